This is an optimization exercise on Yosys and OpenROAD, whose aim is small area and few clock cycles per item, not a production implementation.
Where RTL was checked, it was by simulation tests only, not by an equivalence proof against the original.
The runs stand in the order in which they began. Some may have run side by side, so a run need not build on the results above it, and the first need not be the original design.
Some runs may be left out. An edit can pass the tests and still lose a function that they never use.
The RTL of run 24 was laid out without a check of its function.
No activity file was given, so power comes from the tool's default toggle rates.

==> flow/design.v <==
package etok_pkg;
    localparam int MAX_FRAC_DIGITS_DEF = 9;
    localparam int INT_BITS_DEF        = 16;
    localparam int CH_W     = 8;
    localparam int KIND_W   = 3;
    localparam int VALUE_W  = 32;
    localparam int SYMBOL_W = 8;
    localparam int FCNT_W   = 4;
    localparam logic [KIND_W-1:0] KIND_NUM   = 3'd0;
    localparam logic [KIND_W-1:0] KIND_OPER  = 3'd1;
    localparam logic [KIND_W-1:0] KIND_OPEN  = 3'd2;
    localparam logic [KIND_W-1:0] KIND_CLOSE = 3'd3;
    localparam logic [KIND_W-1:0] KIND_INVAL = 3'd4;
    localparam logic [KIND_W-1:0] KIND_END   = 3'd5;
    localparam logic [CH_W-1:0] CH_NUL   = 8'h00;
    localparam logic [CH_W-1:0] CH_BANG  = 8'h21;
    localparam logic [CH_W-1:0] CH_DEL   = 8'h7F;
    localparam logic [CH_W-1:0] CH_PLUS  = 8'h2B;
    localparam logic [CH_W-1:0] CH_STAR  = 8'h2A;
    localparam logic [CH_W-1:0] CH_TILDE = 8'h7E;
    localparam logic [CH_W-1:0] CH_SLASH = 8'h2F;
    localparam logic [CH_W-1:0] CH_CARET = 8'h5E;
    localparam logic [CH_W-1:0] CH_R     = 8'h52;
    localparam logic [CH_W-1:0] CH_L     = 8'h4C;
    localparam logic [CH_W-1:0] CH_POINT = 8'h2E;
    localparam logic [CH_W-1:0] CH_OPEN  = 8'h28;
    localparam logic [CH_W-1:0] CH_CLOSE = 8'h29;
    localparam logic [CH_W-1:0] CH_ZERO  = 8'h30;
    localparam logic [CH_W-1:0] CH_NINE  = 8'h39;
    localparam int GUARD_W     = 40;
    localparam int ROUND_SLACK = 128;
    localparam int FIFO_DEPTH = 4;
    localparam int FIFO_AW    = 2;
    localparam int FIFO_CW    = 3;
    localparam int TOKEN_W    = KIND_W + VALUE_W + SYMBOL_W + 1;
    typedef struct packed {
        logic [KIND_W-1:0]   kind;
        logic [VALUE_W-1:0]  value;
        logic [SYMBOL_W-1:0] symbol;
        logic                last;
    } token_t;
endpackage
import etok_pkg::*;
module expression_tokenizer_unit #(
    parameter int MAX_FRAC_DIGITS = etok_pkg::MAX_FRAC_DIGITS_DEF,
    parameter int INT_BITS        = etok_pkg::INT_BITS_DEF
) (
    input  logic                      clk,
    input  logic                      rst_n,
    input  logic                      s_axis_tvalid,
    output logic                      s_axis_tready,
    input  logic [etok_pkg::CH_W-1:0] s_axis_tdata,    
    input  logic                      s_axis_tlast,    
    output logic                      m_axis_tvalid,
    input  logic                      m_axis_tready,
    output logic [39:0]               m_axis_tdata,    
    output logic [etok_pkg::KIND_W-1:0] m_axis_tuser,  
    output logic                      m_axis_tlast     
);
    localparam int FRAC_BITS = VALUE_W - INT_BITS;
    localparam int IPART_W   = INT_BITS + 1;
    localparam int IX10_W    = IPART_W + 4;
    localparam int ACC_W     = FRAC_BITS + GUARD_W;
    localparam int SUM_W     = VALUE_W + 1;
    localparam logic [IPART_W-1:0] INT_LIMIT = {1'b1, {INT_BITS{1'b0}}};
    localparam logic [FCNT_W-1:0]  FRAC_MAX  = FCNT_W'(MAX_FRAC_DIGITS);
    localparam logic [ACC_W:0]   ACC_ONE   = {1'b1, {ACC_W{1'b0}}};
    localparam logic [ACC_W-1:0] WEIGHT_1  = ACC_W'(ACC_ONE / 10);
    localparam logic [ACC_W-1:0] WEIGHT_2  = ACC_W'(ACC_ONE / 100);
    localparam logic [ACC_W-1:0] WEIGHT_3  = ACC_W'(ACC_ONE / 1000);
    localparam logic [ACC_W-1:0] WEIGHT_4  = ACC_W'(ACC_ONE / 10000);
    localparam logic [ACC_W-1:0] WEIGHT_5  = ACC_W'(ACC_ONE / 100000);
    localparam logic [ACC_W-1:0] WEIGHT_6  = ACC_W'(ACC_ONE / 1000000);
    localparam logic [ACC_W-1:0] WEIGHT_7  = ACC_W'(ACC_ONE / 10000000);
    localparam logic [ACC_W-1:0] WEIGHT_8  = ACC_W'(ACC_ONE / 100000000);
    localparam logic [ACC_W-1:0] WEIGHT_9  = ACC_W'(ACC_ONE / 1000000000);
    localparam logic [ACC_W:0]   ROUND_ADD = (ACC_ONE >> (FRAC_BITS + 1)) + ROUND_SLACK;
    localparam logic [1:0] MODE_IDLE  = 2'd0;
    localparam logic [1:0] MODE_INT   = 2'd1;
    localparam logic [1:0] MODE_POINT = 2'd2;
    localparam logic [1:0] MODE_FRAC  = 2'd3;
    logic [1:0]         mode_reg, mode_next;
    logic [IPART_W-1:0] ipart_reg, ipart_next;
    logic [ACC_W-1:0]   facc_reg, facc_next;
    logic [FCNT_W-1:0]  fcnt_reg, fcnt_next;
    logic [TOKEN_W-1:0] fifo_reg [0:FIFO_DEPTH-1];
    etok_pkg::token_t             head_tok;
    logic [FIFO_AW-1:0] wr_ptr_reg, wr_ptr_next;
    logic [FIFO_AW-1:0] rd_ptr_reg, rd_ptr_next;
    logic [FIFO_CW-1:0] count_reg, count_next;
    logic                 advance, accept;
    logic [CH_W-1:0]      ch;
    logic [3:0]           digit;
    logic                 is_end, is_skip, is_digit, is_point_int, is_other;
    logic                 emit_num, emit_tok;
    logic [KIND_W-1:0]    tok_kind;
    logic [SYMBOL_W-1:0]  tok_symbol;
    logic [IX10_W-1:0]    ipart_x10;
    logic [ACC_W-1:0]     weight, facc_term;
    logic                 frac_sat;
    logic [ACC_W:0]       frac_rnd;
    logic [FRAC_BITS:0]   frac_q;
    logic [SUM_W-1:0]     num_sum;
    logic [VALUE_W-1:0]   num_value;
    etok_pkg::token_t num_tok, op_tok;
    logic   push_num, push_tok, pop;
    assign advance       = (count_reg <= FIFO_CW'(FIFO_DEPTH - 2));
    assign s_axis_tready = advance;
    assign accept        = s_axis_tvalid && advance;
    assign ch           = s_axis_tdata;
    assign digit        = ch[3:0];    
    assign is_end       = s_axis_tlast || (ch == CH_NUL);
    assign is_skip      = !is_end && ((ch < CH_BANG) || (ch == CH_DEL));
    assign is_digit     = !is_end && (ch >= CH_ZERO) && (ch <= CH_NINE);
    assign is_point_int = !is_end && (ch == CH_POINT) && (mode_reg == MODE_INT);
    assign is_other     = !is_end && !is_skip && !is_digit && !is_point_int;
    assign emit_tok     = is_end || is_other;
    assign emit_num     = emit_tok && (mode_reg != MODE_IDLE);
    always_comb
    begin
        tok_kind   = KIND_INVAL;
        tok_symbol = ch;
        if (is_end)
        begin
            tok_kind   = KIND_END;
            tok_symbol = '0;
        end
        else
        begin
            case (ch)
                CH_PLUS, CH_STAR, CH_TILDE, CH_SLASH, CH_CARET, CH_R, CH_L:
                begin
                    tok_kind = KIND_OPER;
                end
                CH_OPEN:
                begin
                    tok_kind   = KIND_OPEN;
                    tok_symbol = '0;
                end
                CH_CLOSE:
                begin
                    tok_kind   = KIND_CLOSE;
                    tok_symbol = '0;
                end
                default:
                begin
                    tok_kind = KIND_INVAL;
                end
            endcase
        end
    end
    assign ipart_x10 = ({4'd0, ipart_reg} << 3) + ({4'd0, ipart_reg} << 1)
                     + IX10_W'(digit);
    assign frac_sat  = ipart_reg[INT_BITS];
    always_comb
    begin
        case (fcnt_reg)
            4'd0:    weight = WEIGHT_1;
            4'd1:    weight = WEIGHT_2;
            4'd2:    weight = WEIGHT_3;
            4'd3:    weight = WEIGHT_4;
            4'd4:    weight = WEIGHT_5;
            4'd5:    weight = WEIGHT_6;
            4'd6:    weight = WEIGHT_7;
            4'd7:    weight = WEIGHT_8;
            4'd8:    weight = WEIGHT_9;
            default: weight = '0;
        endcase
    end
    assign facc_term = (digit[0] ? weight        : '0)
                     + (digit[1] ? (weight << 1) : '0)
                     + (digit[2] ? (weight << 2) : '0)
                     + (digit[3] ? (weight << 3) : '0);
    always_comb
    begin
        mode_next  = mode_reg;
        ipart_next = ipart_reg;
        facc_next  = facc_reg;
        fcnt_next  = fcnt_reg;
        if (accept)
        begin
            if (emit_tok)
            begin
                mode_next  = MODE_IDLE;
                ipart_next = '0;
                facc_next  = '0;
                fcnt_next  = '0;
            end
            else if (is_digit)
            begin
                unique case (mode_reg)
                    MODE_IDLE:
                    begin
                        ipart_next = IPART_W'(digit);
                        facc_next  = '0;
                        fcnt_next  = '0;
                        mode_next  = MODE_INT;
                    end
                    MODE_INT:
                    begin
                        if (ipart_x10 > IX10_W'(INT_LIMIT))
                        begin
                            ipart_next = INT_LIMIT;
                        end
                        else
                        begin
                            ipart_next = ipart_x10[IPART_W-1:0];
                        end
                    end
                    MODE_POINT, MODE_FRAC:
                    begin
                        if (!frac_sat && (fcnt_reg < FRAC_MAX))
                        begin
                            facc_next = facc_reg + facc_term;
                            fcnt_next = fcnt_reg + 1'b1;
                        end
                        mode_next = MODE_FRAC;
                    end
                    default:
                    begin
                        mode_next = MODE_IDLE;
                    end
                endcase
            end
            else if (is_point_int)
            begin
                mode_next = MODE_POINT;
            end
        end
    end
    assign frac_rnd  = {1'b0, facc_reg} + ROUND_ADD;
    assign frac_q    = frac_rnd[ACC_W:GUARD_W];
    assign num_sum   = (SUM_W'(ipart_reg[INT_BITS-1:0]) << FRAC_BITS) + SUM_W'(frac_q);
    assign num_value = (frac_sat || num_sum[VALUE_W]) ? {VALUE_W{1'b1}}
                                                      : num_sum[VALUE_W-1:0];
    always_ff @(posedge clk or negedge rst_n)
    begin
        if (!rst_n)
        begin
            mode_reg  <= MODE_IDLE;
            ipart_reg <= '0;
            facc_reg  <= '0;
            fcnt_reg  <= '0;
        end
        else
        begin
            mode_reg  <= mode_next;
            ipart_reg <= ipart_next;
            facc_reg  <= facc_next;
            fcnt_reg  <= fcnt_next;
        end
    end
    always_comb
    begin
        num_tok.kind   = KIND_NUM;
        num_tok.value  = num_value;
        num_tok.symbol = '0;
        num_tok.last   = 1'b0;
        op_tok.kind    = tok_kind;
        op_tok.value   = '0;
        op_tok.symbol  = tok_symbol;
        op_tok.last    = 1'b1;
    end
    assign push_num = accept && emit_num;
    assign push_tok = accept && emit_tok;
    assign pop      = m_axis_tvalid && m_axis_tready;
    always_ff @(posedge clk)
    begin
        if (push_num)
        begin
            fifo_reg[wr_ptr_reg] <= num_tok;
        end
        if (push_tok)
        begin
            if (push_num)
            begin
                fifo_reg[wr_ptr_reg + FIFO_AW'(1)] <= op_tok;
            end
            else
            begin
                fifo_reg[wr_ptr_reg] <= op_tok;
            end
        end
    end
    always_comb
    begin
        wr_ptr_next = wr_ptr_reg + FIFO_AW'(push_num) + FIFO_AW'(push_tok);
        rd_ptr_next = rd_ptr_reg + FIFO_AW'(pop);
        count_next  = count_reg + FIFO_CW'(push_num) + FIFO_CW'(push_tok)
                    - FIFO_CW'(pop);
    end
    always_ff @(posedge clk or negedge rst_n)
    begin
        if (!rst_n)
        begin
            wr_ptr_reg <= '0;
            rd_ptr_reg <= '0;
            count_reg  <= '0;
        end
        else
        begin
            wr_ptr_reg <= wr_ptr_next;
            rd_ptr_reg <= rd_ptr_next;
            count_reg  <= count_next;
        end
    end
    assign m_axis_tvalid = (count_reg != '0);
    assign head_tok      = fifo_reg[rd_ptr_reg];
    assign m_axis_tdata  = {head_tok.symbol, head_tok.value};
    assign m_axis_tuser  = head_tok.kind;
    assign m_axis_tlast  = head_tok.last;
endmodule
==> flow/run.sh <==
#!/bin/bash
# synth_recipe.tcl (not shown) runs the flow's synth.tcl, then flattens the netlist and writes it again
# the make line also repeats each setting of config.mk as NAME=value (left out here)
make -C /OpenROAD-flow-scripts/flow DESIGN_CONFIG=/design/flow/config.mk WORK_HOME=/design/flow/orfs CLKGATE_MAP_FILE= SYNTH_SCRIPT=/design/flow/synth_recipe.tcl finish
==> flow/config.mk <==
export PLATFORM = sky130hd
export DESIGN_NAME = expression_tokenizer_unit
export DESIGN_NICKNAME = expression_tokenizer_unit
export VERILOG_FILES = /design/flow/design.v
export SDC_FILE = /design/flow/constraint.sdc
export NUM_CORES = 4
export LEC_CHECK = 0
export CAP_MARGIN = 20
export CORE_MARGIN = 2
export CORE_UTILIZATION = 40
export SLEW_MARGIN = 20
==> flow/constraint.sdc <==
create_clock -name core_clock -period 10.0 [get_ports {clk}]
set_input_delay 2.0000 -clock core_clock [delete_from_list [all_inputs] [get_ports {clk}]]
set_output_delay 2.0000 -clock core_clock [all_outputs]
set_load 0.01 [all_outputs]
==> results.py, run 1 <==
metrics = {
    "place": {
        "io_buffers": 58,
        "hpwl_mm": 44.7,
        "place.gp.congestion": 0.944,
    },
    "die": {
        "core_sq_mm": 0.0516,
        "start_util": 0.407,
        "io_pins": 59,
        "die_h_microns": 233,
        "die_w_microns": 233,
        "rows": 83,
        "dieArea_sq_mm": 0.0543,
    },
    "critical_path": {
        "worstPathArrival_ns": 7.83,
        "worstSetupPathType": "flip-flop to flip-flop",
        "critical-path-slowest-cell": "dfrtp_1",
        "crit_required_ns": 10.45,
        "critical_path.max_fanout": 16,
        "setup.worst_path.start_class": "flip-flop",
        "slowest_delay_ns": 0.78,
        "end_kind": "flip-flop",
        "path_cells": "clkinv_1, ha_1, nor2b_1, nor3_1, nand2_1, fa_1, inv_1, fa_1, inv_1, fa_1, inv_1, ha_1, a211oi_1, nor2_1, o31a_1, a211oi_1, o31a_1, o21ai_1, a31oi_1, xor2_1, o31ai_1",
    },
    "final_layout": {
        "syn_to_final_growth_pct": 10.2,
        "fill_cells": 5019,
        "fin_util": 0.448,
        "multi_input_area_sq_mm": 0.0130,
        "nets": 2614,
        "drive_above_1_share": 0.0755,
        "seqCellArea_sq_mm": 0.00612,
        "largest_reg_flops": 176,
        "num_antenna_cells": 0,
    },
    "logic_synthesis": {
        "synth_edf_count": 44,
        "yosysUniqueCellTypes": 92,
        "ys.warnings.count": 1,
        "async_flop_share": 0.328,
        "synth_fp_nets": 2615,
        "synth_area_sq_mm": 0.0210,
        "synth-seq-cells": 262,
        "yosysSeqAreaShare": 0.291,
        "synth_top_area_frac": 0.145,
        "syn_avg_cell_area_sq_um": 8.99,
        "synthFlopType": "dfxtp_1",
        "syn_inst": 2335,
        "synth_area_leader_cell": "fa_1",
        "ys_top_cells_by_area": "fa_1, dfxtp_1, dfrtp_1",
    },
    "cts": {
        "cts_hold_buf": 0,
        "path_clk_slew_ns": 0.06,
        "clk_path_buf_depth": 3,
        "postCtsSetupBuffers": 0,
        "postCtsResizedCells": 0,
        "cts_tree": "done",
        "h-tree-depth": 1,
        "clockRootBuffer": "clkbuf_16",
        "cts_buffers": 31,
        "clock_sinks": 262,
        "insertion_delay_ns": 0.61,
    },
    "pwr": {
        "pwr_density_cell_mw_per_mm2": 172,
        "vdd_drop_max_v": 0.000190,
        "power.leakage_nw": 10.4,
    },
    "grt": {
        "antenna_found_initial": 0,
        "grt_pass1_wl_mm": 96.9,
        "grt.overflow.total": 0,
        "grt_pass1_vias": 17528,
        "grt_max_degree": 50,
        "track_usage": 0.226,
    },
    "timing": {
        "min_period_ns": 7.38,
        "whs_ns": 0.446,
        "worst_slew_pin_slew_ns": 0.931,
        "rsz0062_at_grt": "no",
        "maxSlewHeadroom": 0.377,
        "hold_violations": 0,
        "post-route-period-util": 0.738,
        "max_freq_ghz": 0.135,
        "setup-tns-final_ns": 0,
        "drv_slew": 0,
        "setup_viol": 0,
        "fin_skew_ns": 0.0367,
    },
    "drt": {
        "wire_per_inst_microns": 19.8,
        "drtIter0Drc": 1187,
        "drc": 0,
        "routed_wirelength_mm": 60.1,
        "vias": 16911,
        "drt_pass1_iterations": 6,
        "viasPerCell": 5.56,
        "ant_nets": 0,
    },
    "status": {
        "outcome": "complete, no violations",
    },
    "hold_path": {
        "min_path_type": "flip-flop to flip-flop",
    },
    "job": {
        "drv_cap": 0,
    },
}
[cell type report]
class,instances,share of cell area
multi-input cells,1608,0.564
flip-flops and latches,262,0.265
inverters,356,0.0578
clock buffers,48,0.0425
well taps,680,0.0368
repair buffers,75,0.0299
clock inverters,10,0.00417
[where the power goes]
part           internal [mW]  switching, mW
combinational          0.610          0.764
sequential              1.28          0.126
clock                  0.703          0.488
total                   2.60           1.38
[placed cells by master (no fill, tap or decap), types with 18 or more instances in the layout]
cell,netlist,layout
ha_1,115,115
o21ai_0,134,134
o22ai_1,44,44
mux4_2,44,44
buf_4,5,18
dfxtp_1,132,132
nor3_1,20,20
clkbuf_16,0,34
o2bb2ai_1,20,20
clkdlybuf4s50_1,0,54
nor2b_1,20,20
xnor2_1,60,60
nand2_1,292,292
a21oi_1,92,92
inv_1,354,354
dfrtp_1,86,84
a31oi_1,18,18
o21bai_1,18,18
xor2_1,33,33
and2_1,42,42
edfxtp_1,44,44
nand2b_1,24,24
nand3_1,41,41
a21o_1,40,40
nand4_1,29,29
nor2_1,125,125
a22o_1,42,42
fa_1,152,152
[per-stage QoR]
step / setup slack, ns / instances / total power [mW] / cell area (sq um)
2_1_floorplan: 3.09 / 2335 / 2.33 / 21000
3_3_place_gp: 2.30 / 2981 / 2.78 / 22000
3_5_place_dp: 2.23 / 2981 / 2.80 / 22000
4_1_cts: 2.76 / 3039 / 4.01 / 23100
5_1_grt: 2.22 / 3039 / 4.20 / 23100
6_report: 2.62 / 3039 / 3.97 / 23100
[layer usage]
metal / track usage / wire [microns]
met4: 0.0796 / 2280
met5: 0 / 0
met2: 0.376 / 27900
met3: 0.0360 / 3650
met1: 0.299 / 26300
[worst max-delay path: cells and delay by family (launching register included)]
family / cells / cell delay, ns
buffers and inverters: 4 / 0.78
AND/OR/NAND/NOR: 4 / 1.00
flip-flops: 1 / 0.78
adder cells (fa/ha/maj): 5 / 2.49
AO/OA/AOI/OAI: 7 / 2.00
XOR/XNOR: 1 / 0.17
[kinds of logic after synthesis]
logic type | count (synthesis) | share of synthesized area
xor+xnor | 93 | 0.0388
compound gates | 533 | 0.169
flops | 262 | 0.291
simple gates | 667 | 0.151
mux | 48 | 0.0492
fa+ha+maj | 267 | 0.214
buf+inv | 465 | 0.0869
[cells in the mapped netlist, drive strengths merged (42+ instances only)]
| cell type | instances |
|---|---|
| ha | 115 |
| a21oi | 98 |
| fa | 152 |
| mux4 | 44 |
| and2 | 45 |
| nand2 | 293 |
| dfxtp | 132 |
| clkbuf | 67 |
| o21ai | 153 |
| o22ai | 44 |
| xnor2 | 60 |
| inv | 354 |
| dfrtp | 86 |
| buf | 42 |
| nor2 | 128 |
| a22o | 51 |
| edfxtp | 44 |
[final timing paths]
path	from	to	slack [ns]	depth (start not counted)
min reg2reg	fifo_reg[0][0]$_SDFFE_PP1P_	fifo_reg[0][0]$_SDFFE_PP1P_	0.45	2
max reg2reg	fcnt_reg[0]$_DFFE_PN0P_	facc_reg[33]$_DFFE_PN0P_	2.62	21
min	fifo_reg[0][0]$_SDFFE_PP1P_	fifo_reg[0][0]$_SDFFE_PP1P_	0.45	2
max in group asynchronous	rst_n	ipart_reg[15]$_DFFE_PN0P_	7.43	2
min in group asynchronous	rst_n	facc_reg[24]$_DFFE_PN0P_	1.39	1
max	fcnt_reg[0]$_DFFE_PN0P_	facc_reg[33]$_DFFE_PN0P_	2.62	21
Testbench counts, summed over its fixed seeds: cycles 31,140, tokens 10,951.
==> run 2, diff against run 1 <==
==> flow/design.v (replaced) <==
package etok_pkg;
    localparam int CH_W     = 8;
    localparam int KIND_W   = 3;
    localparam int VALUE_W  = 32;
    localparam int SYMBOL_W = 8;
    localparam int MAX_FRAC_DIGITS_DEF = 9;
    localparam int INT_BITS_DEF        = 16;
    localparam logic [KIND_W-1:0] KIND_NUM   = 3'd0;
    localparam logic [KIND_W-1:0] KIND_OPER  = 3'd1;
    localparam logic [KIND_W-1:0] KIND_OPEN  = 3'd2;
    localparam logic [KIND_W-1:0] KIND_CLOSE = 3'd3;
    localparam logic [KIND_W-1:0] KIND_INVAL = 3'd4;
    localparam logic [KIND_W-1:0] KIND_END   = 3'd5;
    localparam int GUARD_W   = 25;
    localparam int ACC_W     = 18 + GUARD_W;
    localparam int FRAC_BIAS = -3;
endpackage
import etok_pkg::*;
module expression_tokenizer_unit #(
    parameter int MAX_FRAC_DIGITS = etok_pkg::MAX_FRAC_DIGITS_DEF,
    parameter int INT_BITS        = etok_pkg::INT_BITS_DEF
) (
    input  logic                      clk,
    input  logic                      rst_n,
    input  logic                      s_axis_tvalid,
    output logic                      s_axis_tready,
    input  logic [etok_pkg::CH_W-1:0] s_axis_tdata,    
    input  logic                      s_axis_tlast,    
    output logic                      m_axis_tvalid,
    input  logic                      m_axis_tready,
    output logic [39:0]               m_axis_tdata,    
    output logic [etok_pkg::KIND_W-1:0] m_axis_tuser,  
    output logic                      m_axis_tlast     
);
    logic             act_reg;       
    logic             frac_reg;      
    logic [3:0]       fcnt_reg;      
    logic [16:0]      ipart_reg;     
    logic [ACC_W-1:0] acc_reg;       
    logic             hold_v_reg;
    logic             hold_end_reg;
    logic [7:0]       hold_ch_reg;
    logic [7:0] ch;
    logic [3:0] digit;
    logic       is_end, is_skip, is_digit, is_point, emit_tok, accept;
    assign ch       = s_axis_tdata;
    assign digit    = ch[3:0];
    assign is_end   = s_axis_tlast || (ch == 8'h00);
    assign is_skip  = (ch <= 8'h20) || (ch == 8'h7F);
    assign is_digit = (ch >= 8'h30) && (ch <= 8'h39);
    assign is_point = (ch == 8'h2E) && act_reg && !frac_reg;
    assign emit_tok = is_end || !(is_skip || is_digit || is_point);
    assign s_axis_tready = !emit_tok || (m_axis_tready && !(hold_v_reg && act_reg));
    assign accept        = s_axis_tvalid && s_axis_tready;
    logic [ACC_W-1:0] weight, weight3, part_lo, part_hi;
    logic [19:0]      ipart_x10;
    always_comb
    begin
        weight  = '0;
        weight3 = '0;
        if (fcnt_reg == 4'd0) begin weight = weight | 43'h6666666667; weight3 = weight3 | 43'h13333333335; end
        if (fcnt_reg == 4'd1) begin weight = weight | 43'ha3d70a3d7; weight3 = weight3 | 43'h1eb851eb85; end
        if (fcnt_reg == 4'd2) begin weight = weight | 43'h10624dd30; weight3 = weight3 | 43'h3126e9790; end
        if (fcnt_reg == 4'd3) begin weight = weight | 43'h1a36e2eb; weight3 = weight3 | 43'h4ea4a8c1; end
        if (fcnt_reg == 4'd4) begin weight = weight | 43'h29f16b1; weight3 = weight3 | 43'h7dd4413; end
        if (fcnt_reg == 4'd5) begin weight = weight | 43'h431bde; weight3 = weight3 | 43'hc9539a; end
        if (fcnt_reg == 4'd6) begin weight = weight | 43'h6b5fc; weight3 = weight3 | 43'h1421f4; end
        if (fcnt_reg == 4'd7) begin weight = weight | 43'habcd; weight3 = weight3 | 43'h20367; end
        if (fcnt_reg == 4'd8) begin weight = weight | 43'h112e; weight3 = weight3 | 43'h338a; end
    end
    always_comb
    begin
        case (digit[1:0])
            2'd0:    part_lo = '0;
            2'd1:    part_lo = weight;
            2'd2:    part_lo = weight << 1;
            default: part_lo = weight3;
        endcase
        case (digit[3:2])
            2'd0:    part_hi = '0;
            2'd1:    part_hi = weight << 2;
            default: part_hi = weight << 3;
        endcase
    end
    assign ipart_x10 = ({3'd0, ipart_reg} << 3) + ({3'd0, ipart_reg} << 1) + 20'(digit);
    always_ff @(posedge clk or negedge rst_n)
    begin
        if (!rst_n)
        begin
            act_reg  <= 1'b0;
            frac_reg <= 1'b0;
        end
        else if (accept)
        begin
            if (emit_tok)
            begin
                act_reg  <= 1'b0;
                frac_reg <= 1'b0;
            end
            else if (is_digit)
            begin
                act_reg <= 1'b1;
            end
            else if (is_point)
            begin
                frac_reg <= 1'b1;
            end
        end
    end
    always_ff @(posedge clk)
    begin
        if (accept && !emit_tok && is_digit)
        begin
            if (!act_reg)
            begin
                ipart_reg <= 17'(digit);
                acc_reg   <= ACC_W'((1 << GUARD_W) + FRAC_BIAS);
                fcnt_reg  <= 4'd0;
            end
            else if (!frac_reg)
            begin
                ipart_reg <= (ipart_x10 > 20'd65536) ? 17'd65536 : ipart_x10[16:0];
            end
            else if (fcnt_reg != 4'd9)
            begin
                acc_reg  <= acc_reg + part_lo + part_hi;
                fcnt_reg <= fcnt_reg + 4'd1;
            end
        end
    end
    logic [16:0] int_sum;
    logic [31:0] num_value;
    assign int_sum   = {1'b0, ipart_reg[15:0]} + 17'(acc_reg[ACC_W-1]);
    assign num_value = (ipart_reg[16] || int_sum[16]) ? 32'hFFFF_FFFF
                     : {int_sum[15:0], acc_reg[ACC_W-2:GUARD_W+1]};
    logic hold_load;
    assign hold_load = accept && emit_tok && (hold_v_reg || act_reg);
    always_ff @(posedge clk or negedge rst_n)
    begin
        if (!rst_n)
        begin
            hold_v_reg <= 1'b0;
        end
        else
        begin
            hold_v_reg <= hold_load || (hold_v_reg && !m_axis_tready);
        end
    end
    always_ff @(posedge clk)
    begin
        if (hold_load)
        begin
            hold_ch_reg  <= ch;
            hold_end_reg <= is_end;
        end
    end
    logic       out_num, tok_end;
    logic [7:0] tok_ch;
    assign out_num = !hold_v_reg && act_reg;
    assign tok_ch  = hold_v_reg ? hold_ch_reg  : ch;
    assign tok_end = hold_v_reg ? hold_end_reg : is_end;
    assign m_axis_tvalid = hold_v_reg || (s_axis_tvalid && emit_tok);
    always_comb
    begin
        m_axis_tuser = KIND_INVAL;
        m_axis_tdata = {tok_ch, 32'd0};
        m_axis_tlast = 1'b1;
        if (out_num)
        begin
            m_axis_tuser = KIND_NUM;
            m_axis_tdata = {8'd0, num_value};
            m_axis_tlast = 1'b0;
        end
        else if (tok_end)
        begin
            m_axis_tuser = KIND_END;
            m_axis_tdata = '0;
        end
        else
        begin
            case (tok_ch)
                8'h2B, 8'h2A, 8'h7E, 8'h2F, 8'h5E, 8'h52, 8'h4C:
                begin
                    m_axis_tuser = KIND_OPER;
                end
                8'h28:
                begin
                    m_axis_tuser = KIND_OPEN;
                    m_axis_tdata = '0;
                end
                8'h29:
                begin
                    m_axis_tuser = KIND_CLOSE;
                    m_axis_tdata = '0;
                end
                default:
                begin
                    m_axis_tuser = KIND_INVAL;
                end
            endcase
        end
    end
endmodule
==> results.py, run 2 <==
metrics = {
    "drt": {
        "routed_wirelength_mm": 25.2,
        "vias": 8508,
        "dr_wl_met3_mm": 1.17,
        "met2_wirelength_mm": 11.0,
        "drtIter0Drc": 639,
        "top_layer": "met4",
        "viasPerCell": 5.53,
        "drc": 0,
        "drt-met1-wl_mm": 12.6,
        "wire_per_inst_microns": 16.4,
        "drt_pass1_iterations": 5,
        "ant_nets": 0,
    },
    "place": {
        "hpwl_mm": 19.1,
        "placed_cells": 1522,
        "place.gp.congestion": 0.913,
        "io_buffers": 58,
    },
    "grt": {
        "grt_pass1_vias": 8129,
        "antenna_found_initial": 0,
        "grt_pass1_wl_mm": 42.5,
        "grt_max_degree": 61,
        "grt.overflow.total": 0,
        "track_usage": 0.212,
    },
    "cts": {
        "path_clk_slew_ns": 0.06,
        "clk_path_buf_depth": 2,
        "cts_buffers": 9,
        "insertion_delay_ns": 0.35,
        "cts_hold_buf": 0,
        "cts_tree": "done",
        "postCtsSetupBuffers": 0,
        "postCtsResizedCells": 0,
        "clockRootBuffer": "clkbuf_16",
        "h-tree-depth": 3,
        "clock_sinks": 76,
    },
    "pwr": {
        "power.leakage_nw": 4.61,
        "vdd_drop_max_v": 0.0000780,
        "pwr_density_cell_mw_per_mm2": 87.9,
    },
    "timing": {
        "drv_slew": 0,
        "post-route-period-util": 0.748,
        "setup_viol": 0,
        "rsz0062_at_grt": "no",
        "maxSlewHeadroom": 0.440,
        "setup-tns-final_ns": 0,
        "worst_slew_pin_slew_ns": 0.833,
        "max_freq_ghz": 0.134,
        "fin_skew_ns": 0.0114,
        "min_period_ns": 7.48,
        "hold_violations": 0,
    },
    "logic_synthesis": {
        "synthFlopType": "edfxtp_1",
        "ys_top_cells_by_area": "edfxtp_1, ha_1, fa_1",
        "synth_area_sq_mm": 0.00951,
        "synth_common_cells": "inv_1, a21oi_1, nand2_1",
        "synth-seq-cells": 76,
        "syn_avg_cell_area_sq_um": 7.97,
        "synth_most_common_cell": "inv_1",
        "syn_inst": 1193,
        "synth_edf_count": 73,
        "synth_area_leader_cell": "edfxtp_1",
        "yosysUniqueCellTypes": 72,
        "synth_top_area_frac": 0.231,
        "ys.warnings.count": 1,
        "yosysSeqAreaShare": 0.238,
        "async_flop_share": 0.0395,
        "synth_fp_nets": 1332,
    },
    "die": {
        "io_pins": 59,
        "dieArea_sq_mm": 0.0250,
        "rows": 56,
        "core_sq_mm": 0.0234,
        "start_util": 0.406,
        "die_w_microns": 158,
        "die_h_microns": 158,
    },
    "critical_path": {
        "worstPathArrival_ns": 7.67,
        "setup.worst_path.start_class": "input pin",
        "critical_path.max_fanout": 60,
        "crit_family": "compound AO/OA/AOI/OAI gates",
        "end_kind": "flip-flop",
        "slowest_delay_ns": 0.73,
        "critical-path-slowest-cell": "o41ai_1",
        "crit_required_ns": 10.19,
        "path_cells": "buf_2, buf_4, clkinv_1, nor2_1, a22oi_1, fa_1, inv_1, ha_1, a21oi_1, nand2_1, o41ai_1, o311ai_1, a21o_1, a211o_1, a31oi_1, a2111oi_0, or3_1, a21oi_1",
        "crit_buf_inv": 4,
        "worstSetupPathType": "input pin to flip-flop",
        "crit_top_cell": "a21oi_1",
    },
    "final_layout": {
        "final_common_cell": "inv_1",
        "instances_no_fill": 1538,
        "final_cell_mix": "inv_1, a21oi_1, nand2_1, nor2_1, ha_1",
        "num_antenna_cells": 0,
        "syn_to_final_growth_pct": 12.5,
        "largest_reg_flops": 43,
        "nets": 1353,
        "drive_above_1_share": 0.0443,
        "fill_cells": 2391,
    },
    "hold_path": {
        "min_path_type": "flip-flop to flip-flop",
    },
    "job": {
        "drv_cap": 0,
    },
    "status": {
        "outcome": "complete, no violations",
    },
}
## run 2: metal layers
metal | track usage | up-vias
li1 | - | 4270
met1 | 0.314 | 3984
met2 | 0.318 | 217
met3 | 0.0293 | 37
met4 | 0.0652 | 0
met5 | 0 | -
## run 2: worst paths after layout
check	start	to	slack [ns]	depth (start not counted)
worst max-delay path	s_axis_tdata[1]	acc_reg[42]$_SDFFCE_PN0P_	2.52	18
worst min-delay path	frac_reg$_DFFE_PN0P_	frac_reg$_DFFE_PN0P_	0.58	2
worst max register to register	fcnt_reg[3]$_SDFFCE_PN0P_	acc_reg[42]$_SDFFCE_PN0P_	3.57	20
worst min register to register	frac_reg$_DFFE_PN0P_	frac_reg$_DFFE_PN0P_	0.58	2
max in group asynchronous	rst_n	frac_reg$_DFFE_PN0P_	8.00	1
min in group asynchronous	rst_n	hold_v_reg$_DFF_PN0_	1.84	1
## run 2: cells by family after synthesis
| kind of cell | synth area share |
|---|---|
| XOR/XNOR | 0.0470 |
| AO/OA/AOI/OAI | 0.246 |
| flip-flops | 0.238 |
| AND/OR/NAND/NOR | 0.184 |
| multiplexers | 0.00842 |
| buffers and inverters | 0.0767 |
| adder cells (fa/ha/maj) | 0.199 |
## run 2: worst register-to-register path: stages, from the launching register on
cell	delay, ns
edfxtp_1	0.63
nor2_1	0.63
nand2_1	0.37
o21ai_0	0.31
nand2b_1	0.27
nor2_1	0.06
a31oi_1	0.18
a22oi_1	0.11
fa_1	0.55
inv_1	0.04
ha_1	0.35
a21oi_1	0.17
nand2_1	0.07
o41ai_1	0.73
o311ai_1	0.22
a21o_1	0.26
a211o_1	0.30
a31oi_1	0.33
a2111oi_0	0.19
or3_1	0.33
a21oi_1	0.17
## run 2: area by class of cell
cell class	instances	area [sq um]	share of cell area
Multi-Input combinational cell	923	6530	0.610
Timing Repair Buffer	69	653	0.0611
Clock buffer	9	225	0.0211
Sequential cell	76	2270	0.212
Tap cell	319	399	0.0373
Inverter	135	507	0.0474
Clock inverter	7	115	0.0108
## run 2: report_power, final
| part | leakage [nW] | total [mW] | internal (mW) | switching (mW) |
|---|---|---|---|---|
| Clock | 0.163 | 0.386 | 0.243 | 0.143 |
| Sequential | 0.705 | 0.350 | 0.348 | 0.00206 |
| Combinational | 3.74 | 0.203 | 0.0832 | 0.120 |
| Total | 4.61 | 0.940 | 0.675 | 0.265 |
## run 2: per-stage QoR
| step | utilization | hold WS (ns) | setup slack [ns] | cell area [sq um] | power [mW] |
|---|---|---|---|---|---|
| detailed placement | 0.442 | 0.558 | 2.19 | 10400 | 0.559 |
| finish | 0.457 | 0.575 | 2.52 | 10700 | 0.940 |
| floorplan | - | 0.501 | 3.76 | 9510 | 0.500 |
| CTS | 0.457 | 0.581 | 2.54 | 10700 | 0.948 |
| global route | 0.457 | 0.628 | 2.07 | 10700 | 0.989 |
| global placement | 0.442 | 0.565 | 2.40 | 10400 | 0.558 |
Testbench counts for the RTL of run 2, summed over its fixed seeds: cycles 31,132, tokens 10,951.
==> run 3, diff against run 2 <==
--- a/flow/design.v
+++ b/flow/design.v
@@ -35,7 +35,8 @@
     logic             act_reg;       
     logic             frac_reg;      
     logic [3:0]       fcnt_reg;      
-    logic [16:0]      ipart_reg;     
+    logic [15:0]      ipart_reg;     
+    logic             sat_reg;       
     logic [ACC_W-1:0] acc_reg;       
     logic             hold_v_reg;
     logic             hold_end_reg;
@@ -46,14 +47,13 @@
     assign ch       = s_axis_tdata;
     assign digit    = ch[3:0];
     assign is_end   = s_axis_tlast || (ch == 8'h00);
-    assign is_skip  = (ch <= 8'h20) || (ch == 8'h7F);
-    assign is_digit = (ch >= 8'h30) && (ch <= 8'h39);
+    assign is_skip  = (ch[7:5] == 3'b000) || (ch == 8'h20) || (ch == 8'h7F);
+    assign is_digit = (ch[7:4] == 4'h3) && !(ch[3] && (ch[2] || ch[1]));
     assign is_point = (ch == 8'h2E) && act_reg && !frac_reg;
     assign emit_tok = is_end || !(is_skip || is_digit || is_point);
     assign s_axis_tready = !emit_tok || (m_axis_tready && !(hold_v_reg && act_reg));
     assign accept        = s_axis_tvalid && s_axis_tready;
     logic [ACC_W-1:0] weight, weight3, part_lo, part_hi;
-    logic [19:0]      ipart_x10;
     always_comb
     begin
         weight  = '0;
@@ -68,21 +68,58 @@
         if (fcnt_reg == 4'd7) begin weight = weight | 43'habcd; weight3 = weight3 | 43'h20367; end
         if (fcnt_reg == 4'd8) begin weight = weight | 43'h112e; weight3 = weight3 | 43'h338a; end
     end
-    always_comb
-    begin
-        case (digit[1:0])
+    logic [3:0] fdigit;
+    assign fdigit = (accept && is_digit && frac_reg && !(fcnt_reg[3] && fcnt_reg[0])) ? digit : 4'd0;
+    always_comb
+    begin
+        case (fdigit[1:0])
             2'd0:    part_lo = '0;
             2'd1:    part_lo = weight;
             2'd2:    part_lo = weight << 1;
             default: part_lo = weight3;
         endcase
-        case (digit[3:2])
+        case (fdigit[3:2])
             2'd0:    part_hi = '0;
             2'd1:    part_hi = weight << 2;
             default: part_hi = weight << 3;
         endcase
     end
-    assign ipart_x10 = ({3'd0, ipart_reg} << 3) + ({3'd0, ipart_reg} << 1) + 20'(digit);
+    logic [ACC_W-1:0] csa_s, csa_c, acc_sum;
+    always_comb
+    begin
+        logic c;
+        csa_s = acc_reg ^ part_lo ^ part_hi;
+        csa_c = ((acc_reg & part_lo) | (acc_reg & part_hi) | (part_lo & part_hi)) << 1;
+        c = 1'b0;
+        for (int i = 0; i < ACC_W; i++)
+        begin
+            acc_sum[i] = csa_s[i] ^ csa_c[i] ^ c;
+            c = (csa_s[i] & csa_c[i]) | (c & (csa_s[i] ^ csa_c[i]));
+        end
+    end
+    logic [15:0] ipart_x5;
+    logic [15:0] ipart_x10;
+    logic        ipart_ovf;
+    always_comb
+    begin
+        logic        c;
+        logic [15:0] a, b;
+        a = ipart_reg;
+        b = {ipart_reg[13:0], digit[2] | digit[3], digit[1] | digit[3]};
+        c = digit[3];
+        for (int i = 0; i < 16; i++)
+        begin
+            ipart_x5[i] = a[i] ^ b[i] ^ c;
+            c = (a[i] & b[i]) | (c & (a[i] ^ b[i]));
+        end
+        ipart_x10 = {ipart_x5[14:0], digit[0]};
+        ipart_ovf = c || ipart_x5[15] || ipart_reg[15] || ipart_reg[14];
+    end
+    logic [3:0] fcnt_inc;
+    assign fcnt_inc = {fcnt_reg[3] ^ (fcnt_reg[2] & fcnt_reg[1] & fcnt_reg[0]),
+                       fcnt_reg[2] ^ (fcnt_reg[1] & fcnt_reg[0]),
+                       fcnt_reg[1] ^ fcnt_reg[0],
+                       !fcnt_reg[0]};
     always_ff @(posedge clk or negedge rst_n)
     begin
         if (!rst_n)
@@ -109,30 +146,45 @@
     end
     always_ff @(posedge clk)
     begin
-        if (accept && !emit_tok && is_digit)
+        acc_reg <= frac_reg ? acc_sum : ACC_W'((1 << GUARD_W) + FRAC_BIAS);
+        if (!frac_reg)
+        begin
+            fcnt_reg <= 4'd0;
+        end
+        else if (accept && is_digit && !(fcnt_reg[3] && fcnt_reg[0]))
+        begin
+            fcnt_reg <= fcnt_inc;
+        end
+        if (accept && is_digit && !frac_reg)
         begin
             if (!act_reg)
             begin
-                ipart_reg <= 17'(digit);
-                acc_reg   <= ACC_W'((1 << GUARD_W) + FRAC_BIAS);
-                fcnt_reg  <= 4'd0;
-            end
-            else if (!frac_reg)
-            begin
-                ipart_reg <= (ipart_x10 > 20'd65536) ? 17'd65536 : ipart_x10[16:0];
-            end
-            else if (fcnt_reg != 4'd9)
-            begin
-                acc_reg  <= acc_reg + part_lo + part_hi;
-                fcnt_reg <= fcnt_reg + 4'd1;
-            end
-        end
-    end
-    logic [16:0] int_sum;
+                ipart_reg <= 16'(digit);
+                sat_reg   <= 1'b0;
+            end
+            else
+            begin
+                ipart_reg <= ipart_x10;
+                sat_reg   <= sat_reg || ipart_ovf;
+            end
+        end
+    end
+    logic [15:0] int_sum;
+    logic        int_carry;
     logic [31:0] num_value;
-    assign int_sum   = {1'b0, ipart_reg[15:0]} + 17'(acc_reg[ACC_W-1]);
-    assign num_value = (ipart_reg[16] || int_sum[16]) ? 32'hFFFF_FFFF
-                     : {int_sum[15:0], acc_reg[ACC_W-2:GUARD_W+1]};
+    always_comb
+    begin
+        logic c;
+        c = acc_reg[ACC_W-1];
+        for (int i = 0; i < 16; i++)
+        begin
+            int_sum[i] = ipart_reg[i] ^ c;
+            c = ipart_reg[i] & c;
+        end
+        int_carry = c;
+    end
+    assign num_value = (sat_reg || int_carry) ? 32'hFFFF_FFFF
+                     : {int_sum, acc_reg[ACC_W-2:GUARD_W+1]};
     logic hold_load;
     assign hold_load = accept && emit_tok && (hold_v_reg || act_reg);
     always_ff @(posedge clk or negedge rst_n)
--- a/flow/config.mk
+++ b/flow/config.mk
@@ -5,7 +5,8 @@
 export SDC_FILE = /design/flow/constraint.sdc
 export NUM_CORES = 4
 export LEC_CHECK = 0
+export ABC_AREA = 1
 export CAP_MARGIN = 20
 export CORE_MARGIN = 2
-export CORE_UTILIZATION = 40
+export CORE_UTILIZATION = 65
 export SLEW_MARGIN = 20
==> results.py, run 3 <==
metrics = {
    "timing": {
        "worst_slew_pin_slew_ns": 1.10,
        "hold_violations": 0,
        "post-route-period-util": 1.82,
        "setup_viol": 25,
        "max_freq_ghz": 0.0549,
        "drv_slew": 0,
        "setup_ws_ns": -8.22,
        "fin_skew_ns": 0.0141,
        "maxSlewHeadroom": 0.264,
        "min_period_ns": 18.22,
        "rsz0062_at_grt": "yes",
    },
    "die": {
        "die_w_microns": 108,
        "start_util": 0.659,
        "die_h_microns": 108,
        "rows": 38,
        "io_pins": 59,
        "dieArea_sq_mm": 0.0117,
        "core_sq_mm": 0.0107,
    },
    "final_layout": {
        "final_area_sq_mm": 0.00928,
        "syn_to_final_growth_pct": 31.7,
        "largest_reg_flops": 43,
        "nets": 1180,
        "final_common_cell": "buf_4",
        "fin_util": 0.867,
        "instances_no_fill": 1194,
        "drive_above_1_share": 0.302,
        "final_cell_mix": "buf_4, inv_1, nand2_1, nor2_1, fa_1",
    },
    "grt": {
        "grt_pass1_vias": 7064,
        "grt_pass1_wl_mm": 34.7,
        "track_usage": 0.393,
        "grt_max_degree": 36,
        "antenna_found_initial": 0,
        "grt.overflow.total": 0,
    },
    "status": {
        "outcome": "failed layout checks",
        "so.violations": "setup timing",
    },
    "critical_path": {
        "worstPathArrival_ns": 18.52,
        "rr_endpoint": "acc_reg[42]$_SDFF_PN0_",
        "setup.worst_path.start_class": "input pin",
        "critical_path.max_fanout": 3,
        "timing.rr.start": "frac_reg$_DFFE_PN0P_",
        "cp-endpoint": "acc_reg[42]$_SDFF_PN0_",
        "crit_family": "adder cells",
        "crit_required_ns": 10.29,
        "crit_start": "s_axis_tdata[5]",
        "worstSetupPathType": "input pin to flip-flop",
        "critical-path-slowest-cell": "fa_2",
        "crit_top_cell": "fa_2",
        "crit_buf_inv": 5,
        "slowest_delay_ns": 0.37,
        "cp.depth": 60,
        "r2r_slack_ns": -6.91,
        "r2r_cells": 59,
        "end_kind": "flip-flop",
    },
    "logic_synthesis": {
        "async_flop_share": 0.0395,
        "synth_most_common_cell": "inv_1",
        "ys.warnings.count": 1,
        "synth_area_sq_mm": 0.00705,
        "syn_avg_cell_area_sq_um": 8.25,
        "yosysSeqAreaShare": 0.255,
        "yosysUniqueCellTypes": 46,
        "synth_edf_count": 26,
        "synthFlopType": "dfxtp_1",
        "synth-seq-cells": 76,
        "synth_fp_nets": 986,
        "synth_common_cells": "inv_1, nand2_1, nor2_1",
        "synth_area_leader_cell": "fa_1",
        "syn_inst": 854,
        "synth_top_area_frac": 0.270,
        "ys_top_cells_by_area": "fa_1, dfxtp_1, edfxtp_1",
    },
    "drt": {
        "viasPerCell": 6.00,
        "ant_nets": 0,
        "drc": 0,
        "drtIter0Drc": 993,
        "drt_pass1_iterations": 6,
        "vias": 7159,
        "routed_wirelength_mm": 23.9,
        "wire_per_inst_microns": 20.0,
    },
    "cts": {
        "insertion_delay_ns": 0.40,
        "clk_path_buf_depth": 2,
        "cts_buffers": 9,
        "h-tree-depth": 3,
        "clock_sinks": 76,
        "cts_tree": "done",
        "path_clk_slew_ns": 0.09,
        "clockRootBuffer": "clkbuf_8",
    },
    "place": {
        "place.gp.congestion": 0.986,
        "hpwl_mm": 15.9,
        "placed_cells": 1164,
        "place_area_sq_mm": 0.00885,
        "io_buffers": 58,
    },
    "pwr": {
        "pwr_density_cell_mw_per_mm2": 70.9,
        "vdd_drop_max_v": 0.0000785,
        "power.leakage_nw": 4.55,
    },
    "hold_path": {
        "min_path_type": "flip-flop to flip-flop",
        "hold_path_depth": 2,
    },
    "job": {
        "drv_cap": 0,
    },
}
run 3: changes by cell type in the layout (fill, tap and decap cells not counted), sizes merged, moves of 20 or more:
| cell | change |
|---|---|
| ha | -60 |
| nor3 | +21 |
| o21ai | -32 |
| inv | +20 |
| dfxtp | +47 |
| xnor2 | -25 |
| or2 | +21 |
| edfxtp | -47 |
| xor2 | -25 |
| a21oi | -78 |
| a21o | -26 |
| a22oi | -32 |
| buf | +151 |
| fa | +53 |
run 3: layout make-up:
type                            instances  area [sq um]
Multi-Input combinational cell        591          4750
Tap cell                              140           175
Fill cell                             539          1420
Inverter                              156           598
Clock inverter                          6          63.8
Antenna cell                            1          2.50
Timing Repair Buffer                  214          1760
Clock buffer                           10           128
Sequential cell                        76          1800
run 3: through the flow:
stage	setup TNS (ns)	setup slack (ns)	hold WS, ns	power (mW)
6_report	-105.72	-8.22	0.554	0.658
5_1_grt	-111.99	-8.55	0.575	0.670
4_1_cts	-103.64	-8.10	0.553	0.640
3_5_place_dp	-124.64	-8.91	0.541	0.398
3_3_place_gp	-117.56	-8.60	0.528	0.394
2_1_floorplan	-104.67	-8.01	0.478	0.361
run 3: worst register-to-register path: cells and delay by family, from the launching register on:
kind / cells / cell delay [ns]
AO/OA/AOI/OAI: 4 / 0.41
buffers and inverters: 3 / 0.37
flip-flops: 1 / 0.41
XOR/XNOR: 1 / 0.15
adder cells (fa/ha/maj): 42 / 14.46
AND/OR/NAND/NOR: 9 / 1.03
run 3: worst min path at each step:
stage | to | slack [ns] | from
after floorplan | fcnt_reg[3]$_SDFFE_PN0P_ | 0.48 | fcnt_reg[3]$_SDFFE_PN0P_
after global placement | fcnt_reg[3]$_SDFFE_PN0P_ | 0.53 | fcnt_reg[2]$_SDFFE_PN0P_
after detailed placement | fcnt_reg[3]$_SDFFE_PN0P_ | 0.54 | fcnt_reg[2]$_SDFFE_PN0P_
after CTS | fcnt_reg[3]$_SDFFE_PN0P_ | 0.55 | fcnt_reg[2]$_SDFFE_PN0P_
after global routing | fcnt_reg[3]$_SDFFE_PN0P_ | 0.57 | fcnt_reg[2]$_SDFFE_PN0P_
final | fcnt_reg[3]$_SDFFE_PN0P_ | 0.55 | fcnt_reg[2]$_SDFFE_PN0P_
run 3: what timing repair did:
action,CTS,global route
gates resized for setup,27,84
gates cloned,0,0
setup buffers,10,5
pin swaps,9,18
hold buffers,0,0
endpoints found under the setup margin,26,26
run 3: cells by family (layout without fill, tap and decap cells):
kind of cell             after synthesis  in the layout  share of synthesized area
other                                  0              1                          0
buffers and inverters                187            386                      0.106
XOR/XNOR                               1              1                    0.00124
multiplexers                           1              1                    0.00142
adder cells (fa/ha/maj)              119            119                      0.312
AO/OA/AOI/OAI                        116            116                     0.0925
flip-flops                            76             76                      0.255
AND/OR/NAND/NOR                      354            354                      0.231
run 3: metal layers:
layer / vias up / GRT usage / share of wire / wire [microns]
met4: 0 / 0.244 / 0.072 / 1710
met3: 173 / 0.0784 / 0.091 / 2180
met1: 3374 / 0.468 / 0.35 / 8280
met2: 535 / 0.657 / 0.49 / 11700
li1: 3077 / - / - / -
met5: - / 0 / 0 / 0
run 3: report_power, final:
group          internal [mW]  switching (mW)  total, mW  leakage, nW
combinational         0.0347          0.0479     0.0825         3.80
sequential             0.320         0.00118      0.321        0.659
clock                  0.115           0.139      0.254       0.0927
total                  0.470           0.188      0.658         4.55
Testbench counts for the RTL of run 3, summed over its fixed seeds: cycles 31,132, tokens 10,951.
==> run 4, diff against run 3 <==
--- a/flow/design.v
+++ b/flow/design.v
@@ -38,6 +38,7 @@
     logic [15:0]      ipart_reg;     
     logic             sat_reg;       
     logic [ACC_W-1:0] acc_reg;       
+    logic [3:1]       cut_c_reg;     
     logic             hold_v_reg;
     logic             hold_end_reg;
     logic [7:0]       hold_ch_reg;
@@ -69,7 +70,8 @@
         if (fcnt_reg == 4'd8) begin weight = weight | 43'h112e; weight3 = weight3 | 43'h338a; end
     end
     logic [3:0] fdigit;
-    assign fdigit = (accept && is_digit && frac_reg && !(fcnt_reg[3] && fcnt_reg[0])) ? digit : 4'd0;
+    assign fdigit = (s_axis_tvalid && !s_axis_tlast && is_digit && frac_reg
+                     && !(fcnt_reg[3] && fcnt_reg[0])) ? digit : 4'd0;
     always_comb
     begin
         case (fdigit[1:0])
@@ -84,36 +86,75 @@
             default: part_hi = weight << 3;
         endcase
     end
+    localparam int CUT_1 = 11;
+    localparam int CUT_2 = 22;
+    localparam int CUT_3 = 33;
     logic [ACC_W-1:0] csa_s, csa_c, acc_sum;
+    logic [3:1]       cut_c_next;
     always_comb
     begin
         logic c;
         csa_s = acc_reg ^ part_lo ^ part_hi;
         csa_c = ((acc_reg & part_lo) | (acc_reg & part_hi) | (part_lo & part_hi)) << 1;
         c = 1'b0;
+        cut_c_next = '0;
         for (int i = 0; i < ACC_W; i++)
         begin
+            if (i == CUT_1)
+            begin
+                cut_c_next[1] = c;
+                c = cut_c_reg[1];
+            end
+            if (i == CUT_2)
+            begin
+                cut_c_next[2] = c;
+                c = cut_c_reg[2];
+            end
+            if (i == CUT_3)
+            begin
+                cut_c_next[3] = c;
+                c = cut_c_reg[3];
+            end
             acc_sum[i] = csa_s[i] ^ csa_c[i] ^ c;
             c = (csa_s[i] & csa_c[i]) | (c & (csa_s[i] ^ csa_c[i]));
         end
     end
-    logic [15:0] ipart_x5;
+    logic [15:0] ipart_x5a, ipart_x5;
     logic [15:0] ipart_x10;
-    logic        ipart_ovf;
+    logic        ipart_x5a_c, ipart_ovf;
     always_comb
     begin
         logic        c;
-        logic [15:0] a, b;
-        a = ipart_reg;
-        b = {ipart_reg[13:0], digit[2] | digit[3], digit[1] | digit[3]};
-        c = digit[3];
+        logic [15:0] b;
+        b = {ipart_reg[13:0], 2'b00};
+        c = 1'b0;
         for (int i = 0; i < 16; i++)
         begin
-            ipart_x5[i] = a[i] ^ b[i] ^ c;
-            c = (a[i] & b[i]) | (c & (a[i] ^ b[i]));
+            ipart_x5a[i] = ipart_reg[i] ^ b[i] ^ c;
+            c = (ipart_reg[i] & b[i]) | (c & (ipart_reg[i] ^ b[i]));
+        end
+        ipart_x5a_c = c;
+    end
+    always_comb
+    begin
+        logic [2:0] d;
+        logic       c, ones;
+        d = digit[3:1];
+        c = 1'b0;
+        for (int i = 0; i < 3; i++)
+        begin
+            ipart_x5[i] = ipart_x5a[i] ^ d[i] ^ c;
+            c = (ipart_x5a[i] & d[i]) | (c & (ipart_x5a[i] ^ d[i]));
+        end
+        ones = 1'b1;
+        for (int i = 3; i < 16; i++)
+        begin
+            ipart_x5[i] = ipart_x5a[i] ^ (c && ones);
+            ones = ones && ipart_x5a[i];
         end
         ipart_x10 = {ipart_x5[14:0], digit[0]};
-        ipart_ovf = c || ipart_x5[15] || ipart_reg[15] || ipart_reg[14];
+        ipart_ovf = (c && ones) || ipart_x5a_c || ipart_x5[15]
+                 || ipart_reg[15] || ipart_reg[14];
     end
     logic [3:0] fcnt_inc;
     assign fcnt_inc = {fcnt_reg[3] ^ (fcnt_reg[2] & fcnt_reg[1] & fcnt_reg[0]),
@@ -146,7 +187,8 @@
     end
     always_ff @(posedge clk)
     begin
-        acc_reg <= frac_reg ? acc_sum : ACC_W'((1 << GUARD_W) + FRAC_BIAS);
+        acc_reg   <= frac_reg ? acc_sum : ACC_W'((1 << GUARD_W) + FRAC_BIAS);
+        cut_c_reg <= frac_reg ? cut_c_next : 3'b000;
         if (!frac_reg)
         begin
             fcnt_reg <= 4'd0;
@@ -169,22 +211,43 @@
             end
         end
     end
-    logic [15:0] int_sum;
-    logic        int_carry;
-    logic [31:0] num_value;
-    always_comb
-    begin
-        logic c;
-        c = acc_reg[ACC_W-1];
+    logic [ACC_W-1:0] xv;        
+    logic [15:0]      int_sum;
+    logic             int_carry;
+    logic [31:0]      num_value;
+    always_comb
+    begin
+        logic k, ones, kin;
+        k = 1'b0;
+        ones = 1'b1;
+        xv = '0;
+        for (int i = CUT_1; i < ACC_W; i++)
+        begin
+            kin = k && ones;
+            if (i == CUT_1 || i == CUT_2 || i == CUT_3)
+            begin
+                logic cc;
+                cc = (i == CUT_1) ? cut_c_reg[1] : (i == CUT_2) ? cut_c_reg[2] : cut_c_reg[3];
+                xv[i] = acc_reg[i] ^ kin ^ cc;
+                k = (acc_reg[i] && kin) || (acc_reg[i] && cc) || (kin && cc);
+                ones = 1'b1;
+            end
+            else
+            begin
+                xv[i] = acc_reg[i] ^ kin;
+                ones = ones && acc_reg[i];
+            end
+        end
+        ones = 1'b1;
         for (int i = 0; i < 16; i++)
         begin
-            int_sum[i] = ipart_reg[i] ^ c;
-            c = ipart_reg[i] & c;
-        end
-        int_carry = c;
+            int_sum[i] = ipart_reg[i] ^ (xv[ACC_W-1] && ones);
+            ones = ones && ipart_reg[i];
+        end
+        int_carry = xv[ACC_W-1] && ones;
     end
     assign num_value = (sat_reg || int_carry) ? 32'hFFFF_FFFF
-                     : {int_sum, acc_reg[ACC_W-2:GUARD_W+1]};
+                     : {int_sum, xv[ACC_W-2:GUARD_W+1]};
     logic hold_load;
     assign hold_load = accept && emit_tok && (hold_v_reg || act_reg);
     always_ff @(posedge clk or negedge rst_n)
==> results.py, run 4 <==
metrics = {
    "critical_path": {
        "crit_family": "adder cells",
        "setup.worst_path.start_class": "input pin",
        "critical-path-slowest-cell": "clkdlybuf4s50_1",
        "crit_top_cell": "fa_1",
        "end_kind": "flip-flop",
        "worstSetupPathType": "input pin to flip-flop",
        "slowest_delay_ns": 0.51,
        "worstPathArrival_ns": 9.55,
        "critical_path.max_fanout": 14,
        "crit_required_ns": 10.24,
        "crit_buf_inv": 7,
    },
    "cts": {
        "insertion_delay_ns": 0.36,
        "cts_hold_buf": 0,
        "postCtsResizedCells": 0,
        "clk_path_buf_depth": 2,
        "clockRootBuffer": "clkbuf_16",
        "path_clk_slew_ns": 0.06,
        "cts_buffers": 9,
        "postCtsSetupBuffers": 0,
        "clock_sinks": 79,
        "h-tree-depth": 3,
        "cts_tree": "done",
    },
    "drt": {
        "wire_per_inst_microns": 17.5,
        "viasPerCell": 5.87,
        "ant_nets": 0,
        "vias": 6610,
        "drtIter0Drc": 742,
        "routed_wirelength_mm": 19.8,
        "drc": 0,
        "drt_pass1_iterations": 7,
    },
    "place": {
        "io_buffers": 58,
        "hpwl_mm": 15.3,
        "dp_slack_ns": 0.444,
        "place.gp.congestion": 1.02,
    },
    "grt": {
        "met2_usage": 0.566,
        "grt_max_degree": 34,
        "antenna_found_initial": 0,
        "use_met3": 0.0784,
        "grt_util_met1": 0.403,
        "track_usage": 0.334,
        "grt.busiest_layer": "met2",
        "grt_pass1_wl_mm": 32.9,
        "grt_pass1_vias": 6892,
        "grt.overflow.total": 0,
    },
    "logic_synthesis": {
        "synth_common_cells": "inv_1, nand2_1, fa_1",
        "async_flop_share": 0.0380,
        "synth_edf_count": 26,
        "syn_inst": 929,
        "ys_top_cells_by_area": "fa_1, dfxtp_1, edfxtp_1",
        "synthFlopType": "dfxtp_1",
        "synth-seq-cells": 79,
        "synth_area_sq_mm": 0.00754,
        "synth_area_leader_cell": "fa_1",
        "synth_most_common_cell": "inv_1",
        "yosysUniqueCellTypes": 50,
        "synth_top_area_frac": 0.252,
        "synth_fp_nets": 1050,
        "ys.warnings.count": 1,
        "yosysSeqAreaShare": 0.246,
        "syn_avg_cell_area_sq_um": 8.12,
    },
    "die": {
        "dieArea_sq_mm": 0.0125,
        "io_pins": 59,
        "start_util": 0.664,
        "die_w_microns": 112,
        "rows": 39,
        "die_h_microns": 112,
        "core_sq_mm": 0.0114,
    },
    "job": {
        "drv_cap": 0,
    },
    "pwr": {
        "pwr_density_cell_mw_per_mm2": 84.2,
        "vdd_drop_max_v": 0.0000833,
        "power.leakage_nw": 4.06,
    },
    "timing": {
        "worst_slew_pin_slew_ns": 0.776,
        "post-route-period-util": 0.932,
        "hold_violations": 0,
        "min_period_ns": 9.32,
        "max_freq_ghz": 0.107,
        "maxSlewHeadroom": 0.481,
        "setup-tns-final_ns": 0,
        "setup_viol": 0,
        "fin_skew_ns": 0.00914,
        "rsz0062_at_grt": "no",
        "setup_ws_ns": 0.682,
        "drv_slew": 0,
    },
    "hold_path": {
        "min_path_type": "flip-flop to flip-flop",
    },
    "final_layout": {
        "num_antenna_cells": 0,
        "fill_cells": 810,
        "final_cell_mix": "inv_1, nand2_1, fa_1, nor2_1, clkdlybuf4s50_1",
        "drive_above_1_share": 0.0955,
        "largest_reg_flops": 43,
        "syn_to_final_growth_pct": 12.8,
        "final_common_cell": "inv_1",
        "multi_input_area_sq_mm": 0.00482,
        "seqCellArea_sq_mm": 0.00186,
        "nets": 1100,
    },
    "status": {
        "outcome": "complete, no violations",
    },
}
run 4: cell types whose count changed after synthesis, sizes merged, moves of 8 or more:
cell	before	now
o22ai	21	34
xor2	1	12
nor3	40	9
inv	153	192
nand3	17	25
ha	24	13
nand2	133	153
a21oi	40	67
nor2	120	91
run 4: cell families after synthesis:
family | Yosys count | synth area share
multiplexers | 1 | 0.00133
AND/OR/NAND/NOR | 324 | 0.195
buffers and inverters | 222 | 0.116
flip-flops | 79 | 0.246
adder cells (fa/ha/maj) | 108 | 0.274
AO/OA/AOI/OAI | 179 | 0.150
XOR/XNOR | 16 | 0.0186
run 4: layout make-up:
type	count	share of cell area
Multi-Input combinational cell	628	0.566
Timing Repair Buffer	67	0.0762
Clock buffer	11	0.0273
Clock inverter	5	0.00588
Tap cell	143	0.0210
Inverter	194	0.0856
Sequential cell	79	0.218
run 4: through the flow:
step / area [sq um] / instances / hold slack [ns] / power (mW) / utilization
finish: 8510 / 1127 / 0.494 / 0.717 / 0.749
global route: 8510 / 1127 / 0.529 / 0.738 / 0.749
floorplan: 7540 / 929 / 0.443 / 0.370 / -
detailed placement: 8230 / 1111 / 0.482 / 0.397 / 0.724
CTS: 8510 / 1127 / 0.489 / 0.718 / 0.749
global placement: 8230 / 1111 / 0.461 / 0.395 / 0.724
run 4: power breakdown:
group          total (mW)  internal, mW  leakage [nW]  switching (mW)
combinational      0.0573        0.0257          3.23          0.0316
clock               0.326         0.192         0.143           0.134
sequential          0.334         0.332         0.683         0.00165
run 4: metal layers:
metal / share of wire / up-vias
met4: 0.044 / 0
met5: 0 / -
met2: 0.50 / 328
met3: 0.066 / 90
li1: - / 3052
met1: 0.39 / 3140
run 4: path summary, 6_finish.rpt:
path | slack (ns) | startpoint | cells after the start | endpoint
min in group asynchronous | 1.84 | rst_n | 1 | hold_v_reg$_DFF_PN0_
max | 0.68 | s_axis_tdata[2] | 27 | acc_reg[21]$_SDFF_PN1_
min | 0.49 | acc_reg[42]$_SDFF_PN0_ | 1 | acc_reg[42]$_SDFF_PN0_
max in group asynchronous | 7.98 | rst_n | 1 | frac_reg$_DFFE_PN0P_
max reg2reg | 2.24 | frac_reg$_DFFE_PN0P_ | 26 | acc_reg[21]$_SDFF_PN1_
min reg2reg | 0.49 | acc_reg[42]$_SDFF_PN0_ | 1 | acc_reg[42]$_SDFF_PN0_
Testbench counts for the RTL of run 4, summed over its fixed seeds: cycles 31,132, tokens 10,951.
==> run 5, diff against run 4 <==
==> flow/flow/run.sh (new file) <==
#!/bin/bash
# Own layout flow: the standard flow (standard synthesis, ORFS floorplan to
# finish), with the port buffers that global placement inserts made with the
# smallest buffer cell instead of the delay buffer the resizer picks.
set -euo pipefail
export BUFFER_PORTS_ARGS="-buffer_cell sky130_fd_sc_hd__buf_1"
bash standard.sh > standard.log 2>&1
==> flow/standard.sh (new file) <==
#!/bin/bash
# synth_recipe.tcl (not shown) runs the flow's synth.tcl, then flattens the netlist and writes it again
# the make line also repeats each setting of config.mk as NAME=value (left out here)
make -C /OpenROAD-flow-scripts/flow DESIGN_CONFIG=/design/flow/config.mk WORK_HOME=/design/flow/orfs CLKGATE_MAP_FILE= SYNTH_SCRIPT=/design/flow/synth_recipe.tcl "${@:-finish}"
--- a/flow/config.mk
+++ b/flow/config.mk
@@ -8,5 +8,7 @@
 export ABC_AREA = 1
 export CAP_MARGIN = 20
 export CORE_MARGIN = 2
-export CORE_UTILIZATION = 65
+export CORE_UTILIZATION = 80
+export CTS_BUF_LIST = sky130_fd_sc_hd__clkbuf_8
+export CTS_CLUSTER_SIZE = 20
 export SLEW_MARGIN = 20
removed: flow/run.sh
==> results.py, run 5 <==
metrics = {
    "pwr": {
        "power.total_uw": 687,
        "pwr_density_cell_mw_per_mm2": 85.1,
        "power.leakage_nw": 3.90,
        "vdd_drop_max_v": 0.0000698,
    },
    "place": {
        "placed_cells": 1078,
        "io_buffers": 58,
        "hpwl_mm": 15.2,
        "place.gp.congestion": 1.15,
        "place_area_sq_mm": 0.00782,
    },
    "die": {
        "die_h_microns": 101,
        "io_pins": 59,
        "start_util": 0.820,
        "dieArea_sq_mm": 0.0102,
        "rows": 35,
        "die_w_microns": 101,
        "core_sq_mm": 0.00920,
    },
    "drt": {
        "vias": 6949,
        "viasPerCell": 6.35,
        "drt_pass1_iterations": 9,
        "routed_wirelength_mm": 19.7,
        "ant_nets": 0,
        "wire_per_inst_microns": 18.0,
        "drc": 0,
        "drtIter0Drc": 744,
    },
    "final_layout": {
        "fill_cells": 464,
        "final_cell_mix": "inv_1, nand2_1, fa_1, nor2_1, buf_1",
        "syn_to_final_growth_pct": 6.98,
        "final_area_sq_mm": 0.00807,
        "drive_above_1_share": 0.0966,
        "num_antenna_cells": 0,
        "final_common_cell": "inv_1",
        "fin_util": 0.878,
        "nets": 1099,
        "largest_reg_flops": 43,
        "instances_no_fill": 1094,
    },
    "logic_synthesis": {
        "synth_area_leader_cell": "fa_1",
        "synth_edf_count": 26,
        "synth_top_area_frac": 0.252,
        "yosysUniqueCellTypes": 50,
        "synth_fp_nets": 1050,
        "synth-seq-cells": 79,
        "synthFlopType": "dfxtp_1",
        "ys_top_cells_by_area": "fa_1, dfxtp_1, edfxtp_1",
        "synth_most_common_cell": "inv_1",
        "yosysSeqAreaShare": 0.246,
        "syn_avg_cell_area_sq_um": 8.12,
        "ys.warnings.count": 1,
        "synth_area_sq_mm": 0.00754,
        "synth_common_cells": "inv_1, nand2_1, fa_1",
        "async_flop_share": 0.0380,
        "syn_inst": 929,
    },
    "grt": {
        "grt_pass1_vias": 6869,
        "use_met3": 0.0818,
        "grt.overflow.total": 0,
        "met2_usage": 0.706,
        "grt_max_degree": 34,
        "track_usage": 0.404,
        "grt_util_met1": 0.480,
        "grt.busiest_layer": "met2",
        "grt_pass1_wl_mm": 32.0,
        "antenna_found_initial": 0,
    },
    "timing": {
        "worst_slew_pin_slew_ns": 0.822,
        "hold_violations": 0,
        "min_period_ns": 9.05,
        "setup-tns-final_ns": 0,
        "fin_skew_ns": 0.0132,
        "setup_viol": 0,
        "rsz0062_at_grt": "no",
        "max_freq_ghz": 0.110,
        "post-route-period-util": 0.905,
        "drv_slew": 0,
        "maxSlewHeadroom": 0.450,
    },
    "cts": {
        "clk_path_buf_depth": 2,
        "postCtsSetupBuffers": 0,
        "clockRootBuffer": "clkbuf_8",
        "cts_tree": "done",
        "cts_hold_buf": 0,
        "path_clk_slew_ns": 0.09,
        "h-tree-depth": 3,
        "cts_buffers": 9,
        "clock_sinks": 79,
        "insertion_delay_ns": 0.37,
        "postCtsResizedCells": 0,
    },
    "hold_path": {
        "hold_path_depth": 1,
        "hp-start": "acc_reg[42]$_SDFF_PN0_",
        "min_path_type": "flip-flop to flip-flop",
        "min_to": "acc_reg[42]$_SDFF_PN0_",
    },
    "critical_path": {
        "r2r_slack_ns": 2.14,
        "setup.worst_path.start_class": "input pin",
        "critical_path.max_fanout": 14,
        "timing.rr.start": "fcnt_reg[1]$_SDFFE_PN0P_",
        "crit_start": "s_axis_tdata[7]",
        "slowest_delay_ns": 0.50,
        "crit_required_ns": 10.25,
        "crit_buf_inv": 7,
        "worstPathArrival_ns": 9.31,
        "crit_top_cell": "fa_1",
        "crit_family": "adder cells",
        "worstSetupPathType": "input pin to flip-flop",
        "end_kind": "flip-flop",
        "r2r_cells": 27,
        "critical-path-slowest-cell": "fa_1",
        "rr_endpoint": "acc_reg[21]$_SDFF_PN1_",
    },
    "job": {
        "drv_cap": 0,
    },
    "status": {
        "outcome": "complete, no violations",
    },
}
-- run 5: cell counts after synthesis --
Identical to the previous run, type by type.
-- run 5: final cells by class --
type,count,area (sq um),area share
timing repair buffer,66,278,0.0344
tap,111,139,0.0172
clock inverter,6,116,0.0144
inverter,194,728,0.0902
multi-input combinational,628,4820,0.597
clock buffer,10,138,0.0171
sequential,79,1860,0.230
-- run 5: logic make-up after synthesis --
| logic type | share of synthesized area |
|---|---|
| buffers and inverters | 0.116 |
| adders and majority gates | 0.274 |
| AOI/OAI and AO/OA | 0.150 |
| DFF | 0.246 |
| and+or+nand+nor | 0.195 |
| muxes | 0.00133 |
| xor gates and xnor gates | 0.0186 |
-- run 5: how the worst max path moves through the flow --
stage | to | slack, ns | depth (start not counted)
finish | acc_reg[21]$_SDFF_PN1_ | 0.95 | 27
CTS | acc_reg[21]$_SDFF_PN1_ | 1.00 | 27
global placement | acc_reg[21]$_SDFF_PN1_ | 1.05 | 28
global route | acc_reg[21]$_SDFF_PN1_ | 0.58 | 28
detailed placement | acc_reg[21]$_SDFF_PN1_ | 0.67 | 28
floorplan | acc_reg[21]$_SDFF_PN1_ | 1.54 | 26
-- run 5: per-stage QoR --
step,setup slack [ns],hold WS [ns]
2_1_floorplan,1.54,0.443
3_3_place_gp,1.05,0.466
3_5_place_dp,0.670,0.484
4_1_cts,1.00,0.511
5_1_grt,0.577,0.551
6_report,0.945,0.526
-- run 5: power by group --
part	switching (mW)	total, mW	internal (mW)
Clock	0.134	0.308	0.175
Combinational	0.0314	0.0451	0.0136
Sequential	0.00158	0.333	0.332
Total	0.167	0.687	0.520
-- run 5: routing by layer --
layer / up-vias / part of all wire
li1: 3051 / -
met1: 3195 / 0.35
met2: 551 / 0.49
met3: 152 / 0.10
met4: 0 / 0.057
met5: - / 0
==> run 6, diff against run 5 <==
==> flow/flow/run.sh (replaced) <==
#!/bin/bash
# Own layout flow: the standard flow (standard synthesis, ORFS floorplan to
# finish) with two changes: the port buffers that global placement inserts use
# the smallest buffer cell instead of a delay buffer, and clock tree synthesis
# uses one buffer type in larger sink clusters without dummy loads.
set -euo pipefail
export BUFFER_PORTS_ARGS="-buffer_cell sky130_fd_sc_hd__buf_1"
export CTS_ARGS="-sink_clustering_enable -repair_clock_nets -buf_list sky130_fd_sc_hd__clkbuf_8 -sink_clustering_size 16 -dont_use_dummy_load"
bash standard.sh > standard.log 2>&1
--- a/flow/config.mk
+++ b/flow/config.mk
@@ -8,7 +8,5 @@
 export ABC_AREA = 1
 export CAP_MARGIN = 20
 export CORE_MARGIN = 2
-export CORE_UTILIZATION = 80
-export CTS_BUF_LIST = sky130_fd_sc_hd__clkbuf_8
-export CTS_CLUSTER_SIZE = 20
+export CORE_UTILIZATION = 65
 export SLEW_MARGIN = 20
==> results.py, run 6 <==
metrics = {
    "place": {
        "place.gp.congestion": 1.05,
        "io_buffers": 58,
        "dp_slack_ns": 0.860,
        "hpwl_mm": 15.2,
        "place_area_sq_mm": 0.00786,
    },
    "timing": {
        "worst_slew_pin_slew_ns": 0.759,
        "hold_violations": 0,
        "setup_viol": 0,
        "min_period_ns": 8.71,
        "setup_ws_ns": 1.29,
        "rsz0062_at_grt": "no",
        "fin_skew_ns": 0.0242,
        "maxSlewHeadroom": 0.493,
        "drv_slew": 0,
        "post-route-period-util": 0.871,
        "setup-tns-final_ns": 0,
        "max_freq_ghz": 0.115,
    },
    "critical_path": {
        "worstPathArrival_ns": 8.98,
        "worstSetupPathType": "input pin to flip-flop",
        "critical_path.max_fanout": 14,
        "slowest_delay_ns": 0.47,
        "crit_required_ns": 10.27,
        "crit_buf_inv": 8,
        "end_kind": "flip-flop",
        "critical-path-slowest-cell": "fa_1",
        "crit_family": "adder cells",
        "setup.worst_path.start_class": "input pin",
        "crit_top_cell": "fa_1",
    },
    "cts": {
        "clockRootBuffer": "clkbuf_8",
        "clk_path_buf_depth": 2,
        "path_clk_slew_ns": 0.07,
        "insertion_delay_ns": 0.39,
        "cts_hold_buf": 0,
        "postCtsResizedCells": 0,
        "postCtsSetupBuffers": 0,
        "h-tree-depth": 3,
        "clock_sinks": 79,
        "cts_buffers": 9,
        "cts_tree": "done",
    },
    "final_layout": {
        "syn_to_final_growth_pct": 5.79,
        "final_cell_mix": "inv_1, nand2_1, fa_1, nor2_1, buf_1",
        "drive_above_1_share": 0.0902,
        "final_area_sq_mm": 0.00798,
        "nets": 1099,
        "largest_reg_flops": 43,
        "final_common_cell": "inv_1",
        "num_antenna_cells": 0,
        "fin_util": 0.702,
    },
    "grt": {
        "grt.overflow.total": 0,
        "grt_pass1_vias": 6649,
        "grt_pass1_wl_mm": 32.0,
        "grt_max_degree": 34,
        "track_usage": 0.322,
        "antenna_found_initial": 0,
    },
    "drt": {
        "ant_nets": 0,
        "drc": 0,
        "wire_per_inst_microns": 17.0,
        "vias": 6445,
        "routed_wirelength_mm": 19.1,
        "drt_pass1_iterations": 6,
        "drtIter0Drc": 704,
        "viasPerCell": 5.76,
    },
    "die": {
        "die_h_microns": 112,
        "start_util": 0.664,
        "core_sq_mm": 0.0114,
        "die_w_microns": 112,
        "rows": 39,
        "dieArea_sq_mm": 0.0125,
        "io_pins": 59,
    },
    "logic_synthesis": {
        "async_flop_share": 0.0380,
        "ys.warnings.count": 1,
        "synth_edf_count": 26,
        "synth_fp_nets": 1050,
        "synth_most_common_cell": "inv_1",
        "synth_area_leader_cell": "fa_1",
        "ys_top_cells_by_area": "fa_1, dfxtp_1, edfxtp_1",
        "syn_inst": 929,
        "synth_common_cells": "inv_1, nand2_1, fa_1",
        "syn_avg_cell_area_sq_um": 8.12,
        "synth_top_area_frac": 0.252,
        "synth-seq-cells": 79,
        "synth_area_sq_mm": 0.00754,
        "yosysUniqueCellTypes": 50,
        "yosysSeqAreaShare": 0.246,
        "synthFlopType": "dfxtp_1",
    },
    "pwr": {
        "vdd_drop_max_v": 0.0000728,
        "pwr_density_cell_mw_per_mm2": 71.5,
        "power.leakage_nw": 3.84,
    },
    "job": {
        "drv_cap": 0,
    },
    "status": {
        "outcome": "complete, no violations",
    },
    "hold_path": {
        "min_path_type": "flip-flop to flip-flop",
    },
}
-- run 6: cell types whose count changed in the layout (fill, tap and decap cells not counted), sizes merged --
cell / previous run / this run
bufinv: 3 / 0
clkbuf: 10 / 9
clkinv: 4 / 2
inv: 193 / 192
-- run 6: power by group --
| group | internal, mW | leakage, nW | switching (mW) |
|---|---|---|---|
| combinational | 0.0135 | 3.09 | 0.0313 |
| sequential | 0.332 | 0.683 | 0.00162 |
| clock | 0.0804 | 0.0647 | 0.112 |
-- run 6: worst min-delay path, delay by kind of cell (launching register included) --
| kind | cells | cell delay, ns |
|---|---|---|
| DFF | 1 | 0.34 |
| and+or+nand+nor | 1 | 0.07 |
| AOI/OAI and AO/OA | 1 | 0.05 |
-- run 6: metal layers --
layer	up-vias	track usage	part of all wire
met5	-	0	0
met2	254	0.545	0.49
met3	55	0.0631	0.064
met4	0	0.146	0.035
met1	3095	0.403	0.41
li1	3041	-	-
-- run 6: cell families (layout without fill, tap and decap cells) --
kind of cell / after synthesis / count (layout) / synth area share
buf+inv: 222 / 269 / 0.116
compound gates: 179 / 179 / 0.150
mux: 1 / 1 / 0.00133
simple gates: 324 / 324 / 0.195
fa+ha+maj: 108 / 108 / 0.274
xor+xnor: 16 / 16 / 0.0186
flops: 79 / 79 / 0.246
-- run 6: final timing paths --
check / endpoint / start / depth (start not counted) / slack (ns)
min: fcnt_reg[2]$_SDFFE_PN0P_ / fcnt_reg[2]$_SDFFE_PN0P_ / 2 / 0.51
max: acc_reg[21]$_SDFF_PN1_ / s_axis_tdata[1] / 28 / 1.29
min in group asynchronous: act_reg$_DFFE_PN0P_ / rst_n / 1 / 1.41
max in group asynchronous: hold_v_reg$_DFF_PN0_ / rst_n / 1 / 8.41
min reg2reg: fcnt_reg[2]$_SDFFE_PN0P_ / fcnt_reg[2]$_SDFFE_PN0P_ / 2 / 0.51
max reg2reg: acc_reg[21]$_SDFF_PN1_ / fcnt_reg[1]$_SDFFE_PN0P_ / 27 / 2.26
-- run 6: layout make-up --
| cell class | count | area [sq um] |
|---|---|---|
| Clock buffer | 9 | 124 |
| Fill cell | 929 | 3390 |
| Inverter | 194 | 728 |
| Multi-Input combinational cell | 628 | 4820 |
| Sequential cell | 79 | 1860 |
| Tap cell | 143 | 179 |
| Timing Repair Buffer | 66 | 278 |
-- run 6: through the flow --
| stage | hold slack [ns] | std cells | total power, mW |
|---|---|---|---|
| after floorplan | 0.443 | 929 | 0.370 |
| after global placement | 0.477 | 1110 | 0.383 |
| after detailed placement | 0.504 | 1110 | 0.385 |
| after CTS | 0.514 | 1119 | 0.572 |
| after global routing | 0.540 | 1119 | 0.590 |
| final | 0.512 | 1119 | 0.571 |
==> run 7, diff against run 6 <==
--- a/flow/flow/run.sh
+++ b/flow/flow/run.sh
@@ -5,5 +5,6 @@
 # uses one buffer type in larger sink clusters without dummy loads.
 set -euo pipefail
 export BUFFER_PORTS_ARGS="-buffer_cell sky130_fd_sc_hd__buf_1"
+export RECOVER_POWER=100
 export CTS_ARGS="-sink_clustering_enable -repair_clock_nets -buf_list sky130_fd_sc_hd__clkbuf_8 -sink_clustering_size 16 -dont_use_dummy_load"
 bash standard.sh > standard.log 2>&1
==> results.py, run 7 <==
metrics = {
    "status": {
        "outcome": "failed layout checks",
        "so.violations": "capacitance limit, slew limit",
    },
    "final_layout": {
        "drive_above_1_share": 0.0574,
        "nets": 1099,
        "num_antenna_cells": 0,
        "syn_to_final_growth_pct": 3.70,
        "largest_reg_flops": 43,
        "fill_cells": 958,
        "final_area_sq_mm": 0.00782,
        "final_common_cell": "inv_1",
        "final_cell_mix": "inv_1, nand2_1, fa_1, nor2_1, buf_1",
    },
    "drt": {
        "vias": 6454,
        "routed_wirelength_mm": 19.1,
        "viasPerCell": 5.77,
        "ant_nets": 0,
        "wire_per_inst_microns": 17.0,
        "drtIter0Drc": 650,
        "drt_pass1_iterations": 6,
        "drc": 0,
    },
    "logic_synthesis": {
        "synth_area_leader_cell": "fa_1",
        "synth-seq-cells": 79,
        "synth_fp_nets": 1050,
        "synthFlopType": "dfxtp_1",
        "async_flop_share": 0.0380,
        "yosysSeqAreaShare": 0.246,
        "syn_avg_cell_area_sq_um": 8.12,
        "ys_top_cells_by_area": "fa_1, dfxtp_1, edfxtp_1",
        "synth_area_sq_mm": 0.00754,
        "synth_common_cells": "inv_1, nand2_1, fa_1",
        "synth_most_common_cell": "inv_1",
        "synth_top_area_frac": 0.252,
        "synth_edf_count": 26,
        "ys.warnings.count": 1,
        "yosysUniqueCellTypes": 50,
        "syn_inst": 929,
    },
    "timing": {
        "hold_violations": 0,
        "maxSlewHeadroom": -0.234,
        "min_period_ns": 9.05,
        "setup_viol": 0,
        "drv_slew": 34,
        "fin_skew_ns": 0.0237,
        "post-route-period-util": 0.905,
        "worst_slew_pin_slew_ns": 1.85,
        "rsz0062_at_grt": "no",
        "max_freq_ghz": 0.111,
        "setup-tns-final_ns": 0,
    },
    "pwr": {
        "power.total_uw": 569,
        "pwr_density_cell_mw_per_mm2": 72.8,
        "power.leakage_nw": 3.80,
        "vdd_drop_max_v": 0.0000775,
    },
    "grt": {
        "grt_max_degree": 34,
        "grt.overflow.total": 0,
        "grt_pass1_vias": 6649,
        "grt_pass1_wl_mm": 32.0,
        "antenna_found_initial": 0,
        "track_usage": 0.322,
    },
    "die": {
        "io_pins": 59,
        "die_w_microns": 112,
        "start_util": 0.664,
        "core_sq_mm": 0.0114,
        "rows": 39,
        "die_h_microns": 112,
        "dieArea_sq_mm": 0.0125,
    },
    "critical_path": {
        "worstSetupPathType": "input pin to flip-flop",
        "r2r_cells": 24,
        "setup.worst_path.start_class": "input pin",
        "critical_path.max_fanout": 14,
        "crit_required_ns": 10.27,
        "worstPathArrival_ns": 9.32,
        "end_kind": "flip-flop",
    },
    "cts": {
        "cts_hold_buf": 0,
        "cts_buffers": 9,
        "h-tree-depth": 3,
        "clock_sinks": 79,
        "clk_path_buf_depth": 2,
        "path_clk_slew_ns": 0.07,
        "postCtsResizedCells": 0,
        "postCtsSetupBuffers": 0,
        "clockRootBuffer": "clkbuf_8",
        "insertion_delay_ns": 0.39,
        "cts_tree": "done",
    },
    "hold_path": {
        "min_path_type": "flip-flop to flip-flop",
        "hold_path_depth": 2,
    },
    "place": {
        "io_buffers": 58,
        "place_area_sq_mm": 0.00786,
        "place.gp.congestion": 1.05,
        "hpwl_mm": 15.2,
    },
    "job": {
        "drv_cap": 1,
    },
}
-- run 7: through the flow --
stage / hold WS, ns / setup WS (ns) / util / instances
finish: 0.513 / 0.951 / 0.688 / 1119
global route: 0.540 / 0.483 / 0.688 / 1119
CTS: 0.514 / 1.27 / 0.702 / 1119
detailed placement: 0.504 / 0.860 / 0.691 / 1110
global placement: 0.477 / 0.982 / 0.691 / 1110
floorplan: 0.443 / 1.54 / - / 929
-- run 7: path summary, 6_finish.rpt --
kind | to | startpoint | slack [ns]
worst min register to register | fcnt_reg[2]$_SDFFE_PN0P_ | fcnt_reg[2]$_SDFFE_PN0P_ | 0.51
min in group asynchronous | act_reg$_DFFE_PN0P_ | rst_n | 1.41
worst max register to register | acc_reg[21]$_SDFF_PN1_ | frac_reg$_DFFE_PN0P_ | 2.31
worst max-delay path | acc_reg[21]$_SDFF_PN1_ | s_axis_tdata[1] | 0.95
worst min-delay path | fcnt_reg[2]$_SDFFE_PN0P_ | fcnt_reg[2]$_SDFFE_PN0P_ | 0.51
max in group asynchronous | hold_v_reg$_DFF_PN0_ | rst_n | 8.41
-- run 7: routing by layer --
| layer | vias to the layer above | GRT usage | share of wire |
|---|---|---|---|
| li1 | 3042 | - | - |
| met1 | 3077 | 0.403 | 0.41 |
| met2 | 273 | 0.545 | 0.49 |
| met3 | 62 | 0.0631 | 0.065 |
| met4 | 0 | 0.146 | 0.038 |
| met5 | - | 0 | 0 |
-- run 7: worst max-delay path, stage by stage --
cell,delay [ns]
buf_1,0.07
clkbuf_1,0.26
o21ai_0,0.24
nand3_1,0.13
inv_1,0.08
nand2_1,0.16
nor2_1,0.49
inv_1,0.41
o22ai_1,0.30
fa_1,0.45
inv_1,0.08
fa_1,0.19
fa_1,0.17
inv_1,0.05
fa_1,0.44
fa_1,0.47
fa_1,0.46
fa_1,0.46
fa_1,0.46
fa_1,0.42
inv_1,0.08
fa_1,0.16
inv_1,0.05
fa_1,0.45
fa_1,0.47
or2_2,0.29
-- run 7: logic make-up after synthesis --
group	count (synthesis)	synth area share
simple gates	324	0.195
buf+inv	222	0.116
compound gates	179	0.150
fa+ha+maj	108	0.274
flops	79	0.246
xor+xnor	16	0.0186
mux	1	0.00133
-- run 7: area by class of cell --
| class | instances | area [sq um] | area share |
|---|---|---|---|
| clock buffer | 9 | 124 | 0.0158 |
| inverter | 194 | 728 | 0.0931 |
| multi-input combinational | 628 | 4670 | 0.597 |
| sequential | 79 | 1860 | 0.237 |
| tap | 143 | 179 | 0.0229 |
| timing repair buffer | 66 | 263 | 0.0336 |
-- run 7: power by group --
part	switching (mW)	leakage, nW	total, mW	internal (mW)
Combinational	0.0307	3.06	0.0438	0.0131
Sequential	0.00162	0.683	0.333	0.332
Clock	0.111	0.0647	0.192	0.0804
==> run 8, diff against run 7 <==
==> flow/flow/run.sh (replaced) <==
#!/bin/bash
# Own layout flow: the standard flow (standard synthesis, ORFS floorplan to
# finish) with these changes:
# - before floorplan, every combinational cell goes to the smallest drive
#   strength of its family (flow/downsize.tcl); timing repair sizes up what
#   the period needs;
# - the port buffers that global placement inserts use the smallest buffer
#   cell instead of a delay buffer;
# - clock tree synthesis uses one buffer type in larger sink clusters,
#   without dummy loads;
# - after global routing, gates off the critical paths are sized down again.
set -euo pipefail
export PRE_FLOORPLAN_TCL="$PWD/flow/downsize.tcl"
export BUFFER_PORTS_ARGS="-buffer_cell sky130_fd_sc_hd__buf_1"
export CTS_ARGS="-sink_clustering_enable -repair_clock_nets -buf_list sky130_fd_sc_hd__clkbuf_8 -sink_clustering_size 16 -dont_use_dummy_load"
export RECOVER_POWER=100
bash standard.sh > standard.log 2>&1
==> flow/flow/downsize.tcl (new file) <==
# Set every combinational cell of the synthesized netlist to the smallest
# drive strength of its own cell family (same function and pins); timing
# repair later in the flow sizes up what the clock period needs. Registers,
# tie cells and anything on DONT_USE_CELLS are left alone.
set db [ord::get_db]
set block [ord::get_db_block]
set dont_use {}
if { [info exists ::env(DONT_USE_CELLS)] } {
  set dont_use $::env(DONT_USE_CELLS)
}
proc is_dont_use { name patterns } {
  foreach p $patterns {
    if { [string match $p $name] } { return 1 }
  }
  return 0
}
array set best_area {}
array set best_master {}
foreach lib [$db getLibs] {
  foreach m [$lib getMasters] {
    set n [$m getName]
    if { ![regexp {^(.*)_([0-9]+)$} $n -> base drive] } { continue }
    if { [is_dont_use $n $dont_use] } { continue }
    set a [expr { [$m getWidth] * [$m getHeight] }]
    if { ![info exists best_area($base)] || $a < $best_area($base) } {
      set best_area($base) $a
      set best_master($base) $m
    }
  }
}
set swapped 0
foreach inst [$block getInsts] {
  set m [$inst getMaster]
  set n [$m getName]
  if { [regexp {__(df|dl|sdf|edf|conb|tap|fill|decap)} $n] } { continue }
  if { ![regexp {^(.*)_([0-9]+)$} $n -> base drive] } { continue }
  if { ![info exists best_master($base)] } { continue }
  set a [expr { [$m getWidth] * [$m getHeight] }]
  if { $best_area($base) < $a } {
    $inst swapMaster $best_master($base)
    incr swapped
  }
}
puts "downsize: $swapped cells set to their smallest drive strength"
==> results.py, run 8 <==
metrics = {
    "critical_path": {
        "critical_path.max_fanout": 17,
        "crit_required_ns": 10.30,
        "setup.worst_path.start_class": "input pin",
        "rr_endpoint": "acc_reg[32]$_SDFF_PN0_",
        "worstSetupPathType": "input pin to flip-flop",
        "r2r_cells": 26,
        "r2r_slack_ns": 2.07,
        "worstPathArrival_ns": 9.44,
        "timing.rr.start": "frac_reg$_DFFE_PN0P_",
        "end_kind": "flip-flop",
    },
    "cts": {
        "cts_buffers": 9,
        "cts_hold_buf": 0,
        "cts_tree": "done",
        "clk_path_buf_depth": 2,
        "clockRootBuffer": "clkbuf_8",
        "path_clk_slew_ns": 0.08,
        "h-tree-depth": 3,
        "clock_sinks": 79,
        "postCtsResizedCells": 0,
        "insertion_delay_ns": 0.36,
        "postCtsSetupBuffers": 0,
    },
    "die": {
        "start_util": 0.670,
        "core_sq_mm": 0.0109,
        "die_w_microns": 110,
        "die_h_microns": 110,
        "dieArea_sq_mm": 0.0121,
        "io_pins": 59,
        "rows": 38,
    },
    "logic_synthesis": {
        "syn_inst": 929,
        "ys.warnings.count": 1,
        "synth_fp_nets": 1050,
    },
    "timing": {
        "worst_slew_pin_slew_ns": 1.06,
        "max_freq_ghz": 0.109,
        "fin_skew_ns": 0.0220,
        "drv_slew": 0,
        "setup_ws_ns": 0.863,
        "setup-tns-final_ns": 0,
        "maxSlewHeadroom": 0.290,
        "rsz0062_at_grt": "no",
        "post-route-period-util": 0.914,
        "setup_viol": 0,
        "min_period_ns": 9.14,
        "hold_violations": 0,
    },
    "final_layout": {
        "fill_cells": 851,
        "drive_above_1_share": 0.0419,
        "largest_reg_flops": 43,
        "final_cell_mix": "inv_1, nand2_1, fa_1, nor2_1, a21oi_1",
        "nets": 1102,
        "final_common_cell": "inv_1",
        "fin_util": 0.714,
        "num_antenna_cells": 0,
    },
    "pwr": {
        "vdd_drop_max_v": 0.0000656,
        "p_sw_uw": 139,
        "switching_share": 0.246,
        "power_frac_seq": 0.592,
        "pwr-share-comb": 0.075,
        "pwr_density_cell_mw_per_mm2": 72.5,
        "p_int_uw": 425,
        "p_clk_frac": 0.333,
        "power.leakage_nw": 3.82,
    },
    "grt": {
        "track_usage": 0.333,
        "grt_pass1_wl_mm": 30.6,
        "antenna_found_initial": 0,
        "grt_pass1_vias": 6440,
        "grt.overflow.total": 0,
        "grt_max_degree": 36,
    },
    "hold_path": {
        "min_path_type": "flip-flop to flip-flop",
        "hold_path_depth": 1,
        "hp-start": "acc_reg[42]$_SDFF_PN0_",
        "min_to": "acc_reg[42]$_SDFF_PN0_",
    },
    "place": {
        "hpwl_mm": 15.0,
        "dp_slack_ns": 0.643,
        "place.gp.congestion": 0.992,
        "io_buffers": 58,
    },
    "drt": {
        "wire_per_inst_microns": 16.8,
        "met2_wirelength_mm": 9.26,
        "drtIter0Drc": 682,
        "viasPerCell": 5.77,
        "routed_wirelength_mm": 18.8,
        "ant_nets": 0,
        "top_layer": "met4",
        "dr_wl_met3_mm": 1.07,
        "drt_pass1_iterations": 5,
        "drt-met1-wl_mm": 7.88,
        "drc": 0,
        "vias": 6458,
    },
    "job": {
        "drv_cap": 0,
    },
    "status": {
        "outcome": "complete, no violations",
    },
}
-- run 8: power groups by stage --
stage	combinational (mW)	clock, mW	sequential, mW
floorplan	0.0282	0	0.339
global placement	0.0402	0	0.341
detailed placement	0.0420	0	0.341
CTS	0.0422	0.191	0.333
global route	0.0477	0.202	0.334
finish	0.0425	0.188	0.334
-- run 8: layout make-up --
| cell class | instances | area, sq um | area share |
|---|---|---|---|
| well taps | 140 | 175 | 0.0225 |
| inverters | 194 | 728 | 0.0937 |
| repair buffers | 69 | 282 | 0.0362 |
| flip-flops and latches | 79 | 1860 | 0.239 |
| clock buffers | 9 | 124 | 0.0159 |
| multi-input cells | 628 | 4610 | 0.593 |
-- run 8: per-layer routing --
layer / track usage / vias to the layer above
met4: 0.128 / 0
met2: 0.583 / 260
met3: 0.0529 / 58
met5: 0 / -
li1: - / 3053
met1: 0.413 / 3087
-- run 8: through the flow --
| stage | area, sq um | hold WS (ns) | cells | total power, mW |
|---|---|---|---|---|
| CTS | 7790 | 0.509 | 1119 | 0.566 |
| global placement | 7670 | 0.457 | 1110 | 0.381 |
| detailed placement | 7670 | 0.493 | 1110 | 0.383 |
| floorplan | 7300 | 0.443 | 929 | 0.368 |
| global route | 7770 | 0.522 | 1119 | 0.583 |
| finish | 7770 | 0.506 | 1119 | 0.564 |
-- run 8: worst max-delay path by stage --
stage / startpoint / slack [ns] / to
finish: s_axis_tdata[2] / 0.86 / acc_reg[32]$_SDFF_PN0_
detailed placement: s_axis_tdata[2] / 0.64 / acc_reg[21]$_SDFF_PN1_
floorplan: s_axis_tdata[1] / 1.17 / acc_reg[21]$_SDFF_PN1_
global route: s_axis_tdata[7] / 0.45 / acc_reg[32]$_SDFF_PN0_
global placement: s_axis_tdata[2] / 0.88 / acc_reg[32]$_SDFF_PN0_
CTS: s_axis_tdata[2] / 1.03 / acc_reg[21]$_SDFF_PN1_
-- run 8: critical path: stages --
cell	delay (ns)
buf_1	0.14
o21ai_1	0.22
nand3_1	0.15
inv_1	0.08
nand2_1	0.12
nor2_1	0.14
clkbuf_1	0.44
clkinv_1	0.43
clkbuf_1	0.42
o21ai_0	0.36
fa_1	0.26
fa_1	0.22
fa_1	0.19
inv_1	0.06
fa_1	0.45
fa_1	0.47
fa_1	0.46
fa_1	0.46
fa_1	0.49
fa_1	0.43
inv_1	0.10
fa_1	0.18
inv_1	0.06
fa_1	0.46
fa_1	0.55
nand2_1	0.06
inv_1	0.06
==> run 9, diff against run 8 <==
--- a/flow/flow/run.sh
+++ b/flow/flow/run.sh
@@ -8,10 +8,12 @@
 #   cell instead of a delay buffer;
 # - clock tree synthesis uses one buffer type in larger sink clusters,
 #   without dummy loads;
-# - after global routing, gates off the critical paths are sized down again.
+# - after global routing, gates off the critical paths are sized down again,
+#   and then any max slew or capacitance this leaves is repaired.
 set -euo pipefail
 export PRE_FLOORPLAN_TCL="$PWD/flow/downsize.tcl"
 export BUFFER_PORTS_ARGS="-buffer_cell sky130_fd_sc_hd__buf_1"
 export CTS_ARGS="-sink_clustering_enable -repair_clock_nets -buf_list sky130_fd_sc_hd__clkbuf_8 -sink_clustering_size 16 -dont_use_dummy_load"
 export RECOVER_POWER=100
+export POST_GLOBAL_ROUTE_TCL="$PWD/flow/repair_after_grt.tcl"
 bash standard.sh > standard.log 2>&1
==> flow/flow/repair_after_grt.tcl (new file) <==
# After global routing's power recovery has sized gates down: fix any max
# slew or max capacitance it left, with global-route parasitics, and route
# the nets that changed.
global_route -start_incremental
estimate_parasitics -global_routing
repair_design -slew_margin $::env(SLEW_MARGIN) -cap_margin $::env(CAP_MARGIN)
detailed_placement
global_route -end_incremental
estimate_parasitics -global_routing
report_check_types -max_slew -max_capacitance -violators
==> results.py, run 9 <==
metrics = {
    "grt": {
        "grt_util_met1": 0.413,
        "grt.busiest_layer": "met2",
        "met2_usage": 0.583,
        "grt_max_degree": 36,
        "antenna_found_initial": 0,
        "grt.overflow.total": 0,
        "grt_pass1_wl_mm": 30.6,
        "grt_pass1_vias": 6440,
        "use_met3": 0.0529,
        "track_usage": 0.333,
    },
    "logic_synthesis": {
        "synth_fp_nets": 1050,
        "syn_inst": 929,
        "ys.warnings.count": 1,
    },
    "final_layout": {
        "drive_above_1_share": 0.0419,
        "nets": 1102,
        "final_common_cell": "inv_1",
        "final_cell_mix": "inv_1, nand2_1, fa_1, nor2_1, a21oi_1",
        "final_area_sq_mm": 0.00777,
        "num_antenna_cells": 0,
        "largest_reg_flops": 43,
        "fin_util": 0.714,
    },
    "place": {
        "hpwl_mm": 15.0,
        "place.gp.congestion": 0.992,
        "io_buffers": 58,
        "place_area_sq_mm": 0.00767,
    },
    "cts": {
        "insertion_delay_ns": 0.36,
        "clk_path_buf_depth": 2,
        "cts_hold_buf": 0,
        "cts_tree": "done",
        "cts_buffers": 9,
        "h-tree-depth": 3,
        "path_clk_slew_ns": 0.08,
        "clock_sinks": 79,
        "postCtsSetupBuffers": 0,
        "clockRootBuffer": "clkbuf_8",
        "postCtsResizedCells": 0,
    },
    "timing": {
        "worst_slew_pin_slew_ns": 1.06,
        "setup_viol": 0,
        "drv_slew": 0,
        "max_freq_ghz": 0.109,
        "whs_ns": 0.506,
        "hold_violations": 0,
        "fin_skew_ns": 0.0220,
        "min_period_ns": 9.14,
        "setup-tns-final_ns": 0,
        "post-route-period-util": 0.914,
        "maxSlewHeadroom": 0.290,
    },
    "critical_path": {
        "worstPathArrival_ns": 9.44,
        "worstSetupPathType": "input pin to flip-flop",
        "critical_path.max_fanout": 17,
        "crit_required_ns": 10.30,
        "setup.worst_path.start_class": "input pin",
        "end_kind": "flip-flop",
    },
    "drt": {
        "viasPerCell": 5.77,
        "wire_per_inst_microns": 16.8,
        "routed_wirelength_mm": 18.8,
        "drc": 0,
        "drtIter0Drc": 682,
        "drt_pass1_iterations": 5,
        "vias": 6458,
        "ant_nets": 0,
    },
    "pwr": {
        "vdd_drop_max_v": 0.0000656,
        "pwr_density_cell_mw_per_mm2": 72.5,
        "power.leakage_nw": 3.82,
        "power.total_uw": 564,
    },
    "die": {
        "rows": 38,
        "dieArea_sq_mm": 0.0121,
        "start_util": 0.670,
        "io_pins": 59,
        "die_w_microns": 110,
        "core_sq_mm": 0.0109,
        "die_h_microns": 110,
    },
    "hold_path": {
        "min_path_type": "flip-flop to flip-flop",
    },
    "status": {
        "outcome": "complete, no violations",
    },
    "job": {
        "drv_cap": 0,
    },
}
==> run 9: layout make-up <==
type	count	area, sq um
clock buffers	9	124
well taps	140	175
repair buffers	69	282
multi-input cells	628	4610
fillers	851	3110
flip-flops and latches	79	1860
inverters	194	728
==> run 9: worst paths after layout <==
check | startpoint | endpoint | slack [ns] | cells past startpoint
setup / recovery | s_axis_tdata[2] | acc_reg[32]$_SDFF_PN0_ | 0.86 | 27
min in group asynchronous | rst_n | act_reg$_DFFE_PN0P_ | 1.45 | 1
max in group asynchronous | rst_n | hold_v_reg$_DFF_PN0_ | 8.35 | 1
setup reg to reg | frac_reg$_DFFE_PN0P_ | acc_reg[32]$_SDFF_PN0_ | 2.07 | 26
hold reg to reg | acc_reg[42]$_SDFF_PN0_ | acc_reg[42]$_SDFF_PN0_ | 0.51 | 1
hold / removal | acc_reg[42]$_SDFF_PN0_ | acc_reg[42]$_SDFF_PN0_ | 0.51 | 1
==> run 9: stage by stage <==
stage	cells	worst slack [ns]
final	1119	0.863
after CTS	1119	1.03
after detailed placement	1110	0.643
after global placement	1110	0.880
after floorplan	929	1.17
==> run 9: where the power goes <==
part / leakage [nW] / internal, mW / switching (mW) / total [mW]
logic: 3.07 / 0.0127 / 0.0299 / 0.0425
registers: 0.683 / 0.332 / 0.00169 / 0.334
clock network: 0.0647 / 0.0805 / 0.107 / 0.188
total: 3.82 / 0.425 / 0.139 / 0.564
==> run 9: worst max-delay path, stage by stage <==
cell	delay [ns]
buf_1	0.14
o21ai_1	0.22
nand3_1	0.15
inv_1	0.08
nand2_1	0.12
nor2_1	0.14
clkbuf_1	0.44
clkinv_1	0.43
clkbuf_1	0.42
o21ai_0	0.36
fa_1	0.26
fa_1	0.22
fa_1	0.19
inv_1	0.06
fa_1	0.45
fa_1	0.47
fa_1	0.46
fa_1	0.46
fa_1	0.49
fa_1	0.43
inv_1	0.10
fa_1	0.18
inv_1	0.06
fa_1	0.46
fa_1	0.55
nand2_1	0.06
inv_1	0.06
==> run 9: routing by layer <==
layer	vias to the layer above	routed length, microns
met5	-	0
met3	58	1070
met2	260	9260
met1	3087	7880
met4	0	637
li1	3053	-
==> run 10, diff against run 9 <==
--- a/flow/flow/run.sh
+++ b/flow/flow/run.sh
@@ -8,12 +8,8 @@
 #   cell instead of a delay buffer;
 # - clock tree synthesis uses one buffer type in larger sink clusters,
 #   without dummy loads;
-# - after global routing, gates off the critical paths are sized down again,
-#   and then any max slew or capacitance this leaves is repaired.
 set -euo pipefail
 export PRE_FLOORPLAN_TCL="$PWD/flow/downsize.tcl"
 export BUFFER_PORTS_ARGS="-buffer_cell sky130_fd_sc_hd__buf_1"
 export CTS_ARGS="-sink_clustering_enable -repair_clock_nets -buf_list sky130_fd_sc_hd__clkbuf_8 -sink_clustering_size 16 -dont_use_dummy_load"
-export RECOVER_POWER=100
-export POST_GLOBAL_ROUTE_TCL="$PWD/flow/repair_after_grt.tcl"
 bash standard.sh > standard.log 2>&1
removed: flow/flow/repair_after_grt.tcl
==> results.py, run 10 <==
metrics = {
    "status": {
        "outcome": "complete, no violations",
    },
    "grt": {
        "met2_usage": 0.583,
        "grt_max_degree": 36,
        "grt_pass1_wl_mm": 30.6,
        "grt_pass1_vias": 6440,
        "antenna_found_initial": 0,
        "grt.overflow.total": 0,
        "track_usage": 0.333,
        "grt_util_met1": 0.413,
        "grt.busiest_layer": "met2",
        "use_met3": 0.0529,
    },
    "job": {
        "drv_cap": 0,
    },
    "place": {
        "io_buffers": 58,
        "dp_slack_ns": 0.643,
        "hpwl_mm": 15.0,
        "place.gp.congestion": 0.992,
        "placed_cells": 1110,
    },
    "cts": {
        "clk_path_buf_depth": 2,
        "cts_hold_buf": 0,
        "insertion_delay_ns": 0.37,
        "clockRootBuffer": "clkbuf_8",
        "clock_sinks": 79,
        "h-tree-depth": 3,
        "cts_tree": "done",
        "cts_buffers": 9,
        "postCtsSetupBuffers": 0,
        "postCtsResizedCells": 0,
        "path_clk_slew_ns": 0.08,
    },
    "pwr": {
        "power.leakage_nw": 3.84,
        "vdd_drop_max_v": 0.0000654,
        "pwr_density_cell_mw_per_mm2": 72.6,
    },
    "logic_synthesis": {
        "ys.warnings.count": 1,
        "syn_inst": 929,
        "synth_fp_nets": 1050,
    },
    "hold_path": {
        "min_to": "acc_reg[42]$_SDFF_PN0_",
        "min_path_type": "flip-flop to flip-flop",
        "hp-start": "acc_reg[42]$_SDFF_PN0_",
        "hold_path_depth": 1,
    },
    "critical_path": {
        "critical-path-slowest-cell": "fa_1",
        "crit_buf_inv": 8,
        "crit_top_cell": "fa_1",
        "crit_family": "adder cells",
        "worstSetupPathType": "input pin to flip-flop",
        "timing.rr.start": "frac_reg$_DFFE_PN0P_",
        "r2r_cells": 26,
        "rr_endpoint": "acc_reg[32]$_SDFF_PN0_",
        "worstPathArrival_ns": 9.34,
        "setup.worst_path.start_class": "input pin",
        "slowest_delay_ns": 0.55,
        "end_kind": "flip-flop",
        "crit_required_ns": 10.31,
        "r2r_slack_ns": 2.17,
        "critical_path.max_fanout": 11,
    },
    "timing": {
        "setup_ws_ns": 0.968,
        "worst_slew_pin_slew_ns": 0.982,
        "min_period_ns": 9.03,
        "maxSlewHeadroom": 0.344,
        "hold_violations": 0,
        "fin_skew_ns": 0.0229,
        "drv_slew": 0,
        "rsz0062_at_grt": "no",
        "post-route-period-util": 0.903,
        "setup_viol": 0,
        "setup-tns-final_ns": 0,
        "max_freq_ghz": 0.111,
    },
    "drt": {
        "routed_wirelength_mm": 18.9,
        "wire_per_inst_microns": 16.9,
        "drt_pass1_iterations": 5,
        "viasPerCell": 5.76,
        "drc": 0,
        "drtIter0Drc": 627,
        "vias": 6444,
        "ant_nets": 0,
    },
    "die": {
        "core_sq_mm": 0.0109,
        "die_h_microns": 110,
        "rows": 38,
        "dieArea_sq_mm": 0.0121,
        "io_pins": 59,
        "start_util": 0.670,
        "die_w_microns": 110,
    },
    "final_layout": {
        "final_common_cell": "inv_1",
        "final_cell_mix": "inv_1, nand2_1, fa_1, nor2_1, a21oi_1",
        "drive_above_1_share": 0.0480,
        "largest_reg_flops": 43,
        "nets": 1102,
        "instances_no_fill": 1119,
        "num_antenna_cells": 0,
    },
}
## run 10: cell types whose count changed in the layout (fill, tap and decap cells not counted), sizes merged
cell / delta
clkbuf: -6
buf: +6
## run 10: through the flow
stage | util | cell area [sq um] | total power [mW] | hold WS, ns
floorplan | - | 7300 | 0.368 | 0.443
global placement | 0.704 | 7670 | 0.381 | 0.457
detailed placement | 0.704 | 7670 | 0.383 | 0.493
CTS | 0.716 | 7790 | 0.566 | 0.509
global route | 0.716 | 7790 | 0.583 | 0.522
finish | 0.716 | 7790 | 0.566 | 0.506
## run 10: per-layer routing
layer  routed length, microns  vias up
li1                         -     3046
met1                     7910     3093
met2                     9320      252
met3                     1070       53
met4                      598        0
met5                        0        -
## run 10: how the worst max path moves through the flow
| stage | start | endpoint | slack [ns] | depth (start not counted) |
|---|---|---|---|---|
| after CTS | s_axis_tdata[2] | acc_reg[21]$_SDFF_PN1_ | 1.03 | 25 |
| final | s_axis_tdata[2] | acc_reg[32]$_SDFF_PN0_ | 0.97 | 27 |
| after detailed placement | s_axis_tdata[2] | acc_reg[21]$_SDFF_PN1_ | 0.64 | 25 |
| after floorplan | s_axis_tdata[1] | acc_reg[21]$_SDFF_PN1_ | 1.17 | 28 |
| after global routing | s_axis_tdata[7] | acc_reg[21]$_SDFF_PN1_ | 0.60 | 25 |
| after global placement | s_axis_tdata[2] | acc_reg[32]$_SDFF_PN0_ | 0.88 | 27 |
## run 10: layout make-up
cell class	instances	area, sq um
Clock buffer	9	124
Fill cell	849	3090
Inverter	194	728
Multi-Input combinational cell	628	4610
Sequential cell	79	1860
Tap cell	140	175
Timing Repair Buffer	69	300
## run 10: where the power goes
group / internal (mW) / switching (mW)
clock: 0.0805 / 0.109
sequential: 0.332 / 0.00169
combinational: 0.0129 / 0.0299
total: 0.425 / 0.141
## run 10: worst register-to-register path: stages, from the launching register on
cell	delay [ns]
dfrtp_1	0.33
buf_4	0.34
nand2_1	0.10
a211oi_1	0.18
nand2_1	0.17
nor2_1	0.52
nand2_1	0.44
buf_4	0.29
o221ai_1	0.18
fa_1	0.46
inv_1	0.09
fa_1	0.21
fa_1	0.19
inv_1	0.06
fa_1	0.45
fa_1	0.47
fa_1	0.46
fa_1	0.46
fa_1	0.49
fa_1	0.43
inv_1	0.10
fa_1	0.17
inv_1	0.06
fa_1	0.45
fa_1	0.55
nand2_1	0.06
inv_1	0.06
==> run 11, diff against run 10 <==
==> flow/flow/run.sh (replaced) <==
#!/bin/bash
# Own layout flow: the standard flow (standard synthesis, then ORFS
# floorplan to finish) with these changes:
# - after the standard synthesis, the combinational gates between its
#   registers and adder cells are mapped again by ABC for area (reabc.abc);
#   registers, adder cells and all names of registers are kept, and a Yosys
#   equivalence proof against the standard netlist must pass, else the
#   standard netlist is used;
# - before floorplan, every combinational cell goes to the smallest drive
#   strength of its family (downsize.tcl); timing repair sizes up what the
#   period needs;
# - the port buffers that global placement inserts use the smallest buffer
#   cell instead of a delay buffer;
# - clock tree synthesis uses one buffer type in larger sink clusters,
#   without dummy loads.
# Each tool's output goes to a log file of its own in this folder.
set -euo pipefail
F="$PWD/flow"
R="$PWD/orfs/results/$FLOW_PLATFORM/expression_tokenizer_unit/base"
LIB="$FLOW_HOME/platforms/$FLOW_PLATFORM/lib/sky130_fd_sc_hd__tt_025C_1v80.lib"
YOSYS="$(command -v yosys || echo "$FLOW_HOME/../tools/install/yosys/bin/yosys")"

bash standard.sh synth > synth.log 2>&1

# Map the combinational logic again, keeping registers and adder cells.
reabc() {
  cp "$R/1_2_yosys.v" std_netlist.v || return 1
  local cells
  cells=$(grep -ohE 'sky130_fd_sc_hd__\w+' std_netlist.v | sort -u \
          | grep -vE '__(dfxtp_1|edfxtp_1|dfrtp_1|fa_1|ha_1|conb_1)$' | tr '\n' ' ')
  python3 "$F/libmodels.py" "$LIB" $cells > comb_models.v || return 1
  local du="-dont_use *lpflow* -dont_use *probe* -dont_use *clkdly* -dont_use *dlygate*"
  du="$du -dont_use *dlymetal* -dont_use *clkbuf* -dont_use *clkinv*"
  "$YOSYS" -p "read_verilog -lib $F/stubs.v; read_verilog comb_models.v; read_verilog std_netlist.v;
    hierarchy -top $FLOW_TOP; flatten; delete t:\$scopeinfo; techmap; opt -fast;
    abc -liberty $LIB $du -script $F/reabc.abc; opt_clean -purge;
    write_verilog -noattr -nohex -nodec reabc_netlist.v" > reabc.log 2>&1 || return 1
  # models of every cell either netlist uses, for the proof
  cells=$(grep -ohE 'sky130_fd_sc_hd__\w+' std_netlist.v reabc_netlist.v | sort -u \
          | grep -vE '__(dfxtp_1|edfxtp_1|dfrtp_1|fa_1|ha_1|conb_1)$' | tr '\n' ' ')
  python3 "$F/libmodels.py" "$LIB" $cells > all_models.v || return 1
  cat "$F/seqmodels.v" >> all_models.v || return 1
  "$YOSYS" -p "read_verilog all_models.v; read_verilog std_netlist.v; rename $FLOW_TOP gold;
    read_verilog reabc_netlist.v; rename $FLOW_TOP gate; proc; flatten; async2sync; opt_clean;
    equiv_make gold gate equiv; hierarchy -top equiv; equiv_simple -seq 2; equiv_induct;
    equiv_status -assert" > equiv.log 2>&1 || return 1
  # same registers, same names
  diff <(grep -oE 'sky130_fd_sc_hd__(dfxtp|edfxtp|dfrtp)_1 +\S+' std_netlist.v | sort) \
       <(grep -oE 'sky130_fd_sc_hd__(dfxtp|edfxtp|dfrtp)_1 +\S+' reabc_netlist.v | sort) > regs.diff || return 1
  grep -q 'Equivalence successfully proven' equiv.log || return 1
}
if reabc; then
  echo "reabc: using the remapped netlist" > reabc.status
  cp reabc_netlist.v "$R/1_2_yosys.v"
  rm -f "$R/1_synth.odb" "$R/1_synth.sdc"
else
  echo "reabc: failed, using the standard netlist" > reabc.status
fi

export PRE_FLOORPLAN_TCL="$F/downsize.tcl"
export BUFFER_PORTS_ARGS="-buffer_cell sky130_fd_sc_hd__buf_1"
export CTS_ARGS="-sink_clustering_enable -repair_clock_nets -buf_list sky130_fd_sc_hd__clkbuf_8 -sink_clustering_size 16 -dont_use_dummy_load"
bash standard.sh > standard.log 2>&1
==> flow/flow/libmodels.py (new file) <==
#!/usr/bin/env python3
"""Verilog models of the combinational cells of a liberty file (function
attributes), for the cell types named on the command line.
usage: libmodels.py lib.lib cell1 cell2 ... > models.v"""
import re, sys
lib = open(sys.argv[1]).read()
want = set(sys.argv[2:])
out = []
for m in re.finditer(r'\n\s*cell \("([^"]+)"\) \{', lib):
    name = m.group(1)
    if name not in want:
        continue
    # cell body: find matching brace
    i = m.end(); depth = 1
    while depth:
        c = lib[i]
        if c == '{': depth += 1
        elif c == '}': depth -= 1
        i += 1
    body = lib[m.end():i]
    pins = []
    for pm in re.finditer(r'\n\s*pin \("([^"]+)"\) \{', body):
        j = pm.end(); d = 1
        while d:
            c = body[j]
            if c == '{': d += 1
            elif c == '}': d -= 1
            j += 1
        pb = body[pm.end():j]
        direction = re.search(r'direction : "?(\w+)"?', pb).group(1)
        fn = re.search(r'\n\s*function : "([^"]+)"', pb)
        pins.append((pm.group(1), direction, fn.group(1) if fn else None))
    ins = [p for p, d, f in pins if d == 'input']
    outs = [(p, f) for p, d, f in pins if d == 'output']
    assert all(f for p, f in outs), name
    def conv(f):
        f = f.replace('!', '~').replace('+', '|').replace('*', '&')
        # juxtaposition AND: "A B" -> "A & B"
        f = re.sub(r'(\w|\))\s+(?=[\w(~])', r'\1 & ', f)
        f = f.replace('^', '^')
        return f
    out.append('module %s (%s);\n' % (name, ', '.join(ins + [p for p, f in outs])))
    for p in ins: out.append('  input %s;\n' % p)
    for p, f in outs: out.append('  output %s;\n  assign %s = %s;\n' % (p, p, conv(f)))
    out.append('endmodule\n')
print(''.join(out))
==> flow/flow/reabc.abc (new file) <==
&get -n
&st
&dch -f
&nf -a -R 1000
&put
topo
==> flow/flow/seqmodels.v (new file) <==
module sky130_fd_sc_hd__dfxtp_1 (CLK, D, Q); input CLK, D; output reg Q; always @(posedge CLK) Q <= D; endmodule
module sky130_fd_sc_hd__edfxtp_1 (CLK, D, DE, Q); input CLK, D, DE; output reg Q; always @(posedge CLK) if (DE) Q <= D; endmodule
module sky130_fd_sc_hd__dfrtp_1 (CLK, D, RESET_B, Q); input CLK, D, RESET_B; output reg Q; always @(posedge CLK or negedge RESET_B) if (!RESET_B) Q <= 1'b0; else Q <= D; endmodule
module sky130_fd_sc_hd__fa_1 (A, B, CIN, COUT, SUM); input A, B, CIN; output COUT, SUM; assign {COUT, SUM} = A + B + CIN; endmodule
module sky130_fd_sc_hd__ha_1 (A, B, COUT, SUM); input A, B; output COUT, SUM; assign {COUT, SUM} = A + B; endmodule
module sky130_fd_sc_hd__conb_1 (HI, LO); output HI, LO; assign HI = 1'b1; assign LO = 1'b0; endmodule
==> flow/flow/stubs.v (new file) <==
(* blackbox *) module sky130_fd_sc_hd__dfxtp_1 (CLK, D, Q); input CLK, D; output Q; endmodule
(* blackbox *) module sky130_fd_sc_hd__edfxtp_1 (CLK, D, DE, Q); input CLK, D, DE; output Q; endmodule
(* blackbox *) module sky130_fd_sc_hd__dfrtp_1 (CLK, D, RESET_B, Q); input CLK, D, RESET_B; output Q; endmodule
(* blackbox *) module sky130_fd_sc_hd__fa_1 (A, B, CIN, COUT, SUM); input A, B, CIN; output COUT, SUM; endmodule
(* blackbox *) module sky130_fd_sc_hd__ha_1 (A, B, COUT, SUM); input A, B; output COUT, SUM; endmodule
(* blackbox *) module sky130_fd_sc_hd__conb_1 (HI, LO); output HI, LO; endmodule
==> results.py, run 11 <==
metrics = {
    "status": {
        "outcome": "complete, no violations",
    },
    "grt": {
        "met2_usage": 0.627,
        "grt_max_degree": 55,
        "grt_pass1_vias": 6468,
        "grt.overflow.total": 0,
        "grt_util_met1": 0.458,
        "grt_pass1_wl_mm": 32.4,
        "antenna_found_initial": 0,
        "track_usage": 0.371,
        "use_met3": 0.0642,
        "grt.busiest_layer": "met2",
    },
    "drt": {
        "vias": 6443,
        "drc": 0,
        "routed_wirelength_mm": 20.2,
        "wire_per_inst_microns": 20.2,
        "drt_pass1_iterations": 5,
        "drtIter0Drc": 718,
        "viasPerCell": 6.45,
        "ant_nets": 0,
    },
    "die": {
        "dieArea_sq_mm": 0.0115,
        "die_h_microns": 107,
        "start_util": 0.671,
        "core_sq_mm": 0.0104,
        "die_w_microns": 107,
        "io_pins": 59,
        "rows": 37,
    },
    "critical_path": {
        "crit_buf_inv": 2,
        "crit_family": "adder cells",
        "end_kind": "flip-flop",
        "r2r_slack_ns": 1.80,
        "worstPathArrival_ns": 9.17,
        "slowest_delay_ns": 0.51,
        "critical_path.max_fanout": 15,
        "setup.worst_path.start_class": "input pin",
        "critical-path-slowest-cell": "fa_1",
        "worstSetupPathType": "input pin to flip-flop",
        "crit_required_ns": 10.27,
        "path_cells": "buf_1, o21ai_0, nand4_1, a2111oi_1, buf_4, nand2_1, nor2_1, fa_1, fa_1, fa_1, fa_1, fa_1, fa_1, fa_1, fa_1, fa_1, fa_1, xor2_1, o21ai_0, a21oi_1",
        "crit_top_cell": "fa_1",
    },
    "pwr": {
        "p_int_uw": 426,
        "power.leakage_nw": 3.21,
        "pwr_density_cell_mw_per_mm2": 73.9,
        "power.total_uw": 565,
        "p_clk_frac": 0.333,
        "pwr-share-comb": 0.078,
        "switching_share": 0.246,
        "power_frac_seq": 0.589,
        "p_sw_uw": 139,
        "vdd_drop_max_v": 0.0000649,
    },
    "final_layout": {
        "nets": 986,
        "fin_util": 0.738,
        "syn_to_final_growth_pct": 9.93,
        "final_cell_mix": "fa_1, inv_1, nand2_1, nor2_1, o21ai_0",
        "num_antenna_cells": 0,
        "drive_above_1_share": 0.0382,
        "largest_reg_flops": 43,
        "final_common_cell": "fa_1",
    },
    "timing": {
        "post-route-period-util": 0.890,
        "maxSlewHeadroom": 0.397,
        "drv_slew": 0,
        "hold_violations": 0,
        "setup-tns-final_ns": 0,
        "whs_ns": 0.489,
        "min_period_ns": 8.90,
        "max_freq_ghz": 0.112,
        "setup_viol": 0,
        "rsz0062_at_grt": "no",
        "setup_ws_ns": 1.10,
        "fin_skew_ns": 0.0209,
        "worst_slew_pin_slew_ns": 0.904,
    },
    "cts": {
        "cts_hold_buf": 0,
        "path_clk_slew_ns": 0.07,
        "clockRootBuffer": "clkbuf_8",
        "cts_tree": "done",
        "clk_path_buf_depth": 2,
        "cts_buffers": 9,
        "postCtsResizedCells": 0,
        "postCtsSetupBuffers": 0,
        "h-tree-depth": 3,
        "insertion_delay_ns": 0.36,
        "clock_sinks": 79,
    },
    "place": {
        "dp_slack_ns": 0.817,
        "place.gp.congestion": 1.02,
        "hpwl_mm": 15.6,
        "io_buffers": 58,
    },
    "logic_synthesis": {
        "ys.warnings.count": 1,
        "synth_fp_nets": 894,
        "syn_inst": 773,
        "syn_avg_cell_area_sq_um": 9.00,
        "synth_area_sq_mm": 0.00696,
    },
    "hold_path": {
        "min_path_type": "flip-flop to flip-flop",
    },
    "job": {
        "drv_cap": 0,
    },
}
==> run 11: worst paths after layout <==
kind | from | to | cells after the start
hold reg to reg | fcnt_reg[2]$_SDFFE_PN0P_ | fcnt_reg[2]$_SDFFE_PN0P_ | 1
setup / recovery | s_axis_tdata[1] | acc_reg[42]$_SDFF_PN0_ | 20
hold / removal | fcnt_reg[2]$_SDFFE_PN0P_ | fcnt_reg[2]$_SDFFE_PN0P_ | 1
max in group asynchronous | rst_n | act_reg$_DFFE_PN0P_ | 1
min in group asynchronous | rst_n | hold_v_reg$_DFF_PN0_ | 1
setup reg to reg | fcnt_reg[0]$_SDFFE_PN0P_ | acc_reg[32]$_SDFF_PN0_ | 24
==> run 11: power groups by stage <==
stage                     registers, mW  clock network [mW]  logic (mW)
final                             0.333               0.188      0.0440
after global routing              0.333               0.204      0.0483
after CTS                         0.333               0.189      0.0431
after detailed placement          0.340                   0      0.0429
after global placement            0.340                   0      0.0401
after floorplan                   0.340                   0      0.0233
==> run 11: cell type report <==
cell class                      count  area, sq um
Fill cell                         760         2720
Clock buffer                        9          124
Multi-Input combinational cell    608         4780
Inverter                           86          323
Sequential cell                    79         1860
Timing Repair Buffer               81          390
Tap cell                          136          170
==> run 11: metrics by stage <==
step           instances  area (sq um)
3_5_place_dp         990          7520
6_report             999          7650
4_1_cts              999          7650
5_1_grt              999          7650
2_1_floorplan        773          6960
3_3_place_gp         990          7520
==> run 11: metal layers <==
metal	up-vias	wire length (microns)
li1	2854	-
met1	3092	7430
met2	397	9980
met3	100	1660
met4	0	1100
met5	-	0
==> run 12, diff against run 11 <==
--- a/flow/config.mk
+++ b/flow/config.mk
@@ -6,7 +6,8 @@
 export NUM_CORES = 4
 export LEC_CHECK = 0
 export ABC_AREA = 1
-export CAP_MARGIN = 20
+export CAP_MARGIN = 0
 export CORE_MARGIN = 2
 export CORE_UTILIZATION = 65
-export SLEW_MARGIN = 20
+export GPL_TIMING_DRIVEN = 0
+export SLEW_MARGIN = 0
==> results.py, run 12 <==
metrics = {
    "drt": {
        "drc": 0,
        "vias": 6149,
        "ant_nets": 0,
        "viasPerCell": 6.29,
        "wire_per_inst_microns": 18.8,
        "drt_pass1_iterations": 6,
        "routed_wirelength_mm": 18.4,
        "drtIter0Drc": 683,
    },
    "grt": {
        "grt_pass1_wl_mm": 30.0,
        "grt_pass1_vias": 6163,
        "grt_max_degree": 55,
        "grt.overflow.total": 0,
        "track_usage": 0.338,
        "antenna_found_initial": 0,
    },
    "job": {
        "drv_cap": 0,
    },
    "cts": {
        "cts_buffers": 9,
        "clk_path_buf_depth": 2,
        "clockRootBuffer": "clkbuf_8",
        "path_clk_slew_ns": 0.08,
        "cts_hold_buf": 0,
        "postCtsSetupBuffers": 0,
        "cts_tree": "done",
        "postCtsResizedCells": 5,
        "clock_sinks": 79,
        "h-tree-depth": 3,
        "insertion_delay_ns": 0.38,
    },
    "final_layout": {
        "final_common_cell": "fa_1",
        "nets": 965,
        "largest_reg_flops": 43,
        "fill_cells": 813,
        "final_cell_mix": "fa_1, inv_1, nand2_1, nor2_1, o21ai_0",
        "num_antenna_cells": 0,
        "drive_above_1_share": 0.0273,
        "syn_to_final_growth_pct": 8.31,
    },
    "critical_path": {
        "critical_path.max_fanout": 19,
        "crit_required_ns": 10.26,
        "r2r_slack_ns": 1.85,
        "end_kind": "flip-flop",
        "cp-endpoint": "acc_reg[32]$_SDFF_PN0_",
        "crit_start": "s_axis_tdata[1]",
        "setup.worst_path.start_class": "input pin",
        "timing.rr.start": "frac_reg$_DFFE_PN0P_",
        "rr_endpoint": "acc_reg[32]$_SDFF_PN0_",
        "worstPathArrival_ns": 9.97,
        "r2r_cells": 22,
        "worstSetupPathType": "input pin to flip-flop",
    },
    "logic_synthesis": {
        "syn_inst": 773,
        "synth_area_sq_mm": 0.00696,
        "syn_avg_cell_area_sq_um": 9.00,
        "ys.warnings.count": 1,
        "synth_fp_nets": 894,
    },
    "timing": {
        "worst_slew_pin_slew_ns": 1.23,
        "drv_slew": 0,
        "rsz0062_at_grt": "no",
        "max_freq_ghz": 0.103,
        "setup-tns-final_ns": 0,
        "post-route-period-util": 0.971,
        "setup_viol": 0,
        "setup_ws_ns": 0.290,
        "fin_skew_ns": 0.0187,
        "min_period_ns": 9.71,
        "maxSlewHeadroom": 0.170,
        "hold_violations": 0,
    },
    "die": {
        "die_h_microns": 107,
        "rows": 37,
        "io_pins": 59,
        "core_sq_mm": 0.0104,
        "start_util": 0.671,
        "die_w_microns": 107,
        "dieArea_sq_mm": 0.0115,
    },
    "hold_path": {
        "min_path_type": "flip-flop to flip-flop",
    },
    "place": {
        "io_buffers": 58,
        "dp_slack_ns": -0.783,
        "hpwl_mm": 13.8,
        "place.gp.congestion": 0.976,
    },
    "pwr": {
        "power.leakage_nw": 3.12,
        "vdd_drop_max_v": 0.0000571,
        "pwr_density_cell_mw_per_mm2": 75.3,
    },
    "status": {
        "outcome": "complete, no violations",
    },
}
-- run 12: changes by cell type in the layout (fill, tap and decap cells not counted), moves of 2 or more --
cell	delta
and2_0	-2
and2_2	+2
buf_4	-23
nand2_1	-4
nand2_2	+4
-- run 12: worst min path at each step --
stage	start	to	slack, ns	cells after the start
final	acc_reg[42]$_SDFF_PN0_	acc_reg[42]$_SDFF_PN0_	0.49	1
after detailed placement	acc_reg[42]$_SDFF_PN0_	acc_reg[42]$_SDFF_PN0_	0.47	1
after global routing	fcnt_reg[2]$_SDFFE_PN0P_	fcnt_reg[2]$_SDFFE_PN0P_	0.51	1
after floorplan	acc_reg[42]$_SDFF_PN0_	acc_reg[42]$_SDFF_PN0_	0.44	1
after CTS	acc_reg[42]$_SDFF_PN0_	acc_reg[42]$_SDFF_PN0_	0.49	1
after global placement	acc_reg[42]$_SDFF_PN0_	acc_reg[42]$_SDFF_PN0_	0.45	1
-- run 12: per-stage QoR --
step,hold WS (ns),total power [mW],util,instances,instance area (sq um)
global route,0.512,0.582,0.727,978,7540
global placement,0.451,0.378,0.708,967,7350
finish,0.490,0.568,0.727,978,7540
floorplan,0.443,0.364,-,773,6960
CTS,0.489,0.568,0.724,978,7510
detailed placement,0.475,0.381,0.711,969,7370
-- run 12: area by class of cell --
class                      count  area (sq um)  area share
clock buffer                   9           124      0.0164
timing repair buffer          60           241      0.0320
inverter                      86           323      0.0428
multi-input combinational    608          4820       0.640
sequential                    79          1860       0.247
tap                          136           170      0.0226
-- run 12: power by group --
| group | leakage [nW] | total (mW) | switching [mW] | internal (mW) |
|---|---|---|---|---|
| logic | 2.37 | 0.0416 | 0.0287 | 0.0129 |
| clock network | 0.0647 | 0.193 | 0.112 | 0.0805 |
| registers | 0.684 | 0.334 | 0.00209 | 0.332 |
| total | 3.12 | 0.568 | 0.143 | 0.425 |
-- run 12: worst max-delay path, cell delays in order --
cell and delay [ns]:
clkdlybuf4s15_2 0.41, o21ai_0 0.28, nand4_1 0.29, a2111oi_4 0.52
clkbuf_2 0.26, nand2_1 0.45, nor2_2 0.45, nand2_1 0.14
o32ai_1 0.44, fa_1 0.28, fa_1 0.18, inv_1 0.07
fa_1 0.47, fa_1 0.48, fa_1 0.48, fa_1 0.46
fa_1 0.47, fa_1 0.42, inv_1 0.08, fa_1 0.18
inv_1 0.06, fa_1 0.44, fa_1 0.47, and2_0 0.15
-- run 12: layer usage --
layer / up-vias / part of all wire / GRT usage / wire (microns)
li1: 2809 / - / - / -
met1: 2965 / 0.39 / 0.408 / 7220
met2: 314 / 0.50 / 0.589 / 9140
met3: 61 / 0.068 / 0.0484 / 1250
met4: 0 / 0.041 / 0.172 / 751
met5: - / 0 / 0 / 0
==> run 13, diff against run 12 <==
--- a/flow/config.mk
+++ b/flow/config.mk
@@ -6,8 +6,8 @@
 export NUM_CORES = 4
 export LEC_CHECK = 0
 export ABC_AREA = 1
-export CAP_MARGIN = 0
+export CAP_MARGIN = 20
 export CORE_MARGIN = 2
 export CORE_UTILIZATION = 65
 export GPL_TIMING_DRIVEN = 0
-export SLEW_MARGIN = 0
+export SLEW_MARGIN = 20
==> results.py, run 13 <==
metrics = {
    "drt": {
        "drc": 0,
        "routed_wirelength_mm": 18.4,
        "wire_per_inst_microns": 18.7,
        "viasPerCell": 6.31,
        "vias": 6181,
        "drtIter0Drc": 649,
        "ant_nets": 0,
        "drt_pass1_iterations": 5,
    },
    "cts": {
        "cts_buffers": 9,
        "clk_path_buf_depth": 2,
        "cts_tree": "done",
        "cts_hold_buf": 0,
        "clock_sinks": 79,
        "insertion_delay_ns": 0.38,
        "path_clk_slew_ns": 0.08,
        "clockRootBuffer": "clkbuf_8",
        "h-tree-depth": 3,
    },
    "die": {
        "die_w_microns": 107,
        "io_pins": 59,
        "rows": 37,
        "core_sq_mm": 0.0104,
        "die_h_microns": 107,
        "dieArea_sq_mm": 0.0115,
        "start_util": 0.671,
    },
    "timing": {
        "whs_ns": 0.479,
        "setup_viol": 0,
        "fin_skew_ns": 0.0273,
        "worst_slew_pin_slew_ns": 1.04,
        "setup-tns-final_ns": 0,
        "max_freq_ghz": 0.105,
        "maxSlewHeadroom": 0.305,
        "hold_violations": 0,
        "rsz0062_at_grt": "no",
        "setup_ws_ns": 0.444,
        "post-route-period-util": 0.956,
        "min_period_ns": 9.56,
        "drv_slew": 0,
    },
    "pwr": {
        "power.leakage_nw": 3.13,
        "switching_share": 0.250,
        "p_clk_frac": 0.338,
        "pwr_density_cell_mw_per_mm2": 75.0,
        "p_int_uw": 425,
        "vdd_drop_max_v": 0.0000496,
        "p_sw_uw": 142,
        "pwr-share-comb": 0.073,
        "power_frac_seq": 0.589,
    },
    "grt": {
        "grt.overflow.total": 0,
        "antenna_found_initial": 0,
        "grt_max_degree": 32,
        "grt_pass1_vias": 6249,
        "grt_pass1_wl_mm": 30.1,
        "track_usage": 0.340,
    },
    "final_layout": {
        "syn_to_final_growth_pct": 8.65,
        "final_cell_mix": "fa_1, inv_1, nand2_1, nor2_1, o21ai_0",
        "num_antenna_cells": 0,
        "drive_above_1_share": 0.0273,
        "largest_reg_flops": 43,
        "fill_cells": 798,
        "final_common_cell": "fa_1",
        "final_area_sq_mm": 0.00756,
        "nets": 967,
        "fin_util": 0.729,
    },
    "place": {
        "hpwl_mm": 13.9,
        "place.gp.congestion": 0.976,
        "dp_slack_ns": -0.741,
        "io_buffers": 58,
        "place_area_sq_mm": 0.00739,
    },
    "critical_path": {
        "worstPathArrival_ns": 9.81,
        "setup.worst_path.start_class": "input pin",
        "end_kind": "flip-flop",
        "critical_path.max_fanout": 19,
        "crit_required_ns": 10.26,
        "worstSetupPathType": "input pin to flip-flop",
    },
    "logic_synthesis": {
        "synth_area_sq_mm": 0.00696,
        "ys.warnings.count": 1,
        "syn_avg_cell_area_sq_um": 9.00,
        "syn_inst": 773,
        "synth_fp_nets": 894,
    },
    "status": {
        "outcome": "complete, no violations",
    },
    "hold_path": {
        "min_path_type": "flip-flop to flip-flop",
    },
    "job": {
        "drv_cap": 0,
    },
}
[run 13: area by class of cell]
type	count	area, sq um	share of cell area
multi-input cells	608	4820	0.637
inverters	86	323	0.0427
repair buffers	62	269	0.0356
flip-flops and latches	79	1860	0.246
well taps	136	170	0.0225
clock buffers	9	124	0.0164
[run 13: worst paths after layout]
path | from | endpoint | slack (ns) | depth (start not counted)
worst max register to register | fcnt_reg[0]$_SDFFE_PN0P_ | acc_reg[32]$_SDFF_PN0_ | 1.95 | 24
worst max-delay path | s_axis_tdata[1] | acc_reg[32]$_SDFF_PN0_ | 0.44 | 24
worst min-delay path | acc_reg[42]$_SDFF_PN0_ | acc_reg[42]$_SDFF_PN0_ | 0.48 | 1
max in group asynchronous | rst_n | act_reg$_DFFE_PN0P_ | 8.44 | 1
worst min register to register | acc_reg[42]$_SDFF_PN0_ | acc_reg[42]$_SDFF_PN0_ | 0.48 | 1
min in group asynchronous | rst_n | hold_v_reg$_DFF_PN0_ | 1.40 | 1
[run 13: critical path, stage by stage]
cell and delay (ns):
clkbuf_2 0.33, o21ai_0 0.30, nand4_1 0.31, a2111oi_4 0.60
and2_2 0.40, nand2b_1 0.33, o221ai_1 0.37, fa_1 0.47
inv_1 0.08, fa_1 0.20, fa_1 0.18, inv_1 0.06
fa_1 0.46, fa_1 0.48, fa_1 0.48, fa_1 0.47
fa_1 0.47, fa_1 0.42, inv_1 0.08, fa_1 0.17
inv_1 0.06, fa_1 0.44, fa_1 0.47, and2_0 0.15
[run 13: metrics by stage]
step	instances	total power, mW
final	980	0.567
after global routing	980	0.585
after CTS	978	0.568
after detailed placement	969	0.381
after global placement	967	0.378
after floorplan	773	0.364
[run 13: metal layers]
layer,vias up,share of wire,GRT usage
met1,2980,0.39,0.422
met5,-,0,0
li1,2809,-,-
met2,326,0.50,0.590
met4,0,0.039,0.144
met3,66,0.071,0.0551
[run 13: what timing repair did]
item | in CTS | in global routing
setup endpoints to repair | 4 | 6
setup buffers | 0 | 2
endpoints found under the hold margin | 0 | 0
resized for setup | 2 | 9
cloned | 0 | 0
pin swaps | 0 | 1
[run 13: power by group through the flow]
stage                     Combinational [mW]  Sequential [mW]  Clock [mW]
after CTS                             0.0403            0.334       0.194
after floorplan                       0.0233            0.340           0
after global routing                  0.0455            0.334       0.205
final                                 0.0414            0.334       0.192
after global placement                0.0375            0.341           0
after detailed placement              0.0401            0.341           0
==> run 14, diff against run 13 <==
--- a/flow/flow/run.sh
+++ b/flow/flow/run.sh
@@ -59,5 +59,5 @@
 
 export PRE_FLOORPLAN_TCL="$F/downsize.tcl"
 export BUFFER_PORTS_ARGS="-buffer_cell sky130_fd_sc_hd__buf_1"
-export CTS_ARGS="-sink_clustering_enable -repair_clock_nets -buf_list sky130_fd_sc_hd__clkbuf_8 -sink_clustering_size 16 -dont_use_dummy_load"
+export CTS_ARGS="-sink_clustering_enable -repair_clock_nets -buf_list sky130_fd_sc_hd__clkbuf_16 -sink_clustering_size 40 -sink_clustering_max_diameter 200 -dont_use_dummy_load"
 bash standard.sh > standard.log 2>&1
==> results.py, run 14 <==
metrics = {
    "logic_synthesis": {
        "synth_area_sq_mm": 0.00696,
        "syn_inst": 773,
        "syn_avg_cell_area_sq_um": 9.00,
        "synth_fp_nets": 894,
        "ys.warnings.count": 1,
    },
    "drt": {
        "ant_nets": 0,
        "drt_pass1_iterations": 6,
        "drc": 0,
        "routed_wirelength_mm": 18.6,
        "viasPerCell": 6.33,
        "drtIter0Drc": 734,
        "vias": 6210,
        "wire_per_inst_microns": 19.0,
    },
    "final_layout": {
        "num_antenna_cells": 0,
        "drive_above_1_share": 0.0284,
        "largest_reg_flops": 43,
        "nets": 968,
        "syn_to_final_growth_pct": 10.2,
        "final_common_cell": "fa_1",
        "final_cell_mix": "fa_1, inv_1, nand2_1, nor2_1, o21ai_0",
    },
    "cts": {
        "clock_sinks": 79,
        "path_clk_slew_ns": 0.06,
        "h-tree-depth": 3,
        "clockRootBuffer": "clkbuf_16",
        "cts_buffers": 9,
        "insertion_delay_ns": 0.35,
        "cts_tree": "done",
        "clk_path_buf_depth": 2,
    },
    "timing": {
        "drv_slew": 0,
        "fin_skew_ns": 0.0151,
        "post-route-period-util": 0.959,
        "setup-tns-final_ns": 0,
        "min_period_ns": 9.59,
        "max_freq_ghz": 0.104,
        "whs_ns": 0.478,
        "worst_slew_pin_slew_ns": 0.941,
        "rsz0062_at_grt": "no",
        "hold_violations": 0,
        "setup_viol": 0,
        "maxSlewHeadroom": 0.373,
    },
    "grt": {
        "grt_pass1_vias": 6306,
        "grt.overflow.total": 0,
        "track_usage": 0.345,
        "grt_max_degree": 32,
        "grt_pass1_wl_mm": 30.6,
        "antenna_found_initial": 0,
    },
    "critical_path": {
        "worstPathArrival_ns": 9.81,
        "slowest_delay_ns": 0.49,
        "crit_buf_inv": 6,
        "crit_family": "adder cells",
        "critical-path-slowest-cell": "fa_1",
        "worstSetupPathType": "input pin to flip-flop",
        "crit_top_cell": "fa_1",
        "critical_path.max_fanout": 19,
        "setup.worst_path.start_class": "input pin",
        "end_kind": "flip-flop",
        "crit_required_ns": 10.22,
    },
    "place": {
        "io_buffers": 58,
        "place.gp.congestion": 0.976,
        "hpwl_mm": 13.9,
    },
    "die": {
        "die_h_microns": 107,
        "rows": 37,
        "core_sq_mm": 0.0104,
        "dieArea_sq_mm": 0.0115,
        "start_util": 0.671,
        "die_w_microns": 107,
        "io_pins": 59,
    },
    "hold_path": {
        "min_path_type": "flip-flop to flip-flop",
    },
    "job": {
        "drv_cap": 0,
    },
    "pwr": {
        "power.leakage_nw": 3.18,
        "vdd_drop_max_v": 0.0000713,
        "pwr_density_cell_mw_per_mm2": 85.5,
    },
    "status": {
        "outcome": "complete, no violations",
    },
}
-- run 14: cell count changes in the layout (fill, tap and decap cells not counted), sizes merged --
cell  previous run  this run
buf             61        62
-- run 14: cell type report --
class / count / area, sq um
fill: 769 / 2700
multi-input combinational: 608 / 4820
clock buffer: 9 / 225
sequential: 79 / 1860
tap: 136 / 170
timing repair buffer: 63 / 277
inverter: 86 / 323
-- run 14: routing by layer --
layer,track usage,part of all wire
met1,0.426,0.38
met2,0.600,0.50
met3,0.0454,0.073
met4,0.165,0.041
met5,0,0
-- run 14: timing repair --
action / CTS / global route
setup endpoints to repair: 6 / 6
hold buffers: 0 / 0
pin swaps: 1 / 1
setup buffers: 0 / 3
endpoints found under the hold margin: 0 / 0
gates resized for setup: 4 / 8
-- run 14: path summary, 6_finish.rpt --
| path | start | end | slack (ns) | cells after the start |
|---|---|---|---|---|
| setup / recovery | s_axis_tdata[1] | acc_reg[32]$_SDFF_PN0_ | 0.41 | 25 |
| hold / removal | acc_reg[42]$_SDFF_PN0_ | acc_reg[42]$_SDFF_PN0_ | 0.48 | 1 |
| setup reg to reg | fcnt_reg[0]$_SDFFE_PN0P_ | acc_reg[32]$_SDFF_PN0_ | 1.91 | 24 |
| hold reg to reg | acc_reg[42]$_SDFF_PN0_ | acc_reg[42]$_SDFF_PN0_ | 0.48 | 1 |
| max in group asynchronous | rst_n | frac_reg$_DFFE_PN0P_ | 8.39 | 1 |
| min in group asynchronous | rst_n | hold_v_reg$_DFF_PN0_ | 1.44 | 1 |
-- run 14: power breakdown --
group / switching (mW) / total [mW] / internal [mW]
clock: 0.121 / 0.280 / 0.158
combinational: 0.0290 / 0.0417 / 0.0127
sequential: 0.00212 / 0.334 / 0.332
total: 0.153 / 0.655 / 0.503
-- run 14: per-stage QoR --
stage	area, sq um	power, mW	std cells	util	setup slack (ns)
after floorplan	6960	0.364	773	-	0.358
after global placement	7350	0.378	967	0.708	-1.33
final	7670	0.655	981	0.740	0.411
after CTS	7640	0.658	978	0.736	0.0275
after detailed placement	7390	0.381	969	0.713	-0.741
after global routing	7670	0.674	981	0.740	0.115
==> run 15, diff against run 14 <==
--- a/flow/flow/run.sh
+++ b/flow/flow/run.sh
@@ -59,5 +59,5 @@
 
 export PRE_FLOORPLAN_TCL="$F/downsize.tcl"
 export BUFFER_PORTS_ARGS="-buffer_cell sky130_fd_sc_hd__buf_1"
-export CTS_ARGS="-sink_clustering_enable -repair_clock_nets -buf_list sky130_fd_sc_hd__clkbuf_16 -sink_clustering_size 40 -sink_clustering_max_diameter 200 -dont_use_dummy_load"
+export CTS_ARGS="-repair_clock_nets -buf_list sky130_fd_sc_hd__clkbuf_8 -dont_use_dummy_load"
 bash standard.sh > standard.log 2>&1
==> results.py, run 15 <==
metrics = {
    "job": {
        "drv_cap": 0,
    },
    "place": {
        "io_buffers": 58,
        "hpwl_mm": 13.9,
        "place.gp.congestion": 0.976,
        "place_area_sq_mm": 0.00739,
        "placed_cells": 969,
    },
    "timing": {
        "maxSlewHeadroom": 0.305,
        "setup-tns-final_ns": 0,
        "fin_skew_ns": 0.0273,
        "setup_viol": 0,
        "rsz0062_at_grt": "no",
        "max_freq_ghz": 0.105,
        "hold_violations": 0,
        "drv_slew": 0,
        "min_period_ns": 9.56,
        "worst_slew_pin_slew_ns": 1.04,
        "post-route-period-util": 0.956,
    },
    "grt": {
        "use_met3": 0.0551,
        "grt_pass1_vias": 6249,
        "grt_util_met1": 0.422,
        "grt_max_degree": 32,
        "grt.busiest_layer": "met2",
        "track_usage": 0.340,
        "grt.overflow.total": 0,
        "met2_usage": 0.590,
        "grt_pass1_wl_mm": 30.1,
        "antenna_found_initial": 0,
    },
    "final_layout": {
        "largest_reg_flops": 43,
        "final_area_sq_mm": 0.00756,
        "num_antenna_cells": 0,
        "drive_above_1_share": 0.0273,
        "syn_to_final_growth_pct": 8.65,
        "nets": 967,
        "fin_util": 0.729,
        "instances_no_fill": 980,
        "final_common_cell": "fa_1",
        "final_cell_mix": "fa_1, inv_1, nand2_1, nor2_1, o21ai_0",
    },
    "logic_synthesis": {
        "syn_avg_cell_area_sq_um": 9.00,
        "syn_inst": 773,
        "ys.warnings.count": 1,
        "synth_fp_nets": 894,
        "synth_area_sq_mm": 0.00696,
    },
    "cts": {
        "path_clk_slew_ns": 0.08,
        "clockRootBuffer": "clkbuf_8",
        "cts_buffers": 9,
        "clk_path_buf_depth": 2,
        "clock_sinks": 79,
        "cts_hold_buf": 0,
        "cts_tree": "done",
        "insertion_delay_ns": 0.38,
        "h-tree-depth": 3,
    },
    "pwr": {
        "vdd_drop_max_v": 0.0000496,
        "power.leakage_nw": 3.13,
        "pwr_density_cell_mw_per_mm2": 75.0,
    },
    "critical_path": {
        "path_cells": "clkbuf_2, o21ai_0, nand4_1, a2111oi_4, and2_2, nand2b_1, o221ai_1, fa_1, inv_1, fa_1, fa_1, inv_1, fa_1, fa_1, fa_1, fa_1, fa_1, fa_1, inv_1, fa_1, inv_1, fa_1, fa_1, and2_0",
        "critical-path-slowest-cell": "a2111oi_4",
        "critical_path.max_fanout": 19,
        "crit_required_ns": 10.26,
        "setup.worst_path.start_class": "input pin",
        "crit_family": "adder cells",
        "slowest_delay_ns": 0.60,
        "worstSetupPathType": "input pin to flip-flop",
        "crit_buf_inv": 5,
        "end_kind": "flip-flop",
        "worstPathArrival_ns": 9.81,
        "crit_top_cell": "fa_1",
    },
    "die": {
        "rows": 37,
        "die_h_microns": 107,
        "start_util": 0.671,
        "core_sq_mm": 0.0104,
        "io_pins": 59,
        "die_w_microns": 107,
        "dieArea_sq_mm": 0.0115,
    },
    "drt": {
        "drtIter0Drc": 649,
        "ant_nets": 0,
        "wire_per_inst_microns": 18.7,
        "vias": 6181,
        "drc": 0,
        "drt_pass1_iterations": 5,
        "viasPerCell": 6.31,
        "routed_wirelength_mm": 18.4,
    },
    "hold_path": {
        "min_path_type": "flip-flop to flip-flop",
    },
    "status": {
        "outcome": "complete, no violations",
    },
}
==> run 15: cell count changes in the layout (fill, tap and decap cells not counted) <==
cell       delta
o21ai_0       +1
o21ai_1       -1
buf_4         -1
clkbuf_16     -9
clkbuf_8      +9
==> run 15: through the flow <==
stage	hold WS, ns	setup WS [ns]	power (mW)
6_report	0.479	0.444	0.567
3_3_place_gp	0.451	-1.33	0.378
4_1_cts	0.479	0.0485	0.568
2_1_floorplan	0.443	0.358	0.364
3_5_place_dp	0.469	-0.741	0.381
5_1_grt	0.516	0.114	0.585
==> run 15: per-layer routing <==
| layer | vias up | wire (microns) |
|---|---|---|
| met5 | - | 0 |
| met4 | 0 | 710 |
| met3 | 66 | 1300 |
| met2 | 326 | 9140 |
| met1 | 2980 | 7200 |
| li1 | 2809 | - |
==> run 15: cell type report <==
class / count / area (sq um)
timing repair buffer: 62 / 269
multi-input combinational: 608 / 4820
clock buffer: 9 / 124
fill: 798 / 2810
sequential: 79 / 1860
tap: 136 / 170
inverter: 86 / 323
==> run 15: what timing repair did <==
action                                  4_1_cts  5_1_grt
setup buffers                                 0        2
resized for setup                             2        9
pin swaps                                     0        1
endpoints found under the setup margin        4        6
==> run 15: path summary, 6_finish.rpt <==
| path | from | to | slack (ns) | cells after the start |
|---|---|---|---|---|
| max | s_axis_tdata[1] | acc_reg[32]$_SDFF_PN0_ | 0.44 | 24 |
| min | acc_reg[42]$_SDFF_PN0_ | acc_reg[42]$_SDFF_PN0_ | 0.48 | 1 |
| max reg2reg | fcnt_reg[0]$_SDFFE_PN0P_ | acc_reg[32]$_SDFF_PN0_ | 1.95 | 24 |
| min reg2reg | acc_reg[42]$_SDFF_PN0_ | acc_reg[42]$_SDFF_PN0_ | 0.48 | 1 |
| max in group asynchronous | rst_n | act_reg$_DFFE_PN0P_ | 8.44 | 1 |
| min in group asynchronous | rst_n | hold_v_reg$_DFF_PN0_ | 1.40 | 1 |
==> run 15: power by group <==
group / internal (mW) / switching [mW] / total, mW
combinational: 0.0127 / 0.0287 / 0.0414
clock: 0.0805 / 0.111 / 0.192
sequential: 0.332 / 0.00211 / 0.334
total: 0.425 / 0.142 / 0.567
==> run 16, diff against run 15 <==
==> flow/flow/run.sh (replaced) <==
#!/bin/bash
# Own layout flow: the standard flow (standard synthesis, then ORFS
# floorplan to finish) with these changes:
# - after the standard synthesis, the combinational gates between its
#   registers and adder cells are mapped again for area: each full adder's
#   and XOR gate's polarity is chosen to need the fewest inverters
#   (invopt.py), ABC maps the rest for area (reabc.abc), and polarities are
#   chosen again; registers, adder cells and the names of registers are
#   kept, and a Yosys equivalence proof against the standard netlist must
#   pass, else the standard netlist is used;
# - before floorplan, every combinational cell goes to the smallest drive
#   strength of its family (downsize.tcl); timing repair sizes up what the
#   period needs;
# - the port buffers that global placement inserts use the smallest buffer
#   cell instead of a delay buffer;
# - clock tree synthesis uses one buffer type in larger sink clusters,
#   without dummy loads.
# Each tool's output goes to a log file of its own in this folder.
set -euo pipefail
F="$PWD/flow"
R="$PWD/orfs/results/$FLOW_PLATFORM/expression_tokenizer_unit/base"
LIB="$FLOW_HOME/platforms/$FLOW_PLATFORM/lib/sky130_fd_sc_hd__tt_025C_1v80.lib"
YOSYS="$(command -v yosys || echo "$FLOW_HOME/../tools/install/yosys/bin/yosys")"

bash standard.sh synth > synth.log 2>&1

# Map the combinational logic again, keeping registers and adder cells:
# choose each full adder's and XOR gate's polarity to need the fewest
# inverters, map the rest with ABC for area, and choose polarities again.
models() {  # Verilog models of the combinational cells the given netlists use
  local cells
  cells=$(grep -ohE 'sky130_fd_sc_hd__\w+' "$@" | sort -u \
          | grep -vE '__(dfxtp_1|edfxtp_1|dfrtp_1|fa_1|ha_1|conb_1)$' | tr '\n' ' ')
  python3 "$F/libmodels.py" "$LIB" $cells
}
reopt() {
  cp "$R/1_2_yosys.v" std_netlist.v || return 1
  python3 "$F/invopt.py" std_netlist.v pol1_netlist.v pol1 > invopt1.log 2>&1 || return 1
  models pol1_netlist.v > comb_models.v || return 1
  local du="-dont_use *lpflow* -dont_use *probe* -dont_use *clkdly* -dont_use *dlygate*"
  du="$du -dont_use *dlymetal* -dont_use *clkbuf* -dont_use *clkinv*"
  "$YOSYS" -p "read_verilog -lib $F/stubs.v; read_verilog comb_models.v; read_verilog pol1_netlist.v;
    hierarchy -top $FLOW_TOP; flatten; delete t:\$scopeinfo; techmap; opt -fast;
    abc -liberty $LIB $du -script $F/reabc.abc; opt_clean -purge;
    write_verilog -noattr -nohex -nodec reabc_netlist.v" > reabc.log 2>&1 || return 1
  python3 "$F/invopt.py" reabc_netlist.v final_netlist.v pol2 > invopt2.log 2>&1 || return 1
  # Proof: the standard and the final netlist, with only ports and register
  # outputs named alike, are equivalent.
  models std_netlist.v final_netlist.v > all_models.v || return 1
  cat "$F/seqmodels.v" >> all_models.v || return 1
  python3 "$F/renamenets.py" std_netlist.v eq_gold.v _o || return 1
  python3 "$F/renamenets.py" final_netlist.v eq_gate.v _g || return 1
  "$YOSYS" -p "read_verilog all_models.v; read_verilog eq_gold.v; rename $FLOW_TOP gold;
    read_verilog eq_gate.v; rename $FLOW_TOP gate; proc; flatten; async2sync; opt_clean;
    equiv_make gold gate equiv; hierarchy -top equiv; equiv_simple -seq 2; equiv_induct;
    equiv_status -assert" > equiv.log 2>&1 || return 1
  grep -q 'Equivalence successfully proven' equiv.log || return 1
  # same registers, same names and cell types
  diff <(grep -oE 'sky130_fd_sc_hd__(dfxtp|edfxtp|dfrtp)_1 +\S+' std_netlist.v | sort) \
       <(grep -oE 'sky130_fd_sc_hd__(dfxtp|edfxtp|dfrtp)_1 +\S+' final_netlist.v | sort) > regs.diff || return 1
}
if reopt; then
  echo "reopt: using the remapped netlist" > reopt.status
  cp final_netlist.v "$R/1_2_yosys.v"
  rm -f "$R/1_synth.odb" "$R/1_synth.sdc"
else
  echo "reopt: failed, using the standard netlist" > reopt.status
fi

export PRE_FLOORPLAN_TCL="$F/downsize.tcl"
export BUFFER_PORTS_ARGS="-buffer_cell sky130_fd_sc_hd__buf_1"
export CTS_ARGS="-sink_clustering_enable -repair_clock_nets -buf_list sky130_fd_sc_hd__clkbuf_8 -sink_clustering_size 16 -dont_use_dummy_load"
bash standard.sh > standard.log 2>&1
==> flow/flow/invopt.py (new file) <==
#!/usr/bin/env python3
"""Inverter clean-up of a Yosys gate netlist (sky130hd cells).

Full adders are self-dual (inverting all three inputs inverts both outputs),
and an XOR gate with one input inverted is the XNOR of the plain input. So the
polarity of every full adder and XOR/XNOR gate may be chosen freely. This script
removes the netlist's inverters, picks those polarities to need as few
inverters as possible, and puts back one inverter per net whose complement is
still needed. Registers, ports and all other cells are left as they are.

usage: invopt.py in.v out.v [name_prefix]
"""
import re, sys, random

src = open(sys.argv[1]).read()
m_mod = re.search(r'module\s+(\S+)\s*\((.*?)\);', src, re.S)
body_start = m_mod.end()
endmod = src.rindex('endmodule')
head = src[:body_start]
body = src[body_start:endmod]

inst_re = re.compile(r'\n(\s*)(sky130_fd_sc_hd__\w+)\s+(\S+)\s*\((.*?)\);', re.S)
pin_re = re.compile(r'\.(\w+)\(\s*(.*?)\s*\)\s*(?:,|$)', re.S)

insts = []          # [type, name, [(pin, net)]]
spans = []
for m in inst_re.finditer(body):
    pins = [(p, n.strip()) for p, n in pin_re.findall(m.group(4))]
    insts.append([m.group(2), m.group(3), pins])
    spans.append((m.start(), m.end()))
rest = body
for s, e in reversed(spans):
    rest = rest[:s] + rest[e:]
assert 'assign' not in rest, 'assign statements are not handled'

decl_out = set()
for m in re.finditer(r'\boutput\s+(\[(\d+):(\d+)\]\s*)?(\S+?)\s*;', head + rest):
    if m.group(1):
        for i in range(int(m.group(3)), int(m.group(2)) + 1):
            decl_out.add('%s[%d]' % (m.group(4), i))
    else:
        decl_out.add(m.group(4))

OUTPINS = {'X', 'Y', 'Q', 'Q_N', 'SUM', 'COUT'}
def is_inv(t): return re.match(r'sky130_fd_sc_hd__(inv|clkinv)_\d+$', t) is not None
def is_fa(t): return re.match(r'sky130_fd_sc_hd__fa_\d+$', t) is not None
def xor_kind(t):
    m = re.match(r'sky130_fd_sc_hd__(xor|xnor)(2|3)_(\d+)$', t)
    return m.groups() if m else None
def is_const(n): return re.match(r"^\d+'[bhd]", n) is not None

driver = {}
loads = {}
for idx, (t, name, pins) in enumerate(insts):
    for p, n in pins:
        if is_const(n):
            continue
        if p in OUTPINS:
            driver[n] = (idx, p)
        else:
            loads.setdefault(n, []).append((idx, p))

# inverters that may be removed: not driving a port, input not a constant
removable = set()
for idx, (t, name, pins) in enumerate(insts):
    if is_inv(t):
        d = dict(pins)
        if d['Y'] not in decl_out and not is_const(d['A']):
            removable.add(idx)

def root(n):
    """(base net, parity) following removable inverters back from net n."""
    par = 0
    seen = 0
    while n in driver and driver[n][0] in removable:
        n = dict(insts[driver[n][0]][2])['A']
        par ^= 1
        seen += 1
        assert seen < 1000
    return n, par

# polarity variables: fa and xor cells
var_of = {}
for idx, (t, name, pins) in enumerate(insts):
    if idx in removable:
        continue
    if is_fa(t) or xor_kind(t):
        var_of[idx] = len(var_of)
nv = len(var_of)

# requirements: for each base net, list of (load idx, parity, kind)
# kind: 'fix' (plain cell / port / flop), 'fa' (input of fa with its var), 'xor' (absorbs)
req = {}
for idx, (t, name, pins) in enumerate(insts):
    if idx in removable:
        continue
    for p, n in pins:
        if p in OUTPINS or is_const(n):
            continue
        b, par = root(n)
        kind = 'fa' if is_fa(t) else ('xor' if xor_kind(t) else 'fix')
        req.setdefault(b, []).append((idx, p, par, kind))
# removable inverter outputs that reach no cell: drop. Ports read by removed
# inverters are impossible (inverters driving ports were kept).

def drv_var(b):
    if b in driver and driver[b][0] in var_of:
        return var_of[driver[b][0]]
    return None

bases = list(req.keys())
def cost_of(b, P):
    dv = drv_var(b)
    pb = P[dv] if dv is not None else 0
    need = False
    for idx, p, par, kind in req[b]:
        if kind == 'xor':
            continue
        r = par ^ (P[var_of[idx]] if kind == 'fa' else 0)
        if r != pb:
            return 1
    return 0

# nets touched by each variable
touch = [set() for _ in range(nv)]
for b in bases:
    dv = drv_var(b)
    if dv is not None:
        touch[dv].add(b)
    for idx, p, par, kind in req[b]:
        if kind == 'fa':
            touch[var_of[idx]].add(b)

def total(P):
    return sum(cost_of(b, P) for b in bases)

best = None
rng = random.Random(1)
for trial in range(20):
    P = [0] * nv if trial == 0 else [rng.randint(0, 1) for _ in range(nv)]
    improved = True
    while improved:
        improved = False
        for v in range(nv):
            before = sum(cost_of(b, P) for b in touch[v])
            P[v] ^= 1
            after = sum(cost_of(b, P) for b in touch[v])
            if after < before:
                improved = True
            else:
                P[v] ^= 1
    tc = total(P)
    if best is None or tc < best[0]:
        best = (tc, P[:])
tc, P = best
n_inv_before = sum(1 for i in range(len(insts)) if is_inv(insts[i][0]))
print('inverters: %d before, %d removable, %d after' % (n_inv_before, len(removable), n_inv_before - len(removable) + tc), file=sys.stderr)

# rebuild
newpins = {}   # idx -> dict pin -> net
for idx in range(len(insts)):
    newpins[idx] = dict(insts[idx][2])
newinst = []
neg_net = {}
cnt = 0
PFX = sys.argv[3] if len(sys.argv) > 3 else 'invopt'
def neg(b):
    global cnt
    if b not in neg_net:
        nn = '_%s_n%d_' % (PFX, cnt)
        neg_net[b] = nn
        newinst.append(('sky130_fd_sc_hd__inv_1', '_%s_i%d_' % (PFX, cnt), [('A', b), ('Y', nn)]))
        cnt += 1
    return neg_net[b]

xor_flip = {}   # idx -> parity to add to the gate's inversion
for b in bases:
    dv = drv_var(b)
    pb = P[dv] if dv is not None else 0
    for idx, p, par, kind in req[b]:
        if kind == 'xor':
            newpins[idx][p] = b
            # the gate now sees v(b)^pb where it wanted v(b)^par
            xor_flip[idx] = xor_flip.get(idx, 0) ^ par ^ pb
            continue
        r = par ^ (P[var_of[idx]] if kind == 'fa' else 0)
        newpins[idx][p] = b if r == pb else neg(b)

out = []
for idx, (t, name, pins) in enumerate(insts):
    if idx in removable:
        continue
    if idx in var_of:
        k = xor_kind(t)
        if k:
            # output must carry v(out) ^ P: flip the gate if needed
            f = xor_flip.get(idx, 0) ^ P[var_of[idx]]
            if f:
                kind, nin, drive = k
                t = 'sky130_fd_sc_hd__%s%s_%s' % ('xnor' if kind == 'xor' else 'xor', nin, drive)
                opin = 'X' if kind == 'xnor' else 'Y'   # new output pin name
                ipin = 'Y' if kind == 'xnor' else 'X'
                d = newpins[idx]
                d[opin] = d.pop('Y' if kind == 'xnor' else 'X')
    out.append((t, name, list(newpins[idx].items())))
out += newinst

# nets: declare new ones
decl = ''.join('  wire %s;\n' % nn for nn in neg_net.values())
lines = []
for t, name, pins in out:
    if name.startswith('\\'):
        name = name + ' '
    lines.append('  %s %s (\n%s\n  );\n' % (t, name, ',\n'.join('    .%s(%s%s)' % (p, n, ' ' if n.startswith('\\') else '') for p, n in pins)))
open(sys.argv[2], 'w').write(head + rest.rstrip() + '\n' + decl + ''.join(lines) + 'endmodule\n')
==> flow/flow/renamenets.py (new file) <==
#!/usr/bin/env python3
"""Rename every internal net of a gate netlist except the nets that flip-flop
outputs drive (appends _g), so that an equivalence check pairs only ports and
registers. usage: renamenets.py in.v out.v"""
import re, sys
SUF = sys.argv[3] if len(sys.argv) > 3 else '_g'
s = open(sys.argv[1]).read()
keep = set()
for m in re.finditer(r'sky130_fd_sc_hd__(?:dfxtp|edfxtp|dfrtp)_\d+\s+\S+\s*\((.*?)\);', s, re.S):
    q = re.search(r'\.Q\(\s*(.*?)\s*\)', m.group(1)).group(1)
    keep.add(q.split('[')[0].lstrip('\\'))
ports = set(re.findall(r'\b(?:input|output)\s+(?:\[\d+:\d+\]\s*)?(\S+?)\s*;', s))
def ren(m):
    name = m.group(0)
    base = name.split('[')[0].lstrip('\\').rstrip()
    if base in ports or base in keep:
        return name
    if name.startswith('\\'):
        return name.rstrip() + SUF + ' '
    return name + SUF
# rename identifiers inside pin connections and wire declarations
def fix_pin(m):
    inner = m.group(2)
    if re.match(r"^\d+'", inner.strip()):
        return m.group(0)
    n = inner.strip()
    base = n.split('[')[0].lstrip('\\')
    if base in ports or base in keep:
        return m.group(0)
    if n.startswith('\\'):
        return '.%s(%s%s )' % (m.group(1), n, SUF)
    if '[' in n:
        b, idx = n.split('[', 1)
        return '.%s(%s%s[%s)' % (m.group(1), b, SUF, idx)
    return '.%s(%s%s)' % (m.group(1), n, SUF)
s = re.sub(r'\.(\w+)\(\s*(.*?)\s*\)(?=\s*[,\n)])', fix_pin, s)
def fix_wire(m):
    n = m.group(2)
    base = n.lstrip('\\')
    if base in ports or base in keep:
        return m.group(0)
    if n.startswith('\\'):
        return '%s%s%s ;' % (m.group(1), n, SUF)
    return '%s%s%s;' % (m.group(1), n, SUF)
s = re.sub(r'(\bwire\s+(?:\[\d+:\d+\]\s*)?)(\S+?)\s*;', fix_wire, s)
def fix_inst(m):
    t, n = m.group(1), m.group(2)
    if re.search(r'__(dfxtp|edfxtp|dfrtp)_', t):
        return m.group(0)
    if n.startswith('\\'):
        return '%s %s%s (' % (t, n, SUF)
    return '%s %s%s (' % (t, n, SUF)
s = re.sub(r'(sky130_fd_sc_hd__\w+)\s+(\S+)\s*\(', fix_inst, s)
open(sys.argv[2], 'w').write(s)
==> results.py, run 16 <==
metrics = {
    "die": {
        "core_sq_mm": 0.0102,
        "start_util": 0.660,
        "die_w_microns": 106,
        "dieArea_sq_mm": 0.0112,
        "rows": 37,
        "die_h_microns": 106,
        "io_pins": 59,
    },
    "pwr": {
        "p_sw_uw": 143,
        "pwr_density_cell_mw_per_mm2": 77.5,
        "power_frac_seq": 0.587,
        "pwr-share-comb": 0.073,
        "power.total_uw": 569,
        "p_clk_frac": 0.340,
        "vdd_drop_max_v": 0.0000949,
        "power.leakage_nw": 2.93,
        "p_int_uw": 426,
        "switching_share": 0.252,
    },
    "final_layout": {
        "drive_above_1_share": 0.0361,
        "final_cell_mix": "fa_1, nand2_1, nor2_1, o21ai_0, buf_1",
        "largest_reg_flops": 43,
        "final_area_sq_mm": 0.00734,
        "final_common_cell": "fa_1",
        "syn_to_final_growth_pct": 9.16,
        "num_antenna_cells": 0,
        "nets": 899,
    },
    "grt": {
        "grt_pass1_vias": 6158,
        "use_met3": 0.0686,
        "grt_pass1_wl_mm": 30.7,
        "grt_max_degree": 55,
        "grt_util_met1": 0.465,
        "track_usage": 0.353,
        "grt.overflow.total": 0,
        "antenna_found_initial": 0,
        "grt.busiest_layer": "met2",
        "met2_usage": 0.577,
    },
    "logic_synthesis": {
        "syn_inst": 704,
        "syn_avg_cell_area_sq_um": 9.55,
        "synth_fp_nets": 825,
        "synth_area_sq_mm": 0.00672,
        "ys.warnings.count": 1,
    },
    "place": {
        "place_area_sq_mm": 0.00713,
        "hpwl_mm": 13.6,
        "dp_slack_ns": -1.46,
        "io_buffers": 58,
        "place.gp.congestion": 0.983,
    },
    "timing": {
        "whs_ns": 0.499,
        "drv_slew": 0,
        "setup-tns-final_ns": 0,
        "max_freq_ghz": 0.103,
        "setup_ws_ns": 0.278,
        "hold_violations": 0,
        "fin_skew_ns": 0.0198,
        "post-route-period-util": 0.972,
        "maxSlewHeadroom": 0.210,
        "setup_viol": 0,
        "min_period_ns": 9.72,
        "worst_slew_pin_slew_ns": 1.17,
    },
    "drt": {
        "drtIter0Drc": 792,
        "drc": 0,
        "wire_per_inst_microns": 20.3,
        "vias": 6021,
        "routed_wirelength_mm": 18.5,
        "ant_nets": 0,
        "drt_pass1_iterations": 6,
        "viasPerCell": 6.60,
    },
    "hold_path": {
        "hold_path_depth": 1,
        "min_path_type": "flip-flop to flip-flop",
        "min_to": "fcnt_reg[2]$_SDFFE_PN0P_",
        "hp-start": "fcnt_reg[2]$_SDFFE_PN0P_",
    },
    "cts": {
        "cts_tree": "done",
        "h-tree-depth": 3,
        "clk_path_buf_depth": 2,
        "cts_buffers": 9,
        "clock_sinks": 79,
        "insertion_delay_ns": 0.38,
        "cts_hold_buf": 0,
        "path_clk_slew_ns": 0.08,
        "clockRootBuffer": "clkbuf_8",
    },
    "critical_path": {
        "setup.worst_path.start_class": "input pin",
        "worstPathArrival_ns": 9.98,
        "r2r_slack_ns": 1.49,
        "crit_required_ns": 10.26,
        "timing.rr.start": "fcnt_reg[0]$_SDFFE_PN0P_",
        "critical_path.max_fanout": 11,
        "worstSetupPathType": "input pin to flip-flop",
        "rr_endpoint": "acc_reg[32]$_SDFF_PN0_",
        "end_kind": "flip-flop",
        "r2r_cells": 21,
    },
    "job": {
        "drv_cap": 0,
    },
    "status": {
        "outcome": "complete, no violations",
    },
}
run 16: changes by cell type in the layout (fill, tap and decap cells not counted), moves of 4 or more:
cell	before	now
xnor2_1	8	4
nor4_1	11	6
a32oi_1	1	5
or3_1	6	1
o31ai_1	12	16
inv_1	86	17
a21oi_1	57	49
nor3_1	13	18
nand2b_1	19	24
run 16: routing by layer:
layer	vias up	wire, microns
met3	59	1330
met4	0	605
met1	2961	7640
met5	-	0
met2	314	8910
li1	2687	-
run 16: what timing repair did:
item | in CTS | in global routing
gates cloned | 0 | 0
setup buffers | 1 | 3
pin swaps | 1 | 3
setup endpoints to repair | 11 | 4
resized for setup | 14 | 7
run 16: layout make-up:
class	instances	area, sq um
multi-input cells	608	4860
fillers	800	2850
flip-flops and latches	79	1860
repair buffers	63	258
well taps	136	170
clock buffers	9	124
inverters	17	63.8
run 16: worst max path at each step:
stage | start | to | slack (ns) | cells past startpoint
finish | s_axis_tdata[3] | acc_reg[32]$_SDFF_PN0_ | 0.28 | 22
global route | s_axis_tdata[3] | acc_reg[32]$_SDFF_PN0_ | -0.03 | 22
CTS | s_axis_tdata[1] | cut_c_reg[2]$_SDFF_PN0_ | 0.04 | 21
detailed placement | s_axis_tdata[1] | acc_reg[21]$_SDFF_PN1_ | -1.46 | 21
global placement | s_axis_tdata[1] | acc_reg[21]$_SDFF_PN1_ | -1.85 | 21
floorplan | s_axis_tdata[1] | acc_reg[21]$_SDFF_PN1_ | 0.06 | 20
run 16: power groups by stage:
stage | combinational (mW) | clock [mW] | sequential [mW]
finish | 0.0415 | 0.193 | 0.334
global route | 0.0457 | 0.203 | 0.334
CTS | 0.0405 | 0.193 | 0.334
detailed placement | 0.0395 | 0 | 0.341
global placement | 0.0373 | 0 | 0.341
floorplan | 0.0231 | 0 | 0.341
run 16: metrics by stage:
| stage | std cells | utilization |
|---|---|---|
| after floorplan | 704 | - |
| after global placement | 898 | 0.698 |
| after detailed placement | 899 | 0.700 |
| after CTS | 909 | 0.717 |
| after global routing | 912 | 0.721 |
| final | 912 | 0.721 |
run 16: worst max-delay path, cell delays in order:
cell and delay [ns]:
buf_1 0.45, o21ai_0 0.25, nand4_1 0.24, a2111oi_4 0.06, buf_4 0.18, buf_4 0.16
and2_0 0.31, a31oi_1 0.38, a21oi_1 0.12, fa_1 0.52, fa_1 0.46, fa_1 0.46
fa_1 0.46, fa_1 0.47, fa_1 0.47, fa_1 0.47, fa_1 0.46, fa_1 0.46
fa_1 0.46, fa_1 0.47, fa_1 0.50, and2_0 0.18
==> run 17, diff against run 16 <==
--- a/flow/config.mk
+++ b/flow/config.mk
@@ -10,4 +10,5 @@
 export CORE_MARGIN = 2
 export CORE_UTILIZATION = 65
 export GPL_TIMING_DRIVEN = 0
+export SETUP_SLACK_MARGIN = 0.4
 export SLEW_MARGIN = 20
==> results.py, run 17 <==
metrics = {
    "critical_path": {
        "end_kind": "flip-flop",
        "path_cells": "buf_4, o21ai_0, nand4_1, a2111oi_4, buf_4, and2_2, nand2b_4, o21ai_0, fa_1, fa_1, fa_1, fa_1, fa_1, fa_1, fa_1, fa_1, fa_1, fa_1, fa_1, fa_1, nand2b_1",
        "critical-path-slowest-cell": "fa_1",
        "crit_required_ns": 10.25,
        "worstPathArrival_ns": 9.50,
        "critical_path.max_fanout": 18,
        "crit_buf_inv": 2,
        "worstSetupPathType": "input pin to flip-flop",
        "crit_family": "adder cells",
        "crit_top_cell": "fa_1",
        "slowest_delay_ns": 0.48,
        "setup.worst_path.start_class": "input pin",
    },
    "hold_path": {
        "min_path_type": "flip-flop to flip-flop",
    },
    "drt": {
        "routed_wirelength_mm": 17.9,
        "drc": 0,
        "wire_per_inst_microns": 19.5,
        "drtIter0Drc": 665,
        "vias": 5927,
        "viasPerCell": 6.47,
        "ant_nets": 0,
        "drt_pass1_iterations": 8,
    },
    "timing": {
        "min_period_ns": 9.25,
        "post-route-period-util": 0.925,
        "hold_violations": 0,
        "fin_skew_ns": 0.0150,
        "max_freq_ghz": 0.108,
        "setup_viol": 0,
        "drv_slew": 0,
        "rsz0062_at_grt": "no",
        "worst_slew_pin_slew_ns": 1.05,
        "setup_ws_ns": 0.747,
        "maxSlewHeadroom": 0.297,
    },
    "final_layout": {
        "instances_no_fill": 916,
        "fin_util": 0.727,
        "final_area_sq_mm": 0.00740,
        "seqCellArea_sq_mm": 0.00186,
        "fill_cells": 758,
        "final_cell_mix": "fa_1, nand2_1, nor2_1, o21ai_0, buf_1",
        "largest_reg_flops": 43,
        "drive_above_1_share": 0.0436,
        "num_antenna_cells": 0,
        "nets": 903,
        "multi_input_area_sq_mm": 0.00487,
        "final_common_cell": "fa_1",
        "syn_to_final_growth_pct": 10.1,
    },
    "grt": {
        "grt_pass1_vias": 6051,
        "grt_max_degree": 34,
        "track_usage": 0.341,
        "antenna_found_initial": 0,
        "grt_pass1_wl_mm": 29.8,
        "grt.overflow.total": 0,
    },
    "logic_synthesis": {
        "synth_area_sq_mm": 0.00672,
        "ys.warnings.count": 1,
        "synth_fp_nets": 825,
        "syn_avg_cell_area_sq_um": 9.55,
        "syn_inst": 704,
    },
    "cts": {
        "h-tree-depth": 3,
        "cts_tree": "done",
        "clk_path_buf_depth": 2,
        "clockRootBuffer": "clkbuf_8",
        "clock_sinks": 79,
        "insertion_delay_ns": 0.37,
        "path_clk_slew_ns": 0.07,
        "cts_buffers": 9,
    },
    "die": {
        "core_sq_mm": 0.0102,
        "start_util": 0.660,
        "io_pins": 59,
        "dieArea_sq_mm": 0.0112,
        "rows": 37,
        "die_h_microns": 106,
        "die_w_microns": 106,
    },
    "place": {
        "placed_cells": 900,
        "place_area_sq_mm": 0.00717,
        "place.gp.congestion": 0.987,
        "io_buffers": 58,
        "dp_slack_ns": -1.13,
        "hpwl_mm": 13.5,
    },
    "status": {
        "outcome": "complete, no violations",
    },
    "pwr": {
        "power.total_uw": 566,
        "vdd_drop_max_v": 0.0000556,
        "pwr_density_cell_mw_per_mm2": 76.5,
        "power.leakage_nw": 2.97,
    },
    "job": {
        "drv_cap": 0,
    },
}
-- run 17: worst reg2reg max path, cell delays in order (launching register included) --
cell	delay (ns)
dfxtp_1	0.52
inv_1	0.11
ha_1	0.28
nand2_1	0.39
nand2_1	0.23
a21oi_1	0.42
nand2_1	0.25
nor2_1	0.21
a21oi_1	0.12
fa_1	0.50
fa_1	0.46
fa_1	0.47
fa_1	0.46
fa_1	0.47
fa_1	0.46
fa_1	0.47
fa_1	0.46
fa_1	0.46
fa_1	0.46
fa_1	0.46
fa_1	0.47
and2_0	0.15
-- run 17: metal layers --
| layer | GRT usage | up-vias | share of wire |
|---|---|---|---|
| met2 | 0.565 | 313 | 0.48 |
| li1 | - | 2691 | - |
| met3 | 0.0680 | 57 | 0.082 |
| met1 | 0.444 | 2866 | 0.40 |
| met4 | 0.137 | 0 | 0.032 |
| met5 | 0 | - | 0 |
-- run 17: worst paths after layout --
check                           cells past startpoint                      from  slack (ns)                     end
max in group asynchronous                           1                     rst_n        8.39    frac_reg$_DFFE_PN0P_
worst min register to register                      1    acc_reg[42]$_SDFF_PN0_        0.48  acc_reg[42]$_SDFF_PN0_
worst max-delay path                               21           s_axis_tdata[1]        0.75  acc_reg[21]$_SDFF_PN1_
min in group asynchronous                           1                     rst_n        1.43     act_reg$_DFFE_PN0P_
worst max register to register                     21  fcnt_reg[0]$_SDFFE_PN0P_        1.62  acc_reg[32]$_SDFF_PN0_
worst min-delay path                                1    acc_reg[42]$_SDFF_PN0_        0.48  acc_reg[42]$_SDFF_PN0_
-- run 17: timing repair --
item | 4_1_cts | 5_1_grt
gates resized for setup | 15 | 12
setup endpoints to repair | 11 | 4
pin swaps | 3 | 2
cloned | 0 | 0
setup buffers | 6 | 1
hold buffers | 0 | 0
-- run 17: power by group --
group | internal, mW | switching (mW) | leakage (nW)
registers | 0.332 | 0.00233 | 0.677
logic | 0.0139 | 0.0282 | 2.23
clock network | 0.0806 | 0.109 | 0.0647
total | 0.426 | 0.140 | 2.97
-- run 17: area by class of cell --
cell class | instances | area share
multi-input cells | 608 | 0.658
repair buffers | 67 | 0.0423
flip-flops and latches | 79 | 0.251
clock buffers | 9 | 0.0167
well taps | 136 | 0.0230
inverters | 17 | 0.00862
-- run 17: stage by stage --
stage	hold WS (ns)	setup TNS, ns
6_report	0.480	0
5_1_grt	0.510	0
4_1_cts	0.488	0
3_5_place_dp	0.473	-6.76
3_3_place_gp	0.457	-5.15
2_1_floorplan	0.442	0
==> run 18, diff against run 17 <==
--- a/flow/config.mk
+++ b/flow/config.mk
@@ -8,7 +8,6 @@
 export ABC_AREA = 1
 export CAP_MARGIN = 20
 export CORE_MARGIN = 2
-export CORE_UTILIZATION = 65
+export CORE_UTILIZATION = 55
 export GPL_TIMING_DRIVEN = 0
-export SETUP_SLACK_MARGIN = 0.4
 export SLEW_MARGIN = 20
==> results.py, run 18 <==
metrics = {
    "cts": {
        "h-tree-depth": 3,
        "insertion_delay_ns": 0.37,
        "clockRootBuffer": "clkbuf_8",
        "cts_hold_buf": 0,
        "path_clk_slew_ns": 0.08,
        "clock_sinks": 79,
        "cts_tree": "done",
        "clk_path_buf_depth": 2,
        "cts_buffers": 9,
    },
    "critical_path": {
        "worstSetupPathType": "input pin to flip-flop",
        "end_kind": "flip-flop",
        "cp-endpoint": "acc_reg[32]$_SDFF_PN0_",
        "crit_start": "s_axis_tdata[1]",
        "setup.worst_path.start_class": "input pin",
        "crit_required_ns": 10.27,
        "r2r_slack_ns": 1.61,
        "r2r_cells": 21,
        "timing.rr.start": "fcnt_reg[0]$_SDFFE_PN0P_",
        "worstPathArrival_ns": 9.93,
        "critical_path.max_fanout": 19,
        "rr_endpoint": "acc_reg[32]$_SDFF_PN0_",
    },
    "status": {
        "outcome": "complete, no violations",
    },
    "die": {
        "dieArea_sq_mm": 0.0131,
        "die_w_microns": 115,
        "io_pins": 59,
        "start_util": 0.562,
        "rows": 40,
        "core_sq_mm": 0.0120,
        "die_h_microns": 115,
    },
    "final_layout": {
        "syn_to_final_growth_pct": 9.57,
        "largest_reg_flops": 43,
        "final_common_cell": "fa_1",
        "num_antenna_cells": 0,
        "drive_above_1_share": 0.0361,
        "final_cell_mix": "fa_1, nand2_1, nor2_1, o21ai_0, buf_1",
        "fin_util": 0.616,
        "instances_no_fill": 923,
        "nets": 899,
    },
    "grt": {
        "track_usage": 0.290,
        "grt_max_degree": 34,
        "antenna_found_initial": 0,
        "grt_pass1_vias": 5561,
        "grt_pass1_wl_mm": 29.1,
        "grt.overflow.total": 0,
    },
    "timing": {
        "worst_slew_pin_slew_ns": 1.04,
        "min_period_ns": 9.66,
        "rsz0062_at_grt": "no",
        "setup_viol": 0,
        "max_freq_ghz": 0.104,
        "post-route-period-util": 0.966,
        "hold_violations": 0,
        "setup-tns-final_ns": 0,
        "maxSlewHeadroom": 0.307,
        "fin_skew_ns": 0.0254,
        "drv_slew": 0,
    },
    "pwr": {
        "vdd_drop_max_v": 0.0000499,
        "power.leakage_nw": 2.95,
        "pwr_density_cell_mw_per_mm2": 76.4,
    },
    "logic_synthesis": {
        "syn_avg_cell_area_sq_um": 9.55,
        "syn_inst": 704,
        "ys.warnings.count": 1,
        "synth_area_sq_mm": 0.00672,
        "synth_fp_nets": 825,
    },
    "job": {
        "drv_cap": 0,
    },
    "drt": {
        "viasPerCell": 6.38,
        "drt_pass1_iterations": 7,
        "drtIter0Drc": 673,
        "vias": 5885,
        "routed_wirelength_mm": 17.8,
        "drc": 0,
        "wire_per_inst_microns": 19.3,
        "ant_nets": 0,
    },
    "place": {
        "io_buffers": 58,
        "hpwl_mm": 13.6,
        "place.gp.congestion": 0.988,
        "placed_cells": 912,
    },
    "hold_path": {
        "min_path_type": "flip-flop to flip-flop",
    },
}
-- run 18: per-layer routing --
metal,share of wire,track usage,wire length [microns],vias up
li1,-,-,-,2690
met1,0.43,0.400,7590,2874
met2,0.48,0.460,8470,285
met3,0.076,0.0519,1360,36
met4,0.023,0.109,412,0
met5,0,0,0,-
-- run 18: what timing repair did --
item	4_1_cts	5_1_grt
resized for setup	15	10
pin swaps	1	1
gates cloned	0	1
setup endpoints to repair	6	4
setup buffers	1	0
-- run 18: critical path: stages --
cell and delay [ns]:
buf_2 0.29, o21ai_0 0.25, nand4_1 0.26, a2111oi_2 0.35, buf_4 0.26, and2_4 0.26, nand2b_2 0.24, o21ai_0 0.34
fa_1 0.48, fa_1 0.41, fa_1 0.46, fa_1 0.46, fa_1 0.46, fa_1 0.46, fa_1 0.46, fa_1 0.46
fa_1 0.46, fa_1 0.46, fa_1 0.46, fa_1 0.47, and2_0 0.16
-- run 18: final cells by class --
| type | count | area [sq um] |
|---|---|---|
| fillers | 1050 | 4600 |
| clock buffers | 9 | 124 |
| repair buffers | 62 | 270 |
| well taps | 147 | 184 |
| multi-input cells | 609 | 4870 |
| flip-flops and latches | 79 | 1860 |
| inverters | 17 | 63.8 |
-- run 18: worst min-delay path by stage --
stage                                 from                endpoint  cells after the start
finish              acc_reg[42]$_SDFF_PN0_  acc_reg[42]$_SDFF_PN0_                      1
detailed placement  acc_reg[42]$_SDFF_PN0_  acc_reg[42]$_SDFF_PN0_                      1
floorplan           acc_reg[42]$_SDFF_PN0_  acc_reg[42]$_SDFF_PN0_                      1
global route        acc_reg[42]$_SDFF_PN0_  acc_reg[42]$_SDFF_PN0_                      1
global placement    acc_reg[42]$_SDFF_PN0_  acc_reg[42]$_SDFF_PN0_                      1
CTS                 acc_reg[42]$_SDFF_PN0_  acc_reg[42]$_SDFF_PN0_                      1
-- run 18: stage by stage --
stage	total power [mW]	setup slack (ns)	cell area, sq um	hold WS [ns]
after floorplan	0.364	0.0618	6720	0.442
after global placement	0.379	-1.99	7130	0.460
after detailed placement	0.381	-1.05	7180	0.471
after CTS	0.568	0.194	7330	0.490
after global routing	0.583	0.0429	7370	0.523
final	0.563	0.341	7370	0.483
-- run 18: power breakdown --
| group | leakage, nW | total [mW] | switching [mW] | internal, mW |
|---|---|---|---|---|
| Clock | 0.0647 | 0.187 | 0.107 | 0.0803 |
| Sequential | 0.677 | 0.334 | 0.00234 | 0.332 |
| Combinational | 2.20 | 0.0414 | 0.0282 | 0.0132 |
==> run 19, diff against run 18 <==
--- a/flow/flow/run.sh
+++ b/flow/flow/run.sh
@@ -4,10 +4,11 @@
 # - after the standard synthesis, the combinational gates between its
 #   registers and adder cells are mapped again for area: each full adder's
 #   and XOR gate's polarity is chosen to need the fewest inverters
-#   (invopt.py), ABC maps the rest for area (reabc.abc), and polarities are
-#   chosen again; registers, adder cells and the names of registers are
-#   kept, and a Yosys equivalence proof against the standard netlist must
-#   pass, else the standard netlist is used;
+#   (invopt.py), then four times ABC maps the rest (half adders included)
+#   for area (reabc.abc) and polarities are chosen again, and the smallest
+#   of the four netlists is kept; registers, full adders and the names of
+#   registers are kept, and a Yosys equivalence proof against the standard
+#   netlist must pass, else the standard netlist is used;
 # - before floorplan, every combinational cell goes to the smallest drive
 #   strength of its family (downsize.tcl); timing repair sizes up what the
 #   period needs;
@@ -24,26 +25,53 @@
 
 bash standard.sh synth > synth.log 2>&1
 
-# Map the combinational logic again, keeping registers and adder cells:
-# choose each full adder's and XOR gate's polarity to need the fewest
-# inverters, map the rest with ABC for area, and choose polarities again.
+# Map the combinational logic again, keeping registers and full adders.
+DU="-dont_use *lpflow* -dont_use *probe* -dont_use *clkdly* -dont_use *dlygate*"
+DU="$DU -dont_use *dlymetal* -dont_use *clkbuf* -dont_use *clkinv*"
 models() {  # Verilog models of the combinational cells the given netlists use
   local cells
   cells=$(grep -ohE 'sky130_fd_sc_hd__\w+' "$@" | sort -u \
           | grep -vE '__(dfxtp_1|edfxtp_1|dfrtp_1|fa_1|ha_1|conb_1)$' | tr '\n' ' ')
   python3 "$F/libmodels.py" "$LIB" $cells
 }
+reabc_once() {  # $1 in, $2 out: ABC maps the combinational logic for area
+  models "$1" > comb_models.v || return 1
+  grep 'ha_1' "$F/seqmodels.v" >> comb_models.v || return 1
+  "$YOSYS" -p "read_verilog -lib $F/stubs.v; read_verilog comb_models.v; read_verilog $1;
+    hierarchy -top $FLOW_TOP; flatten; delete t:\$scopeinfo; techmap; opt -fast;
+    abc -liberty $LIB $DU -script $F/reabc.abc; opt_clean -purge;
+    write_verilog -noattr -nohex -nodec $2" > "reabc_$2.log" 2>&1
+}
+netarea() {  # cell area of a netlist, from the cells' LEF sizes
+  python3 - "$1" "$FLOW_HOME/platforms/$FLOW_PLATFORM/lef/sky130_fd_sc_hd_merged.lef" <<'PY'
+import re, sys
+s = open(sys.argv[1]).read()
+lef = open(sys.argv[2]).read()
+area = {}
+for m in re.finditer(r'MACRO (\S+)\s*\n(.*?)\nEND \1', lef, re.S):
+    sz = re.search(r'SIZE\s+([\d.]+)\s+BY\s+([\d.]+)', m.group(2))
+    if sz:
+        area[m.group(1)] = float(sz.group(1)) * float(sz.group(2))
+print('%.3f' % sum(area[t] for t in re.findall(r'^\s*(sky130_fd_sc_hd__\w+)\s+\S+\s*\(', s, re.M)))
+PY
+}
 reopt() {
   cp "$R/1_2_yosys.v" std_netlist.v || return 1
-  python3 "$F/invopt.py" std_netlist.v pol1_netlist.v pol1 > invopt1.log 2>&1 || return 1
-  models pol1_netlist.v > comb_models.v || return 1
-  local du="-dont_use *lpflow* -dont_use *probe* -dont_use *clkdly* -dont_use *dlygate*"
-  du="$du -dont_use *dlymetal* -dont_use *clkbuf* -dont_use *clkinv*"
-  "$YOSYS" -p "read_verilog -lib $F/stubs.v; read_verilog comb_models.v; read_verilog pol1_netlist.v;
-    hierarchy -top $FLOW_TOP; flatten; delete t:\$scopeinfo; techmap; opt -fast;
-    abc -liberty $LIB $du -script $F/reabc.abc; opt_clean -purge;
-    write_verilog -noattr -nohex -nodec reabc_netlist.v" > reabc.log 2>&1 || return 1
-  python3 "$F/invopt.py" reabc_netlist.v final_netlist.v pol2 > invopt2.log 2>&1 || return 1
+  python3 "$F/invopt.py" std_netlist.v pol0_netlist.v pol0 > invopt0.log 2>&1 || return 1
+  local cur=pol0_netlist.v best="" best_area="" a
+  # half adders go back to logic for ABC; full adders and registers stay
+  for it in 1 2 3 4; do
+    reabc_once "$cur" "reabc${it}_netlist.v" || return 1
+    python3 "$F/invopt.py" "reabc${it}_netlist.v" "pol${it}_netlist.v" "pol${it}" > "invopt${it}.log" 2>&1 || return 1
+    cur="pol${it}_netlist.v"
+    a=$(netarea "$cur") || return 1
+    echo "iteration $it: $a" >> reopt_areas.log
+    if [[ -z "$best" ]] || python3 -c "import sys; sys.exit(0 if $a < $best_area else 1)"; then
+      best="$cur"; best_area="$a"
+    fi
+  done
+  cp "$best" final_netlist.v || return 1
+  echo "chosen: $best $best_area" >> reopt_areas.log
   # Proof: the standard and the final netlist, with only ports and register
   # outputs named alike, are equivalent.
   models std_netlist.v final_netlist.v > all_models.v || return 1
==> flow/flow/stubs.v (replaced) <==
(* blackbox *) module sky130_fd_sc_hd__dfxtp_1 (CLK, D, Q); input CLK, D; output Q; endmodule
(* blackbox *) module sky130_fd_sc_hd__edfxtp_1 (CLK, D, DE, Q); input CLK, D, DE; output Q; endmodule
(* blackbox *) module sky130_fd_sc_hd__dfrtp_1 (CLK, D, RESET_B, Q); input CLK, D, RESET_B; output Q; endmodule
(* blackbox *) module sky130_fd_sc_hd__fa_1 (A, B, CIN, COUT, SUM); input A, B, CIN; output COUT, SUM; endmodule
(* blackbox *) module sky130_fd_sc_hd__conb_1 (HI, LO); output HI, LO; endmodule
--- a/flow/config.mk
+++ b/flow/config.mk
@@ -8,6 +8,6 @@
 export ABC_AREA = 1
 export CAP_MARGIN = 20
 export CORE_MARGIN = 2
-export CORE_UTILIZATION = 55
+export CORE_UTILIZATION = 65
 export GPL_TIMING_DRIVEN = 0
 export SLEW_MARGIN = 20
==> results.py, run 19 <==
metrics = {
    "final_layout": {
        "drive_above_1_share": 0.0325,
        "largest_reg_flops": 43,
        "fill_cells": 751,
        "fin_util": 0.732,
        "multi_input_area_sq_mm": 0.00476,
        "final_common_cell": "fa_1",
        "nets": 879,
        "num_antenna_cells": 0,
        "final_cell_mix": "fa_1, nor2_1, a21oi_1, o21ai_0, buf_1",
        "syn_to_final_growth_pct": 8.68,
        "seqCellArea_sq_mm": 0.00186,
    },
    "grt": {
        "grt_pass1_wl_mm": 30.2,
        "grt_max_degree": 56,
        "grt.overflow.total": 0,
        "track_usage": 0.349,
        "grt_pass1_vias": 6037,
        "antenna_found_initial": 0,
    },
    "drt": {
        "viasPerCell": 6.64,
        "wire_per_inst_microns": 20.0,
        "vias": 5993,
        "ant_nets": 0,
        "drc": 0,
        "drtIter0Drc": 788,
        "routed_wirelength_mm": 18.0,
        "drt_pass1_iterations": 6,
    },
    "critical_path": {
        "worstPathArrival_ns": 9.93,
        "crit_required_ns": 10.27,
        "critical_path.max_fanout": 21,
        "critical-path-slowest-cell": "fa_1",
        "setup.worst_path.start_class": "input pin",
        "slowest_delay_ns": 0.52,
        "end_kind": "flip-flop",
        "path_cells": "buf_2, o21ai_1, nand3_1, nor3_2, and4_4, nand2_2, nor2_4, o21ai_0, o221ai_1, fa_1, fa_1, fa_1, fa_1, fa_1, fa_1, fa_1, fa_1, fa_1, fa_1, fa_1, fa_1, and2_0",
        "crit_top_cell": "fa_1",
        "crit_family": "adder cells",
        "crit_buf_inv": 1,
        "worstSetupPathType": "input pin to flip-flop",
    },
    "timing": {
        "rsz0062_at_grt": "no",
        "hold_violations": 0,
        "post-route-period-util": 0.966,
        "maxSlewHeadroom": 0.232,
        "min_period_ns": 9.66,
        "worst_slew_pin_slew_ns": 1.15,
        "fin_skew_ns": 0.0244,
        "max_freq_ghz": 0.103,
        "drv_slew": 0,
        "setup_viol": 0,
        "setup-tns-final_ns": 0,
    },
    "place": {
        "io_buffers": 58,
        "place.gp.congestion": 0.966,
        "hpwl_mm": 13.5,
    },
    "die": {
        "dieArea_sq_mm": 0.0110,
        "core_sq_mm": 0.00982,
        "rows": 36,
        "die_w_microns": 105,
        "die_h_microns": 105,
        "start_util": 0.673,
        "io_pins": 59,
    },
    "cts": {
        "insertion_delay_ns": 0.38,
        "cts_tree": "done",
        "h-tree-depth": 3,
        "cts_buffers": 9,
        "clock_sinks": 79,
        "cts_hold_buf": 0,
        "clk_path_buf_depth": 2,
        "path_clk_slew_ns": 0.09,
        "clockRootBuffer": "clkbuf_8",
    },
    "pwr": {
        "power.total_uw": 571,
        "pwr_density_cell_mw_per_mm2": 79.5,
        "vdd_drop_max_v": 0.0000631,
        "power.leakage_nw": 2.83,
    },
    "logic_synthesis": {
        "syn_avg_cell_area_sq_um": 9.43,
        "synth_area_sq_mm": 0.00661,
        "syn_inst": 701,
        "ys.warnings.count": 1,
        "synth_fp_nets": 809,
    },
    "status": {
        "outcome": "complete, no violations",
    },
    "hold_path": {
        "min_path_type": "flip-flop to flip-flop",
    },
    "job": {
        "drv_cap": 0,
    },
}
run 19: final timing paths:
check,start,endpoint,slack (ns),cells after the start
worst max-delay path,s_axis_tdata[1],acc_reg[32]$_SDFF_PN0_,0.34,22
worst min-delay path,acc_reg[0]$_SDFF_PN1_,acc_reg[0]$_SDFF_PN1_,0.55,2
min in group asynchronous,rst_n,act_reg$_DFFE_PN0P_,1.42,1
worst max register to register,fcnt_reg[3]$_SDFFE_PN0P_,acc_reg[32]$_SDFF_PN0_,1.37,19
max in group asynchronous,rst_n,frac_reg$_DFFE_PN0P_,8.41,1
worst min register to register,acc_reg[0]$_SDFF_PN1_,acc_reg[0]$_SDFF_PN1_,0.55,2
run 19: power by group:
| part | internal (mW) | switching (mW) |
|---|---|---|
| sequential | 0.332 | 0.00228 |
| combinational | 0.0140 | 0.0301 |
| clock | 0.0806 | 0.112 |
run 19: cell type report:
type                            instances  share of cell area
Clock buffer                            9              0.0172
Inverter                               10             0.00522
Multi-Input combinational cell        612               0.663
Sequential cell                        79               0.259
Tap cell                              133              0.0232
Timing Repair Buffer                   59              0.0329
run 19: routing by layer:
metal / vias to the layer above / share of wire / track usage
met5: - / 0 / 0
met4: 0 / 0.040 / 0.172
li1: 2697 / - / -
met3: 83 / 0.078 / 0.0543
met1: 2858 / 0.41 / 0.459
met2: 355 / 0.47 / 0.567
run 19: timing repair:
item                                    4_1_cts  5_1_grt
gates resized for setup                      12       11
setup buffers                                 0        0
hold endpoints to repair                      0        0
endpoints found under the setup margin        6        4
run 19: per-stage QoR:
step | instance area (sq um) | setup slack (ns) | instances | hold slack (ns)
6_report | 7190 | 0.337 | 902 | 0.550
5_1_grt | 7190 | 0.0204 | 902 | 0.608
4_1_cts | 7160 | 0.0474 | 902 | 0.550
3_5_place_dp | 7020 | -1.19 | 893 | 0.527
3_3_place_gp | 7000 | -1.06 | 892 | 0.512
2_1_floorplan | 6610 | 0.501 | 701 | 0.496
run 19: worst register-to-register path: cells and delay by family (launching register included):
kind,cells,cell delay (ns)
adder cells (fa/ha/maj),12,5.65
AO/OA/AOI/OAI,2,0.32
flip-flops,1,0.48
AND/OR/NAND/NOR,5,2.06
==> run 20, diff against run 19 <==
--- a/flow/flow/run.sh
+++ b/flow/flow/run.sh
@@ -97,5 +97,5 @@
 
 export PRE_FLOORPLAN_TCL="$F/downsize.tcl"
 export BUFFER_PORTS_ARGS="-buffer_cell sky130_fd_sc_hd__buf_1"
-export CTS_ARGS="-sink_clustering_enable -repair_clock_nets -buf_list sky130_fd_sc_hd__clkbuf_8 -sink_clustering_size 16 -dont_use_dummy_load"
+export CTS_ARGS="-sink_clustering_enable -repair_clock_nets -buf_list {sky130_fd_sc_hd__clkbuf_4 sky130_fd_sc_hd__clkbuf_8} -sink_clustering_size 16 -dont_use_dummy_load"
 bash standard.sh > standard.log 2>&1
==> results.py, run 20 <==
metrics = {
    "status": {
        "outcome": "complete, no violations",
    },
    "pwr": {
        "p_int_uw": 426,
        "pwr-share-comb": 0.077,
        "p_clk_frac": 0.338,
        "switching_share": 0.254,
        "vdd_drop_max_v": 0.0000631,
        "pwr_density_cell_mw_per_mm2": 79.5,
        "power_frac_seq": 0.585,
        "power.leakage_nw": 2.83,
        "power.total_uw": 571,
        "p_sw_uw": 145,
    },
    "cts": {
        "path_clk_slew_ns": 0.09,
        "cts_buffers": 9,
        "clockRootBuffer": "clkbuf_8",
        "insertion_delay_ns": 0.38,
        "clock_sinks": 79,
        "postCtsSetupBuffers": 0,
        "cts_tree": "done",
        "h-tree-depth": 3,
        "clk_path_buf_depth": 2,
    },
    "final_layout": {
        "num_antenna_cells": 0,
        "nets": 879,
        "fin_util": 0.732,
        "seqCellArea_sq_mm": 0.00186,
        "multi_input_area_sq_mm": 0.00476,
        "drive_above_1_share": 0.0325,
        "final_common_cell": "fa_1",
        "syn_to_final_growth_pct": 8.68,
        "largest_reg_flops": 43,
        "final_area_sq_mm": 0.00719,
        "fill_cells": 751,
        "final_cell_mix": "fa_1, nor2_1, a21oi_1, o21ai_0, buf_1",
    },
    "drt": {
        "viasPerCell": 6.64,
        "drt_pass1_iterations": 6,
        "drtIter0Drc": 788,
        "vias": 5993,
        "ant_nets": 0,
        "wire_per_inst_microns": 20.0,
        "routed_wirelength_mm": 18.0,
        "drc": 0,
    },
    "timing": {
        "maxSlewHeadroom": 0.232,
        "hold_violations": 0,
        "drv_slew": 0,
        "setup_viol": 0,
        "min_period_ns": 9.66,
        "worst_slew_pin_slew_ns": 1.15,
        "rsz0062_at_grt": "no",
        "max_freq_ghz": 0.103,
        "post-route-period-util": 0.966,
        "setup_ws_ns": 0.337,
        "fin_skew_ns": 0.0244,
    },
    "critical_path": {
        "worstPathArrival_ns": 9.93,
        "crit_required_ns": 10.27,
        "r2r_slack_ns": 1.37,
        "timing.rr.start": "fcnt_reg[3]$_SDFFE_PN0P_",
        "r2r_cells": 19,
        "slowest_delay_ns": 0.52,
        "crit_top_cell": "fa_1",
        "rr_endpoint": "acc_reg[32]$_SDFF_PN0_",
        "worstSetupPathType": "input pin to flip-flop",
        "setup.worst_path.start_class": "input pin",
        "critical-path-slowest-cell": "fa_1",
        "end_kind": "flip-flop",
        "critical_path.max_fanout": 21,
        "path_cells": "buf_2, o21ai_1, nand3_1, nor3_2, and4_4, nand2_2, nor2_4, o21ai_0, o221ai_1, fa_1, fa_1, fa_1, fa_1, fa_1, fa_1, fa_1, fa_1, fa_1, fa_1, fa_1, fa_1, and2_0",
    },
    "logic_synthesis": {
        "syn_avg_cell_area_sq_um": 9.43,
        "synth_area_sq_mm": 0.00661,
        "ys.warnings.count": 1,
        "synth_fp_nets": 809,
        "syn_inst": 701,
    },
    "die": {
        "die_w_microns": 105,
        "die_h_microns": 105,
        "rows": 36,
        "start_util": 0.673,
        "dieArea_sq_mm": 0.0110,
        "core_sq_mm": 0.00982,
        "io_pins": 59,
    },
    "grt": {
        "antenna_found_initial": 0,
        "grt_max_degree": 56,
        "grt_pass1_vias": 6037,
        "track_usage": 0.349,
        "grt_pass1_wl_mm": 30.2,
        "grt.overflow.total": 0,
    },
    "place": {
        "place.gp.congestion": 0.966,
        "io_buffers": 58,
        "place_area_sq_mm": 0.00702,
        "hpwl_mm": 13.5,
        "dp_slack_ns": -1.19,
    },
    "hold_path": {
        "hold_path_depth": 2,
        "min_path_type": "flip-flop to flip-flop",
        "hp-start": "acc_reg[0]$_SDFF_PN1_",
        "min_to": "acc_reg[0]$_SDFF_PN1_",
    },
    "job": {
        "drv_cap": 0,
    },
}
run 20: area by class of cell:
cell class                      instances  area share
Inverter                               10     0.00522
Tap cell                              133      0.0232
Multi-Input combinational cell        612       0.663
Clock buffer                            9      0.0172
Sequential cell                        79       0.259
Timing Repair Buffer                   59      0.0329
run 20: worst max path at each step:
stage	startpoint	end	slack, ns	cells after the start
floorplan	s_axis_tdata[2]	acc_reg[32]$_SDFF_PN0_	0.50	23
global placement	s_axis_tdata[1]	acc_reg[32]$_SDFF_PN0_	-1.06	24
detailed placement	s_axis_tdata[1]	acc_reg[32]$_SDFF_PN0_	-1.19	24
CTS	s_axis_tdata[2]	acc_reg[32]$_SDFF_PN0_	0.05	24
global route	s_axis_tdata[1]	acc_reg[32]$_SDFF_PN0_	0.02	24
finish	s_axis_tdata[1]	acc_reg[32]$_SDFF_PN0_	0.34	22
run 20: timing repair:
item                                   4_1_cts  5_1_grt
setup endpoints to repair                    6        4
hold buffers                                 0        0
resized for setup                           12       11
endpoints found under the hold margin        0        0
run 20: power by group through the flow:
stage | combinational (mW) | sequential, mW | clock (mW)
after global placement | 0.0401 | 0.341 | 0
after detailed placement | 0.0422 | 0.341 | 0
final | 0.0442 | 0.334 | 0.193
after global routing | 0.0487 | 0.334 | 0.202
after floorplan | 0.0250 | 0.341 | 0
after CTS | 0.0426 | 0.334 | 0.191
run 20: metal layers:
layer / global-route usage / vias up / wire length, microns
li1: - / 2697 / -
met1: 0.459 / 2858 / 7330
met2: 0.567 / 355 / 8560
met3: 0.0543 / 83 / 1400
met4: 0.172 / 0 / 722
met5: 0 / - / 0
run 20: metrics by stage:
stage                     instances  setup TNS, ns  hold slack (ns)
after floorplan                 701              0            0.496
after global placement          892          -4.74            0.512
after detailed placement        893          -5.48            0.527
after CTS                       902              0            0.550
after global routing            902              0            0.608
final                           902              0            0.550
run 20: worst max-delay path: cells and delay by family:
family	cells	cell delay, ns
and+or+nand+nor	6	1.50
buffers and inverters	1	0.26
AOI/OAI and AO/OA	3	0.51
adders and majority gates	12	5.65
==> run 21, diff against run 20 <==
--- a/flow/design.v
+++ b/flow/design.v
@@ -70,8 +70,7 @@
         if (fcnt_reg == 4'd8) begin weight = weight | 43'h112e; weight3 = weight3 | 43'h338a; end
     end
     logic [3:0] fdigit;
-    assign fdigit = (s_axis_tvalid && !s_axis_tlast && is_digit && frac_reg
-                     && !(fcnt_reg[3] && fcnt_reg[0])) ? digit : 4'd0;
+    assign fdigit = (s_axis_tvalid && !s_axis_tlast && is_digit && frac_reg) ? digit : 4'd0;
     always_comb
     begin
         case (fdigit[1:0])
@@ -119,42 +118,22 @@
             c = (csa_s[i] & csa_c[i]) | (c & (csa_s[i] ^ csa_c[i]));
         end
     end
-    logic [15:0] ipart_x5a, ipart_x5;
+    logic [15:0] ipart_x5;
     logic [15:0] ipart_x10;
-    logic        ipart_x5a_c, ipart_ovf;
+    logic        ipart_ovf;
     always_comb
     begin
         logic        c;
         logic [15:0] b;
-        b = {ipart_reg[13:0], 2'b00};
-        c = 1'b0;
+        b = {ipart_reg[13:0], digit[2] | digit[3], digit[1] | digit[3]};
+        c = digit[3];
         for (int i = 0; i < 16; i++)
         begin
-            ipart_x5a[i] = ipart_reg[i] ^ b[i] ^ c;
+            ipart_x5[i] = ipart_reg[i] ^ b[i] ^ c;
             c = (ipart_reg[i] & b[i]) | (c & (ipart_reg[i] ^ b[i]));
         end
-        ipart_x5a_c = c;
-    end
-    always_comb
-    begin
-        logic [2:0] d;
-        logic       c, ones;
-        d = digit[3:1];
-        c = 1'b0;
-        for (int i = 0; i < 3; i++)
-        begin
-            ipart_x5[i] = ipart_x5a[i] ^ d[i] ^ c;
-            c = (ipart_x5a[i] & d[i]) | (c & (ipart_x5a[i] ^ d[i]));
-        end
-        ones = 1'b1;
-        for (int i = 3; i < 16; i++)
-        begin
-            ipart_x5[i] = ipart_x5a[i] ^ (c && ones);
-            ones = ones && ipart_x5a[i];
-        end
         ipart_x10 = {ipart_x5[14:0], digit[0]};
-        ipart_ovf = (c && ones) || ipart_x5a_c || ipart_x5[15]
-                 || ipart_reg[15] || ipart_reg[14];
+        ipart_ovf = c || ipart_x5[15] || ipart_reg[15] || ipart_reg[14];
     end
     logic [3:0] fcnt_inc;
     assign fcnt_inc = {fcnt_reg[3] ^ (fcnt_reg[2] & fcnt_reg[1] & fcnt_reg[0]),
--- a/flow/flow/run.sh
+++ b/flow/flow/run.sh
@@ -97,5 +97,5 @@
 
 export PRE_FLOORPLAN_TCL="$F/downsize.tcl"
 export BUFFER_PORTS_ARGS="-buffer_cell sky130_fd_sc_hd__buf_1"
-export CTS_ARGS="-sink_clustering_enable -repair_clock_nets -buf_list {sky130_fd_sc_hd__clkbuf_4 sky130_fd_sc_hd__clkbuf_8} -sink_clustering_size 16 -dont_use_dummy_load"
+export CTS_ARGS="-sink_clustering_enable -repair_clock_nets -buf_list sky130_fd_sc_hd__clkbuf_8 -sink_clustering_size 16 -dont_use_dummy_load"
 bash standard.sh > standard.log 2>&1
==> results.py, run 21 <==
metrics = {
    "drt": {
        "viasPerCell": 6.44,
        "drtIter0Drc": 750,
        "top_layer": "met4",
        "drt_pass1_iterations": 8,
        "drt-met1-wl_mm": 6.90,
        "drc": 0,
        "met2_wirelength_mm": 7.74,
        "ant_nets": 0,
        "routed_wirelength_mm": 16.7,
        "wire_per_inst_microns": 19.1,
        "vias": 5612,
        "dr_wl_met3_mm": 1.47,
    },
    "timing": {
        "post-route-period-util": 0.970,
        "worst_slew_pin_slew_ns": 1.02,
        "fin_skew_ns": 0.0151,
        "setup_viol": 0,
        "max_freq_ghz": 0.103,
        "min_period_ns": 9.70,
        "rsz0062_at_grt": "no",
        "drv_slew": 0,
        "maxSlewHeadroom": 0.320,
        "hold_violations": 0,
    },
    "critical_path": {
        "crit_buf_inv": 1,
        "crit_top_cell": "fa_1",
        "cp.depth": 24,
        "r2r_cells": 17,
        "crit_start": "s_axis_tdata[3]",
        "cp-endpoint": "acc_reg[32]$_SDFF_PN0_",
        "path_cells": "clkbuf_2, nand2_1, nand2_1, a211oi_2, nand2_1, nor2_2, and3_2, nand2_2, nor2_4, nand3_1, a22o_1, fa_1, fa_1, fa_1, fa_1, fa_1, fa_1, fa_1, fa_1, fa_1, fa_1, fa_1, fa_1, and2_0",
        "timing.rr.start": "fcnt_reg[0]$_SDFFE_PN0P_",
        "worstPathArrival_ns": 9.96,
        "setup.worst_path.start_class": "input pin",
        "rr_endpoint": "acc_reg[21]$_SDFF_PN1_",
        "end_kind": "flip-flop",
        "critical_path.max_fanout": 14,
        "slowest_delay_ns": 0.50,
        "critical-path-slowest-cell": "fa_1",
        "crit_required_ns": 10.25,
        "crit_family": "adder cells",
        "worstSetupPathType": "input pin to flip-flop",
        "r2r_slack_ns": 1.99,
    },
    "place": {
        "io_buffers": 58,
        "place.gp.congestion": 1.00,
        "hpwl_mm": 12.3,
    },
    "status": {
        "outcome": "complete, no violations",
    },
    "cts": {
        "cts_tree": "done",
        "path_clk_slew_ns": 0.08,
        "cts_buffers": 9,
        "insertion_delay_ns": 0.36,
        "postCtsSetupBuffers": 0,
        "clk_path_buf_depth": 2,
        "clockRootBuffer": "clkbuf_8",
        "clock_sinks": 79,
        "h-tree-depth": 3,
    },
    "hold_path": {
        "min_path_type": "flip-flop to flip-flop",
    },
    "pwr": {
        "power.leakage_nw": 2.78,
        "pwr_density_cell_mw_per_mm2": 79.9,
        "power.total_uw": 567,
        "vdd_drop_max_v": 0.0000736,
    },
    "grt": {
        "grt_pass1_vias": 5586,
        "track_usage": 0.326,
        "grt_pass1_wl_mm": 28.0,
        "grt_max_degree": 36,
        "antenna_found_initial": 0,
        "grt.overflow.total": 0,
    },
    "final_layout": {
        "final_common_cell": "fa_1",
        "final_cell_mix": "fa_1, nor2_1, a21oi_1, buf_1, nand2_1",
        "syn_to_final_growth_pct": 9.59,
        "drive_above_1_share": 0.0379,
        "fin_util": 0.729,
        "num_antenna_cells": 0,
        "largest_reg_flops": 43,
        "nets": 849,
    },
    "die": {
        "die_w_microns": 104,
        "core_sq_mm": 0.00973,
        "io_pins": 59,
        "start_util": 0.665,
        "rows": 36,
        "dieArea_sq_mm": 0.0108,
        "die_h_microns": 104,
    },
    "logic_synthesis": {
        "syn_avg_cell_area_sq_um": 9.67,
        "syn_inst": 669,
        "ys.warnings.count": 1,
        "synth_fp_nets": 778,
        "synth_area_sq_mm": 0.00647,
    },
    "job": {
        "drv_cap": 0,
    },
}
## run 21: worst min-delay path by stage
stage               cells past startpoint                  start               endpoint  slack [ns]
finish                                  2  acc_reg[0]$_SDFF_PN1_  acc_reg[0]$_SDFF_PN1_        0.51
global route                            2  acc_reg[0]$_SDFF_PN1_  acc_reg[0]$_SDFF_PN1_        0.55
CTS                                     2  acc_reg[0]$_SDFF_PN1_  acc_reg[0]$_SDFF_PN1_        0.51
detailed placement                      2  acc_reg[0]$_SDFF_PN1_  acc_reg[0]$_SDFF_PN1_        0.49
global placement                        2  acc_reg[0]$_SDFF_PN1_  acc_reg[0]$_SDFF_PN1_        0.48
floorplan                               2  acc_reg[0]$_SDFF_PN1_  acc_reg[0]$_SDFF_PN1_        0.47
## run 21: stage by stage
step / worst slack (ns) / instances / TNS (ns) / instance area [sq um] / hold WS, ns
6_report: 0.297 / 871 / 0 / 7090 / 0.507
5_1_grt: 0.00910 / 871 / 0 / 7090 / 0.548
4_1_cts: 0.0397 / 871 / 0 / 7070 / 0.510
3_5_place_dp: -0.992 / 862 / -3.96 / 6910 / 0.487
3_3_place_gp: -1.03 / 860 / -3.97 / 6860 / 0.480
2_1_floorplan: 0.329 / 669 / 0 / 6470 / 0.465
## run 21: area by class of cell
type,instances,area (sq um)
fillers,734,2640
inverters,8,30.0
clock buffers,9,124
well taps,133,166
flip-flops and latches,79,1860
multi-input cells,582,4650
repair buffers,60,263
## run 21: tightest hold or removal path, stage by stage, from the launching register on
cell,delay (ns)
dfxtp_1,0.35
xnor2_1,0.08
nand2_1,0.05
## run 21: timing repair
action	4_1_cts	5_1_grt
endpoints found under the hold margin	0	0
pin swaps	0	0
setup endpoints to repair	5	4
hold buffers	0	0
resized for setup	12	10
## run 21: report_power, final
part	internal (mW)	leakage (nW)	switching [mW]
Combinational	0.0139	2.03	0.0291
Sequential	0.332	0.685	0.00270
Clock	0.0806	0.0647	0.109
Total	0.426	2.78	0.141
## run 21: routing by layer
metal  vias up  GRT usage
met2       307      0.515
met4         0      0.122
li1       2544          -
met5         -          0
met3        77     0.0592
met1      2684      0.457
Testbench counts for the RTL of run 21, summed over its fixed seeds: cycles 31,132, tokens 10,951.
==> run 22, diff against run 21 <==
--- a/flow/config.mk
+++ b/flow/config.mk
@@ -8,6 +8,6 @@
 export ABC_AREA = 1
 export CAP_MARGIN = 20
 export CORE_MARGIN = 2
-export CORE_UTILIZATION = 65
+export CORE_UTILIZATION = 70
 export GPL_TIMING_DRIVEN = 0
 export SLEW_MARGIN = 20
==> results.py, run 22 <==
metrics = {
    "timing": {
        "worst_slew_pin_slew_ns": 1.06,
        "post-route-period-util": 0.972,
        "min_period_ns": 9.72,
        "max_freq_ghz": 0.103,
        "setup_viol": 0,
        "rsz0062_at_grt": "yes",
        "setup_ws_ns": 0.284,
        "maxSlewHeadroom": 0.293,
        "fin_skew_ns": 0.0251,
        "hold_violations": 0,
        "drv_slew": 0,
    },
    "die": {
        "rows": 35,
        "die_w_microns": 100,
        "dieArea_sq_mm": 0.0100,
        "start_util": 0.711,
        "core_sq_mm": 0.00911,
        "die_h_microns": 100,
        "io_pins": 59,
    },
    "status": {
        "outcome": "complete, no violations",
    },
    "critical_path": {
        "worstPathArrival_ns": 9.99,
        "critical-path-slowest-cell": "fa_1",
        "crit_top_cell": "fa_1",
        "end_kind": "flip-flop",
        "crit_family": "adder cells",
        "setup.worst_path.start_class": "input pin",
        "crit_required_ns": 10.27,
        "path_cells": "buf_1, nor2_1, nand2_1, a211oi_2, nand2_1, nor2_2, and2_1, nand2_2, nor2_4, a22o_1, fa_1, fa_1, fa_1, fa_1, fa_1, fa_1, fa_1, fa_1, fa_1, fa_1, fa_1, fa_1, and2_0",
        "slowest_delay_ns": 0.51,
        "critical_path.max_fanout": 14,
        "worstSetupPathType": "input pin to flip-flop",
        "crit_buf_inv": 1,
    },
    "grt": {
        "grt_pass1_wl_mm": 28.1,
        "grt_util_met1": 0.485,
        "grt.busiest_layer": "met2",
        "grt_max_degree": 33,
        "track_usage": 0.363,
        "grt.overflow.total": 0,
        "use_met3": 0.0571,
        "antenna_found_initial": 1,
        "met2_usage": 0.600,
        "grt_pass1_vias": 5740,
    },
    "cts": {
        "clockRootBuffer": "clkbuf_8",
        "h-tree-depth": 3,
        "cts_buffers": 9,
        "cts_tree": "done",
        "path_clk_slew_ns": 0.09,
        "insertion_delay_ns": 0.37,
        "clock_sinks": 79,
        "cts_hold_buf": 0,
        "clk_path_buf_depth": 2,
    },
    "drt": {
        "drt_pass1_iterations": 6,
        "routed_wirelength_mm": 17.3,
        "ant_nets": 0,
        "vias": 5708,
        "drtIter0Drc": 635,
        "wire_per_inst_microns": 20.4,
        "viasPerCell": 6.72,
        "drc": 0,
    },
    "logic_synthesis": {
        "ys.warnings.count": 1,
        "syn_avg_cell_area_sq_um": 9.67,
        "synth_fp_nets": 778,
        "syn_inst": 669,
        "synth_area_sq_mm": 0.00647,
    },
    "place": {
        "dp_slack_ns": -1.14,
        "io_buffers": 58,
        "place_area_sq_mm": 0.00688,
        "place.gp.congestion": 0.998,
        "hpwl_mm": 13.2,
    },
    "pwr": {
        "switching_share": 0.245,
        "power.leakage_nw": 2.78,
        "vdd_drop_max_v": 0.0000646,
        "p_clk_frac": 0.332,
        "pwr_density_cell_mw_per_mm2": 79.9,
        "power_frac_seq": 0.593,
        "pwr-share-comb": 0.075,
        "p_int_uw": 426,
        "power.total_uw": 564,
        "p_sw_uw": 138,
    },
    "final_layout": {
        "num_antenna_cells": 0,
        "syn_to_final_growth_pct": 9.18,
        "final_cell_mix": "fa_1, nor2_1, a21oi_1, buf_1, nand2_1",
        "final_area_sq_mm": 0.00707,
        "nets": 850,
        "fin_util": 0.776,
        "drive_above_1_share": 0.0379,
        "final_common_cell": "fa_1",
        "largest_reg_flops": 43,
    },
    "hold_path": {
        "min_path_type": "flip-flop to flip-flop",
    },
    "job": {
        "drv_cap": 0,
    },
}
## run 22: layer usage
layer  wire (microns)  vias up
met1             6920     2723
met4              599        2
met5               19        -
li1                 -     2539
met3             1470       71
met2             8300      373
## run 22: final cells by class
cell class / count / area [sq um]
Sequential cell: 79 / 1860
Inverter: 8 / 30.0
Tap cell: 111 / 139
Fill cell: 647 / 2040
Multi-Input combinational cell: 582 / 4650
Timing Repair Buffer: 61 / 270
Clock buffer: 9 / 124
## run 22: final timing paths
| check | start | end | slack [ns] | depth (start not counted) |
|---|---|---|---|---|
| max in group asynchronous | rst_n | frac_reg$_DFFE_PN0P_ | 8.39 | 1 |
| worst max register to register | fcnt_reg[3]$_SDFFE_PN0P_ | acc_reg[21]$_SDFF_PN1_ | 1.87 | 17 |
| worst min-delay path | acc_reg[0]$_SDFF_PN1_ | acc_reg[1]$_SDFF_PN0_ | 0.52 | 2 |
| worst min register to register | acc_reg[0]$_SDFF_PN1_ | acc_reg[1]$_SDFF_PN0_ | 0.52 | 2 |
| min in group asynchronous | rst_n | act_reg$_DFFE_PN0P_ | 1.44 | 1 |
| worst max-delay path | s_axis_tdata[6] | acc_reg[32]$_SDFF_PN0_ | 0.28 | 23 |
## run 22: stage by stage
| stage | std cells | hold WS [ns] | TNS (ns) |
|---|---|---|---|
| global route | 850 | 0.551 | -0.0367 |
| floorplan | 669 | 0.465 | 0 |
| global placement | 838 | 0.482 | -3.97 |
| finish | 850 | 0.519 | 0 |
| detailed placement | 840 | 0.503 | -4.61 |
| CTS | 849 | 0.511 | 0 |
## run 22: power by group through the flow
stage	logic (mW)	clock network [mW]	registers (mW)
after floorplan	0.0247	0	0.341
after global placement	0.0387	0	0.342
after detailed placement	0.0406	0	0.342
after CTS	0.0415	0.189	0.334
after global routing	0.0468	0.199	0.335
final	0.0424	0.188	0.334
## run 22: worst register-to-register path, stage by stage (launching register included)
cell	delay, ns
dfxtp_1	0.41
nor2_1	0.84
nor3_1	0.34
nor3_1	0.53
o22ai_1	0.21
fa_1	0.46
fa_1	0.43
fa_1	0.46
fa_1	0.46
fa_1	0.46
fa_1	0.46
fa_1	0.46
fa_1	0.48
fa_1	0.49
fa_1	0.47
fa_1	0.46
fa_1	0.46
nand2b_1	0.14
## run 22: repair_timing
action | CTS | global route
setup endpoints to repair | 5 | 4
setup buffers | 0 | 1
resized for setup | 12 | 8
cloned | 0 | 0
pin swaps | 1 | 2
==> run 23, diff against run 22 <==
--- a/flow/flow/run.sh
+++ b/flow/flow/run.sh
@@ -4,9 +4,9 @@
 # - after the standard synthesis, the combinational gates between its
 #   registers and adder cells are mapped again for area: each full adder's
 #   and XOR gate's polarity is chosen to need the fewest inverters
-#   (invopt.py), then four times ABC maps the rest (half adders included)
+#   (invopt.py), then eight times ABC maps the rest (half adders included)
 #   for area (reabc.abc) and polarities are chosen again, and the smallest
-#   of the four netlists is kept; registers, full adders and the names of
+#   of the eight netlists is kept; registers, full adders and the names of
 #   registers are kept, and a Yosys equivalence proof against the standard
 #   netlist must pass, else the standard netlist is used;
 # - before floorplan, every combinational cell goes to the smallest drive
@@ -60,7 +60,7 @@
   python3 "$F/invopt.py" std_netlist.v pol0_netlist.v pol0 > invopt0.log 2>&1 || return 1
   local cur=pol0_netlist.v best="" best_area="" a
   # half adders go back to logic for ABC; full adders and registers stay
-  for it in 1 2 3 4; do
+  for it in 1 2 3 4 5 6 7 8; do
     reabc_once "$cur" "reabc${it}_netlist.v" || return 1
     python3 "$F/invopt.py" "reabc${it}_netlist.v" "pol${it}_netlist.v" "pol${it}" > "invopt${it}.log" 2>&1 || return 1
     cur="pol${it}_netlist.v"
--- a/flow/config.mk
+++ b/flow/config.mk
@@ -8,6 +8,6 @@
 export ABC_AREA = 1
 export CAP_MARGIN = 20
 export CORE_MARGIN = 2
-export CORE_UTILIZATION = 70
+export CORE_UTILIZATION = 65
 export GPL_TIMING_DRIVEN = 0
 export SLEW_MARGIN = 20
==> results.py, run 23 <==
metrics = {
    "status": {
        "outcome": "complete, no violations",
    },
    "critical_path": {
        "end_kind": "flip-flop",
        "critical_path.max_fanout": 17,
        "worstPathArrival_ns": 9.87,
        "r2r_cells": 19,
        "cp-endpoint": "acc_reg[32]$_SDFF_PN0_",
        "crit_start": "s_axis_tdata[1]",
        "critical-path-slowest-cell": "fa_1",
        "r2r_slack_ns": 1.76,
        "crit_top_cell": "fa_1",
        "rr_endpoint": "acc_reg[21]$_SDFF_PN1_",
        "worstSetupPathType": "input pin to flip-flop",
        "setup.worst_path.start_class": "input pin",
        "slowest_delay_ns": 0.53,
        "crit_required_ns": 10.25,
        "path_cells": "buf_2, nand2_1, nand2_1, a211oi_2, nand2_1, nor3b_4, buf_12, and2_4, nand2_2, o31ai_1, nand2_1, fa_1, fa_1, fa_1, fa_1, fa_1, fa_1, fa_1, fa_1, fa_1, fa_1, fa_1, fa_1, and2_0",
        "timing.rr.start": "fcnt_reg[3]$_SDFFE_PN0P_",
    },
    "final_layout": {
        "drive_above_1_share": 0.0435,
        "final_common_cell": "fa_1",
        "final_area_sq_mm": 0.00712,
        "instances_no_fill": 869,
        "syn_to_final_growth_pct": 10.4,
        "largest_reg_flops": 43,
        "num_antenna_cells": 0,
        "final_cell_mix": "fa_1, a21oi_1, nor2_1, nand2_1, buf_1",
        "nets": 847,
        "fill_cells": 710,
    },
    "cts": {
        "clockRootBuffer": "clkbuf_8",
        "clk_path_buf_depth": 2,
        "clock_sinks": 79,
        "cts_buffers": 9,
        "insertion_delay_ns": 0.36,
        "cts_hold_buf": 0,
        "cts_tree": "done",
        "h-tree-depth": 3,
        "path_clk_slew_ns": 0.07,
    },
    "place": {
        "io_buffers": 58,
        "hpwl_mm": 12.9,
        "dp_slack_ns": -1.68,
        "place.gp.congestion": 0.994,
        "place_area_sq_mm": 0.00688,
        "placed_cells": 854,
    },
    "hold_path": {
        "min_path_type": "flip-flop to flip-flop",
    },
    "die": {
        "start_util": 0.666,
        "io_pins": 59,
        "rows": 36,
        "core_sq_mm": 0.00968,
        "dieArea_sq_mm": 0.0107,
        "die_w_microns": 104,
        "die_h_microns": 104,
    },
    "timing": {
        "post-route-period-util": 0.963,
        "rsz0062_at_grt": "no",
        "max_freq_ghz": 0.104,
        "drv_slew": 0,
        "hold_violations": 0,
        "worst_slew_pin_slew_ns": 1.04,
        "min_period_ns": 9.63,
        "maxSlewHeadroom": 0.306,
        "setup-tns-final_ns": 0,
        "setup_viol": 0,
        "setup_ws_ns": 0.371,
        "fin_skew_ns": 0.0255,
    },
    "logic_synthesis": {
        "syn_inst": 661,
        "synth_area_sq_mm": 0.00645,
        "ys.warnings.count": 1,
        "synth_fp_nets": 770,
        "syn_avg_cell_area_sq_um": 9.76,
    },
    "grt": {
        "grt.overflow.total": 0,
        "antenna_found_initial": 0,
        "grt_pass1_vias": 5649,
        "grt_pass1_wl_mm": 28.2,
        "track_usage": 0.331,
        "grt_max_degree": 33,
    },
    "drt": {
        "ant_nets": 0,
        "drc": 0,
        "routed_wirelength_mm": 17.1,
        "vias": 5668,
        "drt_pass1_iterations": 5,
        "viasPerCell": 6.52,
        "drtIter0Drc": 620,
        "wire_per_inst_microns": 19.7,
    },
    "pwr": {
        "power.leakage_nw": 2.80,
        "pwr_density_cell_mw_per_mm2": 79.7,
        "vdd_drop_max_v": 0.0000482,
    },
    "job": {
        "drv_cap": 0,
    },
}
[run 23: changes by cell type in the layout (fill, tap and decap cells not counted), sizes merged, moves of 3 or more]
| cell | delta |
|---|---|
| inv | -3 |
| o22ai | -3 |
| a21oi | +7 |
| buf | +6 |
| nand2 | +7 |
| nor2 | -13 |
| nor3 | -4 |
| or3 | +3 |
[run 23: repair_timing]
item	4_1_cts	5_1_grt
setup endpoints to repair	12	4
pin swaps	1	1
setup buffers	2	4
resized for setup	12	6
[run 23: worst min-delay path by stage]
stage / end / startpoint / cells past startpoint / slack (ns)
final: acc_reg[42]$_SDFF_PN0_ / acc_reg[41]$_SDFF_PN0_ / 2 / 0.51
after CTS: acc_reg[42]$_SDFF_PN0_ / acc_reg[41]$_SDFF_PN0_ / 2 / 0.52
after floorplan: acc_reg[0]$_SDFF_PN1_ / acc_reg[0]$_SDFF_PN1_ / 2 / 0.47
after global placement: acc_reg[0]$_SDFF_PN1_ / acc_reg[0]$_SDFF_PN1_ / 2 / 0.48
after detailed placement: acc_reg[0]$_SDFF_PN1_ / acc_reg[0]$_SDFF_PN1_ / 2 / 0.50
after global routing: acc_reg[42]$_SDFF_PN0_ / acc_reg[41]$_SDFF_PN0_ / 2 / 0.54
[run 23: area by class of cell]
class	count	area, sq um	share of cell area
Multi-Input combinational cell	577	4630	0.651
Sequential cell	79	1860	0.261
Timing Repair Buffer	66	320	0.0450
Tap cell	133	166	0.0234
Clock buffer	9	124	0.0174
Inverter	5	18.8	0.00264
[run 23: power by group]
| part | internal, mW | switching [mW] | leakage [nW] |
|---|---|---|---|
| clock network | 0.0805 | 0.107 | 0.0647 |
| logic | 0.0151 | 0.0296 | 2.06 |
| registers | 0.332 | 0.00307 | 0.676 |
[run 23: through the flow]
stage | utilization | total power, mW | hold slack, ns
after floorplan | - | 0.368 | 0.465
after global placement | 0.706 | 0.383 | 0.479
after detailed placement | 0.711 | 0.385 | 0.502
after CTS | 0.730 | 0.567 | 0.519
after global routing | 0.735 | 0.587 | 0.543
final | 0.735 | 0.568 | 0.508
[run 23: per-layer routing]
metal,GRT usage,up-vias,share of wire
met5,0,-,0
met4,0.134,0,0.038
met3,0.0673,66,0.080
met2,0.538,330,0.47
met1,0.440,2732,0.41
li1,-,2540,-
[run 23: critical path: cells and delay by family]
kind | cells | cell delay (ns)
adder cells (fa/ha/maj) | 12 | 5.65
AND/OR/NAND/NOR | 8 | 1.34
AO/OA/AOI/OAI | 2 | 0.49
buffers and inverters | 2 | 0.38
==> run 24, diff against run 23 <==
--- a/flow/design.v
+++ b/flow/design.v
@@ -38,7 +38,7 @@
     logic [15:0]      ipart_reg;     
     logic             sat_reg;       
     logic [ACC_W-1:0] acc_reg;       
-    logic [3:1]       cut_c_reg;     
+    logic [4:1]       cut_c_reg;     
     logic             hold_v_reg;
     logic             hold_end_reg;
     logic [7:0]       hold_ch_reg;
@@ -85,11 +85,12 @@
             default: part_hi = weight << 3;
         endcase
     end
-    localparam int CUT_1 = 11;
-    localparam int CUT_2 = 22;
-    localparam int CUT_3 = 33;
+    localparam int CUT_1 = 9;
+    localparam int CUT_2 = 18;
+    localparam int CUT_3 = 27;
+    localparam int CUT_4 = 35;
     logic [ACC_W-1:0] csa_s, csa_c, acc_sum;
-    logic [3:1]       cut_c_next;
+    logic [4:1]       cut_c_next;
     always_comb
     begin
         logic c;
@@ -114,6 +115,11 @@
                 cut_c_next[3] = c;
                 c = cut_c_reg[3];
             end
+            if (i == CUT_4)
+            begin
+                cut_c_next[4] = c;
+                c = cut_c_reg[4];
+            end
             acc_sum[i] = csa_s[i] ^ csa_c[i] ^ c;
             c = (csa_s[i] & csa_c[i]) | (c & (csa_s[i] ^ csa_c[i]));
         end
@@ -167,7 +173,7 @@
     always_ff @(posedge clk)
     begin
         acc_reg   <= frac_reg ? acc_sum : ACC_W'((1 << GUARD_W) + FRAC_BIAS);
-        cut_c_reg <= frac_reg ? cut_c_next : 3'b000;
+        cut_c_reg <= frac_reg ? cut_c_next : 4'b0000;
         if (!frac_reg)
         begin
             fcnt_reg <= 4'd0;
@@ -203,10 +209,11 @@
         for (int i = CUT_1; i < ACC_W; i++)
         begin
             kin = k && ones;
-            if (i == CUT_1 || i == CUT_2 || i == CUT_3)
+            if (i == CUT_1 || i == CUT_2 || i == CUT_3 || i == CUT_4)
             begin
                 logic cc;
-                cc = (i == CUT_1) ? cut_c_reg[1] : (i == CUT_2) ? cut_c_reg[2] : cut_c_reg[3];
+                cc = (i == CUT_1) ? cut_c_reg[1] : (i == CUT_2) ? cut_c_reg[2]
+                   : (i == CUT_3) ? cut_c_reg[3] : cut_c_reg[4];
                 xv[i] = acc_reg[i] ^ kin ^ cc;
                 k = (acc_reg[i] && kin) || (acc_reg[i] && cc) || (kin && cc);
                 ones = 1'b1;
--- a/flow/flow/run.sh
+++ b/flow/flow/run.sh
@@ -4,9 +4,9 @@
 # - after the standard synthesis, the combinational gates between its
 #   registers and adder cells are mapped again for area: each full adder's
 #   and XOR gate's polarity is chosen to need the fewest inverters
-#   (invopt.py), then eight times ABC maps the rest (half adders included)
+#   (invopt.py), then four times ABC maps the rest (half adders included)
 #   for area (reabc.abc) and polarities are chosen again, and the smallest
-#   of the eight netlists is kept; registers, full adders and the names of
+#   of the four netlists is kept; registers, full adders and the names of
 #   registers are kept, and a Yosys equivalence proof against the standard
 #   netlist must pass, else the standard netlist is used;
 # - before floorplan, every combinational cell goes to the smallest drive
@@ -60,7 +60,7 @@
   python3 "$F/invopt.py" std_netlist.v pol0_netlist.v pol0 > invopt0.log 2>&1 || return 1
   local cur=pol0_netlist.v best="" best_area="" a
   # half adders go back to logic for ABC; full adders and registers stay
-  for it in 1 2 3 4 5 6 7 8; do
+  for it in 1 2 3 4; do
     reabc_once "$cur" "reabc${it}_netlist.v" || return 1
     python3 "$F/invopt.py" "reabc${it}_netlist.v" "pol${it}_netlist.v" "pol${it}" > "invopt${it}.log" 2>&1 || return 1
     cur="pol${it}_netlist.v"
==> results.py, run 24 <==
metrics = {
    "critical_path": {
        "timing.rr.start": "frac_reg$_DFFE_PN0P_",
        "setup.worst_path.start_class": "input pin",
        "r2r_slack_ns": 1.99,
        "critical_path.max_fanout": 21,
        "worstPathArrival_ns": 9.89,
        "r2r_cells": 17,
        "worstSetupPathType": "input pin to flip-flop",
        "rr_endpoint": "acc_reg[26]$_SDFF_PN0_",
        "end_kind": "flip-flop",
        "crit_required_ns": 10.25,
    },
    "timing": {
        "setup-tns-final_ns": 0,
        "rsz0062_at_grt": "no",
        "hold_violations": 0,
        "whs_ns": 0.554,
        "maxSlewHeadroom": 0.251,
        "worst_slew_pin_slew_ns": 1.12,
        "fin_skew_ns": 0.0260,
        "setup_viol": 0,
        "max_freq_ghz": 0.104,
        "min_period_ns": 9.64,
        "drv_slew": 0,
        "post-route-period-util": 0.964,
    },
    "grt": {
        "grt_max_degree": 56,
        "antenna_found_initial": 0,
        "grt.overflow.total": 0,
        "grt_pass1_wl_mm": 30.3,
        "grt_pass1_vias": 5898,
        "track_usage": 0.351,
    },
    "drt": {
        "drc": 0,
        "viasPerCell": 6.54,
        "wire_per_inst_microns": 20.5,
        "ant_nets": 0,
        "routed_wirelength_mm": 18.1,
        "drtIter0Drc": 969,
        "vias": 5779,
        "drt_pass1_iterations": 6,
    },
    "logic_synthesis": {
        "syn_avg_cell_area_sq_um": 9.64,
        "synth_fp_nets": 794,
        "synth_area_sq_mm": 0.00660,
        "ys.warnings.count": 1,
        "syn_inst": 684,
    },
    "hold_path": {
        "min_to": "acc_reg[42]$_SDFF_PN0_",
        "hp-start": "acc_reg[41]$_SDFF_PN0_",
        "hold_path_depth": 2,
        "min_path_type": "flip-flop to flip-flop",
    },
    "pwr": {
        "power.total_uw": 578,
        "pwr-share-comb": 0.079,
        "vdd_drop_max_v": 0.0000620,
        "power_frac_seq": 0.586,
        "p_int_uw": 432,
        "power.leakage_nw": 2.63,
        "p_clk_frac": 0.334,
        "pwr_density_cell_mw_per_mm2": 81.1,
        "p_sw_uw": 147,
        "switching_share": 0.253,
    },
    "place": {
        "io_buffers": 58,
        "place_area_sq_mm": 0.00698,
        "hpwl_mm": 13.6,
        "place.gp.congestion": 0.984,
    },
    "final_layout": {
        "final_area_sq_mm": 0.00713,
        "num_antenna_cells": 0,
        "seqCellArea_sq_mm": 0.00188,
        "nets": 863,
        "fin_util": 0.726,
        "fill_cells": 739,
        "drive_above_1_share": 0.0213,
        "largest_reg_flops": 43,
        "final_common_cell": "fa_1",
        "final_cell_mix": "fa_1, a21oi_1, nor2_1, nand2_1, buf_1",
        "syn_to_final_growth_pct": 8.06,
        "multi_input_area_sq_mm": 0.00467,
    },
    "cts": {
        "clk_path_buf_depth": 2,
        "cts_buffers": 9,
        "cts_hold_buf": 0,
        "clockRootBuffer": "clkbuf_8",
        "postCtsSetupBuffers": 0,
        "insertion_delay_ns": 0.38,
        "cts_tree": "done",
        "clock_sinks": 80,
        "h-tree-depth": 3,
        "path_clk_slew_ns": 0.09,
    },
    "die": {
        "rows": 36,
        "core_sq_mm": 0.00982,
        "dieArea_sq_mm": 0.0110,
        "io_pins": 59,
        "die_h_microns": 105,
        "die_w_microns": 105,
        "start_util": 0.672,
    },
    "status": {
        "outcome": "complete, no violations",
    },
    "job": {
        "drv_cap": 0,
    },
}
run 24: metal layers:
metal,GRT usage,wire length [microns]
met5,0,0
met4,0.163,718
met3,0.0524,1280
met2,0.587,8960
met1,0.452,7120
run 24: power groups by stage:
stage	logic [mW]	registers, mW	clock network [mW]
after global routing	0.0500	0.340	0.205
final	0.0459	0.339	0.193
after detailed placement	0.0446	0.347	0
after floorplan	0.0260	0.346	0
after global placement	0.0415	0.346	0
after CTS	0.0450	0.339	0.191
run 24: timing repair:
| item | in CTS | in global routing |
|---|---|---|
| pin swaps | 0 | 0 |
| setup endpoints to repair | 4 | 25 |
| gates resized for setup | 3 | 3 |
run 24: area by class of cell:
cell class	instances	area share
timing repair buffer	58	0.0305
multi-input combinational	586	0.656
tap	133	0.0233
sequential	80	0.263
inverter	18	0.00948
clock buffer	9	0.0174
run 24: critical path, stage by stage:
cell and delay, ns:
buf_1 0.45, o21ai_0 0.35, nand4_1 0.20, nor3_2 0.56
and2_0 0.77, nand2b_1 0.38, o21ai_0 0.25, o21a_1 0.19
fa_1 0.44, fa_1 0.41, fa_1 0.46, fa_1 0.46
fa_1 0.46, fa_1 0.46, fa_1 0.46, fa_1 0.47
fa_1 0.47, fa_1 0.47, and2_0 0.16
run 24: metrics by stage:
| stage | std cells | setup slack [ns] |
|---|---|---|
| floorplan | 684 | 1.09 |
| global placement | 875 | -0.689 |
| detailed placement | 875 | -0.776 |
| CTS | 884 | 0.310 |
| global route | 884 | 0.00111 |
| finish | 884 | 0.359 |
run 24: worst max-delay path by stage:
stage / start / to / slack, ns / cells after the start
3_5_place_dp: s_axis_tdata[1] / acc_reg[17]$_SDFF_PN1_ / -0.78 / 20
4_1_cts: s_axis_tdata[1] / acc_reg[17]$_SDFF_PN1_ / 0.31 / 20
2_1_floorplan: s_axis_tdata[1] / sat_reg$_SDFFCE_PN0P_ / 1.09 / 19
3_3_place_gp: s_axis_tdata[1] / acc_reg[17]$_SDFF_PN1_ / -0.69 / 20
6_report: s_axis_tdata[1] / acc_reg[26]$_SDFF_PN0_ / 0.36 / 19
5_1_grt: acc_reg[13]$_SDFF_PN1_ / m_axis_tdata[15] / 0.001 / 24
==> run 25, diff against run 24 <==
--- a/flow/design.v
+++ b/flow/design.v
@@ -38,7 +38,7 @@
     logic [15:0]      ipart_reg;     
     logic             sat_reg;       
     logic [ACC_W-1:0] acc_reg;       
-    logic [4:1]       cut_c_reg;     
+    logic [3:1]       cut_c_reg;     
     logic             hold_v_reg;
     logic             hold_end_reg;
     logic [7:0]       hold_ch_reg;
@@ -85,12 +85,11 @@
             default: part_hi = weight << 3;
         endcase
     end
-    localparam int CUT_1 = 9;
-    localparam int CUT_2 = 18;
-    localparam int CUT_3 = 27;
-    localparam int CUT_4 = 35;
+    localparam int CUT_1 = 11;
+    localparam int CUT_2 = 22;
+    localparam int CUT_3 = 33;
     logic [ACC_W-1:0] csa_s, csa_c, acc_sum;
-    logic [4:1]       cut_c_next;
+    logic [3:1]       cut_c_next;
     always_comb
     begin
         logic c;
@@ -115,11 +114,6 @@
                 cut_c_next[3] = c;
                 c = cut_c_reg[3];
             end
-            if (i == CUT_4)
-            begin
-                cut_c_next[4] = c;
-                c = cut_c_reg[4];
-            end
             acc_sum[i] = csa_s[i] ^ csa_c[i] ^ c;
             c = (csa_s[i] & csa_c[i]) | (c & (csa_s[i] ^ csa_c[i]));
         end
@@ -173,7 +167,7 @@
     always_ff @(posedge clk)
     begin
         acc_reg   <= frac_reg ? acc_sum : ACC_W'((1 << GUARD_W) + FRAC_BIAS);
-        cut_c_reg <= frac_reg ? cut_c_next : 4'b0000;
+        cut_c_reg <= frac_reg ? cut_c_next : 3'b000;
         if (!frac_reg)
         begin
             fcnt_reg <= 4'd0;
@@ -209,11 +203,10 @@
         for (int i = CUT_1; i < ACC_W; i++)
         begin
             kin = k && ones;
-            if (i == CUT_1 || i == CUT_2 || i == CUT_3 || i == CUT_4)
+            if (i == CUT_1 || i == CUT_2 || i == CUT_3)
             begin
                 logic cc;
-                cc = (i == CUT_1) ? cut_c_reg[1] : (i == CUT_2) ? cut_c_reg[2]
-                   : (i == CUT_3) ? cut_c_reg[3] : cut_c_reg[4];
+                cc = (i == CUT_1) ? cut_c_reg[1] : (i == CUT_2) ? cut_c_reg[2] : cut_c_reg[3];
                 xv[i] = acc_reg[i] ^ kin ^ cc;
                 k = (acc_reg[i] && kin) || (acc_reg[i] && cc) || (kin && cc);
                 ones = 1'b1;
--- a/flow/config.mk
+++ b/flow/config.mk
@@ -8,6 +8,6 @@
 export ABC_AREA = 1
 export CAP_MARGIN = 20
 export CORE_MARGIN = 2
-export CORE_UTILIZATION = 65
+export CORE_UTILIZATION = 60
 export GPL_TIMING_DRIVEN = 0
 export SLEW_MARGIN = 20
==> results.py, run 25 <==
metrics = {
    "status": {
        "outcome": "complete, no violations",
    },
    "place": {
        "io_buffers": 58,
        "hpwl_mm": 12.6,
        "place.gp.congestion": 1.01,
    },
    "pwr": {
        "power.leakage_nw": 2.77,
        "vdd_drop_max_v": 0.0000538,
        "switching_share": 0.241,
        "pwr_density_cell_mw_per_mm2": 79.1,
        "p_int_uw": 426,
        "p_sw_uw": 136,
        "p_clk_frac": 0.328,
        "power_frac_seq": 0.596,
        "power.total_uw": 562,
        "pwr-share-comb": 0.076,
    },
    "die": {
        "die_h_microns": 108,
        "die_w_microns": 108,
        "io_pins": 59,
        "dieArea_sq_mm": 0.0116,
        "rows": 37,
        "core_sq_mm": 0.0104,
        "start_util": 0.621,
    },
    "critical_path": {
        "worstPathArrival_ns": 9.90,
        "r2r_slack_ns": 1.90,
        "critical_path.max_fanout": 14,
        "setup.worst_path.start_class": "input pin",
        "rr_endpoint": "acc_reg[21]$_SDFF_PN1_",
        "crit_required_ns": 10.25,
        "worstSetupPathType": "input pin to flip-flop",
        "r2r_cells": 17,
        "timing.rr.start": "fcnt_reg[3]$_SDFFE_PN0P_",
        "end_kind": "flip-flop",
    },
    "job": {
        "drv_cap": 0,
    },
    "hold_path": {
        "min_path_type": "flip-flop to flip-flop",
        "min_to": "acc_reg[0]$_SDFF_PN1_",
        "hp-start": "acc_reg[0]$_SDFF_PN1_",
        "hold_path_depth": 2,
    },
    "drt": {
        "dr_wl_met3_mm": 1.17,
        "drtIter0Drc": 638,
        "drt-met1-wl_mm": 7.21,
        "drt_pass1_iterations": 6,
        "routed_wirelength_mm": 16.6,
        "viasPerCell": 6.46,
        "ant_nets": 0,
        "met2_wirelength_mm": 7.69,
        "top_layer": "met4",
        "drc": 0,
        "wire_per_inst_microns": 19.0,
        "vias": 5657,
    },
    "logic_synthesis": {
        "synth_area_sq_mm": 0.00647,
        "syn_avg_cell_area_sq_um": 9.67,
        "synth_fp_nets": 778,
        "syn_inst": 669,
        "ys.warnings.count": 1,
    },
    "final_layout": {
        "final_cell_mix": "fa_1, nor2_1, a21oi_1, buf_1, nand2_1",
        "syn_to_final_growth_pct": 9.67,
        "nets": 851,
        "num_antenna_cells": 0,
        "final_common_cell": "fa_1",
        "drive_above_1_share": 0.0378,
        "largest_reg_flops": 43,
        "fill_cells": 861,
    },
    "cts": {
        "cts_hold_buf": 0,
        "cts_tree": "done",
        "clock_sinks": 79,
        "path_clk_slew_ns": 0.08,
        "insertion_delay_ns": 0.36,
        "cts_buffers": 9,
        "clockRootBuffer": "clkbuf_8",
        "clk_path_buf_depth": 2,
        "h-tree-depth": 3,
    },
    "timing": {
        "max_freq_ghz": 0.104,
        "setup_viol": 0,
        "drv_slew": 0,
        "min_period_ns": 9.65,
        "fin_skew_ns": 0.0261,
        "maxSlewHeadroom": 0.314,
        "hold_violations": 0,
        "worst_slew_pin_slew_ns": 1.03,
        "whs_ns": 0.507,
        "post-route-period-util": 0.965,
    },
    "grt": {
        "grt_max_degree": 36,
        "grt_pass1_wl_mm": 27.2,
        "grt_pass1_vias": 5466,
        "track_usage": 0.301,
        "grt.overflow.total": 0,
        "antenna_found_initial": 0,
    },
}
==> run 25: worst max-delay path by stage <==
stage | startpoint | end | cells past startpoint
after floorplan | s_axis_tdata[6] | acc_reg[21]$_SDFF_PN1_ | 23
after global placement | s_axis_tdata[3] | acc_reg[21]$_SDFF_PN1_ | 24
after detailed placement | s_axis_tdata[3] | acc_reg[21]$_SDFF_PN1_ | 24
after CTS | s_axis_tdata[3] | acc_reg[21]$_SDFF_PN1_ | 22
after global routing | s_axis_tdata[3] | acc_reg[21]$_SDFF_PN1_ | 24
final | s_axis_tdata[6] | acc_reg[32]$_SDFF_PN0_ | 24
==> run 25: repair_timing <==
| action | CTS | global route |
|---|---|---|
| setup buffers | 2 | 0 |
| pin swaps | 1 | 0 |
| setup endpoints to repair | 5 | 5 |
| gates resized for setup | 7 | 11 |
==> run 25: layer usage <==
layer,vias up,GRT usage
met4,0,0.108
li1,2556,-
met5,-,0
met1,2729,0.425
met2,307,0.469
met3,65,0.0563
==> run 25: per-stage QoR <==
stage,std cells,TNS (ns),utilization,setup slack (ns),instance area [sq um]
final,876,0,0.681,0.349,7100
after global routing,876,-0.0222,0.681,-0.0205,7100
after CTS,876,-0.0357,0.679,-0.0206,7070
after detailed placement,865,-4.10,0.663,-1.06,6910
after global placement,863,-4.12,0.659,-1.01,6860
after floorplan,669,0,-,0.329,6470
==> run 25: worst max-delay path, stage by stage <==
cell and delay [ns]:
buf_1 0.15, nor2_1 0.15, nand2_1 0.12, a211oi_2 0.29, nand2_1 0.11, nor2_1 0.22, and3_2 0.35, nand2_2 0.25
nor2_4 0.26, nand3_1 0.11, a22o_1 0.21, fa_1 0.45, fa_1 0.40, fa_1 0.46, fa_1 0.46, fa_1 0.46
fa_1 0.47, fa_1 0.50, fa_1 0.47, fa_1 0.46, fa_1 0.46, fa_1 0.46, fa_1 0.47, and2_0 0.15
==> run 25: cell type report <==
| class | instances | area (sq um) | area share |
|---|---|---|---|
| clock buffers | 9 | 124 | 0.0175 |
| multi-input cells | 582 | 4640 | 0.653 |
| inverters | 8 | 30.0 | 0.00423 |
| flip-flops and latches | 79 | 1860 | 0.262 |
| repair buffers | 62 | 278 | 0.0391 |
| well taps | 136 | 170 | 0.0240 |
==> run 25: power groups by stage <==
stage          Clock (mW)  Sequential, mW  Combinational, mW
6_report            0.184           0.335             0.0428
5_1_grt             0.200           0.335             0.0473
4_1_cts             0.187           0.335             0.0420
3_5_place_dp            0           0.342             0.0414
3_3_place_gp            0           0.342             0.0397
2_1_floorplan           0           0.341             0.0247
Testbench counts for the RTL of run 25, summed over its fixed seeds: cycles 31,132, tokens 10,951.
==> run 26, diff against run 25 <==
--- a/flow/config.mk
+++ b/flow/config.mk
@@ -5,9 +5,9 @@
 export SDC_FILE = /design/flow/constraint.sdc
 export NUM_CORES = 4
 export LEC_CHECK = 0
-export ABC_AREA = 1
+export ABC_AREA = 0
 export CAP_MARGIN = 20
 export CORE_MARGIN = 2
-export CORE_UTILIZATION = 60
+export CORE_UTILIZATION = 65
 export GPL_TIMING_DRIVEN = 0
 export SLEW_MARGIN = 20
==> results.py, run 26 <==
metrics = {
    "timing": {
        "hold_violations": 0,
        "max_freq_ghz": 0.103,
        "worst_slew_pin_slew_ns": 0.974,
        "min_period_ns": 9.67,
        "whs_ns": 0.554,
        "drv_slew": 0,
        "setup_ws_ns": 0.327,
        "setup_viol": 0,
        "maxSlewHeadroom": 0.350,
        "fin_skew_ns": 0.0138,
        "post-route-period-util": 0.967,
        "setup-tns-final_ns": 0,
    },
    "pwr": {
        "pwr_density_cell_mw_per_mm2": 80.2,
        "power.leakage_nw": 2.78,
        "power.total_uw": 583,
        "vdd_drop_max_v": 0.0000522,
    },
    "cts": {
        "h-tree-depth": 3,
        "clock_sinks": 79,
        "clk_path_buf_depth": 2,
        "path_clk_slew_ns": 0.08,
        "insertion_delay_ns": 0.37,
        "cts_tree": "done",
        "cts_buffers": 9,
        "clockRootBuffer": "clkbuf_8",
    },
    "drt": {
        "drc": 0,
        "ant_nets": 0,
        "vias": 6116,
        "routed_wirelength_mm": 18.6,
        "drt_pass1_iterations": 7,
        "drtIter0Drc": 852,
        "viasPerCell": 6.75,
        "wire_per_inst_microns": 20.5,
    },
    "die": {
        "core_sq_mm": 0.00982,
        "start_util": 0.675,
        "rows": 36,
        "die_w_microns": 105,
        "dieArea_sq_mm": 0.0110,
        "io_pins": 59,
        "die_h_microns": 105,
    },
    "final_layout": {
        "fin_util": 0.740,
        "fill_cells": 715,
        "syn_to_final_growth_pct": 9.59,
        "drive_above_1_share": 0.0362,
        "num_antenna_cells": 0,
        "final_cell_mix": "fa_1, nor2_1, nand2_1, buf_1",
        "final_common_cell": "fa_1",
        "largest_reg_flops": 43,
        "instances_no_fill": 906,
        "nets": 884,
        "final_area_sq_mm": 0.00726,
    },
    "place": {
        "placed_cells": 894,
        "place.gp.congestion": 0.980,
        "hpwl_mm": 13.7,
        "dp_slack_ns": -1.15,
        "io_buffers": 58,
        "place_area_sq_mm": 0.00707,
    },
    "logic_synthesis": {
        "synth_area_sq_mm": 0.00663,
        "synth_fp_nets": 810,
        "syn_inst": 701,
        "syn_avg_cell_area_sq_um": 9.46,
        "ys.warnings.count": 1,
    },
    "hold_path": {
        "min_path_type": "flip-flop to flip-flop",
        "hold_path_depth": 2,
    },
    "grt": {
        "grt_pass1_wl_mm": 30.6,
        "grt_pass1_vias": 6002,
        "antenna_found_initial": 0,
        "grt.overflow.total": 0,
        "track_usage": 0.352,
        "grt_max_degree": 38,
    },
    "critical_path": {
        "worstPathArrival_ns": 9.93,
        "crit_required_ns": 10.26,
        "setup.worst_path.start_class": "input pin",
        "r2r_cells": 18,
        "end_kind": "flip-flop",
        "critical_path.max_fanout": 37,
        "worstSetupPathType": "input pin to flip-flop",
    },
    "status": {
        "outcome": "complete, no violations",
    },
    "job": {
        "drv_cap": 0,
    },
}
-- run 26: cell count changes in the layout (fill, tap and decap cells not counted), moves of 6 or more --
cell,delta
a21oi_1,-18
nand2_1,+17
inv_1,+6
o21ai_0,+6
-- run 26: power breakdown --
group	switching, mW	internal [mW]
clock	0.109	0.0805
sequential	0.00323	0.332
combinational	0.0390	0.0188
-- run 26: timing repair --
item	in CTS	in global routing
setup buffers	0	3
endpoints found under the hold margin	0	0
hold buffers	0	0
gates resized for setup	10	6
endpoints found under the setup margin	5	4
pin swaps	0	1
-- run 26: final cells by class --
cell class / instances / area [sq um] / area share
multi-input cells: 608 / 4780 / 0.657
inverters: 14 / 52.6 / 0.00723
repair buffers: 63 / 288 / 0.0396
well taps: 133 / 166 / 0.0229
flip-flops and latches: 79 / 1860 / 0.256
clock buffers: 9 / 124 / 0.0171
-- run 26: path summary, 6_finish.rpt --
path                       slack, ns                      from                      to
max reg2reg                     1.56  fcnt_reg[3]$_SDFFE_PN0P_  acc_reg[21]$_SDFF_PN1_
max in group asynchronous       8.37                     rst_n    frac_reg$_DFFE_PN0P_
min                             0.55    acc_reg[41]$_SDFF_PN0_  acc_reg[42]$_SDFF_PN0_
min in group asynchronous       1.43                     rst_n     act_reg$_DFFE_PN0P_
min reg2reg                     0.55    acc_reg[41]$_SDFF_PN0_  acc_reg[42]$_SDFF_PN0_
max                             0.33           s_axis_tdata[1]  acc_reg[32]$_SDFF_PN0_
-- run 26: routing by layer --
layer | wire length, microns | part of all wire | track usage | vias up
met1 | 7050 | 0.38 | 0.456 | 2940
met3 | 1840 | 0.099 | 0.0699 | 93
met4 | 775 | 0.042 | 0.163 | 2
li1 | - | - | - | 2672
met2 | 8890 | 0.48 | 0.575 | 409
met5 | 23 | 0.0012 | 0 | -
-- run 26: worst max-delay path, stage by stage --
cell and delay (ns):
clkbuf_4 0.30, o21ai_0 0.24, nand2_1 0.09, nor3_2 0.19
nand3_1 0.14, nor2_2 0.22, and2_4 0.29, nand2_4 0.19
nor2_4 0.24, o2111ai_1 0.15, o21ai_0 0.14, fa_1 0.49
fa_1 0.41, fa_1 0.46, fa_1 0.47, fa_1 0.46
fa_1 0.46, fa_1 0.47, fa_1 0.46, fa_1 0.46
fa_1 0.48, fa_1 0.46, fa_1 0.47, and2_0 0.16

==> separate check: timing with driven ports <==
How much do the figures lean on ideal ports? The routed layouts below were timed once more, with nothing changed but the port constraints.
Step 1 (the two cells are an assumption about what drives the block):
set clk [get_ports {clk}]
set_driving_cell -lib_cell sky130_fd_sc_hd__clkbuf_16 $clk
set_driving_cell -lib_cell sky130_fd_sc_hd__buf_2 [delete_from_list [all_inputs] $clk]
Step 2 moves the port delays by t, midway between the first and last clock arrival at a register: inputs arrive t later, outputs are due t later. That takes back most of the time a late clock gives input paths.
a / b / c = ideal ports / drivers / drivers and shift; a / b = the first two.
| run | shift t [ns] | slack for setup (ns) | cell pins on the clock port's net |
|---|---|---|---|
| run 1 | 0.651 | 2.616 / 2.616 / 2.093 | 1 |
| run 2 | 0.384 | 2.520 / 2.535 / 2.151 | 1 |
| run 3 | 0.426 | -8.224 / -8.223 / -8.649 | 1 |
| run 4 | 0.397 | 0.682 / 0.703 / 0.306 | 1 |
| run 5 | 0.398 | 0.945 / 0.945 / 0.547 | 1 |
| run 6 | 0.416 | 1.289 / 1.305 / 0.889 | 1 |
| run 7 | 0.415 | 0.951 / 0.966 / 0.551 | 1 |
| run 8 | 0.390 | 0.863 / 0.878 / 0.488 | 1 |
| run 9 | 0.390 | 0.863 / 0.878 / 0.488 | 1 |
| run 10 | 0.396 | 0.968 / 0.983 / 0.586 | 1 |
| run 11 | 0.379 | 1.100 / 1.108 / 0.729 | 1 |
| run 12 | 0.404 | 0.290 / 0.304 / -0.100 | 1 |
| run 13 | 0.404 | 0.444 / 0.458 / 0.054 | 1 |
| run 14 | 0.377 | 0.411 / 0.427 / 0.051 | 1 |
| run 15 | 0.404 | 0.444 / 0.458 / 0.054 | 1 |
| run 16 | 0.404 | 0.278 / 0.286 / -0.118 | 1 |
| run 17 | 0.396 | 0.747 / 0.762 / 0.367 | 1 |
| run 18 | 0.399 | 0.341 / 0.356 / -0.044 | 1 |
| run 19 | 0.402 | 0.337 / 0.354 / -0.048 | 1 |
| run 20 | 0.402 | 0.337 / 0.354 / -0.048 | 1 |
| run 21 | 0.385 | 0.297 / 0.305 / -0.079 | 1 |
| run 22 | 0.389 | 0.284 / 0.294 / -0.095 | 1 |
| run 23 | 0.388 | 0.371 / 0.385 / -0.002 | 1 |
| run 24 | 0.394 | 0.359 / 0.367 / -0.027 | 1 |
| run 25 | 0.385 | 0.349 / 0.363 / -0.022 | 1 |
| run 26 | 0.397 | 0.327 / 0.340 / -0.057 | 1 |
Met with ideal ports but missed after step 2: setup timing in 11 of these runs. The setup slack of run 1, which loses most, moves by 0.000 ns with the drivers and by -0.523 ns with both steps.
